Context: an optimization exercise on an open-source flow, tuned for small area. The choices shown serve that exercise and are no tape-out recipe.
RTL that was checked went through simulation tests only; none was proved equivalent to the original.
The runs stand in the order in which they began. Some may have run side by side, so a run need not build on the results above it, and the first need not be the original design.
The series may have gaps, and a smaller design here may also do less where the tests do not look.
For runs 13, 14 and 16, only the layout was checked, not whether the RTL still works. The clock port is modelled as an ideal driver; clocking choices that lean on that would not hold on a real chip.

## flow/config.mk

```make
export PLATFORM = sky130hd
export DESIGN_NAME = risc_trace_top
export DESIGN_NICKNAME = risc_trace_top
export VERILOG_FILES = /design/flow/design.v
export SDC_FILE = /design/flow/constraint.sdc
export NUM_CORES = 4
export LEC_CHECK = 0
export CAP_MARGIN = 20
export CORE_MARGIN = 2
export CORE_UTILIZATION = 40
export SLEW_MARGIN = 20
```

## flow/constraint.sdc

```tcl
create_clock -name core_clock -period 5.0 [get_ports {clk}]
set_input_delay 1.0000 -clock core_clock [delete_from_list [all_inputs] [get_ports {clk}]]
set_output_delay 1.0000 -clock core_clock [all_outputs]
set_load 0.01 [all_outputs]
```

## flow/run.sh

```bash
#!/bin/bash
# synth_recipe.tcl (not shown) runs the flow's synth.tcl, then flattens the netlist and writes it again
# the make line also repeats each setting of config.mk as NAME=value (left out here)
make -C /OpenROAD-flow-scripts/flow DESIGN_CONFIG=/design/flow/config.mk WORK_HOME=/design/flow/orfs CLKGATE_MAP_FILE= SYNTH_SCRIPT=/design/flow/synth_recipe.tcl finish
```

## flow/design.v

```verilog
module risc_trace_top (
  input  logic        clk,
  input  logic        rst,
  input  logic        start,
  input  logic [31:0] pc_i,
  input  logic [31:0] instr_i,
  input  logic [31:0] wdata_i,
  input  logic        rd_en,
  output logic        core_rst,
  output logic        running,
  output logic        done,
  output logic        halt_det,
  output logic        timeout,
  output logic        overflow,
  output logic [31:0] cycle_cnt,
  output logic [4:0]  count,
  output logic        rd_valid,
  output logic [31:0] rd_pc,
  output logic [31:0] rd_instr,
  output logic [31:0] rd_wdata
);
  risc_trace_ctrl #(
    .DATA_W     (32),
    .ADDR_W     (32),
    .DEPTH      (16),
    .RST_CYCLES (2),
    .MAX_CYCLES (1000),
    .STALL_LIMIT(4)
  ) u_ctrl (
    .clk      (clk),
    .rst      (rst),
    .start    (start),
    .pc_i     (pc_i),
    .instr_i  (instr_i),
    .wdata_i  (wdata_i),
    .rd_en    (rd_en),
    .core_rst (core_rst),
    .running  (running),
    .done     (done),
    .halt_det (halt_det),
    .timeout  (timeout),
    .overflow (overflow),
    .cycle_cnt(cycle_cnt),
    .count    (count),
    .rd_valid (rd_valid),
    .rd_pc    (rd_pc),
    .rd_instr (rd_instr),
    .rd_wdata (rd_wdata)
  );
endmodule

module risc_trace_ctrl #(
  parameter int DATA_W      = 32,
  parameter int ADDR_W      = 32,
  parameter int DEPTH       = 16,
  parameter int RST_CYCLES  = 1,
  parameter int MAX_CYCLES  = 10,
  parameter int STALL_LIMIT = 4
) (
  input  logic                     clk,
  input  logic                     rst,
  input  logic                     start,
  input  logic [ADDR_W-1:0]        pc_i,
  input  logic [DATA_W-1:0]        instr_i,
  input  logic [DATA_W-1:0]        wdata_i,
  input  logic                     rd_en,
  output logic                     core_rst,
  output logic                     running,
  output logic                     done,
  output logic                     halt_det,
  output logic                     timeout,
  output logic                     overflow,
  output logic [31:0]              cycle_cnt,
  output logic [$clog2(DEPTH):0]   count,
  output logic                     rd_valid,
  output logic [ADDR_W-1:0]        rd_pc,
  output logic [DATA_W-1:0]        rd_instr,
  output logic [DATA_W-1:0]        rd_wdata
);
  localparam int PTR_W = $clog2(DEPTH);
  localparam int CNT_W = PTR_W + 1;
  localparam logic [1:0] S_IDLE  = 2'd0;
  localparam logic [1:0] S_RESET = 2'd1;
  localparam logic [1:0] S_RUN   = 2'd2;
  localparam logic [1:0] S_DONE  = 2'd3;
  logic [1:0]        state;
  logic [31:0]       rst_cnt;
  logic [PTR_W-1:0]  wr_ptr;
  logic [PTR_W-1:0]  rd_ptr;
  logic [31:0]       stall_cnt;
  logic [ADDR_W-1:0] prev_pc;
  logic              first_run;
  logic [ADDR_W-1:0] mem_pc    [DEPTH];
  logic [DATA_W-1:0] mem_instr [DEPTH];
  logic [DATA_W-1:0] mem_wdata [DEPTH];
  logic        full;
  logic        pop_ok;
  logic [31:0] stall_nxt;
  logic [31:0] cycle_nxt;
  logic        hit_halt;
  logic        hit_budget;
  always_comb begin
    stall_nxt = 32'd0;
    if (!first_run && (pc_i == prev_pc)) begin
      stall_nxt = stall_cnt + 32'd1;
    end
    cycle_nxt  = cycle_cnt + 32'd1;
    hit_halt   = (stall_nxt >= 32'(STALL_LIMIT));
    hit_budget = (cycle_nxt >= 32'(MAX_CYCLES));
    full       = (count == CNT_W'(DEPTH));
    pop_ok     = (state == S_DONE) && rd_en && (count != '0) && !start;
  end
  assign core_rst = (state != S_RUN);
  assign running  = (state == S_RUN);
  assign done     = (state == S_DONE);
  always_ff @(posedge clk) begin
    if (state == S_RUN) begin
      mem_pc[wr_ptr]    <= pc_i;
      mem_instr[wr_ptr] <= instr_i;
      mem_wdata[wr_ptr] <= wdata_i;
    end
  end
  always_ff @(posedge clk or negedge rst) begin
    if (!rst) begin
      state     <= S_IDLE;
      rst_cnt   <= '0;
      wr_ptr    <= '0;
      rd_ptr    <= '0;
      count     <= '0;
      stall_cnt <= '0;
      prev_pc   <= '0;
      first_run <= 1'b1;
      cycle_cnt <= '0;
      halt_det  <= 1'b0;
      timeout   <= 1'b0;
      overflow  <= 1'b0;
      rd_valid  <= 1'b0;
      rd_pc     <= '0;
      rd_instr  <= '0;
      rd_wdata  <= '0;
    end else begin
      rd_valid <= 1'b0;
      case (state)
        S_IDLE, S_DONE: begin
          if (start) begin
            state     <= S_RESET;
            rst_cnt   <= '0;
            wr_ptr    <= '0;
            rd_ptr    <= '0;
            count     <= '0;
            stall_cnt <= '0;
            first_run <= 1'b1;
            cycle_cnt <= '0;
            halt_det  <= 1'b0;
            timeout   <= 1'b0;
            overflow  <= 1'b0;
          end else if (pop_ok) begin
            rd_valid <= 1'b1;
            rd_pc    <= mem_pc[rd_ptr];
            rd_instr <= mem_instr[rd_ptr];
            rd_wdata <= mem_wdata[rd_ptr];
            rd_ptr   <= rd_ptr + 1'b1;
            count    <= count - 1'b1;
          end
        end
        S_RESET: begin
          if (rst_cnt == 32'(RST_CYCLES - 1)) begin
            state <= S_RUN;
          end else begin
            rst_cnt <= rst_cnt + 32'd1;
          end
        end
        S_RUN: begin
          wr_ptr    <= wr_ptr + 1'b1;
          cycle_cnt <= cycle_nxt;
          stall_cnt <= stall_nxt;
          prev_pc   <= pc_i;
          first_run <= 1'b0;
          if (full) begin
            rd_ptr   <= rd_ptr + 1'b1;
            overflow <= 1'b1;
          end else begin
            count <= count + 1'b1;
          end
          if (hit_halt) begin
            halt_det <= 1'b1;
          end
          if (hit_budget) begin
            timeout <= 1'b1;
          end
          if (hit_halt || hit_budget) begin
            state <= S_DONE;
          end
        end
        default: state <= S_IDLE;
      endcase
    end
  end
endmodule
```

==> reports/metrics.csv, run 1 <==
stage;metric;value;unit
run_status;outcome;timing/DRC/antenna clean;
global_route;grt_pass1_wl;245000;um
cts;clockRootBuffer;clkbuf_16;
synth;synth-seq-cells;1780;
floorplanning;fp.dieW;422;um
synth;synthCells;3339;
critical_path;crit_chain;clkdlybuf4s50_1 -> xor2_1 -> nor4_1 -> nand3_1 -> nor3_1 -> nand2_1 -> buf_4 -> o41ai_1;
timing;fin_worst_skew;0.0248;ns
timing;setup_tns;0;ns
layout;fillers;14400;
critical_path;worstPathRequired;5.69;ns
hold_path;hp-class;input port to asynchronous set/reset pin;
critical_path;cp-end-kind;flip-flop;
cts;cts_sinks;1780;
synth;synth_cell_types;68;
synth;synthTopCellsByArea;edfxtp_1 66%, mux4_2 15%, dfrtp_1 8.7%;
placed_design;placed_cells;5832;
layout;fin_area;81900;sq um
timing;max_freq;267;MHz
layout;multi_input_area;17000;sq um
critical_path;crit_arrival;4.44;ns
route;avgViaCountPerCell;5.58;
synth;synth_top_area_share;66.1;%
timing;layout_min_cycle_time;3.75;ns
cts;cts_setup_buffers;0;
synth;ys_seq_area_share;74.8;%
critical_path;cpPeakStageDelay;0.86;ns
layout;ff_latch_area;52200;sq um
floorplanning;row_count;153;
route;drt_wl_total;166000;um
timing;hold_violations;0;
cts;cts_tree;built;
floorplanning;initial_utilization;40.2;%
timing;period_share;75.0;%
critical_path;crit_path_start_kind;input port;
route;wl_per_cell;27.0;um
layout;final_core_util;47.2;%
timing;slew_violations;0;
synth;synth_area;69800;sq um
global_route;grt_pass1_vias;35200;
critical_path;critPathKind;input port to flip-flop;
synth;yosysWarnings;1;
global_route;grt_start_max_net_pins;97;
timing;setup_viol;0;
critical_path;reg2reg_from;u_ctrl.stall_cnt[0];
route;dr_total_vias;34400;
timing;tightest_slew;1.00;ns
critical_path;path_max_fanout;20;
layout;nets;3802;
route;drt_iter0_drc;3176;
flow_run;cap_violations;0;
cts;postCtsHoldBufs;0;
cts;cts_max_level;4;
critical_path;cp-startpoint;pc_i[15];
route;first_pass_iters;5;
floorplanning;io_pins;240;
synth;yosysTopAreaCell;edfxtp_1;
route;ant_nets;0;
cts;clockBufferDepth;3;
route;drc;0;
cts;insertion_delay;0.81;ns
layout;fin_cells;6169;
global_route;grt_use_total;18.8;%
layout;drive_above_1_share;26.5;%
synth;async_reset_ff_share;13.7;%
critical_path;r2r_cells;9;
placed_design;placed_area;75900;sq um
floorplanning;core-area;174000;sq um
floorplanning;die-area;178000;sq um
placed_design;dpl.hpwl;87900;um
synth;synth_edf_count;1536;
timing;rsz0062_at_grt;false;
cts;cts_resized;0;
global_route;overflow;0;
placed_design;place_congestion;0.805;
critical_path;crit_slowest_cell;clkdlybuf4s50_1;
timing;relSlewSlack;32.5;%
cts;cts-buffers-inserted;177;
synth;synth_area_per_cell;20.9;sq um
global_route;antenna_found_initial;27;
cts;clkTransAtPathRegs;0.06;ns
synth;synth-main-ff-cell;edfxtp_1;
placed_design;portBuffers;239;
layout;area_growth;17.2;%
floorplanning;die_h;422;um
worst paths after layout:
path	slack (ns)	to
setup reg to reg	1.40	u_ctrl.state[1]
max in group asynchronous	3.62	u_ctrl.rd_wdata[3]
setup / recovery	1.25	u_ctrl.stall_cnt[16]
hold reg to reg	0.50	u_ctrl.rd_instr[21]
hold / removal	0.24	u_ctrl.rst_cnt[17]
min in group core_clock	0.50	u_ctrl.rd_instr[21]
cell usage in the layout, fill, tap and decap left out, drive strengths merged, types with 16 or more instances in the layout:
| cell type | synthesis | layout |
|---|---|---|
| edfxtp | 1536 | 1536 |
| mux4 | 480 | 480 |
| clkbuf | 130 | 245 |
| dfrtp | 243 | 243 |
| clkdlybuf4s50 | 0 | 238 |
| mux2 | 133 | 133 |
| nor2 | 105 | 105 |
| o21ai | 101 | 101 |
| buf | 41 | 101 |
| nand2 | 86 | 86 |
| clkinv | 1 | 59 |
| xor2 | 51 | 51 |
| nand3 | 47 | 47 |
| nand4 | 45 | 45 |
| a21oi | 41 | 41 |
| nor3 | 32 | 32 |
| o31ai | 29 | 29 |
| nor4 | 26 | 26 |
| inv | 19 | 24 |
| and3 | 22 | 22 |
| xnor2 | 19 | 19 |
| a31oi | 19 | 19 |
| bufinv | 0 | 19 |
| ha | 16 | 16 |
through the flow:
| stage | hold WS [ns] | setup WS [ns] |
|---|---|---|
| floorplan | 0.465 | -1.02 |
| global placement | 0.489 | 0.549 |
| detailed placement | 0.494 | 0.424 |
| CTS | 0.234 | 1.25 |
| global route | 0.258 | 0.988 |
| finish | 0.236 | 1.25 |
worst max-delay path: cells and delay by family:
kind | cells | cell delay [ns]
compound gates | 1 | 0.37
xor+xnor | 1 | 0.32
buf+inv | 2 | 1.22
simple gates | 4 | 1.53
registers in the layout, summed over array words and instances (netlist names):
signal	count
u_ctrl.timeout	1
u_ctrl.cycle_cnt	32
u_ctrl.rd_ptr	4
u_ctrl.rd_instr	32
u_ctrl.count	5
u_ctrl.overflow	1
u_ctrl.first_run	1
u_ctrl.mem_wdata	512
u_ctrl.wr_ptr	4
u_ctrl.rd_wdata	32
u_ctrl.rd_valid	1
u_ctrl.mem_instr	512
u_ctrl.stall_cnt	32
u_ctrl.state	2
u_ctrl.rst_cnt	32
u_ctrl.halt_det	1
u_ctrl.mem_pc	512
u_ctrl.rd_pc	32
u_ctrl.prev_pc	32
synthesized netlist by cell type (15+ instances only):
library cell	instances
edfxtp_1	1536
mux4_2	480
dfrtp_1	243
mux2_2	133
clkbuf_1	130
nor2_1	105
o21ai_0	101
nand2_1	86
xor2_1	51
nand4_1	45
nand3_1	44
a21oi_1	41
buf_1	32
nor3_1	30
o31ai_1	28
nor4_1	23
and3_1	20
a31oi_1	19
xnor2_1	19
inv_1	18
ha_1	16
or3_1	15
per-layer routing:
layer	routed length (um)	track usage [%]	up-vias
met4	4990	6.51	20
met3	7920	3.03	263
li1	-	-	14600
met2	83100	30.9	939
met1	70300	25.4	18600
met5	134	0	-
logic make-up after synthesis:
| group | Yosys count | synth area share (%) |
|---|---|---|
| multiplexers | 622 | 17.8 |
| XOR/XNOR | 70 | 0.878 |
| flip-flops | 1780 | 74.8 |
| adder cells (fa/ha/maj) | 16 | 0.287 |
| AND/OR/NAND/NOR | 418 | 3.11 |
| AO/OA/AOI/OAI | 242 | 2.13 |
| buffers and inverters | 191 | 1.05 |
area by class of cell:
class,instances,share of cell area (%)
well taps,2325,3.55
clock inverters,84,1.22
flip-flops and latches,1780,63.8
diodes,8,0.0245
multi-input cells,1368,20.8
repair buffers,339,4.47
inverters,20,0.0917
clock buffers,245,6.02
Power of run 1 is not shown: the default activity estimate is doubtful for this run.
==> inputs of run 2 (changes only) <==
==> flow/design.v (replaced) <==
module risc_trace_top (
  input  logic        clk,
  input  logic        rst,
  input  logic        start,
  input  logic [31:0] pc_i,
  input  logic [31:0] instr_i,
  input  logic [31:0] wdata_i,
  input  logic        rd_en,
  output logic        core_rst,
  output logic        running,
  output logic        done,
  output logic        halt_det,
  output logic        timeout,
  output logic        overflow,
  output logic [31:0] cycle_cnt,
  output logic [4:0]  count,
  output logic        rd_valid,
  output logic [31:0] rd_pc,
  output logic [31:0] rd_instr,
  output logic [31:0] rd_wdata
);
  risc_trace_ctrl #(
    .DATA_W     (32),
    .ADDR_W     (32),
    .DEPTH      (16),
    .RST_CYCLES (2),
    .MAX_CYCLES (1000),
    .STALL_LIMIT(4)
  ) u_ctrl (
    .clk      (clk),
    .rst      (rst),
    .start    (start),
    .pc_i     (pc_i),
    .instr_i  (instr_i),
    .wdata_i  (wdata_i),
    .rd_en    (rd_en),
    .core_rst (core_rst),
    .running  (running),
    .done     (done),
    .halt_det (halt_det),
    .timeout  (timeout),
    .overflow (overflow),
    .cycle_cnt(cycle_cnt),
    .count    (count),
    .rd_valid (rd_valid),
    .rd_pc    (rd_pc),
    .rd_instr (rd_instr),
    .rd_wdata (rd_wdata)
  );
endmodule

module risc_trace_ctrl #(
  parameter int DATA_W      = 32,
  parameter int ADDR_W      = 32,
  parameter int DEPTH       = 16,
  parameter int RST_CYCLES  = 1,
  parameter int MAX_CYCLES  = 10,
  parameter int STALL_LIMIT = 4
) (
  input  logic                     clk,
  input  logic                     rst,
  input  logic                     start,
  input  logic [ADDR_W-1:0]        pc_i,
  input  logic [DATA_W-1:0]        instr_i,
  input  logic [DATA_W-1:0]        wdata_i,
  input  logic                     rd_en,
  output logic                     core_rst,
  output logic                     running,
  output logic                     done,
  output logic                     halt_det,
  output logic                     timeout,
  output logic                     overflow,
  output logic [31:0]              cycle_cnt,
  output logic [$clog2(DEPTH):0]   count,
  output logic                     rd_valid,
  output logic [ADDR_W-1:0]        rd_pc,
  output logic [DATA_W-1:0]        rd_instr,
  output logic [DATA_W-1:0]        rd_wdata
);
  localparam int PTR_W = $clog2(DEPTH);
  localparam int CNT_W = PTR_W + 1;
  localparam int ENT_W = ADDR_W + 2 * DATA_W;
  localparam int CYC_W = $clog2(MAX_CYCLES + 1);
  localparam int STL_W = (STALL_LIMIT > 2) ? $clog2(STALL_LIMIT) : 1;
  localparam int RST_W = (RST_CYCLES > 2) ? $clog2(RST_CYCLES) : 1;
  logic              in_reset;
  logic [RST_W-1:0]  rst_cnt;
  logic [CYC_W-1:0]  cyc;
  logic [STL_W-1:0]  stall_cnt;
  logic [PTR_W-1:0]  rd_ptr;
  logic [DEPTH-1:0][ENT_W-1:0] ring;
  logic [ENT_W-1:0]  newest;
  logic              full;
  logic              go;
  logic              pop_ok;
  logic              same_pc;
  logic              hit_halt;
  logic              hit_budget;
  logic              adv;
  assign full       = count[PTR_W];
  assign go         = start && !in_reset && !running;
  assign pop_ok     = done && rd_en && (count != '0) && !start;
  assign same_pc    = (count != '0) && (pc_i == newest[ENT_W-1 -: ADDR_W]);
  assign hit_halt   = same_pc && (stall_cnt == STL_W'(STALL_LIMIT - 1));
  assign hit_budget = (cyc == CYC_W'(MAX_CYCLES - 1));
  assign adv        = running ? !full : (done && !pop_ok);
  assign newest    = ring[0];
  assign core_rst  = !running;
  assign cycle_cnt = 32'(cyc);
  always_ff @(posedge clk) begin
    ring[0] <= running ? {pc_i, instr_i, wdata_i} : ring[DEPTH-1];
    for (int i = 1; i < DEPTH; i++) ring[i] <= ring[i-1];
  end
  always_ff @(posedge clk) begin
    if (go)       rd_ptr <= '0;
    else if (adv) rd_ptr <= rd_ptr + 1'b1;
  end
  logic [ENT_W-1:0] rd_ent;
  always_comb begin
    rd_ent = '0;
    for (int i = 0; i < DEPTH; i++)
      rd_ent = rd_ent | (ring[i] & {ENT_W{rd_ptr == PTR_W'(i)}});
  end
  assign {rd_pc, rd_instr, rd_wdata} = rd_ent;
  always_ff @(posedge clk or negedge rst) begin
    if (!rst) begin
      in_reset  <= 1'b0;
      rst_cnt   <= '0;
      running   <= 1'b0;
      done      <= 1'b0;
      count     <= '0;
      stall_cnt <= '0;
      cyc       <= '0;
      halt_det  <= 1'b0;
      timeout   <= 1'b0;
      overflow  <= 1'b0;
      rd_valid  <= 1'b0;
    end else begin
      rd_valid <= pop_ok;
      if (go) begin
        in_reset  <= 1'b1;
        done      <= 1'b0;
        rst_cnt   <= '0;
        count     <= '0;
        stall_cnt <= '0;
        cyc       <= '0;
        halt_det  <= 1'b0;
        timeout   <= 1'b0;
        overflow  <= 1'b0;
      end else if (pop_ok) begin
        count <= count - 1'b1;
      end
      if (in_reset) begin
        if (rst_cnt == RST_W'(RST_CYCLES - 1)) begin
          in_reset <= 1'b0;
          running  <= 1'b1;
        end else begin
          rst_cnt <= rst_cnt + 1'b1;
        end
      end
      if (running) begin
        cyc       <= cyc + 1'b1;
        stall_cnt <= same_pc ? stall_cnt + 1'b1 : '0;
        if (full) overflow <= 1'b1;
        else      count    <= count + 1'b1;
        if (hit_halt)   halt_det <= 1'b1;
        if (hit_budget) timeout  <= 1'b1;
        if (hit_halt || hit_budget) begin
          running <= 1'b0;
          done    <= 1'b1;
        end
      end
    end
  end
endmodule
==> reports/metrics.csv, run 2 <==
stage;metric;value;unit;change
critical_path;cp_top_family;buffers and inverters;;was simple AND/OR/NAND/NOR gates
hold_path;hold-path-endpoint;u_ctrl.ring[811];;
critical_path;worstPathRequired;4.00;ns;was 5.69 ns
synth;yosysMostFrequentCell;dfxtp_1;;was edfxtp_1
timing;layout_setup_ws;0.117;ns;was 1.25 ns
timing;setup_viol;0;;unchanged
route;drt_wl_total;130000;um;was 166000 um
layout;layout_commonest_cell;dfxtp_1;;was edfxtp_1
cts;insertion_delay;0.75;ns;was 0.81 ns
synth;synth_edf_count;0;;was 1536
route;first_pass_iters;6;;was 5
synth;synth_area_per_cell;13.4;sq um;was 20.9 sq um
timing;rsz0062_at_grt;false;;unchanged
placed_design;pre_cts_ws;0.791;ns;was 0.424 ns
synth;ys_seq_area_share;72.6;%;was 74.8%
critical_path;reg2reg_to;u_ctrl.running;;was u_ctrl.state[1]
cts;cts_sinks;1565;;was 1780
synth;synthCells;3233;;was 3339
layout;fin_area;52200;sq um;was 81900 sq um
cts;postCtsHoldBufs;0;;unchanged
timing;slew_violations;0;;unchanged
layout;final_core_util;48.7;%;was 47.2%
placed_design;placed_area;47300;sq um;was 75900 sq um
layout;area_growth;20.5;%;was 17.2%
critical_path;reg2reg_from;u_ctrl.ring[68];;was u_ctrl.stall_cnt[0]
timing;relSlewSlack;35.0;%;was 32.5%
flow_run;cap_violations;0;;unchanged
synth;yosysTopAreaCell;dfxtp_1;;was edfxtp_1
cts;clkTransAtPathRegs;0.06;ns;about the same
route;drt_iter0_drc;2834;;was 3176
floorplanning;core-area;107000;sq um;was 174000 sq um
layout;mostFrequentLayoutCells;1537 x dfxtp_1, 293 x a22oi_1, 217 x clkdlybuf4s50_1;;was 1536 x edfxtp_1, 480 x mux4_2, 239 x dfrtp_1
floorplanning;io_pins;240;;unchanged
run_status;outcome;timing/DRC/antenna clean;;unchanged
critical_path;crit_slowest_cell;and3b_4;;was clkdlybuf4s50_1
floorplanning;row_count;120;;was 153
timing;max_freq;205;MHz;was 267 MHz
critical_path;worst-path-stages;9;;was 8
placed_design;dpl.hpwl;79300;um;was 87900 um
placed_design;place_congestion;0.810;;was 0.805
layout;reg.largest.list;u_ctrl.ring x1536, u_ctrl.cyc x10, u_ctrl.count x5;;was u_ctrl.mem_instr x512, u_ctrl.mem_pc x512, u_ctrl.mem_wdata x512
critical_path;critPathKind;flip-flop to primary output;;was input port to flip-flop
synth;synth-seq-cells;1565;;was 1780
critical_path;cpPeakStageDelay;0.75;ns;was 0.86 ns
timing;period_share;97.7;%;was 75.0%
synth;async_reset_ff_share;1.60;%;was 13.7%
route;avgViaCountPerCell;5.54;;was 5.58
timing;tightest_slew;0.976;ns;was 1.00 ns
route;dr_total_vias;27800;;was 34400
synth;yosysWarnings;1;;unchanged
layout;largest_register_ff_count;1536;;
synth;synth_area;43300;sq um;was 69800 sq um
synth;ys_top_cells_by_count;1540 x dfxtp_1, 293 x a22oi_1, 150 x nand2_1;;was 1536 x edfxtp_1, 480 x mux4_2, 243 x dfrtp_1
critical_path;crit_path_start_kind;flip-flop;;was input port
route;drc;0;;unchanged
hold_path;hp-class;flip-flop to flip-flop;;was input port to asynchronous set/reset pin
cts;cts-buffers-inserted;149;;was 177
critical_path;path_max_fanout;28;;was 20
critical_path;critPathBufInv;3;;was 2
critical_path;r2r_cells;6;;was 9
floorplanning;initial_utilization;40.4;%;was 40.2%
critical_path;crit_arrival;3.88;ns;was 4.44 ns
cts;clockBufferDepth;3;;unchanged
route;ant_nets;0;;unchanged
global_route;grt_start_max_net_pins;50;;was 97
global_route;grt_use_total;22.9;%;was 18.8%
global_route;antenna_found_initial;3;;was 27
layout;n_antenna_cell;0;;was 8
synth;synth_top_area_share;71.1;%;was 66.1%
synth;synthTopCellsByArea;dfxtp_1 71%, a22oi_1 5.1%, mux2_2 3.0%;;was edfxtp_1 66%, mux4_2 15%, dfrtp_1 8.7%
global_route;overflow;0;;unchanged
synth;synth_cell_types;64;;was 68
placed_design;portBuffers;217;;was 239
layout;drive_above_1_share;13.4;%;was 26.5%
cts;cts_tree;built;;unchanged
layout;largest_register;u_ctrl.ring;;
layout;nets;3601;;was 3802
timing;hold_violations;0;;unchanged
timing;layout_min_cycle_time;4.88;ns;was 3.75 ns
floorplanning;die_h;333;um;was 422 um
critical_path;cp-end-kind;primary output;;was flip-flop
global_route;grt_pass1_wl;190000;um;was 245000 um
layout;fillers;9389;;was 14400
cts;cts_max_level;4;;unchanged
synth;synth-main-ff-cell;dfxtp_1;;was edfxtp_1
timing;setup_tns;0;ns;unchanged
route;wl_per_cell;26.0;um;was 27.0 um
critical_path;rrSetupSlack;2.45;ns;was 1.40 ns
hold_path;worstHoldStart;u_ctrl.ring[715];;
floorplanning;die-area;111000;sq um;was 178000 sq um
global_route;grt_pass1_vias;28100;;was 35200
critical_path;crit_chain;inv_1 -> ha_4 -> and3b_4 -> buf_4 -> a22oi_1 -> o21ai_0 -> a221oi_1 -> nand4_1 -> clkdlybuf4s50_1;;was clkdlybuf4s50_1 -> xor2_1 -> nor4_1 -> nand3_1 -> nor3_1 -> nand2_1 -> buf_4 -> o41ai_1
hold_path;min_path_cells;0;;
floorplanning;fp.dieW;333;um;was 422 um
cts;clockRootBuffer;clkbuf_16;;unchanged
timing;fin_worst_skew;0.0218;ns;was 0.0248 ns
[run 2: cell count changes after synthesis, sizes merged, moves of 105 or more]
cell    before   now
mux4       480     2
dfrtp      243    25
edfxtp    1536     0
dfxtp        0  1540
a22oi        1   293
buf         41   146
[run 2: cell families after synthesis]
group / Yosys count / synth area share, %
flip-flops: 1565 / 72.6
AO/OA/AOI/OAI: 793 / 14.2
AND/OR/NAND/NOR: 396 / 4.63
buffers and inverters: 239 / 2.74
multiplexers: 193 / 4.85
XOR/XNOR: 38 / 0.768
adder cells (fa/ha/maj): 8 / 0.231
other: 1 / 0.00865
[run 2: worst max path at each step]
stage | from | end | slack (ns)
floorplan | u_ctrl.rd_ptr[1] | rd_wdata[12] | 2.14
global placement | u_ctrl.rd_ptr[0] | rd_pc[25] | 0.80
detailed placement | u_ctrl.rd_ptr[0] | rd_pc[25] | 0.79
CTS | u_ctrl.rd_ptr[0] | rd_pc[10] | 0.03
global route | u_ctrl.rd_ptr[1] | rd_wdata[31] | 0.03
finish | u_ctrl.rd_ptr[1] | rd_wdata[31] | 0.12
[run 2: layer usage]
| layer | global-route usage, % | wire, um | vias up |
|---|---|---|---|
| met3 | 3.78 | 7970 | 198 |
| met1 | 31.9 | 59800 | 14000 |
| li1 | - | - | 12500 |
| met5 | 0 | 0 | - |
| met4 | 7.20 | 3310 | 0 |
| met2 | 36.4 | 59400 | 1093 |
[run 2: repair_timing]
| action | in CTS | in global routing |
|---|---|---|
| endpoints found under the setup margin | 1 | 9 |
| gates cloned | 1 | 1 |
| hold endpoints to repair | 0 | 0 |
| setup buffers | 0 | 3 |
| resized for setup | 0 | 1 |
| pin swaps | 0 | 1 |
[run 2: stage by stage]
stage	hold WS, ns	instances
6_report	0.334	5011
4_1_cts	0.328	5007
5_1_grt	0.342	5011
2_1_floorplan	0.324	3254
3_3_place_gp	0.329	4740
3_5_place_dp	0.330	4740
[run 2: layout make-up]
cell class | instances | area, sq um | area share (%)
clock buffer | 212 | 4280 | 8.19
clock inverter | 54 | 578 | 1.11
tap | 1403 | 1760 | 3.36
sequential | 1565 | 31500 | 60.2
timing repair buffer | 314 | 3160 | 6.05
multi-input combinational | 1452 | 11000 | 21.0
inverter | 11 | 41.3 | 0.0790
Power of run 2 is not shown: the default activity estimate is doubtful for this run.
==> inputs of run 3 (changes only) <==
--- a/flow/design.v
+++ b/flow/design.v
@@ -87,7 +87,7 @@
   logic [RST_W-1:0]  rst_cnt;
   logic [CYC_W-1:0]  cyc;
   logic [STL_W-1:0]  stall_cnt;
-  logic [PTR_W-1:0]  rd_ptr;
+  logic [DEPTH-1:0]  rd_sel;
   logic [DEPTH-1:0][ENT_W-1:0] ring;
   logic [ENT_W-1:0]  newest;
   logic              full;
@@ -112,14 +112,14 @@
     for (int i = 1; i < DEPTH; i++) ring[i] <= ring[i-1];
   end
   always_ff @(posedge clk) begin
-    if (go)       rd_ptr <= '0;
-    else if (adv) rd_ptr <= rd_ptr + 1'b1;
+    if (go)       rd_sel <= DEPTH'(1);
+    else if (adv) rd_sel <= {rd_sel[DEPTH-2:0], rd_sel[DEPTH-1]};
   end
   logic [ENT_W-1:0] rd_ent;
   always_comb begin
     rd_ent = '0;
     for (int i = 0; i < DEPTH; i++)
-      rd_ent = rd_ent | (ring[i] & {ENT_W{rd_ptr == PTR_W'(i)}});
+      rd_ent = rd_ent | (ring[i] & {ENT_W{rd_sel[i]}});
   end
   assign {rd_pc, rd_instr, rd_wdata} = rd_ent;
   always_ff @(posedge clk or negedge rst) begin
==> reports/metrics.csv, run 3 <==
stage;metric;value;unit;change
route;dr_total_vias;25400;;was 27800
route;drt_iter0_drc;1791;;was 2834
layout;mostFrequentLayoutCells;1536 x dfxtp_1, 386 x a22o_1, 384 x a221oi_1;;was 1537 x dfxtp_1, 293 x a22oi_1, 217 x clkdlybuf4s50_1
critical_path;cp-startpoint;u_ctrl.rd_sel[4];;was u_ctrl.rd_ptr[1]
layout;area_growth;20.7;%;was 20.5%
critical_path;cp-end-kind;primary output;;unchanged
critical_path;reg2reg_from;u_ctrl.running;;was u_ctrl.ring[68]
synth;synth_area;42200;sq um;was 43300 sq um
timing;tightest_slew;1.07;ns;was 0.976 ns
timing;fin_worst_skew;0.0203;ns;was 0.0218 ns
layout;ff_latch_area;31800;sq um;was 31500 sq um
route;drc;0;;unchanged
layout;layout_commonest_cell;dfxtp_1;;unchanged
route;drt_wl_total;113000;um;was 130000 um
synth;synth_edf_count;0;;unchanged
cts;cts_max_level;4;;unchanged
route;wl_per_cell;24.2;um;was 26.0 um
global_route;grt_use_total;20.5;%;was 22.9%
floorplanning;row_count;119;;was 120
cts;postCtsHoldBufs;0;;unchanged
timing;setup_tns;0;ns;unchanged
synth;synthCells;2923;;was 3233
layout;drive_above_1_share;12.4;%;was 13.4%
critical_path;worstPathRequired;4.00;ns;about the same
run_status;outcome;timing/DRC/antenna clean;;unchanged
timing;rsz0062_at_grt;false;;unchanged
layout;nets;3257;;was 3601
timing;setup_viol;0;;unchanged
critical_path;crit_arrival;3.17;ns;was 3.88 ns
synth;synth-main-ff-cell;dfxtp_1;;unchanged
route;ant_nets;0;;unchanged
placed_design;place_congestion;0.763;;was 0.810
layout;largest_register_ff_count;1536;;unchanged
layout;reg.largest.list;u_ctrl.ring x1536, u_ctrl.rd_sel x16, u_ctrl.cyc x10;;was u_ctrl.ring x1536, u_ctrl.cyc x10, u_ctrl.count x5
cts;insertion_delay;0.74;ns;was 0.75 ns
layout;multi_input_area;9620;sq um;was 11000 sq um
layout;largest_register;u_ctrl.ring;;unchanged
layout;fillers;9027;;was 9389
global_route;antenna_found_initial;5;;was 3
synth;synth_top_area_share;73.6;%;was 71.1%
floorplanning;die-area;108000;sq um;was 111000 sq um
cts;cts_sinks;1577;;was 1565
cts;cts_tree;built;;unchanged
synth;yosysWarnings;1;;unchanged
critical_path;critPathKind;flip-flop to primary output;;unchanged
synth;yosysTopAreaCell;dfxtp_1;;unchanged
floorplanning;core-area;105000;sq um;was 107000 sq um
global_route;grt_start_max_net_pins;58;;was 50
timing;period_share;83.4;%;was 97.7%
timing;hold_violations;0;;unchanged
cts;cts-buffers-inserted;152;;was 149
critical_path;crit_path_start_kind;flip-flop;;unchanged
timing;relSlewSlack;28.8;%;was 35.0%
global_route;overflow;0;;unchanged
global_route;grt_pass1_vias;26100;;was 28100
synth;synth_cell_types;39;;was 64
floorplanning;initial_utilization;40.2;%;was 40.4%
hold_path;worstHoldStart;u_ctrl.ring[853];;was u_ctrl.ring[715]
cts;cts_resized;0;;unchanged
cts;clockRootBuffer;clkbuf_16;;unchanged
global_route;grt_pass1_wl;167000;um;was 190000 um
synth;ys_seq_area_share;75.1;%;was 72.6%
synth;synth_area_per_cell;14.4;sq um;was 13.4 sq um
route;avgViaCountPerCell;5.44;;was 5.54
route;first_pass_iters;7;;was 6
cts;clockBufferDepth;3;;unchanged
floorplanning;io_pins;240;;unchanged
synth;synth-seq-cells;1577;;was 1565
critical_path;path_max_fanout;43;;was 28
timing;layout_min_cycle_time;4.17;ns;was 4.88 ns
cts;cts_setup_buffers;0;;unchanged
synth;async_reset_ff_share;1.59;%;was 1.60%
timing;max_freq;240;MHz;was 205 MHz
synth;synthTopCellsByArea;dfxtp_1 74%, a22o_1 8.0%, a221oi_1 8.0%;;was dfxtp_1 71%, a22oi_1 5.1%, mux2_2 3.0%
floorplanning;fp.dieW;329;um;was 333 um
synth;ys_top_cells_by_count;1552 x dfxtp_1, 386 x a22o_1, 384 x a221oi_1;;was 1540 x dfxtp_1, 293 x a22oi_1, 150 x nand2_1
floorplanning;die_h;329;um;was 333 um
hold_path;hp-class;flip-flop to flip-flop;;unchanged
synth;yosysMostFrequentCell;dfxtp_1;;unchanged
placed_design;portBuffers;217;;unchanged
timing;slew_violations;0;;unchanged
flow_run;cap_violations;0;;unchanged
cts;clkTransAtPathRegs;0.06;ns;about the same
placed_design;dpl.hpwl;62600;um;was 79300 um
-- run 3: worst paths after layout --
path	to	slack (ns)	cells past startpoint
worst max-delay path	rd_pc[2]	0.83	5
worst min-delay path	u_ctrl.ring[949]	0.33	0
worst max register to register	u_ctrl.cyc[9]	2.26	5
worst min register to register	u_ctrl.ring[949]	0.33	0
max in group asynchronous	u_ctrl.running	3.95	2
min in group asynchronous	u_ctrl.count[1]	0.48	1
-- run 3: per-stage QoR --
step | setup WS [ns] | instances | hold slack (ns) | util (%) | instance area [sq um]
5_1_grt | 0.707 | 4663 | 0.342 | 48.5 | 50900
4_1_cts | 0.745 | 4661 | 0.337 | 48.5 | 50900
3_3_place_gp | 1.31 | 4390 | 0.332 | 43.7 | 45900
2_1_floorplan | 2.65 | 2944 | 0.331 | - | 42300
3_5_place_dp | 1.42 | 4390 | 0.337 | 43.7 | 45900
6_report | 0.832 | 4663 | 0.333 | 48.5 | 50900
-- run 3: final cells by class --
| class | instances | area share (%) |
|---|---|---|
| diodes | 2 | 0.00982 |
| clock buffers | 226 | 8.97 |
| clock inverters | 45 | 0.992 |
| inverters | 7 | 0.0516 |
| multi-input cells | 1146 | 18.9 |
| flip-flops and latches | 1577 | 62.3 |
| well taps | 1391 | 3.42 |
| repair buffers | 269 | 5.35 |
-- run 3: critical path, cell delays in order (launching register included) --
cell and delay, ns:
dfxtp_4 0.91, buf_4 0.47, a22o_1 0.21, a221oi_1 0.05
nand4_1 0.22, clkdlybuf4s50_1 0.57
-- run 3: cells by family (layout without fill, tap and decap cells) --
family / Yosys count / count (layout) / synth area share [%]
flops: 1577 / 1577 / 75.1
compound gates: 794 / 794 / 16.4
buf+inv: 221 / 547 / 2.31
simple gates: 174 / 174 / 2.32
mux: 117 / 117 / 3.06
xor+xnor: 35 / 35 / 0.726
fa+ha+maj: 4 / 4 / 0.119
other cells: 1 / 24 / 0.00888
-- run 3: layer usage --
layer  track usage [%]  routed length (um)  share of wire [%]
met5                 0                  42              0.037
met3              3.81                6010                5.3
met2              32.6               51800                 46
met4              6.55                2410                2.1
met1              28.2               52300                 46
Power of run 3 is not shown: the default activity estimate is doubtful for this run.
==> inputs of run 4 (changes only) <==
--- a/flow/config.mk
+++ b/flow/config.mk
@@ -7,5 +7,7 @@
 export LEC_CHECK = 0
 export CAP_MARGIN = 20
 export CORE_MARGIN = 2
-export CORE_UTILIZATION = 40
+export CORE_UTILIZATION = 60
+export CTS_BUF_LIST = sky130_fd_sc_hd__clkbuf_4 sky130_fd_sc_hd__clkbuf_8
+export CTS_CLUSTER_SIZE = 30
 export SLEW_MARGIN = 20
==> reports/metrics.csv, run 4 <==
stage;metric;value;unit;change
run_status;outcome;timing/DRC/antenna clean;;unchanged
global_route;grt_pass1_wl;165000;um;was 167000 um
cts;cts-buffers-inserted;221;;was 152
timing;layout_min_cycle_time;4.30;ns;was 4.17 ns
timing;fin_worst_skew;0.0289;ns;was 0.0203 ns
layout;drive_above_1_share;16.6;%;was 12.4%
floorplanning;die_h;269;um;was 329 um
floorplanning;core-area;69800;sq um;was 105000 sq um
hold_path;min_path_cells;0;;unchanged
timing;tightest_slew;1.05;ns;was 1.07 ns
route;avgViaCountPerCell;6.00;;was 5.44
timing;slew_violations;0;;unchanged
placed_design;portBuffers;217;;unchanged
global_route;grt_start_max_net_pins;56;;was 58
layout;fillers;4702;;was 9027
timing;setup_tns;0;ns;unchanged
critical_path;worstPathRequired;4.00;ns;about the same
synth;synthTopCellsByArea;dfxtp_1 74%, a22o_1 8.0%, a221oi_1 8.0%;;unchanged
floorplanning;fp.dieW;269;um;was 329 um
layout;multi_input_area;9620;sq um;about the same
floorplanning;io_pins;240;;unchanged
layout;nets;3324;;was 3257
synth;synth_top_area_share;73.6;%;unchanged
cts;cts_setup_buffers;0;;unchanged
floorplanning;die-area;72500;sq um;was 108000 sq um
synth;ys_seq_area_share;75.1;%;unchanged
global_route;grt_pass1_vias;27400;;was 26100
route;drt_wl_total;109000;um;was 113000 um
cts;insertion_delay;0.85;ns;was 0.74 ns
layout;fin_cells;4339;;was 4663
layout;reg.largest.list;u_ctrl.ring x1536, u_ctrl.rd_sel x16, u_ctrl.cyc x10;;unchanged
cts;cts_sinks;1577;;unchanged
flow_run;cap_violations;0;;unchanged
route;first_pass_iters;5;;was 7
critical_path;critPathKind;flip-flop to primary output;;unchanged
synth;synth_area;42200;sq um;unchanged
synth;synth_area_per_cell;14.4;sq um;unchanged
floorplanning;row_count;97;;was 119
placed_design;placed_cells;3937;;was 4390
critical_path;crit_path_start_kind;flip-flop;;unchanged
cts;cts_tree;built;;unchanged
route;ant_nets;0;;unchanged
critical_path;cp-startpoint;u_ctrl.rd_sel[15];;was u_ctrl.rd_sel[4]
synth;synthCells;2923;;unchanged
layout;ff_latch_area;31800;sq um;unchanged
timing;hold_violations;0;;unchanged
cts;clkTransAtPathRegs;0.07;ns;was 0.06 ns
synth;ys_top_cells_by_count;1552 x dfxtp_1, 386 x a22o_1, 384 x a221oi_1;;unchanged
global_route;antenna_found_initial;6;;was 5
placed_design;placed_area;45300;sq um;was 45900 sq um
global_route;overflow;0;;unchanged
layout;mostFrequentLayoutCells;1536 x dfxtp_1, 386 x a22o_1, 384 x a221oi_1;;unchanged
critical_path;r2r_cells;3;;was 5
hold_path;hp-class;flip-flop to flip-flop;;unchanged
critical_path;path_max_fanout;45;;was 43
cts;cts_max_level;4;;unchanged
floorplanning;initial_utilization;60.5;%;was 40.2%
synth;yosysWarnings;1;;unchanged
layout;area_growth;18.9;%;was 20.7%
cts;postCtsHoldBufs;0;;unchanged
synth;synth_cell_types;39;;unchanged
synth;synth-main-ff-cell;dfxtp_1;;unchanged
critical_path;reg2reg_from;u_ctrl.running;;unchanged
placed_design;dpl.hpwl;60000;um;was 62600 um
critical_path;reg2reg_to;u_ctrl.ring[54];;was u_ctrl.cyc[9]
timing;setup_viol;0;;unchanged
critical_path;crit_arrival;3.30;ns;was 3.17 ns
synth;yosysTopAreaCell;dfxtp_1;;unchanged
route;dr_total_vias;26000;;was 25400
critical_path;crit_end;rd_instr[23];;was rd_pc[2]
layout;largest_register_ff_count;1536;;unchanged
layout;final_core_util;71.9;%;was 48.5%
layout;fin_area;50200;sq um;was 50900 sq um
cts;cts_resized;0;;unchanged
synth;yosysMostFrequentCell;dfxtp_1;;unchanged
global_route;grt_use_total;29.5;%;was 20.5%
timing;relSlewSlack;30.2;%;was 28.8%
timing;period_share;86.0;%;was 83.4%
layout;layout_commonest_cell;dfxtp_1;;unchanged
route;drt_iter0_drc;1748;;was 1791
synth;async_reset_ff_share;1.59;%;unchanged
synth;synth-seq-cells;1577;;unchanged
critical_path;cp-end-kind;primary output;;unchanged
route;wl_per_cell;25.1;um;was 24.2 um
route;drc;0;;unchanged
placed_design;place_congestion;0.810;;was 0.763
cts;clockBufferDepth;3;;unchanged
critical_path;rrSetupSlack;2.25;ns;was 2.26 ns
timing;max_freq;232;MHz;was 240 MHz
cts;clockRootBuffer;clkbuf_8;;was clkbuf_16
timing;rsz0062_at_grt;false;;unchanged
layout;largest_register;u_ctrl.ring;;unchanged
synth;synth_edf_count;0;;unchanged
==> run 4: changes by cell type in the layout (fill, tap and decap cells not counted), moves of 2 or more <==
cell | before | now
inv_6 | 5 | 1
inv_8 | 0 | 2
clkbuf_4 | 0 | 80
inv_4 | 3 | 0
clkinv_4 | 5 | 0
bufinv_16 | 7 | 1
clkbuf_1 | 33 | 0
diode_2 | 2 | 4
clkbuf_16 | 159 | 0
buf_4 | 39 | 36
clkbuf_8 | 34 | 291
clkinv_2 | 17 | 14
==> run 4: cells by family (layout without fill, tap and decap cells) <==
family                   after synthesis  count (layout)  share of synthesized area [%]
buffers and inverters                221             672                           2.31
AO/OA/AOI/OAI                        794             794                           16.4
multiplexers                         117             117                           3.06
adder cells (fa/ha/maj)                4               4                          0.119
flip-flops                          1577            1577                           75.1
XOR/XNOR                              35              35                          0.726
other                                  1              26                        0.00888
AND/OR/NAND/NOR                      174             174                           2.32
==> run 4: how the worst min path moves through the flow <==
stage	to	slack (ns)	from
floorplan	u_ctrl.ring[100]	0.33	u_ctrl.ring[4]
global placement	u_ctrl.ring[301]	0.33	u_ctrl.ring[205]
detailed placement	u_ctrl.ring[203]	0.34	u_ctrl.ring[107]
CTS	u_ctrl.ring[1045]	0.32	u_ctrl.ring[949]
global route	u_ctrl.ring[1393]	0.34	u_ctrl.ring[1297]
finish	u_ctrl.ring[967]	0.34	u_ctrl.ring[871]
==> run 4: per-stage QoR <==
| step | hold WS, ns | setup WS (ns) |
|---|---|---|
| floorplan | 0.331 | 2.65 |
| global placement | 0.332 | 1.57 |
| detailed placement | 0.335 | 1.56 |
| CTS | 0.323 | 0.691 |
| global route | 0.340 | 0.613 |
| finish | 0.336 | 0.699 |
==> run 4: cell type report <==
type / count / share of cell area (%)
clock inverter: 27 / 0.519
inverter: 7 / 0.0524
timing repair buffer: 267 / 5.43
clock buffer: 371 / 9.18
antenna: 4 / 0.0199
sequential: 1577 / 63.3
tap: 940 / 2.34
multi-input combinational: 1146 / 19.2
==> run 4: worst max-delay path, cell delays in order, from the launching register on <==
cell and delay (ns):
dfxtp_4 0.95, buf_4 0.48, a22o_1 0.21, a221oi_1 0.05
nand4_1 0.20, clkdlybuf4s50_1 0.58
==> run 4: metal layers <==
metal,wire length [um],up-vias,global-route usage (%)
li1,-,11700,-
met1,47900,13100,39.1
met2,51600,948,47.8
met3,6440,204,5.78
met4,2960,6,12.1
met5,34,-,0
Power of run 4 is not shown: the default activity estimate is doubtful for this run.
==> inputs of run 5 (changes only) <==
==> flow/flow/run.sh (new file) <==
#!/bin/bash
# Standard layout with three changes: port buffers are the smallest buffer,
# CTS inserts no dummy loads, and (optionally) power recovery downsizes
# non-critical cells after global routing.
set -euo pipefail
bash standard.sh \
  "BUFFER_PORTS_ARGS=-buffer_cell sky130_fd_sc_hd__buf_1" \
  "CTS_ARGS=-sink_clustering_enable -repair_clock_nets -dont_use_dummy_load" \
  finish > make_finish.log 2>&1
==> flow/standard.sh (new file) <==
#!/bin/bash
# synth_recipe.tcl (not shown) runs the flow's synth.tcl, then flattens the netlist and writes it again
# the make line also repeats each setting of config.mk as NAME=value (left out here)
make -C /OpenROAD-flow-scripts/flow DESIGN_CONFIG=/design/flow/config.mk WORK_HOME=/design/flow/orfs CLKGATE_MAP_FILE= SYNTH_SCRIPT=/design/flow/synth_recipe.tcl "${@:-finish}"
--- a/flow/config.mk
+++ b/flow/config.mk
@@ -7,7 +7,5 @@
 export LEC_CHECK = 0
 export CAP_MARGIN = 20
 export CORE_MARGIN = 2
-export CORE_UTILIZATION = 60
-export CTS_BUF_LIST = sky130_fd_sc_hd__clkbuf_4 sky130_fd_sc_hd__clkbuf_8
-export CTS_CLUSTER_SIZE = 30
+export CORE_UTILIZATION = 40
 export SLEW_MARGIN = 20
removed: flow/run.sh
==> reports/metrics.csv, run 5 <==
stage;metric;value;unit;change
run_status;outcome;timing/DRC/antenna clean;;unchanged
synth;synth_area;42200;sq um;unchanged
placed_design;portBuffers;217;;unchanged
layout;drive_above_1_share;9.81;%;was 16.6%
layout;layout_commonest_cell;dfxtp_1;;unchanged
timing;rsz0062_at_grt;false;;unchanged
layout;largest_register;u_ctrl.ring;;unchanged
synth;yosysMostFrequentCell;dfxtp_1;;unchanged
layout;fin_area;48200;sq um;was 50200 sq um
route;drc;0;;unchanged
cts;cts_max_level;4;;unchanged
flow_run;cap_violations;0;;unchanged
global_route;grt_start_max_net_pins;55;;was 56
floorplanning;initial_utilization;40.2;%;was 60.5%
cts;clockRootBuffer;clkbuf_16;;was clkbuf_8
critical_path;crit_chain;buf_4 -> a22o_1 -> a221oi_1 -> nand4_1 -> buf_1;;was buf_4 -> a22o_1 -> a221oi_1 -> nand4_1 -> clkdlybuf4s50_1
route;drt_wl_total;110000;um;was 109000 um
cts;clockBufferDepth;3;;unchanged
critical_path;cp_top_family;flip-flops;;was buffers and inverters
synth;ys_seq_area_share;75.1;%;unchanged
floorplanning;io_pins;240;;unchanged
critical_path;crit_arrival;3.00;ns;was 3.30 ns
timing;hold_violations;0;;unchanged
cts;postCtsHoldBufs;0;;unchanged
cts;cts_tree;built;;unchanged
layout;mostFrequentLayoutCells;1536 x dfxtp_1, 386 x a22o_1, 384 x a221oi_1;;unchanged
timing;fin_worst_skew;0.0795;ns;was 0.0289 ns
placed_design;place_congestion;0.783;;was 0.810
route;first_pass_iters;7;;was 5
critical_path;cpPeakStageDelay;1.06;ns;was 0.95 ns
cts;insertion_delay;0.76;ns;was 0.85 ns
floorplanning;row_count;119;;was 97
cts;cts_resized;0;;unchanged
route;dr_total_vias;25100;;was 26000
route;drt_iter0_drc;1693;;was 1748
synth;yosysWarnings;1;;unchanged
route;avgViaCountPerCell;5.54;;was 6.00
global_route;antenna_found_initial;7;;was 6
cts;clkTransAtPathRegs;0.06;ns;was 0.07 ns
synth;ys_top_cells_by_count;1552 x dfxtp_1, 386 x a22o_1, 384 x a221oi_1;;unchanged
route;ant_nets;0;;unchanged
synth;synth_cell_types;39;;unchanged
critical_path;critPathKind;flip-flop to primary output;;unchanged
critical_path;crit_path_start_kind;flip-flop;;unchanged
synth;synth-main-ff-cell;dfxtp_1;;unchanged
timing;layout_min_cycle_time;4.00;ns;was 4.30 ns
layout;area_growth;14.2;%;was 18.9%
synth;synthCells;2923;;unchanged
global_route;grt_use_total;20.1;%;was 29.5%
floorplanning;core-area;105000;sq um;was 69800 sq um
critical_path;path_max_fanout;54;;was 45
global_route;overflow;0;;unchanged
critical_path;crit_slowest_cell;dfxtp_4;;unchanged
timing;setup_viol;0;;unchanged
cts;cts_setup_buffers;0;;unchanged
layout;largest_register_ff_count;1536;;unchanged
floorplanning;die-area;108000;sq um;was 72500 sq um
critical_path;cp-end-kind;primary output;;unchanged
global_route;grt_pass1_wl;165000;um;about the same
route;wl_per_cell;24.4;um;was 25.1 um
placed_design;dpl.hpwl;61300;um;was 60000 um
synth;synthTopCellsByArea;dfxtp_1 74%, a22o_1 8.0%, a221oi_1 8.0%;;unchanged
synth;yosysTopAreaCell;dfxtp_1;;unchanged
synth;async_reset_ff_share;1.59;%;unchanged
layout;nets;3245;;was 3324
timing;relSlewSlack;27.8;%;was 30.2%
layout;reg.largest.list;u_ctrl.ring x1536, u_ctrl.rd_sel x16, u_ctrl.cyc x10;;unchanged
cts;cts_sinks;1577;;unchanged
timing;setup_tns;0;ns;unchanged
synth;synth_area_per_cell;14.4;sq um;unchanged
synth;synth_edf_count;0;;unchanged
hold_path;hp-class;input port to asynchronous set/reset pin;;was flip-flop to flip-flop
critical_path;critPathBufInv;2;;unchanged
timing;tightest_slew;1.08;ns;was 1.05 ns
critical_path;worstPathRequired;4.00;ns;about the same
timing;slew_violations;0;;unchanged
floorplanning;fp.dieW;329;um;was 269 um
timing;max_freq;250;MHz;was 232 MHz
timing;period_share;80.0;%;was 86.0%
placed_design;placed_area;44400;sq um;was 45300 sq um
synth;synth_top_area_share;73.6;%;unchanged
floorplanning;die_h;329;um;was 269 um
cts;cts-buffers-inserted;151;;was 221
global_route;grt_pass1_vias;25800;;was 27400
synth;synth-seq-cells;1577;;unchanged
-- run 5: stage by stage --
step / instances / hold WS [ns] / utilization (%) / worst slack [ns]
finish: 4532 / 0.254 / 45.9 / 0.999
global route: 4532 / 0.281 / 45.9 / 0.908
CTS: 4530 / 0.219 / 45.9 / 0.940
detailed placement: 4379 / 0.337 / 42.3 / 1.69
global placement: 4379 / 0.332 / 42.3 / 1.70
floorplan: 2944 / 0.331 / - / 2.65
-- run 5: per-layer routing --
layer  share of wire, %  GRT usage, %
met5              0.064             0
met4                2.3          6.27
met3                6.2          4.13
met2                 46          31.9
met1                 46          27.6
-- run 5: cell type report --
type,count,area [sq um]
diodes,2,5.00
clock buffers,151,3780
fillers,9307,56800
inverters,7,26.3
multi-input cells,1146,9620
flip-flops and latches,1577,31800
well taps,1391,1740
repair buffers,258,1260
-- run 5: logic make-up after synthesis --
group / synth area share, %
xor gates and xnor gates: 0.726
other: 0.00888
and+or+nand+nor: 2.32
buffers and inverters: 2.31
adders and majority gates: 0.119
DFF: 75.1
AOI/OAI and AO/OA: 16.4
muxes: 3.06
-- run 5: worst paths after layout --
check                             startpoint                end  slack, ns  depth (start not counted)
setup reg to reg             u_ctrl.ring[66]     u_ctrl.running       2.46                          5
hold reg to reg            u_ctrl.ring[1165]  u_ctrl.ring[1261]       0.28                          0
max in group asynchronous                rst     u_ctrl.running       4.47                          2
min in group core_clock    u_ctrl.ring[1165]  u_ctrl.ring[1261]       0.28                          0
hold / removal                           rst    u_ctrl.count[3]       0.25                          2
setup / recovery           u_ctrl.rd_sel[12]       rd_instr[21]        1.0                          5
Power of run 5 is not shown: the default activity estimate is doubtful for this run.
==> inputs of run 6 (changes only) <==
==> flow/flow/run.sh (replaced) <==
#!/bin/bash
set -euo pipefail
bash standard.sh \
  "BUFFER_PORTS_ARGS=-buffer_cell sky130_fd_sc_hd__buf_1" \
  "CTS_ARGS=-sink_clustering_enable -repair_clock_nets -dont_use_dummy_load -buf_list sky130_fd_sc_hd__clkbuf_8" \
  "RECOVER_POWER=100" \
  finish > make_finish.log 2>&1
==> reports/metrics.csv, run 6 <==
stage;metric;value;unit;change
timing;period_share;88.5;%;was 80.0%
route;dr_total_vias;25300;;was 25100
synth;async_reset_ff_share;1.59;%;unchanged
global_route;grt_pass1_wl;166000;um;was 165000 um
critical_path;reg2reg_from;u_ctrl.count[0];;was u_ctrl.ring[66]
run_status;so.violations;capacitance limit, slew limit;;
global_route;grt_start_max_net_pins;55;;unchanged
synth;ys_seq_area_share;75.1;%;unchanged
synth;ys_top_cells_by_count;1552 x dfxtp_1, 386 x a22o_1, 384 x a221oi_1;;unchanged
placed_design;dpl.hpwl;61300;um;unchanged
floorplanning;core-area;105000;sq um;unchanged
cts;clockRootBuffer;clkbuf_8;;was clkbuf_16
route;drt_wl_total;111000;um;was 110000 um
layout;layout_commonest_cell;dfxtp_1;;unchanged
route;wl_per_cell;24.0;um;was 24.4 um
cts;insertion_delay;0.86;ns;was 0.76 ns
timing;setup_viol;0;;unchanged
layout;nets;3323;;was 3245
critical_path;r2r_cells;7;;was 5
cts;clockBufferDepth;3;;unchanged
layout;final_core_util;45.3;%;was 45.9%
layout;mostFrequentLayoutCells;1536 x dfxtp_1, 386 x a22o_1, 384 x a221oi_1;;unchanged
timing;rsz0062_at_grt;false;;unchanged
timing;fin_worst_skew;0.0895;ns;was 0.0795 ns
critical_path;crit_arrival;3.42;ns;was 3.00 ns
route;drt_iter0_drc;1588;;was 1693
global_route;grt_pass1_vias;26400;;was 25800
synth;yosysTopAreaCell;dfxtp_1;;unchanged
timing;max_freq;226;MHz;was 250 MHz
timing;hold_violations;0;;unchanged
critical_path;worstPathRequired;4.00;ns;about the same
critical_path;path_max_fanout;46;;was 54
cts;cts-buffers-inserted;229;;was 151
cts;cts_resized;0;;unchanged
synth;synth_top_area_share;73.6;%;unchanged
hold_path;min_path_cells;0;;
synth;yosysMostFrequentCell;dfxtp_1;;unchanged
floorplanning;die_h;329;um;unchanged
synth;synth_area;42200;sq um;unchanged
layout;drive_above_1_share;11.8;%;was 9.81%
synth;synth_edf_count;0;;unchanged
cts;cts_setup_buffers;0;;unchanged
cts;cts_max_level;4;;unchanged
global_route;antenna_found_initial;8;;was 7
hold_path;worstHoldStart;u_ctrl.ring[479];;
synth;synthCells;2923;;unchanged
critical_path;cp-startpoint;u_ctrl.rd_sel[15];;was u_ctrl.rd_sel[12]
critical_path;crit_path_start_kind;flip-flop;;unchanged
route;first_pass_iters;8;;was 7
floorplanning;initial_utilization;40.2;%;unchanged
hold_path;hold-path-endpoint;u_ctrl.ring[575];;
layout;largest_register_ff_count;1536;;unchanged
global_route;grt_use_total;20.2;%;was 20.1%
cts;cts_sinks;1577;;unchanged
placed_design;portBuffers;217;;unchanged
timing;setup_tns;0;ns;unchanged
timing;relSlewSlack;-93.5;%;was 27.8%
critical_path;crit_slowest_cell;dfxtp_2;;was dfxtp_4
floorplanning;fp.dieW;329;um;unchanged
timing;layout_min_cycle_time;4.42;ns;was 4.00 ns
synth;yosysWarnings;1;;unchanged
flow_run;cap_violations;4;;was 0
synth;synth-main-ff-cell;dfxtp_1;;unchanged
route;ant_nets;0;;unchanged
timing;slew_violations;141;;was 0
floorplanning;die-area;108000;sq um;unchanged
synth;synth-seq-cells;1577;;unchanged
critical_path;cp_top_family;flip-flops;;unchanged
global_route;overflow;0;;unchanged
critical_path;rrSetupSlack;1.23;ns;was 2.46 ns
layout;area_growth;12.6;%;was 14.2%
placed_design;place_congestion;0.783;;unchanged
route;avgViaCountPerCell;5.48;;was 5.54
synth;synth_area_per_cell;14.4;sq um;unchanged
critical_path;reg2reg_to;u_ctrl.rd_sel[1];;was u_ctrl.running
cts;clkTransAtPathRegs;0.06;ns;about the same
synth;synth_cell_types;39;;unchanged
critical_path;critPathKind;flip-flop to primary output;;unchanged
run_status;outcome;failed layout checks;;was timing/DRC/antenna clean
cts;postCtsHoldBufs;0;;unchanged
layout;reg.largest.list;u_ctrl.ring x1536, u_ctrl.rd_sel x16, u_ctrl.cyc x10;;unchanged
layout;largest_register;u_ctrl.ring;;unchanged
critical_path;cpPeakStageDelay;1.44;ns;was 1.06 ns
critical_path;crit_chain;buf_4 -> a22o_1 -> a221oi_1 -> nand4_1 -> buf_1;;unchanged
cts;cts_tree;built;;unchanged
hold_path;hp-class;flip-flop to flip-flop;;was input port to asynchronous set/reset pin
timing;tightest_slew;2.90;ns;was 1.08 ns
synth;synthTopCellsByArea;dfxtp_1 74%, a22o_1 8.0%, a221oi_1 8.0%;;unchanged
critical_path;cp-end-kind;primary output;;unchanged
route;drc;0;;unchanged
floorplanning;row_count;119;;unchanged
critical_path;critPathBufInv;2;;unchanged
floorplanning;io_pins;240;;unchanged
run 6: layout make-up:
type                    count  area, sq um
multi-input cells        1146         9590
repair buffers            258         1240
clock buffers             229         3150
inverters                   7         26.3
flip-flops and latches   1577        31800
fillers                  9413        57500
well taps                1391         1740
diodes                      3         7.51
run 6: stage by stage:
step	setup WS (ns)	cell area (sq um)	hold WS, ns	cells
3_5_place_dp	1.69	44400	0.337	4379
3_3_place_gp	1.70	44400	0.332	4379
5_1_grt	0.458	47500	0.280	4611
2_1_floorplan	2.65	42300	0.331	2944
6_report	0.576	47500	0.270	4611
4_1_cts	0.784	47600	0.0466	4608
run 6: logic make-up (layout without fill, tap and decap cells):
logic type	Yosys count	after routing	share of synthesized area, %
xor+xnor	35	35	0.726
fa+ha+maj	4	4	0.119
simple gates	174	174	2.32
other cells	1	25	0.00888
flops	1577	1577	75.1
mux	117	117	3.06
compound gates	794	794	16.4
buf+inv	221	494	2.31
run 6: metal layers:
layer | wire length (um) | GRT usage (%)
met5 | 59 | 0
met4 | 2380 | 6.80
met3 | 6640 | 4.28
met2 | 50600 | 31.8
met1 | 51100 | 27.7
run 6: worst max-delay path by stage:
stage / slack, ns / end / cells after the start
floorplan: 2.65 / rd_instr[12] / 5
global placement: 1.70 / u_ctrl.running / 6
detailed placement: 1.69 / rd_pc[13] / 5
CTS: 0.78 / rd_pc[13] / 5
global route: 0.46 / rd_wdata[28] / 5
finish: 0.58 / rd_instr[2] / 5
Power of run 6 is not shown: the default activity estimate is doubtful for this run.
==> inputs of run 7 (changes only) <==
==> flow/flow/run.sh (replaced) <==
#!/bin/bash
set -euo pipefail
bash standard.sh \
  "BUFFER_PORTS_ARGS=-buffer_cell sky130_fd_sc_hd__buf_1" \
  "CTS_ARGS=-sink_clustering_enable -repair_clock_nets -dont_use_dummy_load -sink_clustering_size 25 -sink_clustering_max_diameter 150" \
  finish > make_finish.log 2>&1
==> reports/metrics.csv, run 7 <==
stage;metric;value;unit;change
cts;postCtsHoldBufs;0;;unchanged
critical_path;crit_arrival;2.98;ns;was 3.42 ns
timing;max_freq;251;MHz;was 226 MHz
route;drc;0;;unchanged
timing;layout_min_cycle_time;3.98;ns;was 4.42 ns
layout;reg.largest.list;u_ctrl.ring x1536, u_ctrl.rd_sel x16, u_ctrl.cyc x10;;unchanged
synth;synth_edf_count;0;;unchanged
cts;clkTransAtPathRegs;0.09;ns;was 0.06 ns
floorplanning;die-area;108000;sq um;unchanged
critical_path;cp_top_family;flip-flops;;unchanged
timing;setup_viol;0;;unchanged
critical_path;crit_path_start_kind;flip-flop;;unchanged
cts;cts_resized;0;;unchanged
layout;area_growth;9.53;%;was 12.6%
synth;synthTopCellsByArea;dfxtp_1 74%, a22o_1 8.0%, a221oi_1 8.0%;;unchanged
synth;yosysMostFrequentCell;dfxtp_1;;unchanged
layout;layout_commonest_cell;dfxtp_1;;unchanged
layout;drive_above_1_share;7.51;%;was 11.8%
global_route;grt_pass1_wl;161000;um;was 166000 um
timing;hold_violations;0;;unchanged
synth;synth-seq-cells;1577;;unchanged
critical_path;cp-end-kind;primary output;;unchanged
critical_path;crit_chain;buf_4 -> a22o_1 -> a221oi_1 -> nand4_1 -> buf_1;;unchanged
synth;synth_area_per_cell;14.4;sq um;unchanged
critical_path;crit_slowest_cell;dfxtp_4;;was dfxtp_2
cts;cts_tree;built;;unchanged
layout;largest_register_ff_count;1536;;unchanged
synth;ys_top_cells_by_count;1552 x dfxtp_1, 386 x a22o_1, 384 x a221oi_1;;unchanged
placed_design;dpl.hpwl;61300;um;unchanged
critical_path;critPathBufInv;2;;unchanged
cts;clockBufferDepth;3;;unchanged
placed_design;portBuffers;217;;unchanged
layout;mostFrequentLayoutCells;1536 x dfxtp_1, 386 x a22o_1, 384 x a221oi_1;;unchanged
floorplanning;initial_utilization;40.2;%;unchanged
route;drt_iter0_drc;1737;;was 1588
route;drt_wl_total;108000;um;was 111000 um
critical_path;cpPeakStageDelay;1.08;ns;was 1.44 ns
route;first_pass_iters;5;;was 8
run_status;outcome;timing/DRC/antenna clean;;was failed layout checks
synth;async_reset_ff_share;1.59;%;unchanged
synth;synth_area;42200;sq um;unchanged
route;dr_total_vias;24600;;was 25300
timing;rsz0062_at_grt;false;;unchanged
route;avgViaCountPerCell;5.53;;was 5.48
timing;relSlewSlack;27.8;%;was -93.5%
timing;fin_worst_skew;0.0450;ns;was 0.0895 ns
cts;cts_sinks;1577;;unchanged
cts;cts_max_level;3;;was 4
synth;yosysWarnings;1;;unchanged
route;wl_per_cell;24.4;um;was 24.0 um
timing;tightest_slew;1.08;ns;was 2.90 ns
cts;cts-buffers-inserted;73;;was 229
flow_run;cap_violations;0;;was 4
cts;insertion_delay;0.66;ns;was 0.86 ns
placed_design;place_congestion;0.783;;unchanged
critical_path;critPathKind;flip-flop to primary output;;unchanged
synth;yosysTopAreaCell;dfxtp_1;;unchanged
floorplanning;core-area;105000;sq um;unchanged
layout;fillers;9460;;was 9413
layout;largest_register;u_ctrl.ring;;unchanged
synth;synthCells;2923;;unchanged
cts;clockRootBuffer;clkbuf_16;;was clkbuf_8
floorplanning;row_count;119;;unchanged
global_route;grt_use_total;19.7;%;was 20.2%
floorplanning;fp.dieW;329;um;unchanged
cts;cts_setup_buffers;0;;unchanged
critical_path;rrSetupSlack;2.50;ns;was 1.23 ns
layout;nets;3167;;was 3323
synth;ys_seq_area_share;75.1;%;unchanged
synth;synth_top_area_share;73.6;%;unchanged
global_route;overflow;0;;unchanged
global_route;antenna_found_initial;7;;was 8
global_route;grt_pass1_vias;25000;;was 26400
timing;period_share;79.7;%;was 88.5%
route;ant_nets;0;;unchanged
timing;slew_violations;0;;was 141
timing;setup_tns;0;ns;unchanged
hold_path;hp-class;flip-flop to flip-flop;;unchanged
floorplanning;die_h;329;um;unchanged
critical_path;worstPathRequired;4.00;ns;about the same
synth;synth-main-ff-cell;dfxtp_1;;unchanged
synth;synth_cell_types;39;;unchanged
floorplanning;io_pins;240;;unchanged
global_route;grt_start_max_net_pins;55;;unchanged
critical_path;path_max_fanout;54;;was 46
## run 7: path summary, 6_finish.rpt
kind / startpoint / to / cells after the start
worst min-delay path: u_ctrl.ring[306] / u_ctrl.ring[402] / 0
worst max register to register: u_ctrl.ring[66] / u_ctrl.running / 5
worst max-delay path: u_ctrl.rd_sel[12] / rd_instr[22] / 5
max in group asynchronous: rst / u_ctrl.running / 2
min in group asynchronous: rst / u_ctrl.count[4] / 2
worst min register to register: u_ctrl.ring[306] / u_ctrl.ring[402] / 0
## run 7: cell families (layout without fill, tap and decap cells)
family / Yosys count / count (layout) / share of synthesized area [%]
flops: 1577 / 1577 / 75.1
compound gates: 794 / 794 / 16.4
buf+inv: 221 / 338 / 2.31
simple gates: 174 / 174 / 2.32
mux: 117 / 117 / 3.06
xor+xnor: 35 / 35 / 0.726
fa+ha+maj: 4 / 4 / 0.119
other cells: 1 / 23 / 0.00888
## run 7: final cells by class
cell class                      count  area (sq um)  share of cell area (%)
Clock buffer                       73          1830                    3.95
Tap cell                         1391          1740                    3.76
Inverter                            7          26.3                  0.0568
Multi-Input combinational cell   1146          9620                    20.8
Antenna cell                        1          2.50                 0.00541
Sequential cell                  1577         31800                    68.7
Timing Repair Buffer              258          1260                    2.73
## run 7: stage by stage
step	worst slack (ns)	cell area, sq um	std cells	hold WS, ns	utilization [%]
finish	1.02	46200	4453	0.301	44.0
global route	0.936	46200	4453	0.301	44.0
CTS	0.947	46200	4452	0.290	44.0
detailed placement	1.69	44400	4379	0.337	42.3
global placement	1.70	44400	4379	0.332	42.3
floorplan	2.65	42300	2944	0.331	-
## run 7: metal layers
| layer | wire length, um | up-vias | share of wire (%) | track usage [%] |
|---|---|---|---|---|
| met2 | 49400 | 723 | 46 | 31.2 |
| met3 | 6090 | 141 | 5.6 | 3.30 |
| met4 | 2600 | 12 | 2.4 | 5.80 |
| li1 | - | 11300 | - | - |
| met1 | 50300 | 12500 | 46 | 27.6 |
| met5 | 92 | - | 0.085 | 0 |
Power of run 7 is not shown: the default activity estimate is doubtful for this run.
==> inputs of run 8 (changes only) <==
==> flow/flow/run.sh (replaced) <==
#!/bin/bash
set -euo pipefail
bash standard.sh \
  "BUFFER_PORTS_ARGS=-buffer_cell sky130_fd_sc_hd__buf_1" \
  "CTS_ARGS=-sink_clustering_enable -repair_clock_nets -dont_use_dummy_load -sink_clustering_size 30 -sink_clustering_max_diameter 80" \
  finish > make_finish.log 2>&1
==> reports/metrics.csv, run 8 <==
stage;metric;value;unit;change
synth;ys_seq_area_share;75.1;%;unchanged
global_route;grt_use_total;19.7;%;about the same
global_route;met1_usage;28.0;%;was 27.6%
synth;synthTopCellsByArea;dfxtp_1 74%, a22o_1 8.0%, a221oi_1 8.0%;;unchanged
route;drc;0;;unchanged
hold_path;hp-class;flip-flop to flip-flop;;unchanged
route;wl_per_cell;24.4;um;about the same
floorplanning;die-area;108000;sq um;unchanged
critical_path;reg2reg_to;u_ctrl.count[2];;was u_ctrl.running
floorplanning;row_count;119;;unchanged
cts;clkTransAtPathRegs;0.11;ns;was 0.09 ns
placed_design;place_congestion;0.783;;unchanged
hold_path;min_path_cells;0;;unchanged
route;ant_nets;0;;unchanged
run_status;outcome;timing/DRC/antenna clean;;unchanged
global_route;grt.met3_usage;3.03;%;was 3.30%
route;drt_wl_total;108000;um;about the same
timing;rsz0062_at_grt;false;;unchanged
global_route;grt_start_max_net_pins;55;;unchanged
floorplanning;die_h;329;um;unchanged
synth;synth_cell_types;39;;unchanged
synth;async_reset_ff_share;1.59;%;unchanged
global_route;antenna_found_initial;5;;was 7
synth;synth_edf_count;0;;unchanged
hold_path;hold-path-endpoint;u_ctrl.ring[1254];;was u_ctrl.ring[402]
critical_path;r2r_cells;5;;unchanged
cts;clockRootBuffer;clkbuf_16;;unchanged
layout;drive_above_1_share;7.30;%;was 7.51%
layout;reg.largest.list;u_ctrl.ring x1536, u_ctrl.rd_sel x16, u_ctrl.cyc x10;;unchanged
timing;period_share;79.7;%;about the same
layout;layout_commonest_cell;dfxtp_1;;unchanged
floorplanning;initial_utilization;40.2;%;unchanged
cts;cts_max_level;3;;unchanged
layout;largest_register;u_ctrl.ring;;unchanged
synth;yosysMostFrequentCell;dfxtp_1;;unchanged
synth;synthAdderAreaFrac;0.119;%;unchanged
cts;cts_sinks;1577;;unchanged
synth;yosysWarnings;1;;unchanged
route;dr_total_vias;24600;;about the same
route;drt_iter0_drc;1564;;was 1737
critical_path;crit_path_start_kind;flip-flop;;unchanged
route;first_pass_iters;5;;unchanged
critical_path;cp-end-kind;primary output;;unchanged
synth;synth_xor_area_share;0.726;%;unchanged
hold_path;worstHoldStart;u_ctrl.ring[1158];;was u_ctrl.ring[306]
synth;synth-seq-cells;1577;;unchanged
cts;cts_resized;0;;unchanged
layout;nets;3160;;was 3167
global_route;grt_pass1_vias;24800;;was 25000
global_route;grt.busiest_layer;met2;;unchanged
layout;mostFrequentLayoutCells;1536 x dfxtp_1, 386 x a22o_1, 384 x a221oi_1;;unchanged
cts;cts-buffers-inserted;66;;was 73
global_route;globalRouteMet2Util;31.4;%;was 31.2%
synth;synth_area_per_cell;14.4;sq um;unchanged
global_route;grt_pass1_wl;162000;um;was 161000 um
layout;largest_register_ff_count;1536;;unchanged
critical_path;crit_arrival;2.99;ns;was 2.98 ns
critical_path;worstPathRequired;4.00;ns;about the same
timing;max_freq;251;MHz;about the same
cts;cts_setup_buffers;0;;unchanged
timing;tightest_slew;1.10;ns;was 1.08 ns
floorplanning;core-area;105000;sq um;unchanged
flow_run;cap_violations;0;;unchanged
timing;setup_viol;0;;unchanged
synth;synthCells;2923;;unchanged
timing;setup_tns;0;ns;unchanged
timing;fin_worst_skew;0.0706;ns;was 0.0450 ns
layout;area_growth;9.11;%;was 9.53%
synth;synth-compound-area-share;16.4;%;unchanged
critical_path;critPathKind;flip-flop to primary output;;unchanged
global_route;overflow;0;;unchanged
synth;ys_top_cells_by_count;1552 x dfxtp_1, 386 x a22o_1, 384 x a221oi_1;;unchanged
timing;hold_violations;0;;unchanged
synth;synth_top_area_share;73.6;%;unchanged
critical_path;rrSetupSlack;2.54;ns;was 2.50 ns
synth;synth_area;42200;sq um;unchanged
critical_path;reg2reg_from;u_ctrl.running;;was u_ctrl.ring[66]
cts;insertion_delay;0.66;ns;about the same
synth;synth.mux.area_fraction;3.06;%;unchanged
synth;synth-simple-area-share;2.32;%;unchanged
floorplanning;fp.dieW;329;um;unchanged
route;avgViaCountPerCell;5.53;;about the same
timing;slew_violations;0;;unchanged
cts;clockBufferDepth;3;;unchanged
cts;cts_tree;built;;unchanged
layout;n_antenna_cell;0;;was 1
synth;yosysTopAreaCell;dfxtp_1;;unchanged
placed_design;dpl.hpwl;61300;um;unchanged
timing;layout_min_cycle_time;3.99;ns;was 3.98 ns
critical_path;path_max_fanout;49;;was 54
synth;synth-main-ff-cell;dfxtp_1;;unchanged
synth;synth_comb_area_leader;compound AO/OA/AOI/OAI gates;;unchanged
placed_design;portBuffers;217;;unchanged
timing;relSlewSlack;26.9;%;was 27.8%
floorplanning;io_pins;240;;unchanged
cts;postCtsHoldBufs;0;;unchanged
==> run 8: cell counts after synthesis <==
Identical to the previous run, type by type.
==> run 8: kinds of logic after synthesis <==
| family | after synthesis |
|---|---|
| AOI/OAI and AO/OA | 794 |
| xor gates and xnor gates | 35 |
| DFF | 1577 |
| adders and majority gates | 4 |
| other | 1 |
| buffers and inverters | 221 |
| and+or+nand+nor | 174 |
| muxes | 117 |
==> run 8: how the worst max path moves through the flow <==
stage                 startpoint              to  slack, ns  cells past startpoint
6_report       u_ctrl.rd_sel[10]       rd_pc[13]       1.01                      5
5_1_grt        u_ctrl.rd_sel[12]    rd_instr[22]       0.91                      5
4_1_cts        u_ctrl.rd_sel[10]       rd_pc[13]       0.94                      5
3_5_place_dp   u_ctrl.rd_sel[10]       rd_pc[13]       1.69                      5
3_3_place_gp             pc_i[2]  u_ctrl.running       1.70                      6
2_1_floorplan   u_ctrl.rd_sel[6]    rd_instr[12]       2.65                      5
==> run 8: final cells by class <==
class | count | area (sq um)
fill | 9491 | 58900
sequential | 1577 | 31800
clock buffer | 66 | 1650
multi-input combinational | 1146 | 9620
inverter | 7 | 26.3
tap | 1391 | 1740
timing repair buffer | 258 | 1260
==> run 8: routing by layer <==
layer	part of all wire [%]	wire length [um]	vias to the layer above
li1	-	-	11200
met1	47	51100	12500
met2	46	49600	696
met3	5.4	5890	116
met4	1.6	1790	10
met5	0.063	68	-
==> run 8: through the flow <==
step           cells  hold WS (ns)  util (%)  setup WS, ns  area, sq um
2_1_floorplan   2944         0.331         -          2.65        42300
3_3_place_gp    4379         0.332      42.3          1.70        44400
3_5_place_dp    4379         0.337      42.3          1.69        44400
4_1_cts         4445         0.280      43.9         0.942        46100
5_1_grt         4445         0.302      43.9         0.908        46100
6_report        4445         0.295      43.9          1.01        46100
==> run 8: worst max-delay path, cell delays in order (launching register included) <==
cell and delay [ns]:
dfxtp_4 0.98, buf_4 0.57, a22o_1 0.20, a221oi_1 0.04, nand4_1 0.27, buf_1 0.18
Power of run 8 is not shown: the default activity estimate is doubtful for this run.
==> inputs of run 9 (changes only) <==
==> flow/flow/run.sh (replaced) <==
#!/bin/bash
set -euo pipefail
bash standard.sh \
  "BUFFER_PORTS_ARGS=-buffer_cell sky130_fd_sc_hd__buf_1" \
  "CTS_ARGS=-sink_clustering_enable -repair_clock_nets -dont_use_dummy_load -sink_clustering_size 35 -sink_clustering_max_diameter 80" \
  finish > make_finish.log 2>&1
--- a/flow/config.mk
+++ b/flow/config.mk
@@ -7,5 +7,5 @@
 export LEC_CHECK = 0
 export CAP_MARGIN = 20
 export CORE_MARGIN = 2
-export CORE_UTILIZATION = 40
+export CORE_UTILIZATION = 65
 export SLEW_MARGIN = 20
==> reports/metrics.csv, run 9 <==
stage;metric;value;unit;change
placed_design;place_congestion;0.829;;was 0.783
route;first_pass_iters;5;;unchanged
floorplanning;row_count;93;;was 119
cts;cts-buffers-inserted;52;;was 66
global_route;grt_start_max_net_pins;64;;was 55
critical_path;path_max_fanout;63;;was 49
timing;relSlewSlack;24.4;%;was 26.9%
timing;setup_viol;0;;unchanged
timing;max_freq;256;MHz;was 251 MHz
floorplanning;io_pins;240;;unchanged
placed_design;portBuffers;217;;unchanged
synth;synth_area_per_cell;14.4;sq um;unchanged
layout;fillers;4431;;was 9491
layout;nets;3144;;was 3160
route;wl_per_cell;26.5;um;was 24.4 um
synth;synth_area;42200;sq um;unchanged
floorplanning;fp.dieW;259;um;was 329 um
timing;fin_worst_skew;0.0318;ns;was 0.0706 ns
cts;postCtsHoldBufs;0;;unchanged
floorplanning;die_h;259;um;was 329 um
cts;insertion_delay;0.65;ns;was 0.66 ns
timing;rsz0062_at_grt;false;;unchanged
cts;cts_tree;built;;unchanged
route;ant_nets;0;;unchanged
global_route;grt_use_total;30.2;%;was 19.7%
critical_path;crit_arrival;2.90;ns;was 2.99 ns
global_route;overflow;0;;unchanged
synth;synth_top_area_share;73.6;%;unchanged
layout;mostFrequentLayoutCells;1536 x dfxtp_1, 386 x a22o_1, 384 x a221oi_1;;unchanged
critical_path;critPathKind;flip-flop to primary output;;unchanged
synth;synth-seq-cells;1577;;unchanged
layout;largest_register;u_ctrl.ring;;unchanged
timing;layout_min_cycle_time;3.90;ns;was 3.99 ns
layout;area_growth;6.65;%;was 9.11%
synth;ys_seq_area_share;75.1;%;unchanged
global_route;grt_pass1_vias;25900;;was 24800
critical_path;cp-end-kind;primary output;;unchanged
cts;cts_max_level;2;;was 3
layout;reg.largest.list;u_ctrl.ring x1536, u_ctrl.rd_sel x16, u_ctrl.cyc x10;;unchanged
global_route;grt_pass1_wl;156000;um;was 162000 um
cts;clkTransAtPathRegs;0.12;ns;was 0.11 ns
cts;clockRootBuffer;clkbuf_16;;unchanged
critical_path;crit_path_start_kind;flip-flop;;unchanged
critical_path;crit_slowest_cell;dfxtp_4;;unchanged
synth;synth_cell_types;39;;unchanged
cts;cts_setup_buffers;0;;unchanged
synth;synthTopCellsByArea;dfxtp_1 74%, a22o_1 8.0%, a221oi_1 8.0%;;unchanged
cts;clockBufferDepth;3;;unchanged
placed_design;dpl.hpwl;58900;um;was 61300 um
synth;synthCells;2923;;unchanged
cts;cts_sinks;1577;;unchanged
floorplanning;die-area;67000;sq um;was 108000 sq um
timing;period_share;78.0;%;was 79.7%
synth;yosysWarnings;1;;unchanged
timing;slew_violations;0;;unchanged
synth;yosysMostFrequentCell;dfxtp_1;;unchanged
critical_path;cpPeakStageDelay;1.13;ns;was 0.98 ns
layout;largest_register_ff_count;1536;;unchanged
synth;synth_edf_count;0;;unchanged
route;drc;0;;unchanged
cts;cts_resized;0;;unchanged
route;dr_total_vias;25100;;was 24600
synth;async_reset_ff_share;1.59;%;unchanged
timing;tightest_slew;1.13;ns;was 1.10 ns
floorplanning;initial_utilization;65.6;%;was 40.2%
hold_path;hp-class;input port to asynchronous set/reset pin;;was flip-flop to flip-flop
critical_path;crit_chain;buf_4 -> a22o_1 -> a221oi_1 -> nand4_1 -> buf_1;;unchanged
layout;layout_commonest_cell;dfxtp_1;;unchanged
layout;drive_above_1_share;6.81;%;was 7.30%
synth;synth-main-ff-cell;dfxtp_1;;unchanged
critical_path;worstPathRequired;4.00;ns;about the same
flow_run;cap_violations;0;;unchanged
route;drt_wl_total;103000;um;was 108000 um
global_route;antenna_found_initial;8;;was 5
route;drt_iter0_drc;2035;;was 1564
timing;setup_tns;0;ns;unchanged
floorplanning;core-area;64300;sq um;was 105000 sq um
synth;ys_top_cells_by_count;1552 x dfxtp_1, 386 x a22o_1, 384 x a221oi_1;;unchanged
synth;yosysTopAreaCell;dfxtp_1;;unchanged
timing;hold_violations;0;;unchanged
run_status;outcome;timing/DRC/antenna clean;;unchanged
route;avgViaCountPerCell;6.45;;was 5.53
-- run 9: cell types whose count changed in the layout (fill, tap and decap cells not counted), sizes merged --
cell	before	now
buf	258	256
clkbuf	66	52
diode	0	5
-- run 9: cells by family (layout without fill, tap and decap cells) --
kind of cell	after synthesis	in the layout	share of synthesized area [%]
AND/OR/NAND/NOR	174	174	2.32
other	1	27	0.00888
adder cells (fa/ha/maj)	4	4	0.119
buffers and inverters	221	315	2.31
multiplexers	117	117	3.06
flip-flops	1577	1577	75.1
XOR/XNOR	35	35	0.726
AO/OA/AOI/OAI	794	794	16.4
-- run 9: critical path, delay by kind of cell, from the launching register on --
family                 cells  cell delay, ns
AO/OA/AOI/OAI              2            0.22
AND/OR/NAND/NOR            1            0.14
buffers and inverters      2            0.73
flip-flops                 1            1.13
-- run 9: final cells by class --
cell class | count | area (sq um) | area share, %
tap | 855 | 1070 | 2.38
antenna | 5 | 12.5 | 0.0278
inverter | 7 | 26.3 | 0.0584
timing repair buffer | 256 | 1230 | 2.74
multi-input combinational | 1146 | 9620 | 21.4
clock buffer | 52 | 1300 | 2.89
sequential | 1577 | 31800 | 70.5
-- run 9: worst paths after layout --
kind                            depth (start not counted)               from  slack, ns                to
max in group asynchronous                               2                rst       4.42   u_ctrl.count[1]
worst min register to register                          0   u_ctrl.ring[498]       0.33  u_ctrl.ring[594]
min in group core_clock                                 0   u_ctrl.ring[498]       0.33  u_ctrl.ring[594]
worst max-delay path                                    5  u_ctrl.rd_sel[11]       1.10      rd_instr[22]
worst min-delay path                                    2                rst       0.32   u_ctrl.in_reset
worst max register to register                          5     u_ctrl.running       2.64     u_ctrl.cyc[9]
-- run 9: through the flow --
stage | worst slack (ns) | cell area (sq um) | util, % | hold WS, ns | cells
after floorplan | 2.65 | 42300 | - | 0.331 | 2944
after global placement | 1.81 | 43700 | 67.9 | 0.333 | 3841
after detailed placement | 1.83 | 43700 | 67.9 | 0.337 | 3841
after CTS | 1.08 | 45000 | 69.9 | 0.291 | 3893
after global routing | 1.04 | 45000 | 70.0 | 0.326 | 3897
final | 1.10 | 45000 | 70.0 | 0.315 | 3898
-- run 9: metal layers --
metal / routed length, um / part of all wire (%) / GRT usage, % / vias up
met1: 44300 / 43 / 41.3 / 12900
met3: 6280 / 6.1 / 3.79 / 162
met4: 2550 / 2.5 / 9.09 / 6
met2: 49900 / 48 / 50.5 / 899
li1: - / - / - / 11200
met5: 41 / 0.040 / 0 / -
Power of run 9 is not shown: the default activity estimate is doubtful for this run.
==> inputs of run 10 (changes only) <==
==> flow/flow/run.sh (replaced) <==
#!/bin/bash
# The standard layout (standard.sh) with these changes:
#  - ABC maps the combinational logic with one area-oriented &nf pass
#    (flow/abc_area_map.script) in place of ORFS's speed script; registers
#    are untouched, as dfflibmap maps them before ABC runs;
#  - input and output ports are buffered with the smallest buffer;
#  - CTS clusters up to 30 sinks per leaf buffer and adds no dummy loads.
set -euo pipefail
here=$(pwd)
rm -rf "$here/scripts_mod"
cp -r "$FLOW_HOME/scripts" "$here/scripts_mod"
cp "$here/flow/abc_area_map.script" "$here/scripts_mod/abc_speed.script"
bash standard.sh \
  "SCRIPTS_DIR=$here/scripts_mod" \
  "BUFFER_PORTS_ARGS=-buffer_cell sky130_fd_sc_hd__buf_1" \
  "CTS_ARGS=-sink_clustering_enable -repair_clock_nets -dont_use_dummy_load -sink_clustering_size 30 -sink_clustering_max_diameter 80" \
  finish > make_finish.log 2>&1
==> flow/flow/abc_area_map.script (new file) <==
&get -n
&st
&dch
&nf -p -R 1000
&put
topo
stime -c
--- a/flow/config.mk
+++ b/flow/config.mk
@@ -7,5 +7,5 @@
 export LEC_CHECK = 0
 export CAP_MARGIN = 20
 export CORE_MARGIN = 2
-export CORE_UTILIZATION = 65
+export CORE_UTILIZATION = 40
 export SLEW_MARGIN = 20
==> reports/metrics.csv, run 10 <==
stage;metric;value;unit;change
run_status;outcome;timing/DRC/antenna clean;;unchanged
cts;cts_setup_buffers;0;;unchanged
hold_path;hp-class;flip-flop to flip-flop;;was input port to asynchronous set/reset pin
critical_path;cpPeakStageDelay;0.98;ns;was 1.13 ns
floorplanning;io_pins;240;;unchanged
global_route;grt_pass1_wl;151000;um;was 156000 um
critical_path;path_max_fanout;46;;was 63
cts;cts-buffers-inserted;61;;was 52
timing;fin_worst_skew;0.0672;ns;was 0.0318 ns
synth;synthTopCellsByArea;dfxtp_1 76%, a222oi_1 7.3%, mux2_1 2.6%;;was dfxtp_1 74%, a22o_1 8.0%, a221oi_1 8.0%
route;first_pass_iters;9;;was 5
floorplanning;core-area;102000;sq um;was 64300 sq um
synth;synth_top_area_share;75.7;%;was 73.6%
synth;synth-compound-area-share;12.5;%;was 16.4%
layout;nets;3306;;was 3144
timing;layout_setup_ws;1.02;ns;was 1.10 ns
cts;clockBufferDepth;3;;unchanged
cts;clkTransAtPathRegs;0.10;ns;was 0.12 ns
placed_design;place_congestion;0.737;;was 0.829
timing;period_share;79.6;%;was 78.0%
route;drc;0;;unchanged
floorplanning;die_h;324;um;was 259 um
timing;setup_viol;0;;unchanged
global_route;grt_pass1_vias;23900;;was 25900
global_route;antenna_found_initial;7;;was 8
synth;synth_edf_count;0;;unchanged
layout;area_growth;10.9;%;was 6.65%
timing;max_freq;251;MHz;was 256 MHz
placed_design;placed_area;43900;sq um;was 43700 sq um
cts;cts_tree;built;;unchanged
route;drt_iter0_drc;3255;;was 2035
critical_path;cp-end-kind;primary output;;unchanged
global_route;overflow;0;;unchanged
synth;synth-simple-area-share;5.79;%;was 2.32%
layout;reg.largest.list;u_ctrl.ring x1536, u_ctrl.rd_sel x16, u_ctrl.cyc x10;;unchanged
placed_design;dpl.hpwl;56800;um;was 58900 um
cts;cts_max_level;2;;unchanged
critical_path;crit_slowest_cell;dfxtp_4;;unchanged
cts;cts_resized;0;;unchanged
synth;synth_area_per_cell;14.3;sq um;was 14.4 sq um
synth;synth-main-ff-cell;dfxtp_1;;unchanged
synth;synth-seq-cells;1577;;unchanged
layout;drive_above_1_share;3.84;%;was 6.81%
placed_design;pre_cts_ws;1.72;ns;was 1.83 ns
synth;synth.mux.area_fraction;2.63;%;was 3.06%
cts;insertion_delay;0.69;ns;was 0.65 ns
synth;yosysWarnings;1;;unchanged
timing;setup_tns;0;ns;unchanged
floorplanning;die-area;105000;sq um;was 67000 sq um
layout;mostFrequentLayoutCells;1536 x dfxtp_1, 298 x a222oi_1, 238 x nand2_1;;was 1536 x dfxtp_1, 386 x a22o_1, 384 x a221oi_1
layout;final_core_util;44.7;%;was 70.0%
route;avgViaCountPerCell;5.38;;was 6.45
timing;relSlewSlack;27.7;%;was 24.4%
global_route;grt_start_max_net_pins;74;;was 64
critical_path;crit_chain;buf_4 -> a222oi_1 -> and4_1 -> nand3_1 -> buf_1;;was buf_4 -> a22o_1 -> a221oi_1 -> nand4_1 -> buf_1
layout;largest_register;u_ctrl.ring;;unchanged
critical_path;worstPathRequired;4.00;ns;about the same
synth;synthCells;2879;;was 2923
route;drt_wl_total;102000;um;was 103000 um
global_route;grt_use_total;18.9;%;was 30.2%
timing;rsz0062_at_grt;false;;unchanged
synth;synth_area;41000;sq um;was 42200 sq um
placed_design;portBuffers;217;;unchanged
synth;synth_comb_area_leader;compound AO/OA/AOI/OAI gates;;unchanged
critical_path;crit_arrival;2.98;ns;was 2.90 ns
synth;yosysTopAreaCell;dfxtp_1;;unchanged
layout;layout_commonest_cell;dfxtp_1;;unchanged
layout;largest_register_ff_count;1536;;unchanged
cts;clockRootBuffer;clkbuf_16;;unchanged
timing;tightest_slew;1.08;ns;was 1.13 ns
critical_path;critPathKind;flip-flop to primary output;;unchanged
floorplanning;row_count;117;;was 93
synth;async_reset_ff_share;1.59;%;unchanged
critical_path;crit_path_start_kind;flip-flop;;unchanged
floorplanning;fp.dieW;324;um;was 259 um
layout;fillers;9195;;was 4431
timing;hold_violations;0;;unchanged
cts;postCtsHoldBufs;0;;unchanged
layout;fin_area;45500;sq um;was 45000 sq um
synth;ys_seq_area_share;77.2;%;was 75.1%
timing;layout_min_cycle_time;3.98;ns;was 3.90 ns
synth;yosysMostFrequentCell;dfxtp_1;;unchanged
route;dr_total_vias;24600;;was 25100
cts;cts_sinks;1577;;unchanged
synth;synthAdderAreaFrac;0.122;%;was 0.119%
synth;synth_cell_types;34;;was 39
synth;ys_top_cells_by_count;1552 x dfxtp_1, 298 x a222oi_1, 238 x nand2_1;;was 1552 x dfxtp_1, 386 x a22o_1, 384 x a221oi_1
synth;synth_xor_area_share;0.811;%;was 0.726%
route;ant_nets;0;;unchanged
flow_run;cap_violations;0;;unchanged
floorplanning;initial_utilization;40.3;%;was 65.6%
timing;slew_violations;0;;unchanged
route;wl_per_cell;22.3;um;was 26.5 um
==> run 10: cell types whose count changed after synthesis, sizes merged, moves of 33 or more <==
cell,delta
clkinv,+47
buf,-33
a21oi,+35
a221oi,-288
a22oi,+106
a222oi,+298
clkbuf,-158
nand3,+97
a22o,-385
nand2,+218
nand4,-42
==> run 10: final timing paths <==
check | startpoint | end | slack (ns) | depth (start not counted)
max | u_ctrl.rd_sel[12] | rd_pc[13] | 1.02 | 5
min | u_ctrl.ring[311] | u_ctrl.ring[407] | 0.27 | 0
max reg2reg | u_ctrl.count[0] | u_ctrl.rd_sel[2] | 2.25 | 9
min reg2reg | u_ctrl.ring[311] | u_ctrl.ring[407] | 0.27 | 0
max in group asynchronous | rst | u_ctrl.count[4] | 4.44 | 2
min in group asynchronous | rst | u_ctrl.timeout | 0.28 | 2
==> run 10: through the flow <==
stage | hold slack (ns) | std cells
floorplan | 0.330 | 2900
global placement | 0.331 | 4506
detailed placement | 0.335 | 4506
CTS | 0.231 | 4567
global route | 0.262 | 4568
finish | 0.266 | 4569
==> run 10: per-layer routing <==
| metal | GRT usage (%) | part of all wire [%] | vias to the layer above |
|---|---|---|---|
| li1 | - | - | 11500 |
| met1 | 27.1 | 46 | 12200 |
| met2 | 29.9 | 45 | 713 |
| met3 | 2.70 | 6.3 | 122 |
| met4 | 4.78 | 2.1 | 14 |
| met5 | 0 | 0.087 | - |
==> run 10: area by class of cell <==
cell class | instances | area [sq um] | share of cell area (%)
clock buffers | 61 | 1530 | 3.35
well taps | 1368 | 1710 | 3.76
flip-flops and latches | 1577 | 31800 | 69.8
inverters | 48 | 180 | 0.396
multi-input cells | 1252 | 9060 | 19.9
repair buffers | 262 | 1260 | 2.77
diodes | 1 | 2.50 | 0.00550
==> run 10: critical path: cells and delay by family (launching register included) <==
family,cells,cell delay (ns)
compound gates,1,0.15
flops,1,0.98
simple gates,2,0.43
buf+inv,2,0.71
==> run 10: kinds of logic after synthesis <==
family          count (synthesis)
other cells                     1
simple gates                  505
compound gates                587
xor+xnor                       38
fa+ha+maj                       4
flops                        1577
buf+inv                        71
mux                            96
Power of run 10 is not shown: the default activity estimate is doubtful for this run.
==> inputs of run 11 (changes only) <==
--- a/flow/config.mk
+++ b/flow/config.mk
@@ -7,5 +7,5 @@
 export LEC_CHECK = 0
 export CAP_MARGIN = 20
 export CORE_MARGIN = 2
-export CORE_UTILIZATION = 40
+export CORE_UTILIZATION = 65
 export SLEW_MARGIN = 20
==> reports/metrics.csv, run 11 <==
stage;metric;value;unit;change
route;drt_wl_total;99000;um;was 102000 um
timing;tightest_slew;1.06;ns;was 1.08 ns
synth;synth-seq-cells;1577;;unchanged
cts;cts_resized;0;;unchanged
floorplanning;io_pins;240;;unchanged
global_route;grt_pass1_wl;150000;um;was 151000 um
floorplanning;fp.dieW;255;um;was 324 um
synth;yosysWarnings;1;;unchanged
layout;drive_above_1_share;3.51;%;was 3.84%
timing;setup_viol;0;;unchanged
flow_run;cap_violations;0;;unchanged
synth;async_reset_ff_share;1.59;%;unchanged
route;wl_per_cell;24.5;um;was 22.3 um
layout;largest_register;u_ctrl.ring;;unchanged
timing;hold_violations;0;;unchanged
critical_path;critPathKind;flip-flop to primary output;;unchanged
timing;slew_violations;0;;unchanged
timing;layout_min_cycle_time;4.11;ns;was 3.98 ns
layout;fillers;4291;;was 9195
route;ant_nets;0;;unchanged
floorplanning;core-area;62700;sq um;was 102000 sq um
floorplanning;row_count;92;;was 117
synth;ys_top_cells_by_count;1552 x dfxtp_1, 298 x a222oi_1, 238 x nand2_1;;unchanged
cts;clockRootBuffer;clkbuf_16;;unchanged
hold_path;hp-class;flip-flop to flip-flop;;unchanged
global_route;grt_start_max_net_pins;64;;was 74
critical_path;crit_chain;buf_4 -> a22oi_1 -> and4_1 -> nand3_1 -> buf_1;;was buf_4 -> a222oi_1 -> and4_1 -> nand3_1 -> buf_1
layout;largest_register_ff_count;1536;;unchanged
global_route;grt.busiest_layer;met2;;unchanged
cts;clkTransAtPathRegs;0.11;ns;was 0.10 ns
cts;cts_sinks;1577;;unchanged
critical_path;crit_slowest_cell;dfxtp_4;;unchanged
synth;synth_area_per_cell;14.3;sq um;unchanged
layout;layout_commonest_cell;dfxtp_1;;unchanged
route;drc;0;;unchanged
floorplanning;die_h;255;um;was 324 um
global_route;grt_use_total;29.8;%;was 18.9%
global_route;grt.met3_usage;4.99;%;was 2.70%
cts;cts_tree;built;;unchanged
layout;mostFrequentLayoutCells;1536 x dfxtp_1, 298 x a222oi_1, 238 x nand2_1;;unchanged
cts;cts_setup_buffers;0;;unchanged
timing;period_share;82.2;%;was 79.6%
critical_path;crit_path_start_kind;flip-flop;;unchanged
floorplanning;initial_utilization;65.4;%;was 40.3%
global_route;grt_pass1_vias;25700;;was 23900
placed_design;dpl.hpwl;55200;um;was 56800 um
synth;synth_cell_types;34;;unchanged
cts;clockBufferDepth;3;;unchanged
critical_path;cp-end-kind;primary output;;unchanged
route;drt_iter0_drc;3272;;was 3255
synth;ys_seq_area_share;77.2;%;unchanged
cts;postCtsHoldBufs;0;;unchanged
run_status;outcome;timing/DRC/antenna clean;;unchanged
critical_path;cpPeakStageDelay;1.04;ns;was 0.98 ns
timing;max_freq;243;MHz;was 251 MHz
cts;cts-buffers-inserted;58;;was 61
timing;rsz0062_at_grt;false;;unchanged
cts;insertion_delay;0.67;ns;was 0.69 ns
synth;synth-main-ff-cell;dfxtp_1;;unchanged
route;avgViaCountPerCell;6.28;;was 5.38
timing;relSlewSlack;29.1;%;was 27.7%
route;dr_total_vias;25400;;was 24600
synth;yosysMostFrequentCell;dfxtp_1;;unchanged
placed_design;portBuffers;217;;unchanged
layout;area_growth;9.00;%;was 10.9%
synth;synthTopCellsByArea;dfxtp_1 76%, a222oi_1 7.3%, mux2_1 2.6%;;unchanged
critical_path;path_max_fanout;61;;was 46
synth;synth_top_area_share;75.7;%;unchanged
global_route;overflow;0;;unchanged
layout;ff_latch_area;31800;sq um;unchanged
synth;synth_area;41000;sq um;unchanged
global_route;antenna_found_initial;7;;unchanged
global_route;met1_usage;41.5;%;was 27.1%
critical_path;crit_arrival;3.11;ns;was 2.98 ns
layout;multi_input_area;9060;sq um;unchanged
timing;setup_tns;0;ns;unchanged
layout;reg.largest.list;u_ctrl.ring x1536, u_ctrl.rd_sel x16, u_ctrl.cyc x10;;unchanged
synth;synthCells;2879;;unchanged
layout;nets;3295;;was 3306
floorplanning;die-area;65200;sq um;was 105000 sq um
route;first_pass_iters;8;;was 9
cts;cts_max_level;2;;unchanged
synth;yosysTopAreaCell;dfxtp_1;;unchanged
synth;synth_edf_count;0;;unchanged
timing;fin_worst_skew;0.0382;ns;was 0.0672 ns
placed_design;place_congestion;0.792;;was 0.737
global_route;globalRouteMet2Util;47.9;%;was 29.9%
critical_path;worstPathRequired;4.00;ns;about the same
run 11: cell counts after synthesis:
Identical to the previous run, type by type.
run 11: stage by stage:
step / hold WS, ns / instances / setup WS [ns] / utilization [%] / instance area [sq um]
finish: 0.328 / 4038 / 0.892 / 71.3 / 44700
global route: 0.331 / 4037 / 0.809 / 71.3 / 44700
CTS: 0.305 / 4035 / 0.870 / 71.3 / 44700
detailed placement: 0.335 / 3977 / 1.58 / 69.0 / 43300
global placement: 0.332 / 3977 / 1.61 / 69.0 / 43300
floorplan: 0.330 / 2900 / 0.358 / - / 41100
run 11: routing by layer:
metal | vias up | wire length, um
met3 | 179 | 7160
met1 | 12700 | 43000
met2 | 939 | 46100
li1 | 11500 | -
met4 | 8 | 2710
met5 | - | 56
run 11: path summary, 6_finish.rpt:
kind                       slack (ns)             start               end  depth (start not counted)
setup / recovery                 0.89  u_ctrl.rd_sel[1]       rd_wdata[3]                          5
hold / removal                   0.33  u_ctrl.ring[501]  u_ctrl.ring[597]                          0
setup reg to reg                 1.99    u_ctrl.running   u_ctrl.count[3]                          4
hold reg to reg                  0.33  u_ctrl.ring[501]  u_ctrl.ring[597]                          0
max in group asynchronous        4.37               rst    u_ctrl.running                          2
min in group asynchronous        0.34               rst     u_ctrl.cyc[6]                          2
run 11: critical path, delay by kind of cell, from the launching register on:
kind                   cells  cell delay [ns]
flip-flops                 1             1.04
AND/OR/NAND/NOR            2             0.39
AO/OA/AOI/OAI              1             0.21
buffers and inverters      2             0.82
run 11: cell type report:
class	instances	area share, %
sequential	1577	71.0
multi-input combinational	1252	20.3
antenna	3	0.0168
timing repair buffer	254	2.69
clock buffer	58	3.25
tap	846	2.37
inverter	48	0.403
run 11: kinds of logic (layout without fill, tap and decap cells):
group,count (synthesis),in the layout,synth area share [%]
flops,1577,1577,77.2
compound gates,587,587,12.5
simple gates,505,505,5.79
mux,96,96,2.63
buf+inv,71,360,0.860
xor+xnor,38,38,0.811
fa+ha+maj,4,4,0.122
other cells,1,25,0.00914
Power of run 11 is not shown: the default activity estimate is doubtful for this run.
==> inputs of run 12 (changes only) <==
--- a/flow/flow/run.sh
+++ b/flow/flow/run.sh
@@ -1,6 +1,6 @@
 #!/bin/bash
 # The standard layout (standard.sh) with these changes:
-#  - ABC maps the combinational logic with one area-oriented &nf pass
+#  - ABC maps the combinational logic with two area-oriented &nf passes
 #    (flow/abc_area_map.script) in place of ORFS's speed script; registers
 #    are untouched, as dfflibmap maps them before ABC runs;
 #  - input and output ports are buffered with the smallest buffer;
==> flow/flow/abc_area_map.script (replaced) <==
&get -n
&st
&dch
&nf -p -R 1000
&st
&dch
&nf -p -R 1000
&put
topo
stime -c
--- a/flow/config.mk
+++ b/flow/config.mk
@@ -7,5 +7,5 @@
 export LEC_CHECK = 0
 export CAP_MARGIN = 20
 export CORE_MARGIN = 2
-export CORE_UTILIZATION = 65
+export CORE_UTILIZATION = 40
 export SLEW_MARGIN = 20
==> reports/metrics.csv, run 12 <==
stage;metric;value;unit;change
run_status;outcome;timing/DRC/antenna clean;;unchanged
synth;ys_seq_area_share;77.6;%;was 77.2%
layout;fillers;9225;;was 4291
layout;largest_register;u_ctrl.ring;;unchanged
layout;area_growth;11.1;%;was 9.00%
synth;yosysMostFrequentCell;dfxtp_1;;unchanged
timing;relSlewSlack;26.8;%;was 29.1%
route;wl_per_cell;24.3;um;was 24.5 um
placed_design;portBuffers;217;;unchanged
critical_path;critPathKind;flip-flop to primary output;;unchanged
critical_path;worstPathRequired;4.00;ns;about the same
cts;cts_tree;built;;unchanged
cts;clockBufferDepth;3;;unchanged
cts;cts_sinks;1577;;unchanged
route;dr_wl_met2;49000;um;was 46100 um
floorplanning;die-area;105000;sq um;was 65200 sq um
route;first_pass_iters;9;;was 8
route;dr_wl_met3;8010;um;was 7160 um
floorplanning;io_pins;240;;unchanged
cts;cts-buffers-inserted;61;;was 58
critical_path;crit_path_start_kind;flip-flop;;unchanged
route;avgViaCountPerCell;5.61;;was 6.28
timing;rsz0062_at_grt;false;;unchanged
timing;setup_viol;0;;unchanged
floorplanning;initial_utilization;40.2;%;was 65.4%
global_route;overflow;0;;unchanged
synth;ys_top_cells_by_count;1552 x dfxtp_1, 313 x a222oi_1, 150 x a22oi_1;;was 1552 x dfxtp_1, 298 x a222oi_1, 238 x nand2_1
cts;cts_max_level;2;;unchanged
route;ant_nets;0;;unchanged
global_route;antenna_found_initial;5;;was 7
route;met1Wirelength;48300;um;was 43000 um
global_route;grt_pass1_vias;24800;;was 25700
timing;layout_min_cycle_time;4.03;ns;was 4.11 ns
cts;cts_setup_buffers;0;;unchanged
floorplanning;fp.dieW;324;um;was 255 um
timing;setup_tns;0;ns;unchanged
synth;synth_edf_count;0;;unchanged
global_route;grt_use_total;19.9;%;was 29.8%
critical_path;cp-end-kind;primary output;;unchanged
route;drc;0;;unchanged
synth;synth_cell_types;37;;was 34
cts;postCtsHoldBufs;0;;unchanged
cts;clkTransAtPathRegs;0.11;ns;about the same
timing;period_share;80.7;%;was 82.2%
route;routed.top_layer;met5;;unchanged
cts;cts_resized;0;;unchanged
hold_path;hp-class;input port to asynchronous set/reset pin;;was flip-flop to flip-flop
synth;yosysWarnings;1;;unchanged
synth;synth_top_area_share;76.0;%;was 75.7%
global_route;grt_pass1_wl;158000;um;was 150000 um
critical_path;crit_arrival;3.03;ns;was 3.11 ns
synth;synth_area_per_cell;15.0;sq um;was 14.3 sq um
placed_design;dpl.hpwl;59300;um;was 55200 um
synth;synth-main-ff-cell;dfxtp_1;;unchanged
route;drt_iter0_drc;3405;;was 3272
route;drt_wl_total;108000;um;was 99000 um
synth;synth_area;40900;sq um;was 41000 sq um
layout;largest_register_ff_count;1536;;unchanged
timing;slew_violations;0;;unchanged
critical_path;path_max_fanout;49;;was 61
cts;insertion_delay;0.71;ns;was 0.67 ns
floorplanning;die_h;324;um;was 255 um
synth;yosysTopAreaCell;dfxtp_1;;unchanged
layout;nets;3154;;was 3295
flow_run;cap_violations;0;;unchanged
synth;async_reset_ff_share;1.59;%;unchanged
floorplanning;core-area;102000;sq um;was 62700 sq um
timing;hold_violations;0;;unchanged
synth;synth-seq-cells;1577;;unchanged
layout;drive_above_1_share;4.00;%;was 3.51%
timing;fin_worst_skew;0.101;ns;was 0.0382 ns
placed_design;place_congestion;0.765;;was 0.792
floorplanning;row_count;117;;was 92
layout;reg.largest.list;u_ctrl.ring x1536, u_ctrl.rd_sel x16, u_ctrl.cyc x10;;unchanged
synth;synthCells;2729;;was 2879
layout;layout_commonest_cell;dfxtp_1;;unchanged
global_route;grt_start_max_net_pins;57;;was 64
timing;tightest_slew;1.10;ns;was 1.06 ns
timing;max_freq;248;MHz;was 243 MHz
synth;synthTopCellsByArea;dfxtp_1 76%, a222oi_1 7.7%, a22oi_1 2.8%;;was dfxtp_1 76%, a222oi_1 7.3%, mux2_1 2.6%
cts;clockRootBuffer;clkbuf_16;;unchanged
route;dr_total_vias;24800;;was 25400
layout;mostFrequentLayoutCells;1536 x dfxtp_1, 313 x a222oi_1, 217 x buf_1;;was 1536 x dfxtp_1, 298 x a222oi_1, 238 x nand2_1
[run 12: cell types whose count changed after synthesis, moves of 10 or more]
cell,previous run,this run
xor2_1,34,16
and4_1,24,67
and3_1,16,32
a22o_1,1,59
nand3_1,106,60
a221oi_1,96,60
clkinv_1,48,9
nand2_1,238,86
xnor2_1,4,14
nand4_1,61,49
a21oi_1,40,14
a222oi_1,298,313
a22oi_1,106,150
[run 12: metrics by stage]
| step | hold slack (ns) | worst slack, ns | instance area (sq um) | instances | util, % |
|---|---|---|---|---|---|
| after CTS | 0.236 | 0.917 | 45400 | 4416 | 44.7 |
| after detailed placement | 0.335 | 1.64 | 43900 | 4355 | 43.2 |
| final | 0.276 | 0.966 | 45400 | 4419 | 44.7 |
| after global routing | 0.275 | 0.845 | 45400 | 4418 | 44.7 |
| after floorplan | 0.330 | 0.576 | 40900 | 2750 | - |
| after global placement | 0.332 | 1.65 | 43900 | 4355 | 43.2 |
[run 12: worst max-delay path, cell delays in order, from the launching register on]
cell      delay, ns
dfxtp_4        1.01
buf_4          0.54
a22o_1         0.20
a221oi_1       0.04
and4_1         0.23
nand3_1        0.07
buf_1          0.21
[run 12: logic make-up (layout without fill, tap and decap cells)]
logic type	after synthesis	count (layout)	share of synthesized area [%]
buffers and inverters	32	330	0.505
adder cells (fa/ha/maj)	4	4	0.123
AO/OA/AOI/OAI	633	633	13.7
other	1	25	0.00918
AND/OR/NAND/NOR	358	358	4.86
XOR/XNOR	30	30	0.643
multiplexers	94	94	2.59
flip-flops	1577	1577	77.6
[run 12: final timing paths]
check	start	end	slack [ns]	depth (start not counted)
setup / recovery	u_ctrl.rd_sel[11]	rd_pc[2]	0.97	6
hold / removal	rst	u_ctrl.count[0]	0.28	2
setup reg to reg	u_ctrl.ring[68]	u_ctrl.done	2.21	6
hold reg to reg	u_ctrl.ring[467]	u_ctrl.ring[563]	0.29	0
max in group asynchronous	rst	u_ctrl.cyc[8]	4.37	2
min in group core_clock	u_ctrl.ring[467]	u_ctrl.ring[563]	0.29	0
[run 12: cell type report]
class                   count  area [sq um]  share of cell area (%)
clock buffers              61          1530                    3.36
repair buffers            260          1330                    2.92
flip-flops and latches   1577         31800                    70.0
multi-input cells        1141          9040                    19.9
inverters                   9          33.8                  0.0744
well taps                1368          1710                    3.77
diodes                      3          7.51                  0.0165
[run 12: metal layers]
| layer | vias to the layer above | GRT usage, % |
|---|---|---|
| met3 | 124 | 2.85 |
| met5 | - | 0 |
| met4 | 4 | 5.19 |
| li1 | 11300 | - |
| met1 | 12400 | 28.2 |
| met2 | 968 | 31.9 |
Power of run 12 is not shown: the default activity estimate is doubtful for this run.
==> inputs of run 13 (changes only) <==
--- a/flow/design.v
+++ b/flow/design.v
@@ -82,9 +82,8 @@
   localparam int ENT_W = ADDR_W + 2 * DATA_W;
   localparam int CYC_W = $clog2(MAX_CYCLES + 1);
   localparam int STL_W = (STALL_LIMIT > 2) ? $clog2(STALL_LIMIT) : 1;
-  localparam int RST_W = (RST_CYCLES > 2) ? $clog2(RST_CYCLES) : 1;
   logic              in_reset;
-  logic [RST_W-1:0]  rst_cnt;
+  logic              rst_last;
   logic [CYC_W-1:0]  cyc;
   logic [STL_W-1:0]  stall_cnt;
   logic [DEPTH-1:0]  rd_sel;
@@ -107,6 +106,8 @@
   assign newest    = ring[0];
   assign core_rst  = !running;
   assign cycle_cnt = 32'(cyc);
+  assign timeout   = (cyc == CYC_W'(MAX_CYCLES));
+  assign overflow  = (cyc > CYC_W'(DEPTH));
   always_ff @(posedge clk) begin
     ring[0] <= running ? {pc_i, instr_i, wdata_i} : ring[DEPTH-1];
     for (int i = 1; i < DEPTH; i++) ring[i] <= ring[i-1];
@@ -122,49 +123,38 @@
       rd_ent = rd_ent | (ring[i] & {ENT_W{rd_sel[i]}});
   end
   assign {rd_pc, rd_instr, rd_wdata} = rd_ent;
+  always_ff @(posedge clk) begin
+    stall_cnt <= same_pc ? stall_cnt + 1'b1 : '0;
+    rst_last <= in_reset;
+  end
   always_ff @(posedge clk or negedge rst) begin
     if (!rst) begin
       in_reset  <= 1'b0;
-      rst_cnt   <= '0;
       running   <= 1'b0;
       done      <= 1'b0;
       count     <= '0;
-      stall_cnt <= '0;
       cyc       <= '0;
       halt_det  <= 1'b0;
-      timeout   <= 1'b0;
-      overflow  <= 1'b0;
       rd_valid  <= 1'b0;
     end else begin
       rd_valid <= pop_ok;
       if (go) begin
         in_reset  <= 1'b1;
         done      <= 1'b0;
-        rst_cnt   <= '0;
         count     <= '0;
-        stall_cnt <= '0;
         cyc       <= '0;
         halt_det  <= 1'b0;
-        timeout   <= 1'b0;
-        overflow  <= 1'b0;
       end else if (pop_ok) begin
         count <= count - 1'b1;
       end
-      if (in_reset) begin
-        if (rst_cnt == RST_W'(RST_CYCLES - 1)) begin
-          in_reset <= 1'b0;
-          running  <= 1'b1;
-        end else begin
-          rst_cnt <= rst_cnt + 1'b1;
-        end
+      if (in_reset && rst_last) begin
+        in_reset <= 1'b0;
+        running  <= 1'b1;
       end
       if (running) begin
-        cyc       <= cyc + 1'b1;
-        stall_cnt <= same_pc ? stall_cnt + 1'b1 : '0;
-        if (full) overflow <= 1'b1;
-        else      count    <= count + 1'b1;
-        if (hit_halt)   halt_det <= 1'b1;
-        if (hit_budget) timeout  <= 1'b1;
+        cyc <= cyc + 1'b1;
+        if (!full) count <= count + 1'b1;
+        if (hit_halt) halt_det <= 1'b1;
         if (hit_halt || hit_budget) begin
           running <= 1'b0;
           done    <= 1'b1;
--- a/flow/config.mk
+++ b/flow/config.mk
@@ -7,5 +7,5 @@
 export LEC_CHECK = 0
 export CAP_MARGIN = 20
 export CORE_MARGIN = 2
-export CORE_UTILIZATION = 40
+export CORE_UTILIZATION = 65
 export SLEW_MARGIN = 20
==> reports/metrics.csv, run 13 <==
stage;metric;value;unit;change
timing;slew_violations;0;;unchanged
synth;synthTopCellsByArea;dfxtp_1 76%, a222oi_1 7.3%, a22oi_1 2.8%;;was dfxtp_1 76%, a222oi_1 7.7%, a22oi_1 2.8%
route;ant_nets;0;;unchanged
cts;insertion_delay;0.66;ns;was 0.71 ns
timing;hold_violations;0;;unchanged
timing;layout_min_cycle_time;3.80;ns;was 4.03 ns
cts;postCtsHoldBufs;0;;unchanged
layout;nets;3162;;was 3154
critical_path;reg2reg_to;u_ctrl.halt_det;;was u_ctrl.done
critical_path;cp_top_family;buffers and inverters;;was flip-flops
synth;yosysTopAreaCell;dfxtp_1;;unchanged
synth;synth_cell_types;37;;unchanged
global_route;grt_pass1_wl;153000;um;was 158000 um
layout;area_growth;9.20;%;was 11.1%
route;drt_wl_total;102000;um;was 108000 um
layout;layout_commonest_cell;dfxtp_1;;unchanged
run_status;outcome;timing/DRC/antenna clean;;unchanged
critical_path;path_max_fanout;35;;was 49
cts;cts_setup_buffers;0;;unchanged
synth;ys_top_cells_by_count;1555 x dfxtp_1, 297 x a222oi_1, 153 x a22oi_1;;was 1552 x dfxtp_1, 313 x a222oi_1, 150 x a22oi_1
floorplanning;core-area;61900;sq um;was 102000 sq um
synth;synth_top_area_share;76.2;%;was 76.0%
global_route;grt_pass1_vias;25700;;was 24800
timing;relSlewSlack;26.3;%;was 26.8%
route;wl_per_cell;26.2;um;was 24.3 um
floorplanning;fp.dieW;255;um;was 324 um
cts;cts_max_level;2;;unchanged
timing;max_freq;263;MHz;was 248 MHz
synth;yosysWarnings;1;;unchanged
synth;async_reset_ff_share;1.27;%;was 1.59%
layout;mostFrequentLayoutCells;1539 x dfxtp_1, 297 x a222oi_1, 217 x buf_1;;was 1536 x dfxtp_1, 313 x a222oi_1, 217 x buf_1
timing;whs;0.299;ns;was 0.276 ns
critical_path;critPathKind;flip-flop to primary output;;unchanged
critical_path;r2r_cells;8;;was 6
synth;yosysMostFrequentCell;dfxtp_1;;unchanged
layout;drive_above_1_share;3.83;%;was 4.00%
synth;synthCells;2740;;was 2729
timing;fin_worst_skew;0.0270;ns;was 0.101 ns
critical_path;critPathBufInv;2;;unchanged
layout;reg.largest.list;u_ctrl.ring x1536, u_ctrl.rd_sel x16, u_ctrl.cyc x10;;unchanged
critical_path;crit_arrival;2.80;ns;was 3.03 ns
critical_path;worstPathRequired;4.00;ns;about the same
hold_path;hp-class;input port to asynchronous set/reset pin;;unchanged
global_route;grt_start_max_net_pins;60;;was 57
critical_path;rrSetupSlack;2.20;ns;was 2.21 ns
placed_design;portBuffers;217;;unchanged
timing;setup_tns;0;ns;unchanged
cts;clkTransAtPathRegs;0.11;ns;about the same
synth;synth_area_per_cell;14.9;sq um;was 15.0 sq um
flow_run;cap_violations;0;;unchanged
floorplanning;initial_utilization;66.0;%;was 40.2%
floorplanning;die-area;64900;sq um;was 105000 sq um
route;first_pass_iters;10;;was 9
synth;synth-main-ff-cell;dfxtp_1;;unchanged
global_route;overflow;0;;unchanged
floorplanning;row_count;91;;was 117
global_route;antenna_found_initial;10;;was 5
route;dr_total_vias;25300;;was 24800
layout;largest_register_ff_count;1536;;unchanged
critical_path;cp-end-kind;primary output;;unchanged
floorplanning;io_pins;240;;unchanged
route;drt_iter0_drc;3472;;was 3405
critical_path;cpPeakStageDelay;0.71;ns;was 1.01 ns
placed_design;placed_area;43100;sq um;was 43900 sq um
critical_path;crit_chain;buf_4 -> a222oi_1 -> and4_1 -> nand3_1 -> buf_1;;was buf_4 -> a22o_1 -> a221oi_1 -> and4_1 -> nand3_1 -> buf_1
synth;ys_seq_area_share;77.4;%;was 77.6%
placed_design;place_congestion;0.854;;was 0.765
critical_path;crit_path_start_kind;flip-flop;;unchanged
synth;synth_edf_count;0;;unchanged
synth;synth_area;40900;sq um;about the same
cts;clockBufferDepth;3;;unchanged
cts;cts_sinks;1575;;was 1577
timing;setup_viol;0;;unchanged
critical_path;reg2reg_from;u_ctrl.ring[80];;was u_ctrl.ring[68]
layout;largest_register;u_ctrl.ring;;unchanged
cts;cts-buffers-inserted;58;;was 61
placed_design;dpl.hpwl;57200;um;was 59300 um
route;avgViaCountPerCell;6.48;;was 5.61
timing;tightest_slew;1.10;ns;about the same
cts;clockRootBuffer;clkbuf_16;;unchanged
global_route;grt_use_total;30.8;%;was 19.9%
synth;synth-seq-cells;1575;;was 1577
floorplanning;die_h;255;um;was 324 um
critical_path;crit_slowest_cell;dfxtp_4;;unchanged
timing;rsz0062_at_grt;false;;unchanged
timing;period_share;76.1;%;was 80.7%
layout;fin_area;44600;sq um;was 45400 sq um
cts;cts_tree;built;;unchanged
route;drc;0;;unchanged
cts;cts_resized;0;;unchanged
run 13: cell count changes in the layout (fill, tap and decap cells not counted), moves of 4 or more:
| cell | before | now |
|---|---|---|
| a221oi_1 | 60 | 66 |
| and3_1 | 32 | 37 |
| nor2_1 | 50 | 46 |
| dfrtp_1 | 24 | 19 |
| a21oi_1 | 14 | 10 |
| nand2_1 | 86 | 96 |
| a22o_1 | 59 | 66 |
| nand3_1 | 60 | 51 |
| a222oi_1 | 313 | 297 |
| xor2_1 | 16 | 21 |
| nand4_1 | 49 | 59 |
| xnor2_1 | 14 | 8 |
run 13: cell families (layout without fill, tap and decap cells):
group / after synthesis / after routing / share of synthesized area [%]
XOR/XNOR: 29 / 29 / 0.622
AND/OR/NAND/NOR: 375 / 375 / 5.12
AO/OA/AOI/OAI: 624 / 624 / 13.5
other: 1 / 26 / 0.00918
adder cells (fa/ha/maj): 5 / 5 / 0.153
buffers and inverters: 34 / 328 / 0.524
flip-flops: 1575 / 1575 / 77.4
multiplexers: 97 / 97 / 2.66
run 13: worst max path at each step:
stage	startpoint	endpoint	cells after the start
global placement	pc_i[16]	u_ctrl.halt_det	8
floorplan	u_ctrl.running	u_ctrl.count[3]	4
finish	u_ctrl.rd_sel[7]	rd_instr[1]	5
global route	u_ctrl.rd_sel[3]	rd_instr[22]	6
detailed placement	pc_i[16]	u_ctrl.running	7
CTS	u_ctrl.rd_sel[7]	rd_instr[1]	5
run 13: through the flow:
stage,instances,util (%),setup slack (ns)
after floorplan,2761,-,0.579
after global placement,3834,69.7,1.47
after detailed placement,3834,69.7,1.50
after CTS,3892,72.0,1.19
after global routing,3895,72.0,1.12
final,3896,72.0,1.20
run 13: routing by layer:
layer / global-route usage, % / part of all wire (%) / vias up
met5: 0 / 0.084 / -
met4: 9.84 / 2.4 / 12
met3: 4.84 / 8.8 / 162
met2: 50.1 / 47 / 1186
met1: 42.6 / 42 / 12600
li1: - / - / 11300
run 13: final cells by class:
cell class / count / area (sq um)
Sequential cell: 1575 / 31700
Clock buffer: 58 / 1450
Tap cell: 837 / 1050
Multi-Input combinational cell: 1152 / 9090
Inverter: 11 / 41.3
Timing Repair Buffer: 259 / 1280
Antenna cell: 4 / 10.0
Fill cell: 4269 / 17300
run 13: worst register-to-register path: cells and delay by family (launching register included):
kind	cells	cell delay, ns
and+or+nand+nor	6	2.06
buffers and inverters	1	0.10
AOI/OAI and AO/OA	1	0.17
DFF	1	0.39
Power of run 13 is not shown: the default activity estimate is doubtful for this run.
==> inputs of run 14 (changes only) <==
--- a/flow/flow/run.sh
+++ b/flow/flow/run.sh
@@ -14,4 +14,5 @@
   "SCRIPTS_DIR=$here/scripts_mod" \
   "BUFFER_PORTS_ARGS=-buffer_cell sky130_fd_sc_hd__buf_1" \
   "CTS_ARGS=-sink_clustering_enable -repair_clock_nets -dont_use_dummy_load -sink_clustering_size 30 -sink_clustering_max_diameter 80" \
+  "RECOVER_POWER=100" \
   finish > make_finish.log 2>&1
==> reports/metrics.csv, run 14 <==
stage;metric;value;unit;change
run_status;outcome;failed layout checks;;was timing/DRC/antenna clean
run_status;so.violations;capacitance limit, slew limit;;
critical_path;crit_path_start_kind;flip-flop;;unchanged
global_route;grt_use_total;30.8;%;unchanged
cts;cts_tree;built;;unchanged
cts;cts_resized;0;;unchanged
synth;async_reset_ff_share;1.27;%;unchanged
hold_path;hold-path-endpoint;u_ctrl.ring[995];;
synth;ys_seq_area_share;77.4;%;unchanged
synth;synth-seq-cells;1575;;unchanged
layout;nets;3162;;unchanged
critical_path;crit_arrival;3.40;ns;was 2.80 ns
floorplanning;io_pins;240;;unchanged
critical_path;reg2reg_from;u_ctrl.running;;was u_ctrl.ring[80]
critical_path;cp-end-kind;primary output;;unchanged
synth;synth_top_area_share;76.2;%;unchanged
cts;clkTransAtPathRegs;0.10;ns;was 0.11 ns
floorplanning;initial_utilization;66.0;%;unchanged
timing;fin_worst_skew;0.0242;ns;was 0.0270 ns
global_route;grt_start_max_net_pins;60;;unchanged
placed_design;dpl.hpwl;57200;um;unchanged
cts;cts-buffers-inserted;58;;unchanged
route;drt_iter0_drc;3629;;was 3472
cts;cts_sinks;1575;;unchanged
route;dr_total_vias;25200;;was 25300
flow_run;cap_violations;3;;was 0
critical_path;worstPathRequired;4.00;ns;about the same
layout;area_growth;9.15;%;was 9.20%
route;wl_per_cell;26.2;um;about the same
route;ant_nets;0;;unchanged
synth;ys_top_cells_by_count;1555 x dfxtp_1, 297 x a222oi_1, 153 x a22oi_1;;unchanged
synth;synth_area_per_cell;14.9;sq um;unchanged
synth;yosysTopAreaCell;dfxtp_1;;unchanged
layout;largest_register;u_ctrl.ring;;unchanged
hold_path;min_path_cells;0;;
critical_path;r2r_cells;2;;was 8
synth;synth_edf_count;0;;unchanged
layout;largest_register_ff_count;1536;;unchanged
synth;synth-main-ff-cell;dfxtp_1;;unchanged
route;drt_wl_total;102000;um;about the same
critical_path;critPathKind;flip-flop to primary output;;unchanged
critical_path;cp-startpoint;u_ctrl.rd_sel[10];;was u_ctrl.rd_sel[7]
synth;synthTopCellsByArea;dfxtp_1 76%, a222oi_1 7.3%, a22oi_1 2.8%;;unchanged
timing;setup_tns;0;ns;unchanged
timing;setup_viol;0;;unchanged
floorplanning;die_h;255;um;unchanged
cts;postCtsHoldBufs;0;;unchanged
hold_path;hp-class;flip-flop to flip-flop;;was input port to asynchronous set/reset pin
timing;relSlewSlack;-57.2;%;was 26.3%
placed_design;portBuffers;217;;unchanged
hold_path;worstHoldStart;u_ctrl.ring[899];;
floorplanning;fp.dieW;255;um;unchanged
global_route;grt_pass1_vias;25700;;unchanged
route;drc;0;;unchanged
global_route;antenna_found_initial;10;;unchanged
timing;rsz0062_at_grt;false;;unchanged
floorplanning;die-area;64900;sq um;unchanged
layout;mostFrequentLayoutCells;1539 x dfxtp_1, 297 x a222oi_1, 212 x buf_1;;was 1539 x dfxtp_1, 297 x a222oi_1, 217 x buf_1
cts;insertion_delay;0.66;ns;about the same
placed_design;place_congestion;0.854;;unchanged
route;first_pass_iters;9;;was 10
synth;yosysMostFrequentCell;dfxtp_1;;unchanged
cts;clockRootBuffer;clkbuf_16;;unchanged
timing;tightest_slew;2.36;ns;was 1.10 ns
timing;max_freq;227;MHz;was 263 MHz
global_route;grt_pass1_wl;153000;um;unchanged
synth;synth_area;40900;sq um;unchanged
critical_path;path_max_fanout;35;;unchanged
timing;period_share;88.0;%;was 76.1%
global_route;overflow;0;;unchanged
synth;synthCells;2740;;unchanged
synth;yosysWarnings;1;;unchanged
critical_path;rrSetupSlack;1.59;ns;was 2.20 ns
layout;drive_above_1_share;3.73;%;was 3.83%
cts;cts_max_level;2;;unchanged
timing;slew_violations;76;;was 0
layout;reg.largest.list;u_ctrl.ring x1536, u_ctrl.rd_sel x16, u_ctrl.cyc x10;;unchanged
cts;cts_setup_buffers;0;;unchanged
timing;layout_min_cycle_time;4.40;ns;was 3.80 ns
layout;layout_commonest_cell;dfxtp_1;;unchanged
route;avgViaCountPerCell;6.47;;was 6.48
floorplanning;core-area;61900;sq um;unchanged
cts;clockBufferDepth;3;;unchanged
floorplanning;row_count;91;;unchanged
timing;hold_violations;0;;unchanged
critical_path;reg2reg_to;u_ctrl.ring[36];;was u_ctrl.halt_det
synth;synth_cell_types;37;;unchanged
[run 14: per-stage QoR]
stage                     util (%)  area, sq um  cells  setup WS (ns)  hold slack (ns)
after floorplan                  -        40900   2761          0.579            0.330
after detailed placement      69.7        43100   3834           1.50            0.334
after CTS                     72.0        44600   3892           1.19            0.274
after global routing          72.0        44600   3895          0.565            0.330
final                         72.0        44600   3896          0.601            0.334
after global placement        69.7        43100   3834           1.47            0.332
[run 14: worst max path at each step]
stage                 endpoint  cells past startpoint
2_1_floorplan  u_ctrl.count[3]                      4
3_3_place_gp   u_ctrl.halt_det                      8
3_5_place_dp    u_ctrl.running                      7
4_1_cts            rd_instr[1]                      5
5_1_grt               rd_pc[3]                      5
6_report             rd_pc[17]                      5
[run 14: kinds of logic (layout without fill, tap and decap cells)]
kind of cell	Yosys count	count (layout)	share of synthesized area (%)
XOR/XNOR	29	29	0.622
AO/OA/AOI/OAI	624	624	13.5
buffers and inverters	34	328	0.524
other	1	26	0.00918
AND/OR/NAND/NOR	375	375	5.12
multiplexers	97	97	2.66
adder cells (fa/ha/maj)	5	5	0.153
flip-flops	1575	1575	77.4
[run 14: final cells by class]
type / instances / area [sq um]
Multi-Input combinational cell: 1152 / 9090
Inverter: 11 / 41.3
Tap cell: 837 / 1050
Fill cell: 4269 / 17300
Antenna cell: 4 / 10.0
Timing Repair Buffer: 259 / 1270
Clock buffer: 58 / 1450
Sequential cell: 1575 / 31700
[run 14: per-layer routing]
| layer | global-route usage (%) | part of all wire [%] |
|---|---|---|
| met1 | 42.6 | 42 |
| met5 | 0 | 0.084 |
| met2 | 50.1 | 47 |
| met4 | 9.84 | 2.6 |
| met3 | 4.84 | 8.3 |
[run 14: critical path, cell delays in order, from the launching register on]
cell	delay, ns
dfxtp_2	1.25
clkbuf_2	0.73
a22o_1	0.27
a221oi_1	0.06
nand4_1	0.22
buf_1	0.19
Power of run 14 is not shown: the default activity estimate is doubtful for this run.
==> inputs of run 15 (changes only) <==
--- a/flow/design.v
+++ b/flow/design.v
@@ -112,9 +112,10 @@
     ring[0] <= running ? {pc_i, instr_i, wdata_i} : ring[DEPTH-1];
     for (int i = 1; i < DEPTH; i++) ring[i] <= ring[i-1];
   end
-  always_ff @(posedge clk) begin
-    if (go)       rd_sel <= DEPTH'(1);
-    else if (adv) rd_sel <= {rd_sel[DEPTH-2:0], rd_sel[DEPTH-1]};
+  always_ff @(posedge clk or negedge rst) begin
+    if (!rst)          rd_sel <= '0;
+    else if (go)       rd_sel <= DEPTH'(1);
+    else if (adv)      rd_sel <= {rd_sel[DEPTH-2:0], rd_sel[DEPTH-1]};
   end
   logic [ENT_W-1:0] rd_ent;
   always_comb begin
--- a/flow/flow/run.sh
+++ b/flow/flow/run.sh
@@ -14,5 +14,4 @@
   "SCRIPTS_DIR=$here/scripts_mod" \
   "BUFFER_PORTS_ARGS=-buffer_cell sky130_fd_sc_hd__buf_1" \
   "CTS_ARGS=-sink_clustering_enable -repair_clock_nets -dont_use_dummy_load -sink_clustering_size 30 -sink_clustering_max_diameter 80" \
-  "RECOVER_POWER=100" \
   finish > make_finish.log 2>&1
==> reports/metrics.csv, run 15 <==
stage;metric;value;unit;change
timing;tightest_slew;1.09;ns;was 2.36 ns
floorplanning;fp.dieW;255;um;about the same
flow_run;cap_violations;0;;was 3
timing;setup_viol;0;;unchanged
floorplanning;initial_utilization;66.0;%;about the same
critical_path;crit_path_start_kind;flip-flop;;unchanged
global_route;grt_pass1_wl;154000;um;was 153000 um
timing;layout_setup_ws;0.976;ns;was 0.601 ns
layout;area_growth;9.20;%;was 9.15%
layout;reg.largest.list;u_ctrl.ring x1536, u_ctrl.rd_sel x16, u_ctrl.cyc x10;;unchanged
timing;relSlewSlack;27.6;%;was -57.2%
hold_path;min_path_cells;0;;unchanged
critical_path;cp-end-kind;primary output;;unchanged
layout;layout_commonest_cell;dfxtp_1;;unchanged
route;avgViaCountPerCell;6.52;;was 6.47
floorplanning;io_pins;240;;unchanged
synth;synth_edf_count;0;;unchanged
synth;ys_top_cells_by_count;1539 x dfxtp_1, 306 x a222oi_1, 141 x a22oi_1;;was 1555 x dfxtp_1, 297 x a222oi_1, 153 x a22oi_1
hold_path;worstHoldStart;u_ctrl.ring[1017];;was u_ctrl.ring[899]
hold_path;hold-path-endpoint;u_ctrl.ring[1113];;was u_ctrl.ring[995]
critical_path;rrSetupSlack;2.25;ns;was 1.59 ns
route;ant_nets;0;;unchanged
cts;clkTransAtPathRegs;0.11;ns;was 0.10 ns
synth;synthCells;2737;;was 2740
critical_path;worstPathRequired;4.00;ns;about the same
critical_path;path_max_fanout;56;;was 35
timing;rsz0062_at_grt;false;;unchanged
layout;nets;3165;;was 3162
route;first_pass_iters;7;;was 9
route;drt_iter0_drc;3639;;was 3629
cts;cts_resized;0;;unchanged
synth;synthTopCellsByArea;dfxtp_1 75%, a222oi_1 7.5%, a22oi_1 2.6%;;was dfxtp_1 76%, a222oi_1 7.3%, a22oi_1 2.8%
synth;synth_area_per_cell;14.9;sq um;about the same
layout;largest_register;u_ctrl.ring;;unchanged
layout;drive_above_1_share;4.05;%;was 3.73%
synth;synth-seq-cells;1575;;unchanged
cts;cts_setup_buffers;0;;unchanged
floorplanning;die-area;64900;sq um;about the same
timing;setup_tns;0;ns;unchanged
global_route;overflow;0;;unchanged
synth;synth_area;40900;sq um;about the same
placed_design;dpl.hpwl;59000;um;was 57200 um
route;drt_wl_total;103000;um;was 102000 um
critical_path;critPathKind;flip-flop to primary output;;unchanged
route;dr_total_vias;25400;;was 25200
global_route;antenna_found_initial;9;;was 10
layout;mostFrequentLayoutCells;1539 x dfxtp_1, 306 x a222oi_1, 216 x buf_1;;was 1539 x dfxtp_1, 297 x a222oi_1, 212 x buf_1
hold_path;hp-class;flip-flop to flip-flop;;unchanged
cts;cts_sinks;1575;;unchanged
placed_design;portBuffers;217;;unchanged
layout;fin_area;44700;sq um;was 44600 sq um
critical_path;reg2reg_to;u_ctrl.rd_sel[0];;was u_ctrl.ring[36]
placed_design;place_congestion;0.861;;was 0.854
synth;synth_cell_types;43;;was 37
floorplanning;die_h;255;um;about the same
cts;cts_tree;built;;unchanged
synth;yosysTopAreaCell;dfxtp_1;;unchanged
floorplanning;core-area;61900;sq um;unchanged
critical_path;reg2reg_from;u_ctrl.running;;unchanged
cts;clockRootBuffer;clkbuf_16;;unchanged
route;drc;0;;unchanged
synth;synth_top_area_share;75.3;%;was 76.2%
placed_design;placed_area;43200;sq um;was 43100 sq um
synth;ys_seq_area_share;77.6;%;was 77.4%
timing;whs;0.324;ns;was 0.334 ns
floorplanning;row_count;91;;unchanged
timing;slew_violations;0;;was 76
cts;postCtsHoldBufs;0;;unchanged
cts;clockBufferDepth;3;;unchanged
cts;cts-buffers-inserted;58;;unchanged
timing;period_share;80.5;%;was 88.0%
run_status;outcome;timing/DRC/antenna clean;;was failed layout checks
timing;fin_worst_skew;0.0274;ns;was 0.0242 ns
critical_path;r2r_cells;6;;was 2
global_route;grt_use_total;31.0;%;was 30.8%
critical_path;crit_arrival;3.02;ns;was 3.40 ns
timing;hold_violations;0;;unchanged
layout;largest_register_ff_count;1536;;unchanged
route;wl_per_cell;26.5;um;was 26.2 um
placed_design;pre_cts_ws;1.69;ns;was 1.50 ns
global_route;grt_start_max_net_pins;59;;was 60
synth;synth-main-ff-cell;dfxtp_1;;unchanged
cts;insertion_delay;0.66;ns;about the same
cts;cts_max_level;2;;unchanged
synth;yosysMostFrequentCell;dfxtp_1;;unchanged
synth;yosysWarnings;1;;unchanged
global_route;grt_pass1_vias;25400;;was 25700
timing;max_freq;249;MHz;was 227 MHz
timing;layout_min_cycle_time;4.02;ns;was 4.40 ns
synth;async_reset_ff_share;2.29;%;was 1.27%
==> run 15: cell families after synthesis <==
| logic type | share of synthesized area (%) |
|---|---|
| and+or+nand+nor | 5.15 |
| other | 0.00917 |
| muxes | 2.56 |
| buffers and inverters | 0.560 |
| adders and majority gates | 0.153 |
| AOI/OAI and AO/OA | 13.5 |
| xor gates and xnor gates | 0.557 |
| DFF | 77.6 |
==> run 15: through the flow <==
| step | std cells | utilization [%] |
|---|---|---|
| after floorplan | 2758 | - |
| after global placement | 3837 | 69.7 |
| after detailed placement | 3837 | 69.7 |
| after CTS | 3895 | 72.1 |
| after global routing | 3897 | 72.1 |
| final | 3897 | 72.1 |
==> run 15: layer usage <==
metal | wire [um] | GRT usage (%)
met1 | 43200 | 43.1
met2 | 48500 | 50.5
met3 | 9020 | 5.24
met4 | 2400 | 8.79
met5 | 102 | 0
==> run 15: worst max-delay path, cell delays in order (launching register included) <==
cell and delay, ns:
dfrtp_4 1.07, buf_4 0.48, a22o_1 0.22, a221oi_1 0.05
and4_1 0.24, nand3_1 0.08, buf_1 0.16
==> run 15: final cells by class <==
cell class	count	area, sq um
Multi-Input combinational cell	1145	9030
Fill cell	4240	17300
Inverter	15	56.3
Tap cell	837	1050
Antenna cell	2	5.00
Clock buffer	58	1450
Timing Repair Buffer	265	1290
Sequential cell	1575	31800
==> run 15: how the worst max path moves through the flow <==
| stage | slack [ns] | end | start | depth (start not counted) |
|---|---|---|---|---|
| after CTS | 0.97 | rd_instr[2] | u_ctrl.rd_sel[6] | 6 |
| after global routing | 0.87 | rd_instr[2] | u_ctrl.rd_sel[6] | 6 |
| after detailed placement | 1.69 | rd_instr[2] | u_ctrl.rd_sel[6] | 6 |
| final | 0.98 | rd_instr[2] | u_ctrl.rd_sel[6] | 6 |
| after global placement | 1.72 | rd_instr[2] | u_ctrl.rd_sel[6] | 6 |
| after floorplan | 0.14 | u_ctrl.rd_sel[1] | u_ctrl.running | 6 |
Power of run 15 is not shown: the default activity estimate is doubtful for this run.
==> inputs of run 16 (changes only) <==
--- a/flow/design.v
+++ b/flow/design.v
@@ -86,6 +86,8 @@
   logic              rst_last;
   logic [CYC_W-1:0]  cyc;
   logic [STL_W-1:0]  stall_cnt;
+  logic [PTR_W-1:0]  rd_ptr;
+  logic              rd_on;
   logic [DEPTH-1:0]  rd_sel;
   logic [DEPTH-1:0][ENT_W-1:0] ring;
   logic [ENT_W-1:0]  newest;
@@ -112,17 +114,24 @@
     ring[0] <= running ? {pc_i, instr_i, wdata_i} : ring[DEPTH-1];
     for (int i = 1; i < DEPTH; i++) ring[i] <= ring[i-1];
   end
+  always_ff @(posedge clk) begin
+    if (go)       rd_ptr <= '0;
+    else if (adv) rd_ptr <= rd_ptr + 1'b1;
+  end
   always_ff @(posedge clk or negedge rst) begin
-    if (!rst)          rd_sel <= '0;
-    else if (go)       rd_sel <= DEPTH'(1);
-    else if (adv)      rd_sel <= {rd_sel[DEPTH-2:0], rd_sel[DEPTH-1]};
+    if (!rst)    rd_on <= 1'b0;
+    else if (go) rd_on <= 1'b1;
+  end
+  always_comb begin
+    for (int i = 0; i < DEPTH; i++)
+      rd_sel[i] = rd_on && (rd_ptr == PTR_W'(i));
   end
   logic [ENT_W-1:0] rd_ent;
-  always_comb begin
-    rd_ent = '0;
-    for (int i = 0; i < DEPTH; i++)
-      rd_ent = rd_ent | (ring[i] & {ENT_W{rd_sel[i]}});
-  end
+  risc_trace_rdmux #(.N(DEPTH), .W(ENT_W)) u_rdmux (
+    .d  (ring),
+    .sel(rd_sel),
+    .y  (rd_ent)
+  );
   assign {rd_pc, rd_instr, rd_wdata} = rd_ent;
   always_ff @(posedge clk) begin
     stall_cnt <= same_pc ? stall_cnt + 1'b1 : '0;
@@ -164,3 +173,17 @@
     end
   end
 endmodule
+module risc_trace_rdmux #(
+  parameter int N = 16,
+  parameter int W = 96
+) (
+  input  logic [N-1:0][W-1:0] d,
+  input  logic [N-1:0]        sel,
+  output logic [W-1:0]        y
+);
+  always_comb begin
+    y = '0;
+    for (int i = 0; i < N; i++)
+      y = y | (d[i] & {W{sel[i]}});
+  end
+endmodule
==> flow/flow/run.sh (replaced) <==
#!/bin/bash
# The standard layout (standard.sh) with these changes:
#  - the read multiplexer module risc_trace_rdmux is laid out from the
#    cell-level netlist flow/rdmux_cells.v, put in its place in design.v
#    before synthesis (it has no registers; synthesis is otherwise the
#    standard one);
#  - ABC maps the other combinational logic with two area-oriented &nf
#    passes (flow/abc_area_map.script) in place of ORFS's speed script;
#    registers are untouched, as dfflibmap maps them before ABC runs;
#  - input and output ports are buffered with the smallest buffer;
#  - CTS clusters up to 30 sinks per leaf buffer and adds no dummy loads.
set -euo pipefail
here=$(pwd)
python3 "$here/flow/swap_module.py" "$here/design.v" risc_trace_rdmux \
  "$here/flow/rdmux_cells.v" "$here/design_cells.v" > swap_module.log 2>&1
rm -rf "$here/scripts_mod"
cp -r "$FLOW_HOME/scripts" "$here/scripts_mod"
cp "$here/flow/abc_area_map.script" "$here/scripts_mod/abc_speed.script"
bash standard.sh \
  "VERILOG_FILES=$here/design_cells.v" \
  "SCRIPTS_DIR=$here/scripts_mod" \
  "BUFFER_PORTS_ARGS=-buffer_cell sky130_fd_sc_hd__buf_1" \
  "CTS_ARGS=-sink_clustering_enable -repair_clock_nets -dont_use_dummy_load -sink_clustering_size 30 -sink_clustering_max_diameter 80" \
  finish > make_finish.log 2>&1
==> flow/flow/rdmux_cells.v (new file) <==
// Cell-level version of risc_trace_rdmux (the one-hot AND-OR read
// multiplexer in rtl/risc_trace_ctrl.sv) for N = 16, W = 96. The flow puts
// it in place of the RTL module before synthesis. Per output bit:
//   five a222oi cover sel/d pairs 0..14, a nand2 covers pair 15, and
//   y = nand4(and3(l0, l1, l2), l3, l4, l5), the OR of all sixteen pairs.
module risc_trace_rdmux #(
  parameter int N = 16,
  parameter int W = 96
) (
  input  logic [N-1:0][W-1:0] d,
  input  logic [N-1:0]        sel,
  output logic [W-1:0]        y
);

  for (genvar b = 0; b < W; b++) begin : g
    wire l0, l1, l2, l3, l4, l5, a;
    sky130_fd_sc_hd__a222oi_1 u0 (.A1(d[0][b]),  .A2(sel[0]),  .B1(d[1][b]),  .B2(sel[1]),  .C1(d[2][b]),  .C2(sel[2]),  .Y(l0));
    sky130_fd_sc_hd__a222oi_1 u1 (.A1(d[3][b]),  .A2(sel[3]),  .B1(d[4][b]),  .B2(sel[4]),  .C1(d[5][b]),  .C2(sel[5]),  .Y(l1));
    sky130_fd_sc_hd__a222oi_1 u2 (.A1(d[6][b]),  .A2(sel[6]),  .B1(d[7][b]),  .B2(sel[7]),  .C1(d[8][b]),  .C2(sel[8]),  .Y(l2));
    sky130_fd_sc_hd__a222oi_1 u3 (.A1(d[9][b]),  .A2(sel[9]),  .B1(d[10][b]), .B2(sel[10]), .C1(d[11][b]), .C2(sel[11]), .Y(l3));
    sky130_fd_sc_hd__a222oi_1 u4 (.A1(d[12][b]), .A2(sel[12]), .B1(d[13][b]), .B2(sel[13]), .C1(d[14][b]), .C2(sel[14]), .Y(l4));
    sky130_fd_sc_hd__nand2_1  u5 (.A(d[15][b]), .B(sel[15]), .Y(l5));
    sky130_fd_sc_hd__and3_1   u6 (.A(l0), .B(l1), .C(l2), .X(a));
    sky130_fd_sc_hd__nand4_1  u7 (.A(a), .B(l3), .C(l4), .D(l5), .Y(y[b]));
  end

endmodule
==> flow/flow/swap_module.py (new file) <==
"""Replace one module of a Verilog file with the module in another file.
usage: swap_module.py design.v module_name replacement.v out.v"""
import re, sys
src, name, repl, out = sys.argv[1:5]
text = open(src).read()
pat = re.compile(r'^[ \t]*module\s+' + re.escape(name) + r'\b.*?^[ \t]*endmodule\b[^\n]*\n?',
                 re.S | re.M)
found = pat.findall(text)
if len(found) != 1:
    sys.exit(f"expected one module {name} in {src}, found {len(found)}")
new = pat.sub(lambda m: open(repl).read(), text)
open(out, 'w').write(new)
==> reports/metrics.csv, run 16 <==
stage;metric;value;unit;change
timing;tightest_slew;1.03;ns;was 1.09 ns
route;avgViaCountPerCell;6.62;;was 6.52
global_route;grt_start_max_net_pins;82;;was 59
layout;area_growth;9.81;%;was 9.20%
synth;synthAdderAreaFrac;0.280;%;was 0.153%
synth;synth_area_per_cell;15.2;sq um;was 14.9 sq um
route;ant_nets;0;;unchanged
floorplanning;core-area;61400;sq um;was 61900 sq um
synth;ys_seq_area_share;78.2;%;was 77.6%
floorplanning;initial_utilization;65.4;%;was 66.0%
cts;cts_tree;built;;unchanged
timing;max_freq;223;MHz;was 249 MHz
synth;yosysMostFrequentCell;dfxtp_1;;unchanged
synth;synthTopCellsByArea;dfxtp_1 77%, a222oi_1 12%, mux2_1 2.6%;;was dfxtp_1 75%, a222oi_1 7.5%, a22oi_1 2.6%
synth;synth-simple-area-share;5.04;%;was 5.15%
cts;clkTransAtPathRegs;0.11;ns;about the same
layout;largest_register_ff_count;1536;;unchanged
timing;setup_tns;0;ns;unchanged
cts;cts-buffers-inserted;58;;unchanged
global_route;grt_pass1_wl;147000;um;was 154000 um
synth;synthCells;2646;;was 2737
critical_path;critPathKind;flip-flop to primary output;;unchanged
layout;fillers;4182;;was 4240
synth;synth_edf_count;0;;unchanged
global_route;antenna_found_initial;8;;was 9
synth;synth_top_area_share;76.9;%;was 75.3%
synth;yosysTopAreaCell;dfxtp_1;;unchanged
layout;drive_above_1_share;4.05;%;about the same
floorplanning;io_pins;240;;unchanged
synth;synth-main-ff-cell;dfxtp_1;;unchanged
critical_path;crit_arrival;3.49;ns;was 3.02 ns
critical_path;crit_chain;ha_1 -> nand2_1 -> nor3_4 -> buf_4 -> a222oi_1 -> and3_1 -> nand4_1 -> buf_1;;was buf_4 -> a22o_1 -> a221oi_1 -> and4_1 -> nand3_1 -> buf_1
synth;synth_comb_area_leader;compound AO/OA/AOI/OAI gates;;unchanged
synth;ys_top_cells_by_count;1543 x dfxtp_1, 480 x a222oi_1, 113 x nand2_1;;was 1539 x dfxtp_1, 306 x a222oi_1, 141 x a22oi_1
floorplanning;row_count;91;;unchanged
floorplanning;fp.dieW;253;um;was 255 um
flow_run;cap_violations;0;;unchanged
global_route;overflow;0;;unchanged
critical_path;path_max_fanout;20;;was 56
critical_path;cpPeakStageDelay;0.86;ns;was 1.07 ns
route;wl_per_cell;26.1;um;was 26.5 um
timing;whs;0.306;ns;was 0.324 ns
route;first_pass_iters;7;;unchanged
critical_path;critPathBufInv;2;;unchanged
layout;largest_register;u_ctrl.ring;;unchanged
cts;clockBufferDepth;3;;unchanged
timing;hold_violations;0;;unchanged
layout;nets;3075;;was 3165
cts;cts_setup_buffers;0;;unchanged
route;drt_wl_total;98000;um;was 103000 um
hold_path;hp-class;flip-flop to flip-flop;;unchanged
floorplanning;die_h;253;um;was 255 um
cts;insertion_delay;0.66;ns;about the same
critical_path;cp_top_family;simple AND/OR/NAND/NOR gates;;was flip-flops
timing;fin_worst_skew;0.0405;ns;was 0.0274 ns
cts;cts_sinks;1564;;was 1575
floorplanning;die-area;63800;sq um;was 64900 sq um
route;drt_iter0_drc;4214;;was 3639
synth;synth-seq-cells;1564;;was 1575
synth;async_reset_ff_share;1.34;%;was 2.29%
synth;synth.mux.area_fraction;2.60;%;was 2.56%
timing;slew_violations;0;;unchanged
run_status;outcome;timing/DRC/antenna clean;;unchanged
critical_path;crit_path_start_kind;flip-flop;;unchanged
timing;relSlewSlack;31.1;%;was 27.6%
placed_design;portBuffers;217;;unchanged
cts;cts_resized;0;;unchanged
critical_path;cp-end-kind;primary output;;unchanged
global_route;grt_use_total;29.8;%;was 31.0%
layout;reg.largest.list;u_ctrl.ring x1536, u_ctrl.cyc x10, u_ctrl.count x5;;was u_ctrl.ring x1536, u_ctrl.rd_sel x16, u_ctrl.cyc x10
critical_path;worstPathRequired;4.00;ns;about the same
route;dr_total_vias;24900;;was 25400
synth;synth_area;40200;sq um;was 40900 sq um
cts;postCtsHoldBufs;0;;unchanged
global_route;grt_pass1_vias;24700;;was 25400
layout;mostFrequentLayoutCells;1543 x dfxtp_1, 480 x a222oi_1, 217 x buf_1;;was 1539 x dfxtp_1, 306 x a222oi_1, 216 x buf_1
synth;synth_xor_area_share;0.545;%;was 0.557%
timing;layout_min_cycle_time;4.49;ns;was 4.02 ns
synth;synth_cell_types;36;;was 43
cts;cts_max_level;2;;unchanged
placed_design;dpl.hpwl;54900;um;was 59000 um
synth;yosysWarnings;1;;unchanged
cts;clockRootBuffer;clkbuf_16;;unchanged
timing;period_share;89.8;%;was 80.5%
layout;layout_commonest_cell;dfxtp_1;;unchanged
timing;rsz0062_at_grt;false;;unchanged
placed_design;place_congestion;0.811;;was 0.861
timing;setup_viol;0;;unchanged
synth;synth-compound-area-share;12.7;%;was 13.5%
route;drc;0;;unchanged
critical_path;crit_slowest_cell;nor3_4;;was dfrtp_4
run 16: layout make-up:
| cell class | instances | area [sq um] | share of cell area [%] |
|---|---|---|---|
| well taps | 790 | 988 | 2.24 |
| diodes | 5 | 12.5 | 0.0284 |
| clock buffers | 58 | 1450 | 3.29 |
| multi-input cells | 1060 | 8700 | 19.7 |
| flip-flops and latches | 1564 | 31400 | 71.3 |
| repair buffers | 262 | 1440 | 3.27 |
| inverters | 20 | 75.1 | 0.170 |
run 16: metal layers:
metal / vias to the layer above / wire length, um / track usage [%]
met4: 4 / 2250 / 8.62
met3: 137 / 7770 / 3.73
met5: - / 27 / 0
met1: 12600 / 41800 / 42.2
met2: 1111 / 46100 / 48.3
li1: 11100 / - / -
run 16: logic make-up after synthesis:
logic type,Yosys count
and+or+nand+nor,385
xor gates and xnor gates,25
buffers and inverters,43
adders and majority gates,9
AOI/OAI and AO/OA,526
other,1
DFF,1564
muxes,93
run 16: worst register-to-register path, stage by stage, from the launching register on:
cell      delay [ns]
dfrtp_1         0.46
clkinv_1        0.08
ha_1            0.18
nand2_1         0.07
nor2_1          0.24
nor2_1          0.21
o21ai_0         0.59
nand4_1         0.21
xor2_1          0.18
nor2_1          0.11
run 16: path summary, 6_finish.rpt:
path	startpoint	endpoint	slack (ns)	cells past startpoint
max in group asynchronous	rst	u_ctrl.running	4.43	2
min reg2reg	u_ctrl.ring[210]	u_ctrl.ring[306]	0.31	0
min	u_ctrl.ring[210]	u_ctrl.ring[306]	0.31	0
min in group asynchronous	rst	u_ctrl.running	0.32	2
max reg2reg	u_ctrl.count[0]	u_ctrl.rd_ptr[3]	2.64	9
max	u_ctrl.rd_ptr[0]	rd_pc[19]	0.51	8
run 16: metrics by stage:
step / setup slack, ns / cell area (sq um) / util (%) / instances
after floorplan: 0.0510 / 40300 / - / 2667
after detailed placement: 1.23 / 42600 / 69.5 / 3696
after CTS: 0.506 / 44100 / 71.8 / 3754
after global placement: 1.26 / 42600 / 69.5 / 3696
final: 0.512 / 44100 / 71.8 / 3759
after global routing: 0.360 / 44100 / 71.8 / 3758
Power of run 16 is not shown: the default activity estimate is doubtful for this run.
==> inputs of run 17 (changes only) <==
--- a/flow/design.v
+++ b/flow/design.v
@@ -86,8 +86,6 @@
   logic              rst_last;
   logic [CYC_W-1:0]  cyc;
   logic [STL_W-1:0]  stall_cnt;
-  logic [PTR_W-1:0]  rd_ptr;
-  logic              rd_on;
   logic [DEPTH-1:0]  rd_sel;
   logic [DEPTH-1:0][ENT_W-1:0] ring;
   logic [ENT_W-1:0]  newest;
@@ -114,17 +112,10 @@
     ring[0] <= running ? {pc_i, instr_i, wdata_i} : ring[DEPTH-1];
     for (int i = 1; i < DEPTH; i++) ring[i] <= ring[i-1];
   end
-  always_ff @(posedge clk) begin
-    if (go)       rd_ptr <= '0;
-    else if (adv) rd_ptr <= rd_ptr + 1'b1;
-  end
   always_ff @(posedge clk or negedge rst) begin
-    if (!rst)    rd_on <= 1'b0;
-    else if (go) rd_on <= 1'b1;
-  end
-  always_comb begin
-    for (int i = 0; i < DEPTH; i++)
-      rd_sel[i] = rd_on && (rd_ptr == PTR_W'(i));
+    if (!rst)          rd_sel <= '0;
+    else if (go)       rd_sel <= DEPTH'(1);
+    else if (adv)      rd_sel <= {rd_sel[DEPTH-2:0], rd_sel[DEPTH-1]};
   end
   logic [ENT_W-1:0] rd_ent;
   risc_trace_rdmux #(.N(DEPTH), .W(ENT_W)) u_rdmux (
==> reports/metrics.csv, run 17 <==
stage;metric;value;unit;change
route;wl_per_cell;25.7;um;was 26.1 um
critical_path;crit_path_start_kind;flip-flop;;unchanged
timing;max_freq;238;MHz;was 223 MHz
layout;mostFrequentLayoutCells;1539 x dfxtp_1, 480 x a222oi_1, 216 x buf_1;;was 1543 x dfxtp_1, 480 x a222oi_1, 217 x buf_1
floorplanning;io_pins;240;;unchanged
route;avgViaCountPerCell;6.49;;was 6.62
global_route;grt_pass1_wl;146000;um;was 147000 um
cts;cts-buffers-inserted;58;;unchanged
synth;async_reset_ff_share;2.29;%;was 1.34%
floorplanning;die-area;64200;sq um;was 63800 sq um
timing;fin_worst_skew;0.0282;ns;was 0.0405 ns
cts;cts_max_level;2;;unchanged
critical_path;crit_slowest_cell;buf_4;;was nor3_4
layout;largest_register;u_ctrl.ring;;unchanged
route;drc;0;;unchanged
floorplanning;row_count;91;;unchanged
synth;synth_area_per_cell;15.2;sq um;about the same
critical_path;crit_arrival;3.20;ns;was 3.49 ns
synth;yosysTopAreaCell;dfxtp_1;;unchanged
synth;synth_top_area_share;76.2;%;was 76.9%
timing;layout_min_cycle_time;4.20;ns;was 4.49 ns
critical_path;worstPathRequired;4.00;ns;about the same
global_route;grt_pass1_vias;24500;;was 24700
synth;synth-main-ff-cell;dfxtp_1;;unchanged
critical_path;path_max_fanout;61;;was 20
route;drt_iter0_drc;3928;;was 4214
timing;setup_viol;0;;unchanged
critical_path;critPathBufInv;2;;unchanged
placed_design;placed_cells;3738;;was 3696
timing;period_share;84.0;%;was 89.8%
timing;tightest_slew;1.13;ns;was 1.03 ns
cts;cts_resized;0;;unchanged
global_route;grt_use_total;29.4;%;was 29.8%
cts;cts_tree;built;;unchanged
layout;final_core_util;71.4;%;was 71.8%
critical_path;cp-end-kind;primary output;;unchanged
timing;hold_violations;0;;unchanged
timing;relSlewSlack;24.4;%;was 31.1%
critical_path;cpPeakStageDelay;0.90;ns;was 0.86 ns
synth;synth_area;40400;sq um;was 40200 sq um
placed_design;portBuffers;217;;unchanged
cts;postCtsHoldBufs;0;;unchanged
cts;cts_sinks;1575;;was 1564
timing;whs;0.332;ns;was 0.306 ns
cts;clockRootBuffer;clkbuf_16;;unchanged
floorplanning;core-area;61600;sq um;was 61400 sq um
critical_path;crit_chain;buf_4 -> a222oi_1 -> nand4_1 -> buf_1;;was ha_1 -> nand2_1 -> nor3_4 -> buf_4 -> a222oi_1 -> and3_1 -> nand4_1 -> buf_1
layout;largest_register_ff_count;1536;;unchanged
flow_run;cap_violations;0;;unchanged
synth;synth_edf_count;0;;unchanged
placed_design;dpl.hpwl;53600;um;was 54900 um
route;dr_total_vias;24700;;was 24900
timing;setup_tns;0;ns;unchanged
cts;clockBufferDepth;3;;unchanged
placed_design;place_congestion;0.800;;was 0.811
layout;drive_above_1_share;3.65;%;was 4.05%
layout;fin_cells;3799;;was 3759
layout;area_growth;8.84;%;was 9.81%
synth;yosysWarnings;1;;unchanged
global_route;overflow;0;;unchanged
synth;synth-seq-cells;1575;;was 1564
layout;nets;3067;;was 3075
global_route;antenna_found_initial;6;;was 8
route;drt_wl_total;97500;um;was 98000 um
hold_path;hp-class;flip-flop to flip-flop;;unchanged
layout;reg.largest.list;u_ctrl.ring x1536, u_ctrl.rd_sel x16, u_ctrl.cyc x10;;was u_ctrl.ring x1536, u_ctrl.cyc x10, u_ctrl.count x5
run_status;outcome;timing/DRC/antenna clean;;unchanged
synth;synthTopCellsByArea;dfxtp_1 76%, a222oi_1 12%, mux2_1 2.6%;;was dfxtp_1 77%, a222oi_1 12%, mux2_1 2.6%
critical_path;cp_top_family;buffers and inverters;;was simple AND/OR/NAND/NOR gates
global_route;grt_start_max_net_pins;65;;was 82
cts;insertion_delay;0.65;ns;was 0.66 ns
synth;synthCells;2655;;was 2646
synth;ys_top_cells_by_count;1539 x dfxtp_1, 480 x a222oi_1, 140 x nand2_1;;was 1543 x dfxtp_1, 480 x a222oi_1, 113 x nand2_1
floorplanning;die_h;253;um;about the same
synth;yosysMostFrequentCell;dfxtp_1;;unchanged
timing;rsz0062_at_grt;false;;unchanged
layout;layout_commonest_cell;dfxtp_1;;unchanged
floorplanning;fp.dieW;253;um;about the same
cts;cts_setup_buffers;0;;unchanged
synth;synth_cell_types;38;;was 36
timing;slew_violations;0;;unchanged
layout;fillers;4192;;was 4182
synth;ys_seq_area_share;78.4;%;was 78.2%
route;ant_nets;0;;unchanged
route;first_pass_iters;11;;was 7
cts;clkTransAtPathRegs;0.11;ns;about the same
floorplanning;initial_utilization;65.6;%;was 65.4%
critical_path;critPathKind;flip-flop to primary output;;unchanged
-- run 17: changes by cell type in the layout (fill, tap and decap cells not counted), moves of 7 or more --
cell	before	now
nor2_1	21	14
a21oi_1	18	10
nor2_4	12	0
dfrtp_4	1	17
nand3_1	7	25
buf_12	23	2
clkinv_1	20	12
buf_4	22	29
nand2_1	113	140
-- run 17: logic make-up (layout without fill, tap and decap cells) --
logic type	after synthesis	count (layout)	synth area share, %
adders and majority gates	5	5	0.155
buffers and inverters	35	319	0.539
other	1	24	0.00928
AOI/OAI and AO/OA	517	517	12.5
muxes	96	96	2.67
and+or+nand+nor	398	398	5.12
xor gates and xnor gates	28	28	0.607
DFF	1575	1575	78.4
-- run 17: stage by stage --
step | area (sq um) | setup slack (ns)
2_1_floorplan | 40500 | 0.216
3_3_place_gp | 42500 | 1.56
3_5_place_dp | 42500 | 1.54
4_1_cts | 44000 | 0.854
5_1_grt | 44000 | 0.771
6_report | 44000 | 0.801
-- run 17: cell type report --
cell class	instances	area, sq um	area share [%]
clock buffers	58	1450	3.30
repair buffers	249	1100	2.50
multi-input cells	1066	8580	19.5
flip-flops and latches	1575	31800	72.2
diodes	2	5.00	0.0114
inverters	12	45.0	0.102
well taps	837	1050	2.38
-- run 17: final timing paths --
| path | startpoint | end | slack [ns] | depth (start not counted) |
|---|---|---|---|---|
| worst max register to register | u_ctrl.running | u_ctrl.rd_sel[11] | 2.04 | 6 |
| max in group asynchronous | rst | u_ctrl.rd_sel[13] | 3.86 | 1 |
| worst min register to register | u_ctrl.ring[467] | u_ctrl.ring[563] | 0.33 | 0 |
| min in group asynchronous | rst | u_ctrl.count[1] | 0.46 | 1 |
| worst min-delay path | u_ctrl.ring[467] | u_ctrl.ring[563] | 0.33 | 0 |
| worst max-delay path | u_ctrl.rd_sel[9] | rd_instr[25] | 0.80 | 4 |
-- run 17: per-layer routing --
layer	vias up	wire, um	GRT usage [%]
met5	-	44	0
met4	6	2140	8.42
met3	130	8010	4.52
met2	1081	46000	48.1
met1	12400	41300	40.9
li1	11100	-	-
Power of run 17 is not shown: the default activity estimate is doubtful for this run.
==> inputs of run 18 (changes only) <==
--- a/flow/config.mk
+++ b/flow/config.mk
@@ -7,5 +7,5 @@
 export LEC_CHECK = 0
 export CAP_MARGIN = 20
 export CORE_MARGIN = 2
-export CORE_UTILIZATION = 65
+export CORE_UTILIZATION = 75
 export SLEW_MARGIN = 20
==> reports/metrics.csv, run 18 <==
stage;metric;value;unit;change
route;drc;0;;unchanged
floorplanning;io_pins;240;;unchanged
route;wl_per_cell;26.7;um;was 25.7 um
layout;largest_register_ff_count;1536;;unchanged
route;first_pass_iters;8;;was 11
route;dr_total_vias;25100;;was 24700
critical_path;worstPathRequired;4.00;ns;about the same
cts;clkTransAtPathRegs;0.11;ns;about the same
route;avgViaCountPerCell;6.84;;was 6.49
cts;clockRootBuffer;clkbuf_16;;unchanged
run_status;outcome;timing/DRC/antenna clean;;unchanged
timing;slew_violations;0;;unchanged
layout;nets;3071;;was 3067
layout;fillers;2980;;was 4192
synth;synth_top_area_share;76.2;%;unchanged
global_route;overflow;0;;unchanged
critical_path;cp_top_family;flip-flops;;was buffers and inverters
synth;yosysTopAreaCell;dfxtp_1;;unchanged
route;drt_wl_total;97700;um;was 97500 um
critical_path;crit_path_start_kind;flip-flop;;unchanged
synth;synth_area;40400;sq um;unchanged
cts;postCtsHoldBufs;0;;unchanged
layout;fin_area;43800;sq um;was 44000 sq um
cts;insertion_delay;0.65;ns;about the same
synth;synthTopCellsByArea;dfxtp_1 76%, a222oi_1 12%, mux2_1 2.6%;;unchanged
synth;synth-main-ff-cell;dfxtp_1;;unchanged
timing;hold_violations;0;;unchanged
timing;setup_tns;0;ns;unchanged
layout;drive_above_1_share;3.78;%;was 3.65%
synth;synth_cell_types;38;;unchanged
critical_path;cp-end-kind;primary output;;unchanged
floorplanning;initial_utilization;75.4;%;was 65.6%
timing;relSlewSlack;20.5;%;was 24.4%
global_route;antenna_found_initial;6;;unchanged
critical_path;path_max_fanout;73;;was 61
global_route;grt_use_total;34.2;%;was 29.4%
critical_path;critPathKind;flip-flop to primary output;;unchanged
placed_design;place_congestion;0.813;;was 0.800
cts;cts-buffers-inserted;58;;unchanged
floorplanning;core-area;53600;sq um;was 61600 sq um
cts;cts_sinks;1575;;unchanged
timing;setup_viol;0;;unchanged
timing;fin_worst_skew;0.0350;ns;was 0.0282 ns
synth;synth_area_per_cell;15.2;sq um;unchanged
route;ant_nets;0;;unchanged
global_route;grt_pass1_wl;149000;um;was 146000 um
critical_path;critPathBufInv;2;;unchanged
synth;yosysWarnings;1;;unchanged
floorplanning;die-area;55800;sq um;was 64200 sq um
flow_run;cap_violations;0;;unchanged
floorplanning;row_count;85;;was 91
timing;layout_min_cycle_time;4.22;ns;was 4.20 ns
critical_path;crit_slowest_cell;dfrtp_4;;was buf_4
cts;cts_max_level;2;;unchanged
synth;synth-seq-cells;1575;;unchanged
timing;max_freq;237;MHz;was 238 MHz
global_route;grt_pass1_vias;25200;;was 24500
cts;cts_resized;0;;unchanged
timing;rsz0062_at_grt;false;;unchanged
critical_path;crit_chain;buf_4 -> a222oi_1 -> and3_1 -> nand4_1 -> buf_1;;was buf_4 -> a222oi_1 -> nand4_1 -> buf_1
placed_design;portBuffers;217;;unchanged
synth;ys_top_cells_by_count;1539 x dfxtp_1, 480 x a222oi_1, 140 x nand2_1;;unchanged
global_route;grt_start_max_net_pins;74;;was 65
layout;reg.largest.list;u_ctrl.ring x1536, u_ctrl.rd_sel x16, u_ctrl.cyc x10;;unchanged
timing;period_share;84.4;%;was 84.0%
critical_path;cpPeakStageDelay;1.20;ns;was 0.90 ns
placed_design;dpl.hpwl;52800;um;was 53600 um
synth;synth_edf_count;0;;unchanged
timing;tightest_slew;1.19;ns;was 1.13 ns
floorplanning;fp.dieW;236;um;was 253 um
synth;ys_seq_area_share;78.4;%;unchanged
critical_path;crit_arrival;3.22;ns;was 3.20 ns
hold_path;hp-class;flip-flop to flip-flop;;unchanged
cts;cts_tree;built;;unchanged
route;drt_iter0_drc;4398;;was 3928
layout;largest_register;u_ctrl.ring;;unchanged
placed_design;placed_area;42300;sq um;was 42500 sq um
layout;layout_commonest_cell;dfxtp_1;;unchanged
floorplanning;die_h;236;um;was 253 um
synth;async_reset_ff_share;2.29;%;unchanged
cts;clockBufferDepth;3;;unchanged
layout;area_growth;8.42;%;was 8.84%
layout;mostFrequentLayoutCells;1539 x dfxtp_1, 480 x a222oi_1, 216 x buf_1;;unchanged
cts;cts_setup_buffers;0;;unchanged
synth;synthCells;2655;;unchanged
synth;yosysMostFrequentCell;dfxtp_1;;unchanged
run 18: cell counts after synthesis:
Identical to the previous run, type by type.
run 18: worst paths after layout:
kind	slack (ns)	start	end	cells past startpoint
setup reg to reg	2.39	u_ctrl.running	u_ctrl.rd_sel[11]	6
min in group asynchronous	0.46	rst	u_ctrl.cyc[5]	1
setup / recovery	0.78	u_ctrl.rd_sel[3]	rd_wdata[21]	5
hold reg to reg	0.31	u_ctrl.ring[303]	u_ctrl.ring[399]	0
max in group asynchronous	3.84	rst	u_ctrl.rd_sel[1]	1
hold / removal	0.31	u_ctrl.ring[303]	u_ctrl.ring[399]	0
run 18: per-stage QoR:
step	worst slack (ns)	utilization [%]	instances	hold WS, ns
after floorplan	0.216	-	2676	0.330
after global placement	1.58	79.0	3601	0.333
after detailed placement	1.56	79.0	3601	0.336
after CTS	0.848	81.7	3659	0.315
after global routing	0.753	81.8	3663	0.318
final	0.778	81.8	3665	0.309
run 18: cells by family (layout without fill, tap and decap cells):
kind of cell / count (synthesis) / count (layout) / share of synthesized area [%]
flops: 1575 / 1575 / 78.4
compound gates: 517 / 517 / 12.5
mux: 96 / 96 / 2.67
fa+ha+maj: 5 / 5 / 0.155
buf+inv: 35 / 323 / 0.539
other cells: 1 / 27 / 0.00928
simple gates: 398 / 398 / 5.12
xor+xnor: 28 / 28 / 0.607
run 18: layout make-up:
| class | count | area (sq um) | share of cell area [%] |
|---|---|---|---|
| Inverter | 12 | 45.0 | 0.103 |
| Clock buffer | 58 | 1450 | 3.31 |
| Antenna cell | 5 | 12.5 | 0.0285 |
| Sequential cell | 1575 | 31800 | 72.5 |
| Timing Repair Buffer | 253 | 1100 | 2.51 |
| Multi-Input combinational cell | 1066 | 8580 | 19.6 |
| Tap cell | 696 | 871 | 1.99 |
run 18: routing by layer:
metal | share of wire [%] | up-vias | wire [um] | track usage [%]
li1 | - | 11100 | - | -
met4 | 2.8 | 4 | 2780 | 12.9
met3 | 8.6 | 157 | 8380 | 5.38
met5 | 0.026 | - | 25 | 0
met2 | 47 | 1233 | 45600 | 54.4
met1 | 42 | 12600 | 40900 | 48.2
Power of run 18 is not shown: the default activity estimate is doubtful for this run.
==> inputs of run 19 (changes only) <==
--- a/flow/design.v
+++ b/flow/design.v
@@ -108,8 +108,15 @@
   assign cycle_cnt = 32'(cyc);
   assign timeout   = (cyc == CYC_W'(MAX_CYCLES));
   assign overflow  = (cyc > CYC_W'(DEPTH));
+  logic [ENT_W-1:0] ring_in;
+  risc_trace_wrmux #(.W(ENT_W)) u_wrmux (
+    .s (running),
+    .a (ring[DEPTH-1]),
+    .b ({pc_i, instr_i, wdata_i}),
+    .y (ring_in)
+  );
   always_ff @(posedge clk) begin
-    ring[0] <= running ? {pc_i, instr_i, wdata_i} : ring[DEPTH-1];
+    ring[0] <= ring_in;
     for (int i = 1; i < DEPTH; i++) ring[i] <= ring[i-1];
   end
   always_ff @(posedge clk or negedge rst) begin
@@ -178,3 +185,13 @@
       y = y | (d[i] & {W{sel[i]}});
   end
 endmodule
+module risc_trace_wrmux #(
+  parameter int W = 96
+) (
+  input  logic         s,
+  input  logic [W-1:0] a,
+  input  logic [W-1:0] b,
+  output logic [W-1:0] y
+);
+  assign y = s ? b : a;
+endmodule
==> flow/flow/run.sh (replaced) <==
#!/bin/bash
# The standard layout (standard.sh) with these changes:
#  - the multiplexer modules risc_trace_rdmux and risc_trace_wrmux are
#    laid out from the cell-level netlists flow/rdmux_cells.v and
#    flow/wrmux_cells.v, put in their place in design.v before synthesis
#    (they have no registers; synthesis is otherwise the standard one);
#  - ABC maps the other combinational logic with two area-oriented &nf
#    passes (flow/abc_area_map.script) in place of ORFS's speed script;
#    registers are untouched, as dfflibmap maps them before ABC runs;
#  - input and output ports are buffered with the smallest buffer;
#  - CTS clusters up to 30 sinks per leaf buffer and adds no dummy loads.
set -euo pipefail
here=$(pwd)
python3 "$here/flow/swap_module.py" "$here/design.v" risc_trace_rdmux \
  "$here/flow/rdmux_cells.v" "$here/design_cells1.v" > swap_module.log 2>&1
python3 "$here/flow/swap_module.py" "$here/design_cells1.v" risc_trace_wrmux \
  "$here/flow/wrmux_cells.v" "$here/design_cells.v" >> swap_module.log 2>&1
rm -rf "$here/scripts_mod"
cp -r "$FLOW_HOME/scripts" "$here/scripts_mod"
cp "$here/flow/abc_area_map.script" "$here/scripts_mod/abc_speed.script"
bash standard.sh \
  "VERILOG_FILES=$here/design_cells.v" \
  "SCRIPTS_DIR=$here/scripts_mod" \
  "BUFFER_PORTS_ARGS=-buffer_cell sky130_fd_sc_hd__buf_1" \
  "CTS_ARGS=-sink_clustering_enable -repair_clock_nets -dont_use_dummy_load -sink_clustering_size 33 -sink_clustering_max_diameter 60" \
  finish > make_finish.log 2>&1
==> flow/flow/wrmux_cells.v (new file) <==
// Cell-level version of risc_trace_wrmux (the two-way multiplexer in front
// of the trace ring in rtl/risc_trace_ctrl.sv) for W = 96: one a22o per bit,
// y = (s & b) | (!s & a), with a single inverter making !s.
module risc_trace_wrmux #(
  parameter int W = 96
) (
  input  logic         s,
  input  logic [W-1:0] a,
  input  logic [W-1:0] b,
  output logic [W-1:0] y
);

  wire sn;
  sky130_fd_sc_hd__inv_1 un (.A(s), .Y(sn));

  for (genvar i = 0; i < W; i++) begin : g
    sky130_fd_sc_hd__a22o_1 u (.A1(s), .A2(b[i]), .B1(sn), .B2(a[i]), .X(y[i]));
  end

endmodule
--- a/flow/config.mk
+++ b/flow/config.mk
@@ -7,5 +7,5 @@
 export LEC_CHECK = 0
 export CAP_MARGIN = 20
 export CORE_MARGIN = 2
-export CORE_UTILIZATION = 75
+export CORE_UTILIZATION = 65
 export SLEW_MARGIN = 20
==> reports/metrics.csv, run 19 <==
stage;metric;value;unit;change
placed_design;place_congestion;0.812;;was 0.813
route;drt_wl_total;99800;um;was 97700 um
critical_path;crit_path_start_kind;flip-flop;;unchanged
floorplanning;fp.dieW;253;um;was 236 um
floorplanning;die-area;63800;sq um;was 55800 sq um
cts;cts_setup_buffers;0;;unchanged
timing;setup_tns;0;ns;unchanged
layout;ff_latch_area;31800;sq um;unchanged
route;ant_nets;0;;unchanged
layout;reg.largest.list;u_ctrl.ring x1536, u_ctrl.rd_sel x16, u_ctrl.cyc x10;;unchanged
layout;mostFrequentLayoutCells;1539 x dfxtp_1, 480 x a222oi_1, 216 x buf_1;;unchanged
floorplanning;io_pins;240;;unchanged
cts;clockBufferDepth;3;;unchanged
placed_design;dpl.hpwl;53200;um;was 52800 um
critical_path;r2r_cells;9;;was 6
timing;slew_violations;0;;unchanged
global_route;grt_use_total;30.3;%;was 34.2%
global_route;antenna_found_initial;13;;was 6
layout;largest_register_ff_count;1536;;unchanged
synth;yosysTopAreaCell;dfxtp_1;;unchanged
route;first_pass_iters;8;;unchanged
route;drc;0;;unchanged
critical_path;worstPathRequired;4.00;ns;about the same
cts;insertion_delay;0.67;ns;was 0.65 ns
layout;area_growth;8.78;%;was 8.42%
cts;clkTransAtPathRegs;0.12;ns;was 0.11 ns
layout;fillers;4192;;was 2980
critical_path;rrSetupSlack;2.46;ns;was 2.39 ns
hold_path;min_path_cells;0;;unchanged
cts;postCtsHoldBufs;0;;unchanged
timing;layout_min_cycle_time;4.24;ns;was 4.22 ns
global_route;grt_start_max_net_pins;97;;was 74
floorplanning;core-area;61400;sq um;was 53600 sq um
synth;ys_seq_area_share;78.9;%;was 78.4%
synth;synth_edf_count;0;;unchanged
synth;synthTopCellsByArea;dfxtp_1 77%, a222oi_1 12%, dfrtp_1 2.2%;;was dfxtp_1 76%, a222oi_1 12%, mux2_1 2.6%
synth;synth_area_per_cell;15.2;sq um;about the same
layout;fin_area;43700;sq um;was 43800 sq um
timing;layout_setup_ws;0.765;ns;was 0.778 ns
timing;period_share;84.7;%;was 84.4%
route;dr_total_vias;25100;;about the same
synth;synth-seq-cells;1575;;unchanged
critical_path;path_max_fanout;66;;was 73
timing;hold_violations;0;;unchanged
synth;synthCells;2649;;was 2655
timing;rsz0062_at_grt;false;;unchanged
synth;synth_area;40200;sq um;was 40400 sq um
placed_design;portBuffers;217;;unchanged
floorplanning;initial_utilization;65.5;%;was 75.4%
cts;cts_resized;0;;unchanged
cts;cts_max_level;2;;unchanged
critical_path;reg2reg_from;u_ctrl.ring[79];;was u_ctrl.running
route;avgViaCountPerCell;6.69;;was 6.84
critical_path;reg2reg_to;u_ctrl.running;;was u_ctrl.rd_sel[11]
synth;synth_cell_types;35;;was 38
cts;cts_tree;built;;unchanged
global_route;grt_pass1_vias;25000;;was 25200
synth;yosysMostFrequentCell;dfxtp_1;;unchanged
timing;fin_worst_skew;0.0637;ns;was 0.0350 ns
critical_path;cp-end-kind;primary output;;unchanged
global_route;grt_pass1_wl;150000;um;was 149000 um
critical_path;crit_arrival;3.24;ns;was 3.22 ns
cts;clockRootBuffer;clkbuf_16;;unchanged
layout;drive_above_1_share;3.76;%;was 3.78%
cts;cts_sinks;1575;;unchanged
synth;synth-main-ff-cell;dfxtp_1;;unchanged
timing;setup_viol;0;;unchanged
floorplanning;die_h;253;um;was 236 um
layout;largest_register;u_ctrl.ring;;unchanged
timing;relSlewSlack;21.7;%;was 20.5%
synth;yosysWarnings;1;;unchanged
run_status;outcome;timing/DRC/antenna clean;;unchanged
synth;ys_top_cells_by_count;1539 x dfxtp_1, 480 x a222oi_1, 134 x nand2_1;;was 1539 x dfxtp_1, 480 x a222oi_1, 140 x nand2_1
placed_design;pre_cts_ws;1.58;ns;was 1.56 ns
placed_design;placed_area;42200;sq um;was 42300 sq um
layout;nets;3063;;was 3071
cts;cts-buffers-inserted;59;;was 58
hold_path;hold-path-endpoint;u_ctrl.ring[550];;was u_ctrl.ring[399]
floorplanning;row_count;91;;was 85
layout;layout_commonest_cell;dfxtp_1;;unchanged
flow_run;cap_violations;0;;unchanged
timing;whs;0.314;ns;was 0.309 ns
route;wl_per_cell;26.6;um;was 26.7 um
layout;multi_input_area;8330;sq um;was 8580 sq um
critical_path;critPathKind;flip-flop to primary output;;unchanged
timing;max_freq;236;MHz;was 237 MHz
synth;synth_top_area_share;76.7;%;was 76.2%
synth;async_reset_ff_share;2.29;%;unchanged
hold_path;worstHoldStart;u_ctrl.ring[454];;was u_ctrl.ring[303]
route;drt_iter0_drc;4251;;was 4398
hold_path;hp-class;flip-flop to flip-flop;;unchanged
timing;tightest_slew;1.18;ns;was 1.19 ns
global_route;overflow;0;;unchanged
==> run 19: per-layer routing <==
layer / global-route usage [%] / up-vias / part of all wire (%)
li1: - / 11100 / -
met1: 42.4 / 12700 / 42
met2: 48.9 / 1112 / 47
met3: 5.40 / 146 / 8.8
met4: 8.47 / 16 / 1.9
met5: 0 / - / 0.097
==> run 19: cell families (layout without fill, tap and decap cells) <==
group	Yosys count	in the layout	share of synthesized area (%)
muxes	1	1	0.0249
xor gates and xnor gates	30	30	0.654
other	1	27	0.00933
adders and majority gates	5	5	0.156
DFF	1575	1575	78.9
and+or+nand+nor	391	391	5.10
buffers and inverters	36	322	0.551
AOI/OAI and AO/OA	610	610	14.6
==> run 19: cell type report <==
class                           count  area share, %
Multi-Input combinational cell   1059           19.1
Inverter                           13          0.123
Tap cell                          790           2.26
Antenna cell                        5         0.0286
Timing Repair Buffer              250           2.46
Sequential cell                  1575           72.7
Clock buffer                       59           3.38
==> run 19: stage by stage <==
stage / cells / util, %
after floorplan: 2670 / -
after global placement: 3687 / 68.8
after detailed placement: 3687 / 68.8
after CTS: 3746 / 71.2
after global routing: 3751 / 71.2
final: 3751 / 71.2
==> run 19: critical path, cell delays in order, from the launching register on <==
cell and delay [ns]:
dfrtp_4 1.23, buf_4 0.67, a222oi_1 0.23, nand4_1 0.13
buf_1 0.27
==> run 19: how the worst max path moves through the flow <==
stage | start | end | slack, ns | cells after the start
final | u_ctrl.rd_sel[12] | rd_pc[8] | 0.76 | 4
after global routing | u_ctrl.rd_sel[12] | rd_pc[8] | 0.68 | 4
after CTS | u_ctrl.rd_sel[12] | rd_pc[1] | 0.84 | 4
after detailed placement | u_ctrl.rd_sel[12] | rd_pc[1] | 1.58 | 4
after global placement | u_ctrl.rd_sel[12] | rd_pc[1] | 1.60 | 4
after floorplan | u_ctrl.running | u_ctrl.ring[0] | 0.87 | 2
Power of run 19 is not shown: the default activity estimate is doubtful for this run.
==> inputs of run 20 (changes only) <==
--- a/flow/flow/run.sh
+++ b/flow/flow/run.sh
@@ -22,5 +22,5 @@
   "VERILOG_FILES=$here/design_cells.v" \
   "SCRIPTS_DIR=$here/scripts_mod" \
   "BUFFER_PORTS_ARGS=-buffer_cell sky130_fd_sc_hd__buf_1" \
-  "CTS_ARGS=-sink_clustering_enable -repair_clock_nets -dont_use_dummy_load -sink_clustering_size 33 -sink_clustering_max_diameter 60" \
+  "CTS_ARGS=-sink_clustering_enable -repair_clock_nets -dont_use_dummy_load -sink_clustering_size 30 -sink_clustering_max_diameter 80" \
   finish > make_finish.log 2>&1
==> reports/metrics.csv, run 20 <==
stage;metric;value;unit;change
synth;async_reset_ff_share;2.29;%;unchanged
synth;synthTopCellsByArea;dfxtp_1 77%, a222oi_1 12%, dfrtp_1 2.2%;;unchanged
synth;yosysTopAreaCell;dfxtp_1;;unchanged
cts;clockBufferDepth;3;;unchanged
timing;rsz0062_at_grt;false;;unchanged
layout;final_core_util;71.2;%;about the same
timing;period_share;83.7;%;was 84.7%
timing;layout_min_cycle_time;4.19;ns;was 4.24 ns
global_route;grt_start_max_net_pins;97;;unchanged
global_route;antenna_found_initial;11;;was 13
placed_design;portBuffers;217;;unchanged
layout;fin_cells;3749;;was 3751
synth;synth-main-ff-cell;dfxtp_1;;unchanged
route;ant_nets;0;;unchanged
synth;yosysMostFrequentCell;dfxtp_1;;unchanged
cts;cts-buffers-inserted;58;;was 59
floorplanning;die-area;63800;sq um;unchanged
cts;cts_tree;built;;unchanged
route;avgViaCountPerCell;6.76;;was 6.69
critical_path;crit_path_start_kind;flip-flop;;unchanged
floorplanning;core-area;61400;sq um;unchanged
critical_path;reg2reg_from;u_ctrl.running;;was u_ctrl.ring[79]
layout;layout_commonest_cell;dfxtp_1;;unchanged
layout;largest_register_ff_count;1536;;unchanged
floorplanning;row_count;91;;unchanged
synth;synth-seq-cells;1575;;unchanged
layout;ff_latch_area;31800;sq um;unchanged
global_route;grt_use_total;30.4;%;was 30.3%
timing;setup_tns;0;ns;unchanged
cts;cts_max_level;2;;unchanged
layout;area_growth;8.71;%;was 8.78%
layout;reg.largest.list;u_ctrl.ring x1536, u_ctrl.rd_sel x16, u_ctrl.cyc x10;;unchanged
layout;largest_register;u_ctrl.ring;;unchanged
cts;cts_resized;0;;unchanged
timing;slew_violations;0;;unchanged
route;drc;0;;unchanged
critical_path;crit_arrival;3.19;ns;was 3.24 ns
hold_path;worstHoldStart;u_ctrl.ring[732];;was u_ctrl.ring[454]
floorplanning;die_h;253;um;unchanged
route;drt_wl_total;100000;um;was 99800 um
layout;nets;3062;;was 3063
route;dr_total_vias;25300;;was 25100
layout;drive_above_1_share;3.72;%;was 3.76%
timing;tightest_slew;1.18;ns;about the same
floorplanning;io_pins;240;;unchanged
synth;yosysWarnings;1;;unchanged
route;first_pass_iters;11;;was 8
critical_path;cp-end-kind;primary output;;unchanged
synth;ys_seq_area_share;78.9;%;unchanged
synth;synth_area_per_cell;15.2;sq um;unchanged
placed_design;placed_area;42200;sq um;unchanged
cts;cts_sinks;1575;;unchanged
layout;fillers;4181;;was 4192
timing;setup_viol;0;;unchanged
floorplanning;initial_utilization;65.5;%;unchanged
layout;mostFrequentLayoutCells;1539 x dfxtp_1, 480 x a222oi_1, 216 x buf_1;;unchanged
critical_path;critPathKind;flip-flop to primary output;;unchanged
layout;multi_input_area;8330;sq um;unchanged
route;wl_per_cell;26.7;um;was 26.6 um
critical_path;worstPathRequired;4.00;ns;about the same
synth;synth_top_area_share;76.7;%;unchanged
cts;postCtsHoldBufs;0;;unchanged
global_route;grt_pass1_vias;25000;;about the same
synth;synth_area;40200;sq um;unchanged
timing;max_freq;239;MHz;was 236 MHz
cts;cts_setup_buffers;0;;unchanged
floorplanning;fp.dieW;253;um;unchanged
critical_path;cp-startpoint;u_ctrl.rd_sel[12];;unchanged
cts;clkTransAtPathRegs;0.11;ns;was 0.12 ns
placed_design;dpl.hpwl;53200;um;unchanged
hold_path;hp-class;flip-flop to flip-flop;;unchanged
timing;hold_violations;0;;unchanged
synth;synth_edf_count;0;;unchanged
placed_design;place_congestion;0.812;;unchanged
placed_design;placed_cells;3687;;unchanged
run_status;outcome;timing/DRC/antenna clean;;unchanged
cts;clockRootBuffer;clkbuf_16;;unchanged
timing;relSlewSlack;21.3;%;was 21.7%
global_route;overflow;0;;unchanged
synth;synthCells;2649;;unchanged
cts;insertion_delay;0.65;ns;was 0.67 ns
timing;fin_worst_skew;0.0375;ns;was 0.0637 ns
global_route;grt_pass1_wl;150000;um;about the same
critical_path;r2r_cells;6;;was 9
route;drt_iter0_drc;4261;;was 4251
hold_path;min_path_cells;0;;unchanged
synth;synth_cell_types;35;;unchanged
synth;ys_top_cells_by_count;1539 x dfxtp_1, 480 x a222oi_1, 134 x nand2_1;;unchanged
critical_path;path_max_fanout;66;;unchanged
flow_run;cap_violations;0;;unchanged
layout;fin_area;43700;sq um;about the same
## run 20: cell counts after synthesis
No cell type changed its count.
## run 20: final timing paths
path | to | slack (ns)
hold reg to reg | u_ctrl.ring[828] | 0.31
max in group asynchronous | u_ctrl.rd_sel[13] | 3.77
min in group asynchronous | u_ctrl.rd_sel[1] | 0.49
setup / recovery | rd_pc[8] | 0.81
setup reg to reg | u_ctrl.rd_sel[15] | 2.47
hold / removal | u_ctrl.ring[828] | 0.31
## run 20: critical path, cell delays in order (launching register included)
cell	delay, ns
dfrtp_4	1.22
buf_4	0.65
a222oi_1	0.23
nand4_1	0.13
buf_1	0.28
## run 20: kinds of logic (layout without fill, tap and decap cells)
kind of cell | after synthesis | count (layout) | share of synthesized area [%]
AO/OA/AOI/OAI | 610 | 610 | 14.6
XOR/XNOR | 30 | 30 | 0.654
multiplexers | 1 | 1 | 0.0249
flip-flops | 1575 | 1575 | 78.9
other | 1 | 26 | 0.00933
AND/OR/NAND/NOR | 391 | 391 | 5.10
adder cells (fa/ha/maj) | 5 | 5 | 0.156
buffers and inverters | 36 | 321 | 0.551
## run 20: area by class of cell
type | instances | share of cell area (%)
Antenna cell | 4 | 0.0229
Clock buffer | 58 | 3.32
Inverter | 13 | 0.123
Multi-Input combinational cell | 1059 | 19.1
Sequential cell | 1575 | 72.7
Tap cell | 790 | 2.26
Timing Repair Buffer | 250 | 2.46
## run 20: metrics by stage
step                worst slack, ns  hold slack, ns
global route                  0.725           0.310
CTS                           0.862           0.310
finish                        0.813           0.313
floorplan                     0.866           0.330
global placement               1.60           0.332
detailed placement             1.58           0.335
## run 20: routing by layer
metal / GRT usage (%) / wire, um / share of wire [%]
met4: 8.50 / 2220 / 2.2
met3: 4.94 / 8740 / 8.7
met1: 42.8 / 41900 / 42
met5: 0 / 83 / 0.083
met2: 49.0 / 47200 / 47
Power of run 20 is not shown: the default activity estimate is doubtful for this run.
==> inputs of run 21 (changes only) <==
--- a/flow/config.mk
+++ b/flow/config.mk
@@ -8,4 +8,6 @@
 export CAP_MARGIN = 20
 export CORE_MARGIN = 2
 export CORE_UTILIZATION = 65
+export GPL_ROUTABILITY_DRIVEN = 0
+export GPL_TIMING_DRIVEN = 0
 export SLEW_MARGIN = 20
==> reports/metrics.csv, run 21 <==
stage;metric;value;unit;change
route;drc;0;;unchanged
global_route;overflow;0;;unchanged
timing;setup_viol;0;;unchanged
cts;cts_max_level;2;;unchanged
synth;synthCells;2649;;unchanged
cts;insertion_delay;0.65;ns;about the same
layout;largest_register;u_ctrl.ring;;unchanged
cts;cts_tree;built;;unchanged
critical_path;crit_path_start_kind;flip-flop;;unchanged
cts;clockRootBuffer;clkbuf_16;;unchanged
cts;cts_resized;0;;unchanged
route;drt_wl_total;99300;um;was 100000 um
timing;slew_violations;0;;unchanged
cts;cts_sinks;1575;;unchanged
layout;drive_above_1_share;4.66;%;was 3.72%
floorplanning;core-area;61400;sq um;unchanged
synth;yosysWarnings;1;;unchanged
timing;max_freq;261;MHz;was 239 MHz
route;dr_total_vias;25200;;was 25300
layout;mostFrequentLayoutCells;1539 x dfxtp_1, 480 x a222oi_1, 216 x buf_1;;unchanged
layout;fin_cells;3782;;was 3749
floorplanning;io_pins;240;;unchanged
floorplanning;die_h;253;um;unchanged
cts;cts_setup_buffers;0;;unchanged
hold_path;hp-class;input port to asynchronous set/reset pin;;was flip-flop to flip-flop
placed_design;dpl.hpwl;55400;um;was 53200 um
synth;synth_edf_count;0;;unchanged
placed_design;pre_cts_ws;1.70;ns;was 1.58 ns
timing;tightest_slew;0.972;ns;was 1.18 ns
global_route;grt_use_total;30.5;%;was 30.4%
timing;layout_min_cycle_time;3.83;ns;was 4.19 ns
placed_design;portBuffers;217;;unchanged
synth;synth_cell_types;35;;unchanged
critical_path;crit_chain;buf_12 -> buf_12 -> a222oi_1 -> and3_1 -> nand4_1 -> buf_1;;was buf_4 -> a222oi_1 -> nand4_1 -> buf_1
critical_path;crit_slowest_cell;dfrtp_4;;unchanged
timing;hold_violations;0;;unchanged
cts;clockBufferDepth;3;;unchanged
synth;synth-main-ff-cell;dfxtp_1;;unchanged
layout;largest_register_ff_count;1536;;unchanged
critical_path;worstPathRequired;4.00;ns;about the same
synth;yosysMostFrequentCell;dfxtp_1;;unchanged
timing;period_share;76.6;%;was 83.7%
timing;whs;0.160;ns;was 0.313 ns
synth;ys_top_cells_by_count;1539 x dfxtp_1, 480 x a222oi_1, 134 x nand2_1;;unchanged
critical_path;cpMostUsedCell;buf_12;;
flow_run;cap_violations;0;;unchanged
layout;layout_commonest_cell;dfxtp_1;;unchanged
timing;fin_worst_skew;0.0363;ns;was 0.0375 ns
synth;synth-seq-cells;1575;;unchanged
cts;cts-buffers-inserted;58;;unchanged
synth;synth_area_per_cell;15.2;sq um;unchanged
synth;synth_top_area_share;76.7;%;unchanged
global_route;grt_pass1_vias;25200;;was 25000
timing;relSlewSlack;35.1;%;was 21.3%
critical_path;cp_top_family;flip-flops;;unchanged
route;first_pass_iters;9;;was 11
timing;rsz0062_at_grt;false;;unchanged
synth;ys_seq_area_share;78.9;%;unchanged
synth;yosysTopAreaCell;dfxtp_1;;unchanged
timing;layout_setup_ws;1.17;ns;was 0.813 ns
route;avgViaCountPerCell;6.65;;was 6.76
global_route;grt_pass1_wl;150000;um;about the same
cts;postCtsHoldBufs;0;;unchanged
cts;clkTransAtPathRegs;0.10;ns;was 0.11 ns
floorplanning;die-area;63800;sq um;unchanged
layout;nets;3091;;was 3062
critical_path;crit_arrival;2.83;ns;was 3.19 ns
route;ant_nets;0;;unchanged
layout;reg.largest.list;u_ctrl.ring x1536, u_ctrl.rd_sel x16, u_ctrl.cyc x10;;unchanged
global_route;antenna_found_initial;12;;was 11
synth;synth_area;40200;sq um;unchanged
floorplanning;fp.dieW;253;um;unchanged
floorplanning;initial_utilization;65.5;%;unchanged
synth;synthTopCellsByArea;dfxtp_1 77%, a222oi_1 12%, dfrtp_1 2.2%;;unchanged
critical_path;critPathBufInv;3;;was 2
run_status;outcome;timing/DRC/antenna clean;;unchanged
synth;async_reset_ff_share;2.29;%;unchanged
layout;final_core_util;72.5;%;was 71.2%
placed_design;placed_cells;3716;;was 3687
route;wl_per_cell;26.2;um;was 26.7 um
global_route;grt_start_max_net_pins;66;;was 97
floorplanning;row_count;91;;unchanged
critical_path;critPathKind;flip-flop to primary output;;unchanged
route;drt_iter0_drc;4383;;was 4261
critical_path;cp-end-kind;primary output;;unchanged
critical_path;cpPeakStageDelay;0.77;ns;was 1.22 ns
critical_path;path_max_fanout;40;;was 66
layout;area_growth;10.7;%;was 8.71%
[run 21: cell counts after synthesis]
Identical to the previous run, type by type.
[run 21: stage by stage]
| stage | area [sq um] | TNS, ns |
|---|---|---|
| 2_1_floorplan | 40300 | 0 |
| 3_3_place_gp | 42100 | -773.28 |
| 3_5_place_dp | 43000 | 0 |
| 4_1_cts | 44500 | 0 |
| 5_1_grt | 44500 | 0 |
| 6_report | 44500 | 0 |
[run 21: per-layer routing]
metal  up-vias  share of wire [%]  global-route usage (%)  wire length (um)
li1      11200                  -                       -                 -
met1     12600                 42                    43.9             41900
met2      1206                 46                    47.3             45300
met3       157                9.6                    5.17              9520
met4        10                2.5                    9.79              2450
met5         -              0.063                       0                63
[run 21: logic make-up (layout without fill, tap and decap cells)]
kind of cell / after synthesis / count (layout) / synth area share, %
muxes: 1 / 1 / 0.0249
and+or+nand+nor: 391 / 391 / 5.10
adders and majority gates: 5 / 5 / 0.156
xor gates and xnor gates: 30 / 30 / 0.654
DFF: 1575 / 1575 / 78.9
buffers and inverters: 36 / 350 / 0.551
other: 1 / 30 / 0.00933
AOI/OAI and AO/OA: 610 / 610 / 14.6
[run 21: worst paths after layout]
| check | from | endpoint | slack [ns] | depth (start not counted) |
|---|---|---|---|---|
| max | u_ctrl.rd_sel[4] | rd_pc[0] | 1.17 | 6 |
| min | rst | u_ctrl.cyc[5] | 0.16 | 1 |
| max reg2reg | u_ctrl.running | u_ctrl.rd_sel[8] | 2.21 | 7 |
| min reg2reg | u_ctrl.ring[1358] | u_ctrl.ring[1454] | 0.31 | 0 |
| max in group asynchronous | rst | u_ctrl.rd_sel[8] | 4.43 | 2 |
| min in group core_clock | u_ctrl.ring[1358] | u_ctrl.ring[1454] | 0.31 | 0 |
[run 21: area by class of cell]
cell class              count  area, sq um
inverters                  13         56.3
flip-flops and latches   1575        31800
clock buffers              58         1450
multi-input cells        1059         8330
diodes                      8         20.0
fillers                  4197        16900
well taps                 790          988
repair buffers            256         1680
plain buffers              23          173
Power of run 21 is not shown: the default activity estimate is doubtful for this run.
==> inputs of run 22 (changes only) <==
==> flow/config.mk (replaced) <==
export PLATFORM = sky130hd
export DESIGN_NAME = risc_trace_top
export DESIGN_NICKNAME = risc_trace_top
export VERILOG_FILES = /design/flow/design.v
export SDC_FILE = /design/flow/constraint.sdc
export NUM_CORES = 4
export LEC_CHECK = 0
export CAP_MARGIN = 5
export CORE_MARGIN = 2
export CORE_UTILIZATION = 65
export SLEW_MARGIN = 5
==> reports/metrics.csv, run 22 <==
stage;metric;value;unit;change
floorplanning;row_count;91;;unchanged
synth;yosysWarnings;1;;unchanged
timing;setup_tns;0;ns;unchanged
route;drc;0;;unchanged
cts;postCtsHoldBufs;0;;unchanged
floorplanning;die-area;63800;sq um;unchanged
critical_path;cpPeakStageDelay;1.22;ns;was 0.77 ns
layout;ff_latch_area;31800;sq um;unchanged
global_route;grt_pass1_wl;150000;um;about the same
timing;hold_violations;0;;unchanged
timing;tightest_slew;1.18;ns;was 0.972 ns
hold_path;hp-class;flip-flop to flip-flop;;was input port to asynchronous set/reset pin
run_status;outcome;timing/DRC/antenna clean;;unchanged
synth;synth_area;40200;sq um;unchanged
cts;cts_sinks;1575;;unchanged
critical_path;worstPathRequired;4.00;ns;about the same
timing;relSlewSlack;21.3;%;was 35.1%
cts;cts-buffers-inserted;58;;unchanged
layout;nets;3062;;was 3091
layout;multi_input_area;8330;sq um;unchanged
timing;fin_worst_skew;0.0375;ns;was 0.0363 ns
timing;setup_viol;0;;unchanged
route;drt_wl_total;100000;um;was 99300 um
floorplanning;initial_utilization;65.5;%;unchanged
synth;synth_top_area_share;76.7;%;unchanged
timing;whs;0.313;ns;was 0.160 ns
synth;synth_cell_types;35;;unchanged
placed_design;place_congestion;0.812;;
cts;insertion_delay;0.65;ns;about the same
layout;reg.largest.list;u_ctrl.ring x1536, u_ctrl.rd_sel x16, u_ctrl.cyc x10;;unchanged
route;drt_iter0_drc;4261;;was 4383
route;first_pass_iters;11;;was 9
global_route;antenna_found_initial;11;;was 12
critical_path;critPathKind;flip-flop to primary output;;unchanged
critical_path;crit_slowest_cell;dfrtp_4;;unchanged
global_route;grt_use_total;30.4;%;was 30.5%
flow_run;cap_violations;0;;unchanged
synth;synth_area_per_cell;15.2;sq um;unchanged
synth;ys_seq_area_share;78.9;%;unchanged
critical_path;crit_path_start_kind;flip-flop;;unchanged
floorplanning;fp.dieW;253;um;unchanged
critical_path;path_max_fanout;66;;was 40
critical_path;crit_arrival;3.19;ns;was 2.83 ns
cts;clockRootBuffer;clkbuf_16;;unchanged
layout;fillers;4181;;was 4197
layout;largest_register;u_ctrl.ring;;unchanged
synth;ys_top_cells_by_count;1539 x dfxtp_1, 480 x a222oi_1, 134 x nand2_1;;unchanged
placed_design;dpl.hpwl;53200;um;was 55400 um
timing;layout_min_cycle_time;4.19;ns;was 3.83 ns
global_route;overflow;0;;unchanged
cts;cts_setup_buffers;0;;unchanged
synth;synthCells;2649;;unchanged
cts;cts_tree;built;;unchanged
synth;synth-seq-cells;1575;;unchanged
synth;synth_edf_count;0;;unchanged
timing;period_share;83.7;%;was 76.6%
timing;max_freq;239;MHz;was 261 MHz
route;dr_total_vias;25300;;was 25200
synth;async_reset_ff_share;2.29;%;unchanged
timing;rsz0062_at_grt;false;;unchanged
layout;mostFrequentLayoutCells;1539 x dfxtp_1, 480 x a222oi_1, 216 x buf_1;;unchanged
critical_path;cp-end-kind;primary output;;unchanged
placed_design;portBuffers;217;;unchanged
floorplanning;die_h;253;um;unchanged
layout;largest_register_ff_count;1536;;unchanged
cts;cts_resized;0;;unchanged
synth;synth-main-ff-cell;dfxtp_1;;unchanged
layout;layout_commonest_cell;dfxtp_1;;unchanged
critical_path;rrSetupSlack;2.47;ns;was 2.21 ns
synth;yosysTopAreaCell;dfxtp_1;;unchanged
layout;drive_above_1_share;3.72;%;was 4.66%
cts;clockBufferDepth;3;;unchanged
floorplanning;io_pins;240;;unchanged
layout;area_growth;8.71;%;was 10.7%
synth;yosysMostFrequentCell;dfxtp_1;;unchanged
floorplanning;core-area;61400;sq um;unchanged
synth;synthTopCellsByArea;dfxtp_1 77%, a222oi_1 12%, dfrtp_1 2.2%;;unchanged
cts;cts_max_level;2;;unchanged
cts;clkTransAtPathRegs;0.11;ns;was 0.10 ns
route;ant_nets;0;;unchanged
route;wl_per_cell;26.7;um;was 26.2 um
critical_path;crit_chain;buf_4 -> a222oi_1 -> nand4_1 -> buf_1;;was buf_12 -> buf_12 -> a222oi_1 -> and3_1 -> nand4_1 -> buf_1
global_route;grt_pass1_vias;25000;;was 25200
route;avgViaCountPerCell;6.76;;was 6.65
timing;slew_violations;0;;unchanged
global_route;grt_start_max_net_pins;97;;was 66
## run 22: cell counts after synthesis
No cell type changed its count.
## run 22: final timing paths
path                                    from                 to  cells after the start
setup / recovery           u_ctrl.rd_sel[12]           rd_pc[8]                      4
min in group asynchronous                rst   u_ctrl.rd_sel[1]                      1
setup reg to reg              u_ctrl.running  u_ctrl.rd_sel[15]                      6
hold / removal              u_ctrl.ring[732]   u_ctrl.ring[828]                      0
max in group asynchronous                rst  u_ctrl.rd_sel[13]                      1
hold reg to reg             u_ctrl.ring[732]   u_ctrl.ring[828]                      0
## run 22: logic make-up after synthesis
| kind of cell | share of synthesized area, % |
|---|---|
| DFF | 78.9 |
| AOI/OAI and AO/OA | 14.6 |
| and+or+nand+nor | 5.10 |
| buffers and inverters | 0.551 |
| xor gates and xnor gates | 0.654 |
| adders and majority gates | 0.156 |
| other | 0.00933 |
| muxes | 0.0249 |
## run 22: final cells by class
type | instances | area share, %
Antenna cell | 4 | 0.0229
Clock buffer | 58 | 3.32
Tap cell | 790 | 2.26
Inverter | 13 | 0.123
Timing Repair Buffer | 250 | 2.46
Multi-Input combinational cell | 1059 | 19.1
Sequential cell | 1575 | 72.7
## run 22: metrics by stage
step	instances	util [%]	cell area, sq um	setup WS, ns
after floorplan	2670	-	40300	0.866
final	3749	71.2	43700	0.813
after detailed placement	3687	68.8	42200	1.58
after global routing	3749	71.2	43700	0.725
after CTS	3745	71.2	43700	0.862
after global placement	3687	68.8	42200	1.60
## run 22: critical path, delay by kind of cell, from the launching register on
kind            cells  cell delay (ns)
flops               1             1.22
simple gates        1             0.13
buf+inv             2             0.93
compound gates      1             0.23
## run 22: metal layers
| metal | vias to the layer above | track usage [%] | routed length, um |
|---|---|---|---|
| met4 | 14 | 8.50 | 2220 |
| met5 | - | 0 | 83 |
| li1 | 11100 | - | - |
| met2 | 1205 | 49.0 | 47200 |
| met1 | 12900 | 42.8 | 41900 |
| met3 | 151 | 4.94 | 8740 |
Power of run 22 is not shown: the default activity estimate is doubtful for this run.
==> inputs of run 23 (changes only) <==
--- a/flow/design.v
+++ b/flow/design.v
@@ -102,7 +102,7 @@
   assign same_pc    = (count != '0) && (pc_i == newest[ENT_W-1 -: ADDR_W]);
   assign hit_halt   = same_pc && (stall_cnt == STL_W'(STALL_LIMIT - 1));
   assign hit_budget = (cyc == CYC_W'(MAX_CYCLES - 1));
-  assign adv        = running ? !full : (done && !pop_ok);
+  assign adv        = !(running && full) && !pop_ok;
   assign newest    = ring[0];
   assign core_rst  = !running;
   assign cycle_cnt = 32'(cyc);
@@ -121,7 +121,7 @@
   end
   always_ff @(posedge clk or negedge rst) begin
     if (!rst)          rd_sel <= '0;
-    else if (go)       rd_sel <= DEPTH'(1);
+    else if (go)       rd_sel <= DEPTH'(1) << (DEPTH - RST_CYCLES);
     else if (adv)      rd_sel <= {rd_sel[DEPTH-2:0], rd_sel[DEPTH-1]};
   end
   logic [ENT_W-1:0] rd_ent;
--- a/flow/config.mk
+++ b/flow/config.mk
@@ -5,7 +5,7 @@
 export SDC_FILE = /design/flow/constraint.sdc
 export NUM_CORES = 4
 export LEC_CHECK = 0
-export CAP_MARGIN = 5
+export CAP_MARGIN = 20
 export CORE_MARGIN = 2
 export CORE_UTILIZATION = 65
-export SLEW_MARGIN = 5
+export SLEW_MARGIN = 20
==> reports/metrics.csv, run 23 <==
stage;metric;value;unit;change
synth;synthTopCellsByArea;dfxtp_1 77%, a222oi_1 12%, a22o_1 2.5%;;was dfxtp_1 77%, a222oi_1 12%, dfrtp_1 2.2%
layout;reg.largest.list;u_ctrl.ring x1536, u_ctrl.rd_sel x16, u_ctrl.cyc x10;;unchanged
cts;cts_sinks;1575;;unchanged
timing;fin_worst_skew;0.0245;ns;was 0.0375 ns
route;first_pass_iters;7;;was 11
global_route;grt_pass1_vias;25100;;was 25000
layout;mostFrequentLayoutCells;1539 x dfxtp_1, 480 x a222oi_1, 216 x buf_1;;unchanged
critical_path;cp-end-kind;primary output;;unchanged
synth;async_reset_ff_share;2.29;%;unchanged
global_route;grt_use_total;30.5;%;was 30.4%
route;avgViaCountPerCell;6.73;;was 6.76
cts;cts_max_level;2;;unchanged
global_route;overflow;0;;unchanged
layout;largest_register;u_ctrl.ring;;unchanged
layout;area_growth;8.77;%;was 8.71%
global_route;antenna_found_initial;13;;was 11
timing;period_share;86.0;%;was 83.7%
route;drc;0;;unchanged
timing;layout_min_cycle_time;4.30;ns;was 4.19 ns
synth;synth-simple-area-share;4.61;%;was 5.10%
timing;setup_tns;0;ns;unchanged
synth;synth-main-ff-cell;dfxtp_1;;unchanged
route;wl_per_cell;26.9;um;was 26.7 um
critical_path;crit_arrival;3.30;ns;was 3.19 ns
synth;synth_area;40100;sq um;was 40200 sq um
synth;synth_edf_count;0;;unchanged
synth;synth-compound-area-share;15.0;%;was 14.6%
placed_design;portBuffers;217;;unchanged
hold_path;hp-class;flip-flop to flip-flop;;unchanged
critical_path;cpPeakStageDelay;1.05;ns;was 1.22 ns
global_route;grt_pass1_wl;150000;um;about the same
floorplanning;core-area;61400;sq um;unchanged
synth;synthAdderAreaFrac;0.156;%;about the same
critical_path;path_max_fanout;57;;was 66
synth;yosysWarnings;1;;unchanged
floorplanning;row_count;91;;unchanged
route;ant_nets;0;;unchanged
cts;insertion_delay;0.66;ns;was 0.65 ns
cts;cts_tree;built;;unchanged
cts;clkTransAtPathRegs;0.11;ns;about the same
placed_design;dpl.hpwl;53600;um;was 53200 um
synth;yosysTopAreaCell;dfxtp_1;;unchanged
cts;clockRootBuffer;clkbuf_16;;unchanged
cts;cts-buffers-inserted;58;;unchanged
layout;nets;3028;;was 3062
layout;drive_above_1_share;3.66;%;was 3.72%
synth;synth_cell_types;33;;was 35
timing;max_freq;232;MHz;was 239 MHz
cts;postCtsHoldBufs;0;;unchanged
layout;layout_commonest_cell;dfxtp_1;;unchanged
route;drt_wl_total;100000;um;about the same
synth;synth.mux.area_fraction;0;%;was 0.0249%
critical_path;crit_chain;buf_4 -> a222oi_1 -> and3_1 -> nand4_1 -> buf_1;;was buf_4 -> a222oi_1 -> nand4_1 -> buf_1
cts;cts_resized;0;;unchanged
route;dr_total_vias;25000;;was 25300
route;drt_iter0_drc;4067;;was 4261
critical_path;worstPathRequired;4.00;ns;about the same
critical_path;crit_slowest_cell;dfrtp_4;;unchanged
timing;tightest_slew;1.15;ns;was 1.18 ns
synth;synth_xor_area_share;0.677;%;was 0.654%
cts;cts_setup_buffers;0;;unchanged
run_status;outcome;timing/DRC/antenna clean;;unchanged
synth;ys_seq_area_share;79.0;%;was 78.9%
timing;slew_violations;0;;unchanged
placed_design;place_congestion;0.795;;was 0.812
floorplanning;io_pins;240;;unchanged
timing;setup_viol;0;;unchanged
global_route;grt_start_max_net_pins;69;;was 97
cts;clockBufferDepth;3;;unchanged
floorplanning;initial_utilization;65.4;%;was 65.5%
flow_run;cap_violations;0;;unchanged
synth;synth_area_per_cell;15.3;sq um;was 15.2 sq um
synth;yosysMostFrequentCell;dfxtp_1;;unchanged
synth;synth_comb_area_leader;compound AO/OA/AOI/OAI gates;;unchanged
synth;ys_top_cells_by_count;1539 x dfxtp_1, 480 x a222oi_1, 113 x a22o_1;;was 1539 x dfxtp_1, 480 x a222oi_1, 134 x nand2_1
critical_path;critPathKind;flip-flop to primary output;;unchanged
timing;relSlewSlack;23.2;%;was 21.3%
floorplanning;die-area;63700;sq um;was 63800 sq um
floorplanning;die_h;252;um;was 253 um
synth;synth_top_area_share;76.8;%;was 76.7%
layout;largest_register_ff_count;1536;;unchanged
timing;rsz0062_at_grt;false;;unchanged
synth;synth-seq-cells;1575;;unchanged
timing;hold_violations;0;;unchanged
synth;synthCells;2618;;was 2649
critical_path;crit_path_start_kind;flip-flop;;unchanged
floorplanning;fp.dieW;252;um;was 253 um
[run 23: cell count changes after synthesis, sizes merged, moves of 2 or more]
| cell | delta |
|---|---|
| xnor2 | -4 |
| a21o | +2 |
| nand3 | -15 |
| nor4 | +2 |
| a22o | +14 |
| nand2 | -31 |
| nor3 | -3 |
| xor2 | +5 |
[run 23: path summary, 6_finish.rpt]
kind / startpoint / slack (ns) / cells after the start / to
max: u_ctrl.rd_sel[7] / 0.70 / 5 / rd_pc[9]
min: u_ctrl.ring[929] / 0.34 / 0 / u_ctrl.ring[1025]
max reg2reg: u_ctrl.count[0] / 2.10 / 8 / u_ctrl.rd_sel[13]
min reg2reg: u_ctrl.ring[929] / 0.34 / 0 / u_ctrl.ring[1025]
max in group asynchronous: rst / 3.81 / 1 / u_ctrl.rd_sel[11]
min in group asynchronous: rst / 0.48 / 1 / u_ctrl.cyc[1]
[run 23: stage by stage]
step                      hold slack, ns  worst slack [ns]  utilization, %  cells  area (sq um)
after floorplan                    0.330             0.842               -   2639         40200
after global placement             0.332              1.51            68.7   3653         42200
after detailed placement           0.335              1.47            68.7   3653         42200
after CTS                          0.336             0.748            71.1   3711         43600
after global routing               0.350             0.624            71.1   3717         43600
final                              0.340             0.699            71.1   3717         43600
[run 23: routing by layer]
metal | up-vias | share of wire [%] | wire length [um] | track usage, %
li1 | 11000 | - | - | -
met1 | 12600 | 42 | 41700 | 42.4
met2 | 1215 | 46 | 46000 | 48.4
met3 | 167 | 9.5 | 9460 | 5.62
met4 | 14 | 2.8 | 2770 | 10.4
met5 | - | 0.089 | 89 | 0
[run 23: cells by family after synthesis]
family	count (synthesis)
buffers and inverters	37
adders and majority gates	5
and+or+nand+nor	343
other	1
xor gates and xnor gates	31
AOI/OAI and AO/OA	626
DFF	1575
[run 23: worst max-delay path, delay by kind of cell, from the launching register on]
family | cells | cell delay, ns
buf+inv | 2 | 0.94
flops | 1 | 1.05
simple gates | 2 | 0.42
compound gates | 1 | 0.19
[run 23: cell type report]
class | instances | area (sq um)
timing repair buffer | 247 | 1090
fill | 4160 | 17700
tap | 790 | 988
antenna | 6 | 15.0
inverter | 14 | 55.1
clock buffer | 58 | 1450
multi-input combinational | 1027 | 8260
sequential | 1575 | 31800
Power of run 23 is not shown: the default activity estimate is doubtful for this run.

==> what the ideal ports hide <==
In the flow no input, the clock included, has a driving cell. The finished layouts below were timed again as built, in two steps. Step 1 sets driving cells, clkbuf_16 on the clock port and buf_2 on the other inputs (assumed; they add their load-dependent delay and slew). Step 2 also shifts input and output timing later by t, the mid clock arrival at the registers, as if the neighbouring blocks saw the same clock. Slacks: ideal / step 1 / step 2; pairs: ideal / step 1.
run | shift t [ns] | setup slack, ns | hold slack, ns | worst data-port slew with drivers (ns) | cell pins on the clock port's net
run 1 | 0.883 | 1.251 / 1.258 / 0.426 | 0.236 / 0.201 / 0.504 | 0.15 | 1
run 2 | 0.810 | 0.117 / 0.046 / 0.856 | 0.334 / 0.334 / 0.334 | 0.06 | 1
run 3 | 0.800 | 0.832 / 0.763 / 1.500 | 0.333 / 0.333 / 0.333 | 0.12 | 1
run 4 | 0.901 | 0.699 / 0.632 / 1.533 | 0.336 / 0.336 / 0.336 | 0.12 | 1
run 5 | 0.785 | 0.999 / 0.933 / 1.681 | 0.254 / 0.212 / 0.278 | 0.12 | 1
run 6 | 0.885 | 0.576 / 0.512 / 1.226 | 0.270 / 0.270 / 0.270 | 0.11 | 1
run 7 | 0.706 | 1.017 / 0.952 / 1.657 | 0.301 / 0.273 / 0.301 | 0.10 | 1
run 8 | 0.693 | 1.014 / 0.948 / 1.641 | 0.295 / 0.276 / 0.295 | 0.10 | 1
run 9 | 0.703 | 1.099 / 1.033 / 1.736 | 0.315 / 0.280 / 0.326 | 0.12 | 1
run 10 | 0.734 | 1.018 / 0.949 / 1.684 | 0.266 / 0.235 / 0.266 | 0.11 | 1
run 11 | 0.714 | 0.892 / 0.824 / 1.538 | 0.328 / 0.301 / 0.328 | 0.14 | 1
run 12 | 0.722 | 0.966 / 0.897 / 1.619 | 0.276 / 0.239 / 0.295 | 0.10 | 1
run 13 | 0.710 | 1.197 / 1.132 / 1.435 | 0.299 / 0.266 / 0.335 | 0.13 | 1
run 14 | 0.714 | 0.601 / 0.536 / 1.250 | 0.334 / 0.334 / 0.334 | 0.13 | 1
run 15 | 0.713 | 0.976 / 0.909 / 1.572 | 0.324 / 0.324 / 0.324 | 0.11 | 1
run 16 | 0.706 | 0.512 / 0.449 / 1.155 | 0.306 / 0.289 / 0.306 | 0.11 | 1
run 17 | 0.707 | 0.801 / 0.736 / 1.443 | 0.332 / 0.332 / 0.332 | 0.13 | 1
run 18 | 0.705 | 0.778 / 0.717 / 1.422 | 0.309 / 0.309 / 0.309 | 0.09 | 1
run 19 | 0.705 | 0.765 / 0.700 / 1.405 | 0.314 / 0.314 / 0.314 | 0.11 | 1
run 20 | 0.710 | 0.813 / 0.747 / 1.457 | 0.313 / 0.313 / 0.313 | 0.12 | 1
run 21 | 0.705 | 1.168 / 1.098 / 1.646 | 0.160 / 0.115 / 0.309 | 0.11 | 1
run 22 | 0.710 | 0.813 / 0.747 / 1.457 | 0.313 / 0.313 / 0.313 | 0.12 | 1
run 23 | 0.714 | 0.699 / 0.635 / 1.283 | 0.340 / 0.340 / 0.340 | 0.12 | 1
For run 1, which loses most, drivers alone change the setup slack by +0.007 ns; drivers and shift together by -0.825 ns.
